This is an optimization exercise on Yosys and OpenROAD, whose aim is small area, not a production implementation. Where RTL was checked, it was by simulation tests only, not by an equivalence proof against the original. Order is by start time. A run may have started before the one above it ended, and the first run may already hold edits. Not every run is shown, and edits may drop behaviour that the tests do not exercise. Function not checked in runs 1 and 2: the RTL went through the layout flow alone.

==> design.v <==
package izh_pkg;
    typedef enum logic [1:0] {
        LD_IDLE   = 2'd0,
        LD_ADDR   = 2'd1,
        LD_DATA   = 2'd2,
        LD_COMMIT = 2'd3
    } ld_state_t;
    localparam int V_TH     = 30;
    localparam int V_INIT   = -65;
endpackage
module izh_update_dp (
    input  logic [11:0] v,
    input  logic [11:0] u,
    input  logic [11:0] a,
    input  logic [11:0] b,
    input  logic [11:0] c,
    input  logic [11:0] d,
    input  logic [7:0]  stim,
    output logic [11:0] v_next,
    output logic [11:0] u_next,
    output logic        spike
);
    wire n0 = v[0] & v[1];
    wire n1 = v[0] & v[2];
    wire n2 = v[0] & v[3];
    wire n3 = v[0] & v[4];
    wire n4 = v[0] & v[5];
    wire n5 = v[0] & v[6];
    wire n6 = v[0] & v[7];
    wire n7 = v[0] & v[8];
    wire n8 = v[1] & v[2];
    wire n9 = v[1] & v[3];
    wire n10 = v[1] & v[4];
    wire n11 = v[1] & v[5];
    wire n12 = v[1] & v[6];
    wire n13 = v[1] & v[7];
    wire n14 = v[1] & v[8];
    wire n15 = v[2] & v[3];
    wire n16 = v[2] & v[4];
    wire n17 = v[2] & v[5];
    wire n18 = v[2] & v[6];
    wire n19 = v[2] & v[7];
    wire n20 = v[2] & v[8];
    wire n21 = v[3] & v[4];
    wire n22 = v[3] & v[5];
    wire n23 = v[3] & v[6];
    wire n24 = v[3] & v[7];
    wire n25 = v[3] & v[8];
    wire n26 = v[4] & v[5];
    wire n27 = v[4] & v[6];
    wire n28 = v[4] & v[7];
    wire n29 = v[4] & v[8];
    wire n30 = v[5] & v[6];
    wire n31 = v[5] & v[7];
    wire n32 = v[5] & v[8];
    wire n33 = v[6] & v[7];
    wire n34 = v[6] & v[8];
    wire n35 = v[7] & v[8];
    wire n36 = ~(v[9] & v[0]);
    wire n37 = ~(v[9] & v[1]);
    wire n38 = ~(v[9] & v[2]);
    wire n39 = ~(v[9] & v[3]);
    wire n40 = ~(v[9] & v[4]);
    wire n41 = ~(v[9] & v[5]);
    wire n42 = ~(v[9] & v[6]);
    wire n43 = ~(v[9] & v[7]);
    wire n44 = ~(v[9] & v[8]);
    wire n45, n46;
    izh_fa fa_n45 (.a(v[2]), .b(n2), .c(n8), .s(n45), .co(n46));
    wire n47, n48;
    izh_fa fa_n47 (.a(n3), .b(n9), .c(n46), .s(n47), .co(n48));
    wire n49, n50;
    izh_fa fa_n49 (.a(v[3]), .b(n4), .c(n10), .s(n49), .co(n50));
    wire n51, n52;
    izh_fa fa_n51 (.a(n15), .b(n49), .c(n48), .s(n51), .co(n52));
    wire n53, n54;
    izh_fa fa_n53 (.a(n5), .b(n11), .c(n16), .s(n53), .co(n54));
    wire n55, n56;
    izh_fa fa_n55 (.a(n50), .b(n53), .c(n52), .s(n55), .co(n56));
    wire n57, n58;
    izh_fa fa_n57 (.a(v[4]), .b(n6), .c(n12), .s(n57), .co(n58));
    wire n59, n60;
    izh_fa fa_n59 (.a(n17), .b(n21), .c(n54), .s(n59), .co(n60));
    wire n61, n62;
    izh_fa fa_n61 (.a(n57), .b(n59), .c(n56), .s(n61), .co(n62));
    wire n63, n64;
    izh_fa fa_n63 (.a(n7), .b(n13), .c(n18), .s(n63), .co(n64));
    wire n65, n66;
    izh_fa fa_n65 (.a(n22), .b(n58), .c(n63), .s(n65), .co(n66));
    wire n67, n68;
    izh_fa fa_n67 (.a(n60), .b(n65), .c(n62), .s(n67), .co(n68));
    wire n69 = ~(v[5] ^ n36);
    wire n70 = v[5] | n36;
    wire n71, n72;
    izh_fa fa_n71 (.a(n14), .b(n19), .c(n23), .s(n71), .co(n72));
    wire n73, n74;
    izh_fa fa_n73 (.a(n26), .b(n69), .c(n64), .s(n73), .co(n74));
    wire n75, n76;
    izh_fa fa_n75 (.a(n71), .b(n66), .c(n73), .s(n75), .co(n76));
    wire n77, n78;
    izh_fa fa_n77 (.a(n37), .b(n20), .c(n24), .s(n77), .co(n78));
    wire n79, n80;
    izh_fa fa_n79 (.a(n27), .b(n70), .c(n72), .s(n79), .co(n80));
    wire n81, n82;
    izh_fa fa_n81 (.a(n77), .b(n74), .c(n79), .s(n81), .co(n82));
    wire n83, n84;
    izh_fa fa_n83 (.a(v[6]), .b(n38), .c(n25), .s(n83), .co(n84));
    wire n85, n86;
    izh_fa fa_n85 (.a(n28), .b(n30), .c(n78), .s(n85), .co(n86));
    wire n87, n88;
    izh_fa fa_n87 (.a(n83), .b(n80), .c(n85), .s(n87), .co(n88));
    wire n89, n90;
    izh_fa fa_n89 (.a(n39), .b(n29), .c(n31), .s(n89), .co(n90));
    wire n91, n92;
    izh_fa fa_n91 (.a(n84), .b(n89), .c(n86), .s(n91), .co(n92));
    wire n93, n94;
    izh_fa fa_n93 (.a(v[7]), .b(n40), .c(n32), .s(n93), .co(n94));
    wire n95, n96;
    izh_fa fa_n95 (.a(n33), .b(n90), .c(n93), .s(n95), .co(n96));
    wire n97, n98;
    izh_fa fa_n97 (.a(n41), .b(n34), .c(n94), .s(n97), .co(n98));
    wire n99, n100;
    izh_fa fa_n99 (.a(v[8]), .b(n42), .c(n35), .s(n99), .co(n100));
    wire n101, n102;
    izh_ha ha_n101 (.a(v[1]), .b(n0), .s(n101), .co(n102));
    wire n103, n104;
    izh_ha ha_n103 (.a(n1), .b(n102), .s(n103), .co(n104));
    wire n105, n106;
    izh_ha ha_n105 (.a(n45), .b(n104), .s(n105), .co(n106));
    wire n107, n108;
    izh_ha ha_n107 (.a(n47), .b(n106), .s(n107), .co(n108));
    wire n109, n110;
    izh_ha ha_n109 (.a(n51), .b(n108), .s(n109), .co(n110));
    wire n111, n112;
    izh_ha ha_n111 (.a(n55), .b(n110), .s(n111), .co(n112));
    wire n113, n114;
    izh_ha ha_n113 (.a(n61), .b(n112), .s(n113), .co(n114));
    wire n115, n116;
    izh_ha ha_n115 (.a(n67), .b(n114), .s(n115), .co(n116));
    wire n117, n118;
    izh_fa fa_n117 (.a(n75), .b(n68), .c(n116), .s(n117), .co(n118));
    wire n119, n120;
    izh_fa fa_n119 (.a(n76), .b(n81), .c(n118), .s(n119), .co(n120));
    wire n121, n122;
    izh_fa fa_n121 (.a(n82), .b(n87), .c(n120), .s(n121), .co(n122));
    wire n123, n124;
    izh_fa fa_n123 (.a(n88), .b(n91), .c(n122), .s(n123), .co(n124));
    wire n125, n126;
    izh_fa fa_n125 (.a(n95), .b(n92), .c(n124), .s(n125), .co(n126));
    wire n127, n128;
    izh_fa fa_n127 (.a(n97), .b(n96), .c(n126), .s(n127), .co(n128));
    wire n129 = n99 ^ n98 ^ n128;
    wire n130 = ~v[9];
    wire n131 = ~v[0];
    wire n132 = ~v[1];
    wire n133 = ~v[2];
    wire n134 = ~v[3];
    wire n135 = ~v[4];
    wire n136 = ~v[5];
    wire n137 = ~v[6];
    wire n138 = ~v[7];
    wire n139 = ~v[8];
    wire n140 = ~u[0];
    wire n141 = ~u[1];
    wire n142 = ~u[2];
    wire n143 = ~u[3];
    wire n144 = ~u[4];
    wire n145 = ~u[5];
    wire n146 = ~u[6];
    wire n147 = ~u[7];
    wire n148 = ~u[8];
    wire n149 = ~u[9];
    wire n150 = ~u[10];
    wire n151, n152;
    izh_fa fa_n151 (.a(v[0]), .b(n101), .c(n107), .s(n151), .co(n152));
    wire n153, n154;
    izh_fa fa_n153 (.a(1'b0), .b(n103), .c(n152), .s(n153), .co(n154));
    wire n155, n156;
    izh_fa fa_n155 (.a(n101), .b(n105), .c(n154), .s(n155), .co(n156));
    wire n157, n158;
    izh_fa fa_n157 (.a(n103), .b(n107), .c(n156), .s(n157), .co(n158));
    wire n159, n160;
    izh_fa fa_n159 (.a(n105), .b(n109), .c(n158), .s(n159), .co(n160));
    wire n161, n162;
    izh_fa fa_n161 (.a(n131), .b(n140), .c(n107), .s(n161), .co(n162));
    wire n163, n164;
    izh_fa fa_n163 (.a(n161), .b(n111), .c(n117), .s(n163), .co(n164));
    wire n165, n166;
    izh_fa fa_n165 (.a(n160), .b(n163), .c(stim[0]), .s(n165), .co(n166));
    wire n167 = ~(n132 ^ n141);
    wire n168 = n132 | n141;
    wire n169, n170;
    izh_fa fa_n169 (.a(n167), .b(n162), .c(n109), .s(n169), .co(n170));
    wire n171, n172;
    izh_fa fa_n171 (.a(n169), .b(n113), .c(n119), .s(n171), .co(n172));
    wire n173, n174;
    izh_fa fa_n173 (.a(n164), .b(stim[1]), .c(n171), .s(n173), .co(n174));
    wire n175 = ~(n133 ^ n142);
    wire n176 = n133 | n142;
    wire n177, n178;
    izh_fa fa_n177 (.a(n168), .b(n175), .c(n111), .s(n177), .co(n178));
    wire n179, n180;
    izh_fa fa_n179 (.a(n170), .b(n177), .c(n115), .s(n179), .co(n180));
    wire n181, n182;
    izh_fa fa_n181 (.a(n179), .b(stim[2]), .c(n121), .s(n181), .co(n182));
    wire n183, n184;
    izh_fa fa_n183 (.a(n172), .b(n174), .c(n181), .s(n183), .co(n184));
    wire n185 = ~(v[0] ^ n134);
    wire n186 = v[0] | n134;
    wire n187, n188;
    izh_fa fa_n187 (.a(n143), .b(n176), .c(n185), .s(n187), .co(n188));
    wire n189, n190;
    izh_fa fa_n189 (.a(n187), .b(n113), .c(n178), .s(n189), .co(n190));
    wire n191, n192;
    izh_fa fa_n191 (.a(n189), .b(n117), .c(n180), .s(n191), .co(n192));
    wire n193, n194;
    izh_fa fa_n193 (.a(stim[3]), .b(n191), .c(n123), .s(n193), .co(n194));
    wire n195, n196;
    izh_fa fa_n195 (.a(n182), .b(n193), .c(n184), .s(n195), .co(n196));
    wire n197, n198;
    izh_fa fa_n197 (.a(v[1]), .b(n135), .c(n144), .s(n197), .co(n198));
    wire n199, n200;
    izh_fa fa_n199 (.a(n186), .b(n197), .c(n188), .s(n199), .co(n200));
    wire n201, n202;
    izh_fa fa_n201 (.a(n199), .b(n115), .c(n190), .s(n201), .co(n202));
    wire n203, n204;
    izh_fa fa_n203 (.a(n201), .b(n119), .c(n192), .s(n203), .co(n204));
    wire n205, n206;
    izh_fa fa_n205 (.a(stim[4]), .b(n203), .c(n125), .s(n205), .co(n206));
    wire n207, n208;
    izh_fa fa_n207 (.a(n194), .b(n205), .c(n196), .s(n207), .co(n208));
    wire n209, n210;
    izh_fa fa_n209 (.a(v[2]), .b(n136), .c(n145), .s(n209), .co(n210));
    wire n211, n212;
    izh_fa fa_n211 (.a(n198), .b(n209), .c(n200), .s(n211), .co(n212));
    wire n213, n214;
    izh_fa fa_n213 (.a(n211), .b(n117), .c(n202), .s(n213), .co(n214));
    wire n215, n216;
    izh_fa fa_n215 (.a(stim[5]), .b(n213), .c(n121), .s(n215), .co(n216));
    wire n217, n218;
    izh_fa fa_n217 (.a(n204), .b(n215), .c(n127), .s(n217), .co(n218));
    wire n219, n220;
    izh_fa fa_n219 (.a(n206), .b(n217), .c(n208), .s(n219), .co(n220));
    wire n221, n222;
    izh_fa fa_n221 (.a(v[3]), .b(n137), .c(n146), .s(n221), .co(n222));
    wire n223, n224;
    izh_fa fa_n223 (.a(n210), .b(n221), .c(n212), .s(n223), .co(n224));
    wire n225, n226;
    izh_fa fa_n225 (.a(n223), .b(n119), .c(stim[6]), .s(n225), .co(n226));
    wire n227, n228;
    izh_fa fa_n227 (.a(n214), .b(n225), .c(n123), .s(n227), .co(n228));
    wire n229, n230;
    izh_fa fa_n229 (.a(n216), .b(n227), .c(n129), .s(n229), .co(n230));
    wire n231, n232;
    izh_fa fa_n231 (.a(n218), .b(n229), .c(n220), .s(n231), .co(n232));
    wire n233 = ~(v[4] ^ n138);
    wire n234 = v[4] | n138;
    wire n235, n236;
    izh_fa fa_n235 (.a(n147), .b(n233), .c(n222), .s(n235), .co(n236));
    wire n237, n238;
    izh_fa fa_n237 (.a(n235), .b(n224), .c(stim[7]), .s(n237), .co(n238));
    wire n239, n240;
    izh_fa fa_n239 (.a(n121), .b(n226), .c(n237), .s(n239), .co(n240));
    wire n241, n242;
    izh_fa fa_n241 (.a(n239), .b(n125), .c(n228), .s(n241), .co(n242));
    wire n243, n244;
    izh_fa fa_n243 (.a(n241), .b(n230), .c(n232), .s(n243), .co(n244));
    wire n245, n246;
    izh_fa fa_n245 (.a(v[5]), .b(n139), .c(n148), .s(n245), .co(n246));
    wire n247, n248;
    izh_fa fa_n247 (.a(n234), .b(n245), .c(n236), .s(n247), .co(n248));
    wire n249, n250;
    izh_fa fa_n249 (.a(n247), .b(n238), .c(n123), .s(n249), .co(n250));
    wire n251, n252;
    izh_fa fa_n251 (.a(n240), .b(n249), .c(n127), .s(n251), .co(n252));
    wire n253, n254;
    izh_fa fa_n253 (.a(n242), .b(n251), .c(n244), .s(n253), .co(n254));
    wire n255 = ~(v[6] ^ v[9]);
    wire n256 = v[6] | v[9];
    wire n257, n258;
    izh_fa fa_n257 (.a(n149), .b(n255), .c(n246), .s(n257), .co(n258));
    wire n259, n260;
    izh_fa fa_n259 (.a(n257), .b(n248), .c(n125), .s(n259), .co(n260));
    wire n261, n262;
    izh_fa fa_n261 (.a(n250), .b(n259), .c(n129), .s(n261), .co(n262));
    wire n263, n264;
    izh_fa fa_n263 (.a(n252), .b(n261), .c(n254), .s(n263), .co(n264));
    wire n265 = ~(v[7] ^ n150);
    wire n266 = v[7] | n150;
    wire n267, n268;
    izh_fa fa_n267 (.a(n256), .b(n265), .c(n258), .s(n267), .co(n268));
    wire n269, n270;
    izh_fa fa_n269 (.a(n267), .b(n127), .c(n260), .s(n269), .co(n270));
    wire n271, n272;
    izh_fa fa_n271 (.a(n269), .b(n262), .c(n264), .s(n271), .co(n272));
    wire n273, n274;
    izh_fa fa_n273 (.a(v[8]), .b(u[11]), .c(n266), .s(n273), .co(n274));
    wire n275, n276;
    izh_fa fa_n275 (.a(n273), .b(n268), .c(n129), .s(n275), .co(n276));
    wire n277, n278;
    izh_fa fa_n277 (.a(n270), .b(n275), .c(n272), .s(n277), .co(n278));
    wire n279, n280;
    izh_fa fa_n279 (.a(n130), .b(n274), .c(n276), .s(n279), .co(n280));
    wire n281 = v[0] & n103;
    wire n282 = (1'b0 & n105) | (1'b0 & n281) | (n105 & n281);
    wire n283 = n151 & n282;
    wire n284 = (n109 & n153) | (n109 & n283) | (n153 & n283);
    wire n285 = (n111 & n155) | (n111 & n284) | (n155 & n284);
    wire n286 = (n113 & n157) | (n113 & n285) | (n157 & n285);
    wire n287 = (n115 & n159) | (n115 & n286) | (n159 & n286);
    wire n288, n289;
    izh_ha ha_n288 (.a(n165), .b(n287), .s(n288), .co(n289));
    wire n290, n291;
    izh_fa fa_n290 (.a(n166), .b(n173), .c(n289), .s(n290), .co(n291));
    wire n292, n293;
    izh_ha ha_n292 (.a(n183), .b(n291), .s(n292), .co(n293));
    wire n294, n295;
    izh_ha ha_n294 (.a(n195), .b(n293), .s(n294), .co(n295));
    wire n296, n297;
    izh_ha ha_n296 (.a(n207), .b(n295), .s(n296), .co(n297));
    wire n298, n299;
    izh_ha ha_n298 (.a(n219), .b(n297), .s(n298), .co(n299));
    wire n300, n301;
    izh_ha ha_n300 (.a(n231), .b(n299), .s(n300), .co(n301));
    wire n302, n303;
    izh_ha ha_n302 (.a(n243), .b(n301), .s(n302), .co(n303));
    wire n304, n305;
    izh_ha ha_n304 (.a(n253), .b(n303), .s(n304), .co(n305));
    wire n306, n307;
    izh_ha ha_n306 (.a(n263), .b(n305), .s(n306), .co(n307));
    wire n308, n309;
    izh_ha ha_n308 (.a(n271), .b(n307), .s(n308), .co(n309));
    wire n310, n311;
    izh_ha ha_n310 (.a(n277), .b(n309), .s(n310), .co(n311));
    wire n312, n313;
    izh_fa fa_n312 (.a(n279), .b(n278), .c(n311), .s(n312), .co(n313));
    wire n314 = 1'b1 ^ n280 ^ n313;
    wire t0 = n288;
    wire t1 = n290;
    wire t2 = n292;
    wire t3 = n294;
    wire t4 = n296;
    wire t5 = n298;
    wire t6 = n300;
    wire t7 = n302;
    wire t8 = n304;
    wire t9 = n306;
    wire t10 = n308;
    wire t11 = n310;
    wire t12 = n312;
    wire t13 = n314;
    wire n315 = b[1] & ~b[0];
    wire n316 = (b[0] & v[0]) ^ b[1];
    wire n317 = ((b[0] & v[1]) | (n315 & v[0])) ^ b[1];
    wire n318 = ((b[0] & v[2]) | (n315 & v[1])) ^ b[1];
    wire n319 = ((b[0] & v[3]) | (n315 & v[2])) ^ b[1];
    wire n320 = ((b[0] & v[4]) | (n315 & v[3])) ^ b[1];
    wire n321 = ((b[0] & v[5]) | (n315 & v[4])) ^ b[1];
    wire n322 = ((b[0] & v[6]) | (n315 & v[5])) ^ b[1];
    wire n323 = ((b[0] & v[7]) | (n315 & v[6])) ^ b[1];
    wire n324 = ((b[0] & v[8]) | (n315 & v[7])) ^ b[1];
    wire n325 = ((b[0] & v[9]) | (n315 & v[8])) ^ b[1];
    wire n326 = ((b[0] & v[10]) | (n315 & v[9])) ^ b[1];
    wire n327 = ((b[0] & v[11]) | (n315 & v[10])) ^ b[1];
    wire n328 = ~(((b[0] & v[11]) | (n315 & v[11])) ^ b[1]);
    wire n329 = b[2] ^ b[1];
    wire n330 = (b[3] & ~b[2] & ~b[1]) | (~b[3] & b[2] & b[1]);
    wire n331 = (n329 & v[0]) ^ b[3];
    wire n332 = ((n329 & v[1]) | (n330 & v[0])) ^ b[3];
    wire n333 = ((n329 & v[2]) | (n330 & v[1])) ^ b[3];
    wire n334 = ((n329 & v[3]) | (n330 & v[2])) ^ b[3];
    wire n335 = ((n329 & v[4]) | (n330 & v[3])) ^ b[3];
    wire n336 = ((n329 & v[5]) | (n330 & v[4])) ^ b[3];
    wire n337 = ((n329 & v[6]) | (n330 & v[5])) ^ b[3];
    wire n338 = ((n329 & v[7]) | (n330 & v[6])) ^ b[3];
    wire n339 = ((n329 & v[8]) | (n330 & v[7])) ^ b[3];
    wire n340 = ((n329 & v[9]) | (n330 & v[8])) ^ b[3];
    wire n341 = ((n329 & v[10]) | (n330 & v[9])) ^ b[3];
    wire n342 = ((n329 & v[11]) | (n330 & v[10])) ^ b[3];
    wire n343 = ~(((n329 & v[11]) | (n330 & v[11])) ^ b[3]);
    wire n344 = b[4] ^ b[3];
    wire n345 = (b[5] & ~b[4] & ~b[3]) | (~b[5] & b[4] & b[3]);
    wire n346 = (n344 & v[0]) ^ b[5];
    wire n347 = ((n344 & v[1]) | (n345 & v[0])) ^ b[5];
    wire n348 = ((n344 & v[2]) | (n345 & v[1])) ^ b[5];
    wire n349 = ((n344 & v[3]) | (n345 & v[2])) ^ b[5];
    wire n350 = ((n344 & v[4]) | (n345 & v[3])) ^ b[5];
    wire n351 = ((n344 & v[5]) | (n345 & v[4])) ^ b[5];
    wire n352 = ((n344 & v[6]) | (n345 & v[5])) ^ b[5];
    wire n353 = ((n344 & v[7]) | (n345 & v[6])) ^ b[5];
    wire n354 = ((n344 & v[8]) | (n345 & v[7])) ^ b[5];
    wire n355 = ((n344 & v[9]) | (n345 & v[8])) ^ b[5];
    wire n356 = ((n344 & v[10]) | (n345 & v[9])) ^ b[5];
    wire n357 = ((n344 & v[11]) | (n345 & v[10])) ^ b[5];
    wire n358 = ~(((n344 & v[11]) | (n345 & v[11])) ^ b[5]);
    wire n359 = b[6] ^ b[5];
    wire n360 = (b[7] & ~b[6] & ~b[5]) | (~b[7] & b[6] & b[5]);
    wire n361 = (n359 & v[0]) ^ b[7];
    wire n362 = ((n359 & v[1]) | (n360 & v[0])) ^ b[7];
    wire n363 = ((n359 & v[2]) | (n360 & v[1])) ^ b[7];
    wire n364 = ((n359 & v[3]) | (n360 & v[2])) ^ b[7];
    wire n365 = ((n359 & v[4]) | (n360 & v[3])) ^ b[7];
    wire n366 = ((n359 & v[5]) | (n360 & v[4])) ^ b[7];
    wire n367 = ((n359 & v[6]) | (n360 & v[5])) ^ b[7];
    wire n368 = ((n359 & v[7]) | (n360 & v[6])) ^ b[7];
    wire n369 = ((n359 & v[8]) | (n360 & v[7])) ^ b[7];
    wire n370 = ((n359 & v[9]) | (n360 & v[8])) ^ b[7];
    wire n371 = ((n359 & v[10]) | (n360 & v[9])) ^ b[7];
    wire n372 = ((n359 & v[11]) | (n360 & v[10])) ^ b[7];
    wire n373 = ~(((n359 & v[11]) | (n360 & v[11])) ^ b[7]);
    wire n374 = b[8] ^ b[7];
    wire n375 = (b[9] & ~b[8] & ~b[7]) | (~b[9] & b[8] & b[7]);
    wire n376 = (n374 & v[0]) ^ b[9];
    wire n377 = ((n374 & v[1]) | (n375 & v[0])) ^ b[9];
    wire n378 = ((n374 & v[2]) | (n375 & v[1])) ^ b[9];
    wire n379 = ((n374 & v[3]) | (n375 & v[2])) ^ b[9];
    wire n380 = ((n374 & v[4]) | (n375 & v[3])) ^ b[9];
    wire n381 = ((n374 & v[5]) | (n375 & v[4])) ^ b[9];
    wire n382 = ((n374 & v[6]) | (n375 & v[5])) ^ b[9];
    wire n383 = ((n374 & v[7]) | (n375 & v[6])) ^ b[9];
    wire n384 = ((n374 & v[8]) | (n375 & v[7])) ^ b[9];
    wire n385 = ((n374 & v[9]) | (n375 & v[8])) ^ b[9];
    wire n386 = ((n374 & v[10]) | (n375 & v[9])) ^ b[9];
    wire n387 = ((n374 & v[11]) | (n375 & v[10])) ^ b[9];
    wire n388 = ~(((n374 & v[11]) | (n375 & v[11])) ^ b[9]);
    wire n389 = b[10] ^ b[9];
    wire n390 = (b[11] & ~b[10] & ~b[9]) | (~b[11] & b[10] & b[9]);
    wire n391 = (n389 & v[0]) ^ b[11];
    wire n392 = ((n389 & v[1]) | (n390 & v[0])) ^ b[11];
    wire n393 = ((n389 & v[2]) | (n390 & v[1])) ^ b[11];
    wire n394 = ((n389 & v[3]) | (n390 & v[2])) ^ b[11];
    wire n395 = ((n389 & v[4]) | (n390 & v[3])) ^ b[11];
    wire n396 = ((n389 & v[5]) | (n390 & v[4])) ^ b[11];
    wire n397 = ((n389 & v[6]) | (n390 & v[5])) ^ b[11];
    wire n398 = ((n389 & v[7]) | (n390 & v[6])) ^ b[11];
    wire n399 = ((n389 & v[8]) | (n390 & v[7])) ^ b[11];
    wire n400 = ((n389 & v[9]) | (n390 & v[8])) ^ b[11];
    wire n401 = ((n389 & v[10]) | (n390 & v[9])) ^ b[11];
    wire n402 = ((n389 & v[11]) | (n390 & v[10])) ^ b[11];
    wire n403 = ~(((n389 & v[11]) | (n390 & v[11])) ^ b[11]);
    wire n404 = ~u[0];
    wire n405 = ~u[1];
    wire n406 = ~u[2];
    wire n407 = ~u[3];
    wire n408 = ~u[4];
    wire n409 = ~u[5];
    wire n410 = ~u[6];
    wire n411 = ~u[7];
    wire n412 = ~u[8];
    wire n413 = ~u[9];
    wire n414 = ~u[10];
    wire n415, n416;
    izh_fa fa_n415 (.a(b[3]), .b(n318), .c(n331), .s(n415), .co(n416));
    wire n417, n418;
    izh_fa fa_n417 (.a(n319), .b(n332), .c(n416), .s(n417), .co(n418));
    wire n419, n420;
    izh_fa fa_n419 (.a(b[5]), .b(n320), .c(n333), .s(n419), .co(n420));
    wire n421, n422;
    izh_fa fa_n421 (.a(n346), .b(n419), .c(n418), .s(n421), .co(n422));
    wire n423, n424;
    izh_fa fa_n423 (.a(n321), .b(n334), .c(n347), .s(n423), .co(n424));
    wire n425, n426;
    izh_fa fa_n425 (.a(n420), .b(n423), .c(n422), .s(n425), .co(n426));
    wire n427, n428;
    izh_fa fa_n427 (.a(b[7]), .b(n322), .c(n335), .s(n427), .co(n428));
    wire n429, n430;
    izh_fa fa_n429 (.a(n348), .b(n361), .c(n424), .s(n429), .co(n430));
    wire n431, n432;
    izh_fa fa_n431 (.a(n427), .b(n429), .c(n426), .s(n431), .co(n432));
    wire n433, n434;
    izh_fa fa_n433 (.a(n323), .b(n336), .c(n349), .s(n433), .co(n434));
    wire n435, n436;
    izh_fa fa_n435 (.a(n362), .b(n428), .c(n433), .s(n435), .co(n436));
    wire n437, n438;
    izh_fa fa_n437 (.a(n430), .b(n435), .c(n432), .s(n437), .co(n438));
    wire n439 = ~(b[9] ^ n404);
    wire n440 = b[9] | n404;
    wire n441, n442;
    izh_fa fa_n441 (.a(n439), .b(n324), .c(n337), .s(n441), .co(n442));
    wire n443, n444;
    izh_fa fa_n443 (.a(n350), .b(n363), .c(n376), .s(n443), .co(n444));
    wire n445, n446;
    izh_fa fa_n445 (.a(n434), .b(n441), .c(n443), .s(n445), .co(n446));
    wire n447, n448;
    izh_fa fa_n447 (.a(n436), .b(n445), .c(n438), .s(n447), .co(n448));
    wire n449, n450;
    izh_fa fa_n449 (.a(n405), .b(n440), .c(n325), .s(n449), .co(n450));
    wire n451, n452;
    izh_fa fa_n451 (.a(n338), .b(n351), .c(n364), .s(n451), .co(n452));
    wire n453, n454;
    izh_fa fa_n453 (.a(n377), .b(n442), .c(n444), .s(n453), .co(n454));
    wire n455, n456;
    izh_fa fa_n455 (.a(n449), .b(n451), .c(n446), .s(n455), .co(n456));
    wire n457, n458;
    izh_fa fa_n457 (.a(n453), .b(n455), .c(n448), .s(n457), .co(n458));
    wire n459, n460;
    izh_fa fa_n459 (.a(b[11]), .b(n406), .c(n326), .s(n459), .co(n460));
    wire n461, n462;
    izh_fa fa_n461 (.a(n339), .b(n352), .c(n365), .s(n461), .co(n462));
    wire n463, n464;
    izh_fa fa_n463 (.a(n378), .b(n391), .c(n450), .s(n463), .co(n464));
    wire n465, n466;
    izh_fa fa_n465 (.a(n452), .b(n459), .c(n461), .s(n465), .co(n466));
    wire n467, n468;
    izh_fa fa_n467 (.a(n463), .b(n454), .c(n465), .s(n467), .co(n468));
    wire n469, n470;
    izh_fa fa_n469 (.a(n456), .b(n467), .c(n458), .s(n469), .co(n470));
    wire n471, n472;
    izh_fa fa_n471 (.a(n407), .b(n327), .c(n340), .s(n471), .co(n472));
    wire n473, n474;
    izh_fa fa_n473 (.a(n353), .b(n366), .c(n379), .s(n473), .co(n474));
    wire n475, n476;
    izh_fa fa_n475 (.a(n392), .b(n460), .c(n462), .s(n475), .co(n476));
    wire n477, n478;
    izh_fa fa_n477 (.a(n471), .b(n473), .c(n464), .s(n477), .co(n478));
    wire n479, n480;
    izh_fa fa_n479 (.a(n466), .b(n475), .c(n477), .s(n479), .co(n480));
    wire n481, n482;
    izh_fa fa_n481 (.a(n468), .b(n479), .c(n470), .s(n481), .co(n482));
    wire n483 = ~(n408 ^ n328);
    wire n484 = n408 | n328;
    wire n485, n486;
    izh_fa fa_n485 (.a(n341), .b(n354), .c(n367), .s(n485), .co(n486));
    wire n487, n488;
    izh_fa fa_n487 (.a(n380), .b(n393), .c(n483), .s(n487), .co(n488));
    wire n489, n490;
    izh_fa fa_n489 (.a(n472), .b(n474), .c(n485), .s(n489), .co(n490));
    wire n491, n492;
    izh_fa fa_n491 (.a(n487), .b(n476), .c(n489), .s(n491), .co(n492));
    wire n493, n494;
    izh_fa fa_n493 (.a(n478), .b(n491), .c(n480), .s(n493), .co(n494));
    wire n495 = ~(n409 ^ n342);
    wire n496 = n409 | n342;
    wire n497, n498;
    izh_fa fa_n497 (.a(n355), .b(n368), .c(n381), .s(n497), .co(n498));
    wire n499, n500;
    izh_fa fa_n499 (.a(n394), .b(n484), .c(n495), .s(n499), .co(n500));
    wire n501, n502;
    izh_fa fa_n501 (.a(n486), .b(n497), .c(n488), .s(n501), .co(n502));
    wire n503, n504;
    izh_fa fa_n503 (.a(n499), .b(n490), .c(n501), .s(n503), .co(n504));
    wire n505, n506;
    izh_fa fa_n505 (.a(n492), .b(n503), .c(n494), .s(n505), .co(n506));
    wire n507, n508;
    izh_fa fa_n507 (.a(n410), .b(n343), .c(n356), .s(n507), .co(n508));
    wire n509, n510;
    izh_fa fa_n509 (.a(n369), .b(n382), .c(n395), .s(n509), .co(n510));
    wire n511, n512;
    izh_fa fa_n511 (.a(n496), .b(n498), .c(n507), .s(n511), .co(n512));
    wire n513, n514;
    izh_fa fa_n513 (.a(n509), .b(n500), .c(n511), .s(n513), .co(n514));
    wire n515, n516;
    izh_fa fa_n515 (.a(n502), .b(n513), .c(n504), .s(n515), .co(n516));
    wire n517 = ~(n411 ^ n357);
    wire n518 = n411 | n357;
    wire n519, n520;
    izh_fa fa_n519 (.a(n370), .b(n383), .c(n396), .s(n519), .co(n520));
    wire n521, n522;
    izh_fa fa_n521 (.a(n517), .b(n508), .c(n510), .s(n521), .co(n522));
    wire n523, n524;
    izh_fa fa_n523 (.a(n519), .b(n512), .c(n521), .s(n523), .co(n524));
    wire n525, n526;
    izh_fa fa_n525 (.a(n514), .b(n523), .c(n516), .s(n525), .co(n526));
    wire n527, n528;
    izh_fa fa_n527 (.a(n412), .b(n358), .c(n371), .s(n527), .co(n528));
    wire n529, n530;
    izh_fa fa_n529 (.a(n384), .b(n397), .c(n518), .s(n529), .co(n530));
    wire n531, n532;
    izh_fa fa_n531 (.a(n520), .b(n527), .c(n529), .s(n531), .co(n532));
    wire n533, n534;
    izh_fa fa_n533 (.a(n522), .b(n531), .c(n524), .s(n533), .co(n534));
    wire n535 = ~(n413 ^ n372);
    wire n536 = n413 | n372;
    wire n537, n538;
    izh_fa fa_n537 (.a(n385), .b(n398), .c(n535), .s(n537), .co(n538));
    wire n539, n540;
    izh_fa fa_n539 (.a(n528), .b(n530), .c(n537), .s(n539), .co(n540));
    wire n541, n542;
    izh_fa fa_n541 (.a(n532), .b(n539), .c(n534), .s(n541), .co(n542));
    wire n543, n544;
    izh_fa fa_n543 (.a(n414), .b(n373), .c(n386), .s(n543), .co(n544));
    wire n545, n546;
    izh_fa fa_n545 (.a(n399), .b(n536), .c(n543), .s(n545), .co(n546));
    wire n547, n548;
    izh_fa fa_n547 (.a(n538), .b(n545), .c(n540), .s(n547), .co(n548));
    wire n549, n550;
    izh_fa fa_n549 (.a(u[11]), .b(n387), .c(n400), .s(n549), .co(n550));
    wire n551, n552;
    izh_fa fa_n551 (.a(n544), .b(n549), .c(n546), .s(n551), .co(n552));
    wire n553, n554;
    izh_fa fa_n553 (.a(n388), .b(n401), .c(n550), .s(n553), .co(n554));
    wire n555 = ~(n402 ^ n554);
    wire n556 = n402 | n554;
    wire n557 = b[1] & n316;
    wire n558 = n317 & n557;
    wire n559 = n415 & n558;
    wire n560 = n417 & n559;
    wire n561 = n421 & n560;
    wire n562 = n425 & n561;
    wire n563 = n431 & n562;
    wire n564 = n437 & n563;
    wire n565, n566;
    izh_ha ha_n565 (.a(n447), .b(n564), .s(n565), .co(n566));
    wire n567, n568;
    izh_ha ha_n567 (.a(n457), .b(n566), .s(n567), .co(n568));
    wire n569, n570;
    izh_ha ha_n569 (.a(n469), .b(n568), .s(n569), .co(n570));
    wire n571, n572;
    izh_ha ha_n571 (.a(n481), .b(n570), .s(n571), .co(n572));
    wire n573, n574;
    izh_fa fa_n573 (.a(n493), .b(n482), .c(n572), .s(n573), .co(n574));
    wire n575, n576;
    izh_ha ha_n575 (.a(n505), .b(n574), .s(n575), .co(n576));
    wire n577, n578;
    izh_fa fa_n577 (.a(n515), .b(n506), .c(n576), .s(n577), .co(n578));
    wire n579, n580;
    izh_ha ha_n579 (.a(n525), .b(n578), .s(n579), .co(n580));
    wire n581, n582;
    izh_fa fa_n581 (.a(n533), .b(n526), .c(n580), .s(n581), .co(n582));
    wire n583, n584;
    izh_ha ha_n583 (.a(n541), .b(n582), .s(n583), .co(n584));
    wire n585, n586;
    izh_fa fa_n585 (.a(n547), .b(n542), .c(n584), .s(n585), .co(n586));
    wire n587, n588;
    izh_fa fa_n587 (.a(n551), .b(n548), .c(n586), .s(n587), .co(n588));
    wire n589, n590;
    izh_fa fa_n589 (.a(n553), .b(n552), .c(n588), .s(n589), .co(n590));
    wire n591, n592;
    izh_ha ha_n591 (.a(n555), .b(n590), .s(n591), .co(n592));
    wire n593, n594;
    izh_fa fa_n593 (.a(n403), .b(n556), .c(n592), .s(n593), .co(n594));
    wire n595 = 1'b1 ^ n594;
    wire n596 = a[1] & ~a[0];
    wire n597 = (a[0] & n565) ^ a[1];
    wire n598 = ((a[0] & n567) | (n596 & n565)) ^ a[1];
    wire n599 = ((a[0] & n569) | (n596 & n567)) ^ a[1];
    wire n600 = ((a[0] & n571) | (n596 & n569)) ^ a[1];
    wire n601 = ((a[0] & n573) | (n596 & n571)) ^ a[1];
    wire n602 = ((a[0] & n575) | (n596 & n573)) ^ a[1];
    wire n603 = ((a[0] & n577) | (n596 & n575)) ^ a[1];
    wire n604 = ((a[0] & n579) | (n596 & n577)) ^ a[1];
    wire n605 = ((a[0] & n581) | (n596 & n579)) ^ a[1];
    wire n606 = ((a[0] & n583) | (n596 & n581)) ^ a[1];
    wire n607 = ((a[0] & n585) | (n596 & n583)) ^ a[1];
    wire n608 = ((a[0] & n587) | (n596 & n585)) ^ a[1];
    wire n609 = ((a[0] & n589) | (n596 & n587)) ^ a[1];
    wire n610 = ((a[0] & n591) | (n596 & n589)) ^ a[1];
    wire n611 = ((a[0] & n593) | (n596 & n591)) ^ a[1];
    wire n612 = ((a[0] & n595) | (n596 & n593)) ^ a[1];
    wire n613 = ~(((a[0] & n595) | (n596 & n595)) ^ a[1]);
    wire n614 = a[2] ^ a[1];
    wire n615 = (a[3] & ~a[2] & ~a[1]) | (~a[3] & a[2] & a[1]);
    wire n616 = (n614 & n565) ^ a[3];
    wire n617 = ((n614 & n567) | (n615 & n565)) ^ a[3];
    wire n618 = ((n614 & n569) | (n615 & n567)) ^ a[3];
    wire n619 = ((n614 & n571) | (n615 & n569)) ^ a[3];
    wire n620 = ((n614 & n573) | (n615 & n571)) ^ a[3];
    wire n621 = ((n614 & n575) | (n615 & n573)) ^ a[3];
    wire n622 = ((n614 & n577) | (n615 & n575)) ^ a[3];
    wire n623 = ((n614 & n579) | (n615 & n577)) ^ a[3];
    wire n624 = ((n614 & n581) | (n615 & n579)) ^ a[3];
    wire n625 = ((n614 & n583) | (n615 & n581)) ^ a[3];
    wire n626 = ((n614 & n585) | (n615 & n583)) ^ a[3];
    wire n627 = ((n614 & n587) | (n615 & n585)) ^ a[3];
    wire n628 = ((n614 & n589) | (n615 & n587)) ^ a[3];
    wire n629 = ((n614 & n591) | (n615 & n589)) ^ a[3];
    wire n630 = ((n614 & n593) | (n615 & n591)) ^ a[3];
    wire n631 = ((n614 & n595) | (n615 & n593)) ^ a[3];
    wire n632 = ~(((n614 & n595) | (n615 & n595)) ^ a[3]);
    wire n633 = a[4] ^ a[3];
    wire n634 = (a[5] & ~a[4] & ~a[3]) | (~a[5] & a[4] & a[3]);
    wire n635 = (n633 & n565) ^ a[5];
    wire n636 = ((n633 & n567) | (n634 & n565)) ^ a[5];
    wire n637 = ((n633 & n569) | (n634 & n567)) ^ a[5];
    wire n638 = ((n633 & n571) | (n634 & n569)) ^ a[5];
    wire n639 = ((n633 & n573) | (n634 & n571)) ^ a[5];
    wire n640 = ((n633 & n575) | (n634 & n573)) ^ a[5];
    wire n641 = ((n633 & n577) | (n634 & n575)) ^ a[5];
    wire n642 = ((n633 & n579) | (n634 & n577)) ^ a[5];
    wire n643 = ((n633 & n581) | (n634 & n579)) ^ a[5];
    wire n644 = ((n633 & n583) | (n634 & n581)) ^ a[5];
    wire n645 = ((n633 & n585) | (n634 & n583)) ^ a[5];
    wire n646 = ((n633 & n587) | (n634 & n585)) ^ a[5];
    wire n647 = ((n633 & n589) | (n634 & n587)) ^ a[5];
    wire n648 = ((n633 & n591) | (n634 & n589)) ^ a[5];
    wire n649 = ((n633 & n593) | (n634 & n591)) ^ a[5];
    wire n650 = ((n633 & n595) | (n634 & n593)) ^ a[5];
    wire n651 = ~(((n633 & n595) | (n634 & n595)) ^ a[5]);
    wire n652 = a[6] ^ a[5];
    wire n653 = (a[7] & ~a[6] & ~a[5]) | (~a[7] & a[6] & a[5]);
    wire n654 = (n652 & n565) ^ a[7];
    wire n655 = ((n652 & n567) | (n653 & n565)) ^ a[7];
    wire n656 = ((n652 & n569) | (n653 & n567)) ^ a[7];
    wire n657 = ((n652 & n571) | (n653 & n569)) ^ a[7];
    wire n658 = ((n652 & n573) | (n653 & n571)) ^ a[7];
    wire n659 = ((n652 & n575) | (n653 & n573)) ^ a[7];
    wire n660 = ((n652 & n577) | (n653 & n575)) ^ a[7];
    wire n661 = ((n652 & n579) | (n653 & n577)) ^ a[7];
    wire n662 = ((n652 & n581) | (n653 & n579)) ^ a[7];
    wire n663 = ((n652 & n583) | (n653 & n581)) ^ a[7];
    wire n664 = ((n652 & n585) | (n653 & n583)) ^ a[7];
    wire n665 = ((n652 & n587) | (n653 & n585)) ^ a[7];
    wire n666 = ((n652 & n589) | (n653 & n587)) ^ a[7];
    wire n667 = ((n652 & n591) | (n653 & n589)) ^ a[7];
    wire n668 = ((n652 & n593) | (n653 & n591)) ^ a[7];
    wire n669 = ((n652 & n595) | (n653 & n593)) ^ a[7];
    wire n670 = ~(((n652 & n595) | (n653 & n595)) ^ a[7]);
    wire n671 = a[8] ^ a[7];
    wire n672 = (a[9] & ~a[8] & ~a[7]) | (~a[9] & a[8] & a[7]);
    wire n673 = (n671 & n565) ^ a[9];
    wire n674 = ((n671 & n567) | (n672 & n565)) ^ a[9];
    wire n675 = ((n671 & n569) | (n672 & n567)) ^ a[9];
    wire n676 = ((n671 & n571) | (n672 & n569)) ^ a[9];
    wire n677 = ((n671 & n573) | (n672 & n571)) ^ a[9];
    wire n678 = ((n671 & n575) | (n672 & n573)) ^ a[9];
    wire n679 = ((n671 & n577) | (n672 & n575)) ^ a[9];
    wire n680 = ((n671 & n579) | (n672 & n577)) ^ a[9];
    wire n681 = ((n671 & n581) | (n672 & n579)) ^ a[9];
    wire n682 = ((n671 & n583) | (n672 & n581)) ^ a[9];
    wire n683 = ((n671 & n585) | (n672 & n583)) ^ a[9];
    wire n684 = ((n671 & n587) | (n672 & n585)) ^ a[9];
    wire n685 = ((n671 & n589) | (n672 & n587)) ^ a[9];
    wire n686 = ((n671 & n591) | (n672 & n589)) ^ a[9];
    wire n687 = ((n671 & n593) | (n672 & n591)) ^ a[9];
    wire n688 = ((n671 & n595) | (n672 & n593)) ^ a[9];
    wire n689 = ~(((n671 & n595) | (n672 & n595)) ^ a[9]);
    wire n690 = a[10] ^ a[9];
    wire n691 = (a[11] & ~a[10] & ~a[9]) | (~a[11] & a[10] & a[9]);
    wire n692 = (n690 & n565) ^ a[11];
    wire n693 = ((n690 & n567) | (n691 & n565)) ^ a[11];
    wire n694 = ((n690 & n569) | (n691 & n567)) ^ a[11];
    wire n695 = ((n690 & n571) | (n691 & n569)) ^ a[11];
    wire n696 = ((n690 & n573) | (n691 & n571)) ^ a[11];
    wire n697 = ((n690 & n575) | (n691 & n573)) ^ a[11];
    wire n698 = ((n690 & n577) | (n691 & n575)) ^ a[11];
    wire n699 = ((n690 & n579) | (n691 & n577)) ^ a[11];
    wire n700 = ((n690 & n581) | (n691 & n579)) ^ a[11];
    wire n701 = ((n690 & n583) | (n691 & n581)) ^ a[11];
    wire n702 = ((n690 & n585) | (n691 & n583)) ^ a[11];
    wire n703 = ((n690 & n587) | (n691 & n585)) ^ a[11];
    wire n704 = ((n690 & n589) | (n691 & n587)) ^ a[11];
    wire n705 = ((n690 & n591) | (n691 & n589)) ^ a[11];
    wire n706 = ((n690 & n593) | (n691 & n591)) ^ a[11];
    wire n707 = ((n690 & n595) | (n691 & n593)) ^ a[11];
    wire n708 = ~(((n690 & n595) | (n691 & n595)) ^ a[11]);
    wire n709 = ~u[11];
    wire n710, n711;
    izh_fa fa_n710 (.a(a[3]), .b(n616), .c(n599), .s(n710), .co(n711));
    wire n712, n713;
    izh_fa fa_n712 (.a(n617), .b(n600), .c(n711), .s(n712), .co(n713));
    wire n714, n715;
    izh_fa fa_n714 (.a(a[5]), .b(n635), .c(n618), .s(n714), .co(n715));
    wire n716, n717;
    izh_fa fa_n716 (.a(n714), .b(n601), .c(n713), .s(n716), .co(n717));
    wire n718, n719;
    izh_fa fa_n718 (.a(n636), .b(n619), .c(n715), .s(n718), .co(n719));
    wire n720, n721;
    izh_fa fa_n720 (.a(n718), .b(n602), .c(n717), .s(n720), .co(n721));
    wire n722, n723;
    izh_fa fa_n722 (.a(a[7]), .b(n654), .c(n637), .s(n722), .co(n723));
    wire n724, n725;
    izh_fa fa_n724 (.a(n722), .b(n620), .c(n719), .s(n724), .co(n725));
    wire n726, n727;
    izh_fa fa_n726 (.a(n724), .b(n603), .c(n721), .s(n726), .co(n727));
    wire n728, n729;
    izh_fa fa_n728 (.a(n655), .b(n638), .c(n723), .s(n728), .co(n729));
    wire n730, n731;
    izh_fa fa_n730 (.a(n728), .b(n621), .c(n725), .s(n730), .co(n731));
    wire n732, n733;
    izh_fa fa_n732 (.a(n604), .b(n730), .c(n727), .s(n732), .co(n733));
    wire n734, n735;
    izh_fa fa_n734 (.a(a[9]), .b(u[0]), .c(n673), .s(n734), .co(n735));
    wire n736, n737;
    izh_fa fa_n736 (.a(n734), .b(n656), .c(n639), .s(n736), .co(n737));
    wire n738, n739;
    izh_fa fa_n738 (.a(n729), .b(n736), .c(n622), .s(n738), .co(n739));
    wire n740, n741;
    izh_fa fa_n740 (.a(n731), .b(n738), .c(n605), .s(n740), .co(n741));
    wire n742, n743;
    izh_fa fa_n742 (.a(u[1]), .b(n674), .c(n735), .s(n742), .co(n743));
    wire n744, n745;
    izh_fa fa_n744 (.a(n742), .b(n657), .c(n640), .s(n744), .co(n745));
    wire n746, n747;
    izh_fa fa_n746 (.a(n737), .b(n744), .c(n623), .s(n746), .co(n747));
    wire n748, n749;
    izh_fa fa_n748 (.a(n739), .b(n746), .c(n606), .s(n748), .co(n749));
    wire n750, n751;
    izh_fa fa_n750 (.a(a[11]), .b(u[2]), .c(n692), .s(n750), .co(n751));
    wire n752, n753;
    izh_fa fa_n752 (.a(n750), .b(n675), .c(n743), .s(n752), .co(n753));
    wire n754, n755;
    izh_fa fa_n754 (.a(n752), .b(n658), .c(n641), .s(n754), .co(n755));
    wire n756, n757;
    izh_fa fa_n756 (.a(n745), .b(n754), .c(n624), .s(n756), .co(n757));
    wire n758, n759;
    izh_fa fa_n758 (.a(n747), .b(n756), .c(n607), .s(n758), .co(n759));
    wire n760, n761;
    izh_fa fa_n760 (.a(u[3]), .b(n693), .c(n751), .s(n760), .co(n761));
    wire n762, n763;
    izh_fa fa_n762 (.a(n760), .b(n676), .c(n753), .s(n762), .co(n763));
    wire n764, n765;
    izh_fa fa_n764 (.a(n762), .b(n659), .c(n642), .s(n764), .co(n765));
    wire n766, n767;
    izh_fa fa_n766 (.a(n755), .b(n764), .c(n625), .s(n766), .co(n767));
    wire n768, n769;
    izh_fa fa_n768 (.a(n757), .b(n766), .c(n608), .s(n768), .co(n769));
    wire n770, n771;
    izh_fa fa_n770 (.a(u[4]), .b(n694), .c(n761), .s(n770), .co(n771));
    wire n772, n773;
    izh_fa fa_n772 (.a(n770), .b(n677), .c(n763), .s(n772), .co(n773));
    wire n774, n775;
    izh_fa fa_n774 (.a(n772), .b(n660), .c(n643), .s(n774), .co(n775));
    wire n776, n777;
    izh_fa fa_n776 (.a(n765), .b(n774), .c(n626), .s(n776), .co(n777));
    wire n778, n779;
    izh_fa fa_n778 (.a(n767), .b(n776), .c(n609), .s(n778), .co(n779));
    wire n780, n781;
    izh_fa fa_n780 (.a(u[5]), .b(n695), .c(n771), .s(n780), .co(n781));
    wire n782, n783;
    izh_fa fa_n782 (.a(n780), .b(n678), .c(n773), .s(n782), .co(n783));
    wire n784, n785;
    izh_fa fa_n784 (.a(n661), .b(n782), .c(n644), .s(n784), .co(n785));
    wire n786, n787;
    izh_fa fa_n786 (.a(n775), .b(n784), .c(n627), .s(n786), .co(n787));
    wire n788, n789;
    izh_fa fa_n788 (.a(n777), .b(n786), .c(n610), .s(n788), .co(n789));
    wire n790, n791;
    izh_fa fa_n790 (.a(u[6]), .b(n696), .c(n781), .s(n790), .co(n791));
    wire n792, n793;
    izh_fa fa_n792 (.a(n790), .b(n679), .c(n783), .s(n792), .co(n793));
    wire n794, n795;
    izh_fa fa_n794 (.a(n662), .b(n792), .c(n645), .s(n794), .co(n795));
    wire n796, n797;
    izh_fa fa_n796 (.a(n785), .b(n794), .c(n628), .s(n796), .co(n797));
    wire n798, n799;
    izh_fa fa_n798 (.a(n787), .b(n796), .c(n611), .s(n798), .co(n799));
    wire n800, n801;
    izh_fa fa_n800 (.a(u[7]), .b(n697), .c(n791), .s(n800), .co(n801));
    wire n802, n803;
    izh_fa fa_n802 (.a(n680), .b(n800), .c(n793), .s(n802), .co(n803));
    wire n804, n805;
    izh_fa fa_n804 (.a(n663), .b(n802), .c(n646), .s(n804), .co(n805));
    wire n806, n807;
    izh_fa fa_n806 (.a(n795), .b(n804), .c(n629), .s(n806), .co(n807));
    wire n808, n809;
    izh_fa fa_n808 (.a(n797), .b(n806), .c(n612), .s(n808), .co(n809));
    wire n810 = ~(u[8] ^ n698);
    wire n811 = u[8] | n698;
    wire n812, n813;
    izh_fa fa_n812 (.a(n810), .b(n801), .c(n681), .s(n812), .co(n813));
    wire n814, n815;
    izh_fa fa_n814 (.a(n812), .b(n803), .c(n664), .s(n814), .co(n815));
    wire n816, n817;
    izh_fa fa_n816 (.a(n814), .b(n647), .c(n805), .s(n816), .co(n817));
    wire n818, n819;
    izh_fa fa_n818 (.a(n816), .b(n630), .c(n807), .s(n818), .co(n819));
    wire n820, n821;
    izh_fa fa_n820 (.a(n613), .b(n818), .c(n809), .s(n820), .co(n821));
    wire n822 = ~(u[9] ^ n811);
    wire n823 = u[9] | n811;
    wire n824, n825;
    izh_fa fa_n824 (.a(n699), .b(n822), .c(n682), .s(n824), .co(n825));
    wire n826, n827;
    izh_fa fa_n826 (.a(n813), .b(n824), .c(n665), .s(n826), .co(n827));
    wire n828, n829;
    izh_fa fa_n828 (.a(n815), .b(n826), .c(n648), .s(n828), .co(n829));
    wire n830, n831;
    izh_fa fa_n830 (.a(n817), .b(n828), .c(n631), .s(n830), .co(n831));
    wire n832, n833;
    izh_fa fa_n832 (.a(n819), .b(n830), .c(n821), .s(n832), .co(n833));
    wire n834, n835;
    izh_fa fa_n834 (.a(u[10]), .b(n823), .c(n700), .s(n834), .co(n835));
    wire n836, n837;
    izh_fa fa_n836 (.a(n834), .b(n683), .c(n825), .s(n836), .co(n837));
    wire n838, n839;
    izh_fa fa_n838 (.a(n836), .b(n666), .c(n827), .s(n838), .co(n839));
    wire n840, n841;
    izh_fa fa_n840 (.a(n838), .b(n649), .c(n829), .s(n840), .co(n841));
    wire n842, n843;
    izh_fa fa_n842 (.a(n632), .b(n840), .c(n831), .s(n842), .co(n843));
    wire n844, n845;
    izh_fa fa_n844 (.a(n709), .b(n701), .c(n835), .s(n844), .co(n845));
    wire n846, n847;
    izh_fa fa_n846 (.a(n844), .b(n684), .c(n837), .s(n846), .co(n847));
    wire n848, n849;
    izh_fa fa_n848 (.a(n846), .b(n667), .c(n839), .s(n848), .co(n849));
    wire n850, n851;
    izh_fa fa_n850 (.a(n650), .b(n848), .c(n841), .s(n850), .co(n851));
    wire n852, n853;
    izh_fa fa_n852 (.a(n702), .b(n845), .c(n685), .s(n852), .co(n853));
    wire n854, n855;
    izh_fa fa_n854 (.a(n847), .b(n852), .c(n668), .s(n854), .co(n855));
    wire n856, n857;
    izh_fa fa_n856 (.a(n849), .b(n651), .c(n854), .s(n856), .co(n857));
    wire n858 = ~(n703 ^ n686);
    wire n859 = n703 | n686;
    wire n860, n861;
    izh_fa fa_n860 (.a(n853), .b(n858), .c(n669), .s(n860), .co(n861));
    wire n862, n863;
    izh_fa fa_n862 (.a(n855), .b(n860), .c(n857), .s(n862), .co(n863));
    wire n864, n865;
    izh_fa fa_n864 (.a(n704), .b(n859), .c(n687), .s(n864), .co(n865));
    wire n866, n867;
    izh_fa fa_n866 (.a(n670), .b(n864), .c(n861), .s(n866), .co(n867));
    wire n868 = ~(n705 ^ n688);
    wire n869 = n705 | n688;
    wire n870, n871;
    izh_fa fa_n870 (.a(n865), .b(n868), .c(n867), .s(n870), .co(n871));
    wire n872, n873;
    izh_fa fa_n872 (.a(n706), .b(n689), .c(n869), .s(n872), .co(n873));
    wire n874 = ~(n707 ^ n873);
    wire n875 = n707 | n873;
    wire n876 = a[1] & n597;
    wire n877 = n598 & n876;
    wire n878 = n710 & n877;
    wire n879 = n712 & n878;
    wire n880 = n716 & n879;
    wire n881 = n720 & n880;
    wire n882 = n726 & n881;
    wire n883 = n732 & n882;
    wire n884, n885;
    izh_fa fa_n884 (.a(n740), .b(n733), .c(n883), .s(n884), .co(n885));
    wire n886, n887;
    izh_fa fa_n886 (.a(n741), .b(n748), .c(n885), .s(n886), .co(n887));
    wire n888, n889;
    izh_fa fa_n888 (.a(n749), .b(n758), .c(n887), .s(n888), .co(n889));
    wire n890, n891;
    izh_fa fa_n890 (.a(n759), .b(n768), .c(n889), .s(n890), .co(n891));
    wire n892, n893;
    izh_fa fa_n892 (.a(n769), .b(n778), .c(n891), .s(n892), .co(n893));
    wire n894, n895;
    izh_fa fa_n894 (.a(n779), .b(n788), .c(n893), .s(n894), .co(n895));
    wire n896, n897;
    izh_fa fa_n896 (.a(n789), .b(n798), .c(n895), .s(n896), .co(n897));
    wire n898, n899;
    izh_fa fa_n898 (.a(n799), .b(n808), .c(n897), .s(n898), .co(n899));
    wire n900, n901;
    izh_ha ha_n900 (.a(n820), .b(n899), .s(n900), .co(n901));
    wire n902, n903;
    izh_ha ha_n902 (.a(n832), .b(n901), .s(n902), .co(n903));
    wire n904, n905;
    izh_fa fa_n904 (.a(n842), .b(n833), .c(n903), .s(n904), .co(n905));
    wire n906, n907;
    izh_fa fa_n906 (.a(n850), .b(n843), .c(n905), .s(n906), .co(n907));
    wire n908, n909;
    izh_fa fa_n908 (.a(n851), .b(n856), .c(n907), .s(n908), .co(n909));
    wire n910, n911;
    izh_ha ha_n910 (.a(n862), .b(n909), .s(n910), .co(n911));
    wire n912, n913;
    izh_fa fa_n912 (.a(n866), .b(n863), .c(n911), .s(n912), .co(n913));
    wire n914, n915;
    izh_ha ha_n914 (.a(n870), .b(n913), .s(n914), .co(n915));
    wire n916, n917;
    izh_fa fa_n916 (.a(n872), .b(n871), .c(n915), .s(n916), .co(n917));
    wire n918, n919;
    izh_ha ha_n918 (.a(n874), .b(n917), .s(n918), .co(n919));
    wire n920 = n708 ^ n875 ^ n919;
    wire un0 = n884;
    wire un1 = n886;
    wire un2 = n888;
    wire un3 = n890;
    wire un4 = n892;
    wire un5 = n894;
    wire un6 = n896;
    wire un7 = n898;
    wire un8 = n900;
    wire un9 = n902;
    wire un10 = n904;
    wire un11 = n906;
    wire un12 = n908;
    wire un13 = n910;
    wire un14 = n912;
    wire un15 = n914;
    wire un16 = n916;
    wire un17 = n918;
    wire un18 = n920;
    wire n921, n922;
    izh_ha ha_n921 (.a(un0), .b(d[0]), .s(n921), .co(n922));
    wire ujl0 = n921;
    wire n923, n924;
    izh_fa fa_n923 (.a(un1), .b(d[1]), .c(n922), .s(n923), .co(n924));
    wire ujl1 = n923;
    wire n925, n926;
    izh_fa fa_n925 (.a(un2), .b(d[2]), .c(n924), .s(n925), .co(n926));
    wire ujl2 = n925;
    wire n927, n928;
    izh_fa fa_n927 (.a(un3), .b(d[3]), .c(n926), .s(n927), .co(n928));
    wire ujl3 = n927;
    wire n929, n930;
    izh_fa fa_n929 (.a(un4), .b(d[4]), .c(n928), .s(n929), .co(n930));
    wire ujl4 = n929;
    wire n931, n932;
    izh_fa fa_n931 (.a(un5), .b(d[5]), .c(n930), .s(n931), .co(n932));
    wire ujl5 = n931;
    wire n933, n934;
    izh_fa fa_n933 (.a(un6), .b(d[6]), .c(n932), .s(n933), .co(n934));
    wire ujl6 = n933;
    wire n935, n936;
    izh_fa fa_n935 (.a(un7), .b(d[7]), .c(n934), .s(n935), .co(n936));
    wire ujl7 = n935;
    wire n937, n938;
    izh_fa fa_n937 (.a(un8), .b(d[8]), .c(n936), .s(n937), .co(n938));
    wire ujl8 = n937;
    wire n939, n940;
    izh_fa fa_n939 (.a(un9), .b(d[9]), .c(n938), .s(n939), .co(n940));
    wire ujl9 = n939;
    wire n941, n942;
    izh_fa fa_n941 (.a(un10), .b(d[10]), .c(n940), .s(n941), .co(n942));
    wire ujl10 = n941;
    wire uj_k = n942;
    logic [13:0] T;
    logic [18:0] un;
    logic [10:0] ujl;
    logic        v_in_range, t_ge60, t_lo;
    assign T   = {t13, t12, t11, t10, t9, t8, t7, t6, t5, t4, t3, t2, t1, t0};
    assign un  = {un18, un17, un16, un15, un14, un13, un12, un11, un10, un9, un8, un7, un6, un5, un4, un3, un2, un1, un0};
    assign ujl = {ujl10, ujl9, ujl8, ujl7, ujl6, ujl5, ujl4, ujl3, ujl2, ujl1, ujl0};
    assign v_in_range = (v[11:8] == 4'h0) || (v[11:8] == 4'hf) ||
                        ((v[11:8] == 4'he) && v[7] && (v[6] || v[5]));
    assign t_ge60 = !T[13] && ((|T[12:6]) || (&T[5:2]));
    assign t_lo = T[13] && !T[12];
    assign spike = !v_in_range || t_ge60;
    logic       h_all1, h_all0, n_ok, j_ok, j_b11;
    logic [11:0] u_n, u_j;
    assign h_all1 = &un[18:12];
    assign h_all0 = ~|un[18:12];
    assign n_ok   = (h_all1 && un[11]) || (h_all0 && !un[11]);
    assign j_ok   = (d[11] == uj_k) ? n_ok : (uj_k ? h_all1 : h_all0);
    assign j_b11  = un[11] ^ d[11] ^ uj_k;
    assign u_n    = n_ok ? un[11:0] : {un[18], {11{!un[18]}}};
    assign u_j    = j_ok ? {j_b11, ujl} : {un[18], {11{!un[18]}}};
    always_comb begin
        if (spike) begin
            v_next = c;
            u_next = u_j;
        end else begin
            v_next = t_lo ? 12'h800 : T[12:1];
            u_next = u_n;
        end
    end
endmodule
module izh_fa (input logic a, input logic b, input logic c, output logic s, output logic co);
    assign s  = a ^ b ^ c;
    assign co = (a & b) | (a & c) | (b & c);
endmodule
module izh_ha (input logic a, input logic b, output logic s, output logic co);
    assign s  = a ^ b;
    assign co = a & b;
endmodule
import izh_pkg::*;
module izh_neuron_array #(
    parameter int NUM_CH   = 6,
    parameter int W        = 12,
    parameter int CH_BITS  = 3
) (
    input  logic                clk,
    input  logic                reset,
    input  logic                enable,
    input  logic                input_enable,
    input  logic [NUM_CH*8-1:0] stimulus_in,
    input  logic                load_mode,
    input  logic                serial_data,
    input  logic [CH_BITS-1:0]  mon_sel,
    output logic [7:0]          membrane_out,
    output logic [NUM_CH-1:0]   spike_out,
    output logic                params_ready,
    output logic                frame_done,
    output logic                addr_err,
    output logic [2:0]          debug_state
);
    localparam int FW = CH_BITS + 4 * W;
    localparam logic [W-1:0] V_RST = W'(V_INIT);
    function automatic logic [2:0] sub6(input logic [2:0] x, input logic [2:0] y);
        logic [3:0] t;
        t = {1'b0, x} - {1'b0, y};
        sub6 = t[3] ? 3'(t + 4'd6) : t[2:0];
    endfunction
    izh_pkg::ld_state_t   state_q;
    logic [5:0]           cnt_q;
    logic [FW-1:0]        frame_q;
    logic [W-1:0]         rv [NUM_CH];
    logic [W-1:0]         ru [NUM_CH];
    logic [W-1:0]         ra [NUM_CH];
    logic [W-1:0]         rb [NUM_CH];
    logic [W-1:0]         rc [NUM_CH];
    logic [W-1:0]         rd [NUM_CH];
    logic [NUM_CH-1:0]    rdy_q;
    logic [NUM_CH-1:0]    tch_q;
    logic [NUM_CH-1:0]    scan_oh;
    logic [NUM_CH-1:0]    spike_q;
    logic [2:0]           scan_q;
    logic                 adv, commit, addr_ok;
    logic [2:0]           scan_nx, mon_idx, mon_pos;
    logic                 rdy0, tch0;
    logic [W-1:0]         dp_vin, dp_uin, dp_v, dp_u, mon_v;
    logic                 dp_spike;
    logic [7:0]           dp_stim;
    assign adv     = enable && input_enable;
    assign addr_ok = (frame_q[FW-1 -: 3] < 3'd6);
    assign commit  = enable && (state_q == LD_COMMIT) && addr_ok;
    assign scan_nx = !adv ? scan_q : (scan_q == 3'd5) ? 3'd0 : scan_q + 3'd1;
    assign dp_stim = stimulus_in[{scan_q, 3'b000} +: 8];
    assign rdy0    = |(rdy_q & scan_oh);
    assign tch0    = |(tch_q & scan_oh);
    assign dp_vin  = tch0 ? rv[0] : V_RST;
    assign dp_uin  = tch0 ? ru[0] : '0;
    izh_update_dp u_dp (
        .v      (dp_vin),
        .u      (dp_uin),
        .a      (pa),
        .b      (pb),
        .c      (pc),
        .d      (pd),
        .stim   (dp_stim),
        .v_next (dp_v),
        .u_next (dp_u),
        .spike  (dp_spike)
    );
    assign spike_out   = spike_q;
    assign debug_state = {1'b0, state_q};
    always_ff @(posedge clk) begin
        if (reset) begin
            state_q <= LD_IDLE;
        end else if (enable) begin
            case (state_q)
                LD_IDLE:   if (load_mode) state_q <= LD_ADDR;
                LD_ADDR:   if (!load_mode) state_q <= LD_IDLE;
                           else if (cnt_q == 6'd2) state_q <= LD_DATA;
                LD_DATA:   if (!load_mode) state_q <= LD_IDLE;
                           else if (cnt_q == 6'(FW - 1)) state_q <= LD_COMMIT;
                default:   state_q <= LD_IDLE;
            endcase
        end
    end
    always_ff @(posedge clk) begin
        if (enable) begin
            cnt_q   <= (state_q == LD_IDLE) ? 6'd1 : cnt_q + 6'd1;
            frame_q <= {frame_q[FW-2:0], serial_data};
        end
    end
    always_ff @(posedge clk) begin
        if (reset) begin
            frame_done <= 1'b0;
            addr_err   <= 1'b0;
        end else begin
            frame_done <= commit;
            addr_err   <= enable && (state_q == LD_COMMIT) && !addr_ok;
        end
    end
    logic [NUM_CH-1:0] p_ld;
    logic [W-1:0]      pa, pb, pc, pd;
    always_comb begin
        pa = '0;
        pb = '0;
        pc = '0;
        pd = '0;
        for (int k = 0; k < NUM_CH; k++) begin
            p_ld[k]    = commit && (frame_q[FW-1 -: 3] == 3'(k));
            scan_oh[k] = (scan_q == 3'(k));
            pa = pa | ({W{scan_oh[k]}} & ra[k]);
            pb = pb | ({W{scan_oh[k]}} & rb[k]);
            pc = pc | ({W{scan_oh[k]}} & rc[k]);
            pd = pd | ({W{scan_oh[k]}} & rd[k]);
        end
    end
    always_ff @(posedge clk) begin
        for (int k = 0; k < NUM_CH; k++) begin
            if (p_ld[k]) begin
                ra[k] <= frame_q[4*W-1 -: W];
                rb[k] <= frame_q[3*W-1 -: W];
                rc[k] <= frame_q[2*W-1 -: W];
                rd[k] <= frame_q[W-1:0];
            end
        end
    end
    always_ff @(posedge clk) begin
        if (reset) begin
            rdy_q <= '0;
        end else begin
            rdy_q <= rdy_q | p_ld;
        end
    end
    logic s_hd, s_up, s_cp;
    assign s_hd = !adv;
    assign s_up = adv && rdy0;
    assign s_cp = adv && !rdy0;
    always_ff @(posedge clk) begin
        if (adv) begin
            for (int j = 0; j < NUM_CH - 1; j++) begin
                rv[j] <= rv[j + 1];
                ru[j] <= ru[j + 1];
            end
        end
        rv[NUM_CH-1] <= ({W{s_hd}} & rv[NUM_CH-1]) | ({W{s_up}} & dp_v) | ({W{s_cp}} & rv[0]);
        ru[NUM_CH-1] <= ({W{s_hd}} & ru[NUM_CH-1]) | ({W{s_up}} & dp_u) | ({W{s_cp}} & ru[0]);
    end
    always_ff @(posedge clk) begin
        if (reset) begin
            tch_q   <= '0;
            spike_q <= '0;
            scan_q  <= '0;
        end else if (adv) begin
            tch_q   <= tch_q | (scan_oh & rdy_q);
            spike_q[scan_q] <= rdy0 && dp_spike;
            scan_q  <= scan_nx;
        end
    end
    assign mon_idx = (mon_sel < 3'd6) ? mon_sel : 3'd0;
    assign mon_pos = sub6(mon_idx, scan_q);
    assign mon_v   = tch_q[mon_idx] ? rv[mon_pos] : V_RST;
    always_ff @(posedge clk) begin
        if (reset) begin
            membrane_out <= 8'hbf;
            params_ready <= 1'b0;
        end else begin
            membrane_out <= ($signed(mon_v) > 12'sd127)  ? 8'h7f :
                            ($signed(mon_v) < -12'sd128) ? 8'h80 : mon_v[7:0];
            params_ready <= &rdy_q;
        end
    end
endmodule
==> run.sh <==
#!/bin/bash
# synth_recipe.tcl (not shown) runs the flow's synth.tcl, then flattens the netlist and writes it again
# the make line also repeats each setting of config.mk as NAME=value (left out here)
make -C /OpenROAD-flow-scripts/flow DESIGN_CONFIG=/design/flow/config.mk WORK_HOME=/design/flow/orfs CLKGATE_MAP_FILE= SYNTH_SCRIPT=/design/flow/synth_recipe.tcl finish
==> config.mk <==
export PLATFORM = sky130hd
export DESIGN_NAME = izh_neuron_array
export DESIGN_NICKNAME = izh_neuron_array
export VERILOG_FILES = /design/flow/design.v
export SDC_FILE = /design/flow/constraint.sdc
export NUM_CORES = 4
export LEC_CHECK = 0
export ABC_AREA = 1
export CAP_MARGIN = 20
export CORE_MARGIN = 2
export CORE_UTILIZATION = 65
export CTS_BUF_LIST = sky130_fd_sc_hd__clkbuf_8
export CTS_CLUSTER_DIAMETER = 60
export CTS_CLUSTER_SIZE = 16
export SLEW_MARGIN = 20
export SYNTH_HIERARCHICAL = 1
==> constraint.sdc <==
create_clock -name core_clock -period 18.0 [get_ports {clk}]
set_input_delay 3.6000 -clock core_clock [delete_from_list [all_inputs] [get_ports {clk}]]
set_output_delay 3.6000 -clock core_clock [all_outputs]
set_load 0.01 [all_outputs]
==> flow_summary.json, run 1 <==
{
  "status": "no timing/DRC/antenna violations",
  "yosysWarnings": 14,
  "dr.pass1.iters": 6,
  "required_ns": 18.55,
  "clk_pin_slew_ns": 0.09,
  "ios": 77,
  "antennaDiodeCount": 0,
  "drive_gt1_share_pct": 7.599,
  "synth-main-ff-cell": "edfxtp_1",
  "overflow": 0,
  "drc": 0,
  "dr.first_iter.drc_count": 1888,
  "dieArea_um2": 48410,
  "synth_nets": 3033,
  "nNetsFinal": 3078,
  "cp_common_cell": "fa_1",
  "avgSynthCellArea_um2": 11.48,
  "netlist_instances": 2643,
  "cts_sinks": 523,
  "wl_per_cell_um": 21.77,
  "clk-insertion-delay-late_ns": 0.66,
  "fmax_mhz": 57.45,
  "finalHoldViolations": 0,
  "rows": 79,
  "slowest_delay_ns": 0.54,
  "critPathCaptureType": "register",
  "ys_types": 49,
  "tightestPinTransition_ns": 0.8891,
  "cpLargestDelayFamily": "adder cells",
  "hold_slack_ns": 0.4246,
  "finalWirelength_um": 72220,
  "skew_ns": 0.02462,
  "rsz0062_at_grt": "false",
  "maxSlewViolCount": 0,
  "critical_path_arrival_ns": 17.95,
  "design_area_um2": 32670,
  "crit_fanout": 13,
  "area_delta_synth_final_pct": 7.684,
  "worst-path-buf-inv": 7,
  "clock-root-buffer": "clkbuf_8",
  "grt_max_degree": 72,
  "cts_made_buffers": 42,
  "die_w_um": 220.0,
  "synth-seq-area-share_pct": 49.86,
  "groute.usage.overall_pct": 30.55,
  "synth_edf_count": 465,
  "fp.dieH_um": 220.0,
  "initial_core_util_pct": 65.58,
  "clk_path_buf_depth": 3,
  "io_buffers": 75,
  "hp-class": "register to register",
  "cts_tree": "done",
  "core_um2": 46260,
  "synth_area_um2": 30340,
  "crit_type": "register to register",
  "setup_tns_ns": 0,
  "dp_hpwl_um": 50470,
  "via_per_inst": 6.051,
  "ys_ff_latch": 523,
  "critPathSlowestCell": "fa_1",
  "grt_first_pass_wirelength_um": 112600,
  "vias": 20080,
  "cap_violations": 0,
  "setup_viol": 0,
  "fill_cells": 3345,
  "critPathLaunchType": "register",
  "synthArstFlopShare_pct": 0,
  "antenna_found_initial": 0,
  "placed_area_um2": 31720,
  "antenna_left": 0,
  "period_share_pct": 96.70,
  "max-slew-margin-rel_pct": 40.73,
  "grt_pass1_vias": 20030,
  "finalCriticalPeriod_ns": 17.41,
  "cts_max_level": 2,
  "gp_congestion": 0.9590
}
-- flip-flops by register name, summed over array words and instances, names as in the netlist, 6 cells and up --
name          cells
ra               72
rb               72
rc               72
rd               72
ru               72
rv               72
frame_q          51
membrane_out      8
cnt_q             6
rdy_q             6
spike_q           6
tch_q             6
-- synth_stat cells, types with 7 or more instances --
library cell | n | share of area (%)
a211oi_1 | 16 | 0.40
a21oi_1 | 30 | 0.49
a221oi_1 | 49 | 1.4
buf_1 | 7 | 0.087
buf_2 | 31 | 0.51
clkbuf_1 | 103 | 1.3
dfxtp_1 | 58 | 3.8
edfxtp_1 | 465 | 46
fa_1 | 267 | 18
ha_1 | 66 | 2.7
inv_1 | 205 | 2.5
nand2_1 | 551 | 6.8
nand2_2 | 14 | 0.29
nand3_1 | 140 | 2.3
nand3b_1 | 13 | 0.32
nand4_1 | 19 | 0.39
nor2_1 | 125 | 1.5
nor3_1 | 18 | 0.30
o21ai_0 | 58 | 0.96
o22ai_1 | 159 | 3.3
or2_2 | 13 | 0.27
xor2_1 | 165 | 4.8
-- routing by layer --
layer	part of all wire (%)	global-route usage (%)
met3	6.8	4.141
met5	0	0
met1	43	44.25
met4	2.4	8.188
met2	48	49.27
-- worst reg2reg max path: cells and delay by family, from the launching register on --
family | cells | cell delay [ns]
adders and majority gates | 34 | 12.53
and+or+nand+nor | 14 | 2.10
buffers and inverters | 7 | 1.20
AOI/OAI and AO/OA | 4 | 0.72
DFF | 1 | 0.41
xor gates and xnor gates | 2 | 0.35
-- layout by cell type (no fill, tap or decap), types with 5 or more instances in the layout --
cell	Yosys	layout
edfxtp_1	465	465
fa_1	267	267
o22ai_1	159	158
clkinv_1	3	6
o211ai_1	6	6
a211oi_1	16	16
nor2_2	5	5
a21oi_1	30	30
nor2_1	125	124
xor2_1	165	165
nand3_1	140	139
nand2_2	14	15
clkbuf_8	0	43
nor3_1	18	15
o21ai_0	58	57
ha_1	66	63
or2_2	13	12
inv_1	205	206
buf_4	5	74
dfxtp_1	58	57
nand2_1	551	548
a221oi_1	49	48
clkinvlp_4	0	6
inv_2	4	5
nand3b_1	13	13
nand4_1	19	19
clkdlybuf4s50_1	0	74
-- what timing repair did --
action,4_1_cts,5_1_grt
setup endpoints to repair,0,12
gates resized for setup,0,18
hold buffers,0,0
setup buffers,0,11
-- logic make-up (layout without fill, tap and decap cells) --
logic type | after synthesis | in the layout | share of synthesized area [%]
other | 2 | 2 | 0.02476
buffers and inverters | 364 | 432 | 4.842
adder cells (fa/ha/maj) | 333 | 333 | 20.34
flip-flops | 523 | 523 | 49.86
XOR/XNOR | 168 | 168 | 4.851
AO/OA/AOI/OAI | 341 | 341 | 7.309
AND/OR/NAND/NOR | 912 | 912 | 12.77
-- Yosys stat by module, one instance, submodules excluded --
module | cell area, um2 | flip-flops and latches | cells | copies in the design
izh_fa | 20.02 | 0 | 1 | 267
izh_ha | 12.51 | 0 | 1 | 33
izh_neuron_array | 19670 | 523 | 1495 | 1
izh_update_dp | 4906 | 0 | 848 | 1
-- metrics by stage --
| step | instances | setup slack (ns) | utilization [%] |
|---|---|---|---|
| after global routing | 3318 | 0.01840 | 70.62 |
| final | 3318 | 0.5937 | 70.62 |
| after global placement | 3239 | 0.6025 | 68.57 |
| after floorplan | 2643 | 0.6939 | - |
| after detailed placement | 3239 | 0.1485 | 68.57 |
| after CTS | 3306 | 0.1507 | 70.25 |
-- worst paths after layout --
check	start	slack [ns]	end	cells after the start
setup / recovery	scan_q[1]$_SDFFE_PP0P_	0.59	ru[5][10]$_DFF_P_	61
hold / removal	ru[3][2]$_DFFE_PP_	0.42	ru[2][2]$_DFFE_PP_	0
setup reg to reg	scan_q[1]$_SDFFE_PP0P_	0.59	ru[5][10]$_DFF_P_	61
hold reg to reg	ru[3][2]$_DFFE_PP_	0.42	ru[2][2]$_DFFE_PP_	0
-- final cells by class --
type / count / area [um2] / area share [%]
timing repair buffer: 152 / 1338 / 4.095
tap: 607 / 759.5 / 2.325
sequential: 523 / 15130 / 46.30
multi-input combinational: 1756 / 13830 / 42.35
clock buffer: 43 / 591.8 / 1.812
clock inverter: 24 / 185.2 / 0.5669
inverter: 213 / 832.0 / 2.547
Power of run 1 is not shown: default switching activity piles up to over one toggle a cycle in this logic, so the estimate is an artifact.
==> run 2, diff against run 1 <==
--- a/config.mk
+++ b/config.mk
@@ -10,7 +10,7 @@
 export CORE_MARGIN = 2
 export CORE_UTILIZATION = 65
-export CTS_BUF_LIST = sky130_fd_sc_hd__clkbuf_8
-export CTS_CLUSTER_DIAMETER = 60
-export CTS_CLUSTER_SIZE = 16
+export CTS_BUF_LIST = sky130_fd_sc_hd__clkbuf_16
+export CTS_CLUSTER_DIAMETER = 100
+export CTS_CLUSTER_SIZE = 30
 export SLEW_MARGIN = 20
 export SYNTH_HIERARCHICAL = 1
==> flow_summary.json, run 2 <==
{
  "synth_nets": 3033,
  "cap_violations": 0,
  "cpLargestDelayFamily": "adder cells",
  "finalWirelength_um": 71760,
  "crit_type": "register to register",
  "clk-insertion-delay-late_ns": 0.60,
  "maxSlewViolCount": 0,
  "initial_core_util_pct": 65.58,
  "synth_comb_area_leader": "adder cells",
  "final_common_cell": "nand2_1",
  "nNetsFinal": 3061,
  "clk_pin_slew_ns": 0.11,
  "dr.pass1.iters": 6,
  "antenna_left": 0,
  "fp.dieH_um": 220.0,
  "hold_buffers": 0,
  "grt_pass1_vias": 19880,
  "avgSynthCellArea_um2": 11.48,
  "overflow": 0,
  "r2r_slack_ns": 0.64,
  "antenna_found_initial": 0,
  "fin_cells": 3295,
  "synthMuxAreaShare_pct": 0,
  "skew_ns": 0.03761,
  "wl_per_cell_um": 21.78,
  "cts_sinks": 523,
  "dieArea_um2": 48410,
  "synth-xor-area-share_pct": 4.850,
  "r2r-start": "scan_q[0]$_SDFFE_PP0P_",
  "ys_types": 49,
  "cts_made_buffers": 23,
  "cts_tree": "done",
  "clock-root-buffer": "clkbuf_16",
  "netlist_instances": 2643,
  "r2r_end": "ru[5][9]$_DFF_P_",
  "synth_common_cells": "nand2_1, edfxtp_1, fa_1, inv_1, xor2_1",
  "endpoint": "ru[5][9]$_DFF_P_",
  "dp_hpwl_um": 50470,
  "finalHoldViolations": 0,
  "crit_fanout": 28,
  "synthArstFlopShare_pct": 0,
  "gp_congestion": 0.9590,
  "grt_first_pass_wirelength_um": 111300,
  "critPathCaptureType": "register",
  "fmax_mhz": 57.59,
  "critPathSlowestCell": "fa_1",
  "synth_fa_ha_area_share_pct": 20.34,
  "grt_max_degree": 72,
  "cp_common_cell": "fa_1",
  "mostFrequentLayoutCells": "nand2_1, edfxtp_1, fa_1",
  "clk_path_buf_depth": 3,
  "yosys-top-cells-area": "edfxtp_1, fa_1, nand2_1",
  "core_um2": 46260,
  "max-slew-margin-rel_pct": 40.13,
  "yosysMostFrequentCell": "nand2_1",
  "setup_viol": 0,
  "critPathLaunchType": "register",
  "slowest_delay_ns": 0.54,
  "synth_area_um2": 30340,
  "finalCriticalPeriod_ns": 17.36,
  "status": "no timing/DRC/antenna violations",
  "tightestPinTransition_ns": 0.8981,
  "required_ns": 18.47,
  "synth-seq-area-share_pct": 49.86,
  "hp-class": "register to register",
  "groute.usage.overall_pct": 30.17,
  "synth_edf_count": 465,
  "placedCellCount": 3239,
  "antennaDiodeCount": 0,
  "worst-path-buf-inv": 8,
  "area_delta_synth_final_pct": 7.552,
  "vias": 20010,
  "synth-simple-area-share_pct": 12.77,
  "rows": 79,
  "die_w_um": 220.0,
  "ys_ff_latch": 523,
  "ios": 77,
  "dr.first_iter.drc_count": 2075,
  "cts_max_level": 1,
  "setup_ws_ns": 0.6355,
  "via_per_inst": 6.074,
  "synth.largest_area_cell": "edfxtp_1",
  "period_share_pct": 96.47,
  "yosysWarnings": 14,
  "io_buffers": 75,
  "setup_tns_ns": 0,
  "reg2regPathDepth": 63,
  "place_ws_ns": 0.1485,
  "cp-startpoint": "scan_q[0]$_SDFFE_PP0P_",
  "drc": 0,
  "synth_top_area_share_pct": 46.03,
  "critical_path_arrival_ns": 17.84,
  "synth_compound_area_share_pct": 7.309,
  "synth-main-ff-cell": "edfxtp_1",
  "path_depth": 63,
  "drive_gt1_share_pct": 6.696
}
==> run 2: cell counts after synthesis <==
Identical to the previous run, type by type.
==> run 2: logic make-up (layout without fill, tap and decap cells) <==
| group | Yosys count | in the layout |
|---|---|---|
| and+or+nand+nor | 912 | 912 |
| DFF | 523 | 523 |
| buffers and inverters | 364 | 409 |
| AOI/OAI and AO/OA | 341 | 341 |
| adders and majority gates | 333 | 333 |
| xor gates and xnor gates | 168 | 168 |
| other | 2 | 2 |
==> run 2: final cells by class <==
cell class	instances	area, um2
inverters	213	832.0
repair buffers	154	1340
well taps	607	759.5
multi-input cells	1756	13830
clock inverters	19	165.2
clock buffers	23	575.6
fillers	3352	13630
flip-flops and latches	523	15130
==> run 2: per-module statistics from Yosys, one instance, submodules excluded <==
module,cells inside,flops+latches
izh_neuron_array,1495,523
izh_ha,1,0
izh_update_dp,848,0
izh_fa,1,0
==> run 2: timing repair <==
action | in CTS | in global routing
setup buffers | 0 | 13
resized for setup | 0 | 17
setup endpoints to repair | 0 | 12
==> run 2: per-stage QoR <==
step / utilization (%) / hold slack (ns) / cell area [um2]
floorplan: - / 0.4003 / 30340
global placement: 68.57 / 0.4021 / 31720
CTS: 70.17 / 0.4249 / 32460
global route: 70.53 / 0.4283 / 32630
detailed placement: 68.57 / 0.4045 / 31720
finish: 70.53 / 0.4267 / 32630
==> run 2: worst min-delay path by stage <==
stage	startpoint	to	slack [ns]	depth (start not counted)
4_1_cts	ru[4][9]$_DFFE_PP_	ru[3][9]$_DFFE_PP_	0.42	0
5_1_grt	ru[4][9]$_DFFE_PP_	ru[3][9]$_DFFE_PP_	0.43	0
2_1_floorplan	ru[1][0]$_DFFE_PP_	ru[0][0]$_DFFE_PP_	0.40	0
6_report	ru[4][9]$_DFFE_PP_	ru[3][9]$_DFFE_PP_	0.43	0
3_3_place_gp	ru[4][7]$_DFFE_PP_	ru[3][7]$_DFFE_PP_	0.40	0
3_5_place_dp	ru[3][0]$_DFFE_PP_	ru[2][0]$_DFFE_PP_	0.40	0
==> run 2: routing by layer <==
layer	up-vias	wire [um]	GRT usage [%]
met5	-	0	0
met4	0	2004	7.942
met3	129	5591	4.348
met2	874	34320	48.71
met1	9944	29840	43.53
li1	9067	-	-
==> run 2: worst reg2reg max path, delay by kind of cell (launching register included) <==
family          cells  cell delay [ns]
compound gates      3             0.47
xor+xnor            2             0.24
fa+ha+maj          35            12.93
buf+inv             8             1.32
flops               1             0.44
simple gates       15             1.85
Power of run 2 is left out for the same reason.
==> run 3, diff against run 2 <==
--- a/design.v
+++ b/design.v
@@ -1214,6 +1214,6 @@
             params_ready <= 1'b0;
         end else begin
-            membrane_out <= ($signed(mon_v) > 12'sd127)  ? 8'h7f :
-                            ($signed(mon_v) < -12'sd128) ? 8'h80 : mon_v[7:0];
+            membrane_out <= (mon_v[11:7] == 5'b00000 || mon_v[11:7] == 5'b11111) ? mon_v[7:0] :
+                            {mon_v[11], {7{!mon_v[11]}}};
             params_ready <= &rdy_q;
         end
--- a/config.mk
+++ b/config.mk
@@ -10,7 +10,7 @@
 export CORE_MARGIN = 2
 export CORE_UTILIZATION = 65
-export CTS_BUF_LIST = sky130_fd_sc_hd__clkbuf_16
-export CTS_CLUSTER_DIAMETER = 100
-export CTS_CLUSTER_SIZE = 30
+export CTS_BUF_LIST = sky130_fd_sc_hd__clkbuf_8
+export CTS_CLUSTER_DIAMETER = 60
+export CTS_CLUSTER_SIZE = 16
 export SLEW_MARGIN = 20
 export SYNTH_HIERARCHICAL = 1
==> flow_summary.json, run 3 <==
{
  "status": "no timing/DRC/antenna violations",
  "fin_util_pct": 70.41,
  "initial_core_util_pct": 65.56,
  "antenna_left": 0,
  "nNetsFinal": 3061,
  "yosysWarnings": 14,
  "cts_sinks": 523,
  "wl_per_cell_um": 21.67,
  "critPathCaptureType": "register",
  "netlist_instances": 2638,
  "synth_top_area_share_pct": 45.94,
  "r2r_slack_ns": 0.72,
  "finalCriticalPeriod_ns": 17.28,
  "ys_ff_latch": 523,
  "antennaDiodeCount": 0,
  "finalHoldViolations": 0,
  "overflow": 0,
  "synth_common_cells": "nand2_1, edfxtp_1, fa_1, inv_1, xor2_1",
  "grt_pass1_vias": 19940,
  "synth_nets": 3028,
  "groute.usage.overall_pct": 30.37,
  "dr.pass1.iters": 5,
  "period_share_pct": 96.02,
  "grt_first_pass_wirelength_um": 112200,
  "area_delta_synth_final_pct": 7.393,
  "rows": 79,
  "required_ns": 18.53,
  "clk-insertion-delay-late_ns": 0.66,
  "max-slew-margin-rel_pct": 37.57,
  "dp_hpwl_um": 50080,
  "synth_area_um2": 30390,
  "drive_gt1_share_pct": 7.244,
  "core_um2": 46360,
  "finalWirelength_um": 71490,
  "critical_path_arrival_ns": 17.81,
  "crit_fanout": 12,
  "fmax_mhz": 57.86,
  "cts_made_buffers": 40,
  "antenna_found_initial": 0,
  "clock-root-buffer": "clkbuf_8",
  "maxSlewViolCount": 0,
  "dr.first_iter.drc_count": 1670,
  "io_buffers": 75,
  "ys_types": 52,
  "hp-class": "register to register",
  "fill_cells": 3281,
  "tightestPinTransition_ns": 0.9364,
  "via_per_inst": 6.070,
  "skew_ns": 0.03102,
  "synth.largest_area_cell": "edfxtp_1",
  "crit_type": "register to register",
  "slowest_delay_ns": 0.53,
  "cp_common_cell": "fa_1",
  "drc": 0,
  "critPathLaunchType": "register",
  "synth-seq-area-share_pct": 49.76,
  "dieArea_um2": 48510,
  "gp_congestion": 0.9490,
  "vias": 20030,
  "synthArstFlopShare_pct": 0,
  "clk_pin_slew_ns": 0.10,
  "critPathSlowestCell": "fa_1",
  "avgSynthCellArea_um2": 11.52,
  "synth_edf_count": 465,
  "synth-main-ff-cell": "edfxtp_1",
  "die_w_um": 220.2,
  "cap_violations": 0,
  "fp.dieH_um": 220.2,
  "yosys-top-cells-area": "edfxtp_1, fa_1, nand2_1",
  "cts_max_level": 2,
  "seqCellArea_um2": 15130,
  "yosysMostFrequentCell": "nand2_1",
  "multi_input_area_um2": 13930,
  "grt_max_degree": 79,
  "mostFrequentLayoutCells": "nand2_1, edfxtp_1, fa_1",
  "ios": 77,
  "cts_tree": "done",
  "setup_viol": 0,
  "final_common_cell": "nand2_1",
  "clk_path_buf_depth": 3
}
## run 3: per-layer routing
metal / share of wire (%) / GRT usage (%) / vias up
li1: - / - / 9061
met4: 2.6 / 8.501 / 0
met1: 43 / 44.67 / 10050
met5: 0 / 0 / -
met2: 47 / 48.08 / 783
met3: 6.8 / 4.179 / 127
## run 3: critical path, delay by kind of cell (launching register included)
family / cells / cell delay, ns
AOI/OAI and AO/OA: 3 / 0.45
xor gates and xnor gates: 2 / 0.32
adders and majority gates: 35 / 12.75
buffers and inverters: 6 / 0.99
DFF: 1 / 0.46
and+or+nand+nor: 15 / 2.19
## run 3: cells by family (layout without fill, tap and decap cells)
logic type	count (synthesis)	after routing	share of synthesized area, %
AO/OA/AOI/OAI	342	342	7.303
flip-flops	523	523	49.76
XOR/XNOR	170	170	4.899
other	2	2	0.02471
buffers and inverters	363	417	4.796
AND/OR/NAND/NOR	905	905	12.91
adder cells (fa/ha/maj)	333	333	20.30
## run 3: timing repair
action,in CTS,in global routing
gates resized for setup,0,23
setup buffers,0,7
hold buffers,0,0
setup endpoints to repair,0,12
## run 3: metrics by stage
| step | cells | setup WS, ns | hold slack, ns | instance area (um2) | TNS [ns] |
|---|---|---|---|---|---|
| 6_report | 3299 | 0.7169 | 0.4207 | 32640 | 0 |
| 3_5_place_dp | 3229 | 0.1533 | 0.4045 | 31730 | 0 |
| 2_1_floorplan | 2638 | 0.6255 | 0.4003 | 30390 | 0 |
| 4_1_cts | 3292 | 0.1258 | 0.4227 | 32470 | 0 |
| 3_3_place_gp | 3229 | 0.5926 | 0.4012 | 31730 | 0 |
| 5_1_grt | 3299 | -0.02195 | 0.4247 | 32640 | -0.02195 |
## run 3: path summary, 6_finish.rpt
kind,start,endpoint,depth (start not counted)
setup / recovery,scan_q[1]$_SDFFE_PP0P_,ru[5][5]$_DFF_P_,61
hold / removal,rv[5][1]$_DFF_P_,rv[4][1]$_DFFE_PP_,0
setup reg to reg,scan_q[1]$_SDFFE_PP0P_,ru[5][5]$_DFF_P_,61
hold reg to reg,rv[5][1]$_DFF_P_,rv[4][1]$_DFFE_PP_,0
## run 3: layout make-up
cell class / instances / area share, %
multi-input combinational: 1752 / 42.69
tap: 607 / 2.327
timing repair buffer: 137 / 3.806
sequential: 523 / 46.34
clock buffer: 40 / 1.687
clock inverter: 23 / 0.5826
inverter: 217 / 2.572
## run 3: Yosys stat by module (local to each module, per instance)
module            copies in the design  flip-flops and latches  cell area, um2
izh_neuron_array                     1                     523           19730
izh_update_dp                        1                       0            4906
izh_fa                             267                       0           20.02
izh_ha                              33                       0           12.51
Power of run 3 is left out for the same reason.
==> run 4, diff against run 3 <==
--- a/config.mk
+++ b/config.mk
@@ -7,10 +7,10 @@
 export LEC_CHECK = 0
 export ABC_AREA = 1
-export CAP_MARGIN = 20
+export CAP_MARGIN = 5
 export CORE_MARGIN = 2
-export CORE_UTILIZATION = 65
+export CORE_UTILIZATION = 70
 export CTS_BUF_LIST = sky130_fd_sc_hd__clkbuf_8
 export CTS_CLUSTER_DIAMETER = 60
 export CTS_CLUSTER_SIZE = 16
-export SLEW_MARGIN = 20
+export SLEW_MARGIN = 5
 export SYNTH_HIERARCHICAL = 1
==> flow_summary.json, run 4 <==
{
  "final_common_cell": "nand2_1",
  "hp-class": "register to register",
  "maxSlewViolCount": 0,
  "ys_ff_latch": 523,
  "skew_ns": 0.05382,
  "antenna_left": 0,
  "yosysMostFrequentCell": "nand2_1",
  "synth_nets": 3028,
  "ios": 77,
  "crit_type": "register to register",
  "antenna_found_initial": 0,
  "cpLargestDelayFamily": "adder cells",
  "placedCellCount": 3206,
  "fmax_mhz": 57.21,
  "cap_violations": 0,
  "seqCellArea_um2": 15130,
  "core_um2": 42980,
  "fill_cells": 2870,
  "critPathCaptureType": "register",
  "dieArea_um2": 45100,
  "grt_first_pass_wirelength_um": 110500,
  "critPathSlowestCell": "fa_1",
  "worst-path-buf-inv": 7,
  "crit_fanout": 28,
  "hold_slack_ns": 0.4084,
  "dr.first_iter.drc_count": 2206,
  "critPathLaunchType": "register",
  "yosys-top-cells-area": "edfxtp_1, fa_1, nand2_1",
  "cts_tree": "done",
  "overflow": 0,
  "grt_max_degree": 77,
  "synth-main-ff-cell": "edfxtp_1",
  "vias": 20250,
  "synth_top_area_share_pct": 45.94,
  "clk-insertion-delay-late_ns": 0.66,
  "slowest_delay_ns": 0.45,
  "period_share_pct": 97.11,
  "netlist_instances": 2638,
  "max-slew-margin-rel_pct": 19.24,
  "dr.pass1.iters": 6,
  "finalHoldViolations": 0,
  "tightestPinTransition_ns": 1.211,
  "die_w_um": 212.4,
  "wl_per_cell_um": 21.52,
  "dp_hpwl_um": 49920,
  "drc": 0,
  "finalWirelength_um": 70730,
  "cts_max_level": 2,
  "clock-root-buffer": "clkbuf_8",
  "nNetsFinal": 3067,
  "cp_common_cell": "fa_1",
  "setup_viol": 0,
  "multi_input_area_um2": 13910,
  "ys_types": 52,
  "antennaDiodeCount": 0,
  "synth_edf_count": 465,
  "synth_area_um2": 30390,
  "initial_core_util_pct": 70.71,
  "clk_pin_slew_ns": 0.10,
  "synth.largest_area_cell": "edfxtp_1",
  "grt_pass1_vias": 20020,
  "avgSynthCellArea_um2": 11.52,
  "yosysWarnings": 14,
  "io_buffers": 75,
  "rows": 76,
  "synth-seq-area-share_pct": 49.76,
  "finalCriticalPeriod_ns": 17.48,
  "fp.dieH_um": 212.4,
  "fin_cells": 3287,
  "via_per_inst": 6.159,
  "hold_buffers": 0,
  "clk_path_buf_depth": 3,
  "critical_path_arrival_ns": 17.97,
  "synth_common_cells": "nand2_1, edfxtp_1, fa_1, inv_1, xor2_1",
  "area_delta_synth_final_pct": 7.451,
  "required_ns": 18.49,
  "cts_sinks": 523,
  "mostFrequentLayoutCells": "nand2_1, edfxtp_1, fa_1",
  "status": "no timing/DRC/antenna violations",
  "gp_congestion": 1.018,
  "cts_made_buffers": 42,
  "synthArstFlopShare_pct": 0,
  "groute.usage.overall_pct": 32.40,
  "drive_gt1_share_pct": 7.476
}
-- run 4: cell count changes in the layout (fill, tap and decap cells not counted), moves of 4 or more --
cell,previous run,this run
buf_4,57,64
clkinv_1,8,2
inv_1,208,214
clkbuf_8,40,44
-- run 4: repair_timing --
action	CTS	global route
setup endpoints to repair	0	12
resized for setup	0	17
setup buffers	0	12
-- run 4: worst paths after layout --
check                              start            endpoint  slack (ns)  cells after the start
setup / recovery  scan_q[0]$_SDFFE_PP0P_    ru[5][9]$_DFF_P_        0.52                     62
hold / removal        ru[3][9]$_DFFE_PP_  ru[2][9]$_DFFE_PP_        0.41                      0
setup reg to reg  scan_q[0]$_SDFFE_PP0P_    ru[5][9]$_DFF_P_        0.52                     62
hold reg to reg       ru[3][9]$_DFFE_PP_  ru[2][9]$_DFFE_PP_        0.41                      0
-- run 4: through the flow --
stage / TNS [ns] / util [%] / setup slack (ns) / cell area (um2)
final: 0 / 75.98 / 0.5197 / 32660
after global routing: -0.6063 / 75.98 / -0.1375 / 32660
after CTS: 0 / 75.60 / 0.1596 / 32490
after detailed placement: 0 / 73.75 / 0.1462 / 31700
after global placement: 0 / 73.75 / 0.6025 / 31700
after floorplan: 0 / - / 0.6255 / 30390
-- run 4: kinds of logic (layout without fill, tap and decap cells) --
family	Yosys count	in the layout	share of synthesized area (%)
fa+ha+maj	333	333	20.30
flops	523	523	49.76
simple gates	905	905	12.91
xor+xnor	170	170	4.899
buf+inv	363	427	4.796
compound gates	342	342	7.303
other cells	2	2	0.02471
-- run 4: layer usage --
layer	global-route usage (%)	vias to the layer above	routed length, um
li1	-	9079	-
met1	45.43	10030	28890
met2	51.05	946	32820
met3	6.440	186	6410
met4	11.91	0	2605
met5	0	-	0
-- run 4: final cells by class --
type | instances | area share (%)
Timing Repair Buffer | 141 | 3.850
Multi-Input combinational cell | 1752 | 42.58
Inverter | 217 | 2.571
Clock inverter | 25 | 0.5862
Tap cell | 585 | 2.241
Sequential cell | 523 | 46.31
Clock buffer | 44 | 1.854
-- run 4: per-module statistics from Yosys, one instance, submodules excluded --
module | copies in the design | cells | cell area (um2) | flip-flops and latches
izh_fa | 267 | 1 | 20.02 | 0
izh_update_dp | 1 | 848 | 4906 | 0
izh_ha | 33 | 1 | 12.51 | 0
izh_neuron_array | 1 | 1490 | 19730 | 523
Power of run 4 is left out for the same reason.
==> run 5, diff against run 4 <==
==> config.mk (replaced) <==
export PLATFORM = sky130hd
export DESIGN_NAME = izh_neuron_array
export DESIGN_NICKNAME = izh_neuron_array
export VERILOG_FILES = /design/flow/design.v
export SDC_FILE = /design/flow/constraint.sdc
export NUM_CORES = 4
export LEC_CHECK = 0
export ABC_AREA = 1
export CAP_MARGIN = 20
export CORE_MARGIN = 2
export CORE_UTILIZATION = 65
export CTS_BUF_LIST = sky130_fd_sc_hd__clkbuf_4
export CTS_CLUSTER_DIAMETER = 40
export CTS_CLUSTER_SIZE = 10
export SLEW_MARGIN = 20
export SYNTH_HIERARCHICAL = 1
==> flow_summary.json, run 5 <==
{
  "status": "no timing/DRC/antenna violations",
  "yosys-top-cells-area": "edfxtp_1, fa_1, nand2_1",
  "synth_nets": 3028,
  "yosysWarnings": 14,
  "crit_fanout": 26,
  "critPathSlowestCell": "fa_1",
  "cap_violations": 0,
  "overflow": 0,
  "cts_made_buffers": 71,
  "groute.usage.overall_pct": 30.85,
  "final_common_cell": "nand2_1",
  "synth_compound_area_share_pct": 7.303,
  "grt_first_pass_wirelength_um": 113400,
  "skew_ns": 0.05300,
  "synth_area_um2": 30390,
  "critPathLaunchType": "register",
  "netlist_instances": 2638,
  "hold_buffers": 0,
  "io_buffers": 75,
  "cts_sinks": 523,
  "dr.pass1.iters": 5,
  "initial_core_util_pct": 65.56,
  "place_ws_ns": 0.1533,
  "period_share_pct": 95.89,
  "synth_fa_ha_area_share_pct": 20.30,
  "drive_gt1_share_pct": 9.253,
  "max-slew-margin-rel_pct": 36.50,
  "hp-class": "register to register",
  "yosysMostFrequentCell": "nand2_1",
  "clock-root-buffer": "clkbuf_4",
  "synth-xor-area-share_pct": 4.899,
  "mostFrequentLayoutCells": "nand2_1, edfxtp_1, fa_1",
  "antenna_left": 0,
  "synth-main-ff-cell": "edfxtp_1",
  "finalHoldViolations": 0,
  "clk_path_buf_depth": 3,
  "slowest_delay_ns": 0.53,
  "rows": 79,
  "ios": 77,
  "core_um2": 46360,
  "synth-seq-area-share_pct": 49.76,
  "crit_type": "register to register",
  "synth_edf_count": 465,
  "dieArea_um2": 48510,
  "ys_ff_latch": 523,
  "synthArstFlopShare_pct": 0,
  "ys_types": 52,
  "synth-simple-area-share_pct": 12.91,
  "drc": 0,
  "vias": 20300,
  "cts_tree": "done",
  "required_ns": 18.73,
  "antenna_found_initial": 2,
  "fill_cells": 3306,
  "fp.dieH_um": 220.2,
  "area_delta_synth_final_pct": 8.101,
  "synthMuxAreaShare_pct": 0,
  "clk_pin_slew_ns": 0.10,
  "gp_congestion": 0.9490,
  "critical_path_arrival_ns": 17.99,
  "finalCriticalPeriod_ns": 17.26,
  "synth.largest_area_cell": "edfxtp_1",
  "synth_common_cells": "nand2_1, edfxtp_1, fa_1, inv_1, xor2_1",
  "critPathCaptureType": "register",
  "grt_max_degree": 79,
  "setup_ws_ns": 0.7398,
  "clk-insertion-delay-late_ns": 0.88,
  "die_w_um": 220.2,
  "dr.first_iter.drc_count": 1919,
  "synth_comb_area_leader": "adder cells",
  "avgSynthCellArea_um2": 11.52,
  "tightestPinTransition_ns": 0.9525,
  "cp_common_cell": "fa_1",
  "cts_max_level": 3,
  "setup_viol": 0,
  "nNetsFinal": 3092,
  "synth_top_area_share_pct": 45.94,
  "dp_hpwl_um": 50080,
  "grt_pass1_vias": 20260,
  "wl_per_cell_um": 21.46,
  "finalWirelength_um": 71990,
  "fmax_mhz": 57.94,
  "maxSlewViolCount": 0,
  "via_per_inst": 6.052
}
[run 5: cell counts after synthesis]
Identical to the previous run, type by type.
[run 5: cells by family after synthesis]
group | after synthesis
simple gates | 905
buf+inv | 363
flops | 523
compound gates | 342
fa+ha+maj | 333
xor+xnor | 170
other cells | 2
[run 5: per-layer routing]
metal  vias to the layer above  global-route usage [%]  routed length [um]  share of wire (%)
li1                       9163                       -                   -                  -
met1                     10220                   45.09               31330                 44
met2                       775                   48.27               34150                 47
met3                       145                   4.605                4472                6.2
met4                         0                   9.933                2043                2.8
met5                         -                       0                   0                  0
[run 5: area by class of cell]
type                    count  area, um2  area share, %
inverters                 217      839.6          2.555
clock inverters            33      331.6          1.009
clock buffers              83      623.1          1.896
diodes                      2      5.005        0.01523
flip-flops and latches    523      15130          46.04
repair buffers            137       1239          3.770
well taps                 607      759.5          2.312
multi-input cells        1752      13930          42.41
[run 5: what timing repair did]
| action | CTS | global route |
|---|---|---|
| endpoints found under the setup margin | 0 | 12 |
| resized for setup | 0 | 22 |
| setup buffers | 0 | 7 |
[run 5: modules after synthesis (local to each module, per instance)]
module / flip-flops and latches / cells inside / area (um2) / copies in the design
izh_update_dp: 0 / 848 / 4906 / 1
izh_fa: 0 / 1 / 20.02 / 267
izh_ha: 0 / 1 / 12.51 / 33
izh_neuron_array: 523 / 1490 / 19730 / 1
[run 5: final timing paths]
| check | startpoint | endpoint | slack, ns | cells after the start |
|---|---|---|---|---|
| worst max-delay path | scan_q[0]$_SDFFE_PP0P_ | ru[5][5]$_DFF_P_ | 0.74 | 61 |
| worst min-delay path | ru[3][8]$_DFFE_PP_ | ru[2][8]$_DFFE_PP_ | 0.43 | 0 |
| worst min register to register | ru[3][8]$_DFFE_PP_ | ru[2][8]$_DFFE_PP_ | 0.43 | 0 |
| worst max register to register | scan_q[0]$_SDFFE_PP0P_ | ru[5][5]$_DFF_P_ | 0.74 | 61 |
[run 5: metrics by stage]
step                setup TNS (ns)  utilization (%)  instances  hold slack, ns  area [um2]
floorplan                        0                -       2638          0.4003       30390
global placement                 0            68.45       3229          0.4012       31730
detailed placement               0            68.45       3229          0.4045       31730
CTS                              0            70.51       3345          0.4280       32690
global route               -0.1405            70.87       3353          0.4391       32850
finish                           0            70.88       3354          0.4264       32860
[run 5: critical path: cells and delay by family, from the launching register on]
kind	cells	cell delay [ns]
adder cells (fa/ha/maj)	35	12.75
AND/OR/NAND/NOR	15	2.02
buffers and inverters	6	1.08
AO/OA/AOI/OAI	3	0.53
flip-flops	1	0.42
XOR/XNOR	2	0.36
Power of run 5 is left out for the same reason.
==> run 6, diff against run 5 <==
==> flow/run.sh (new file) <==
#!/bin/bash
# Own flow: the standard layout (standard.sh), with one change: Yosys's ABC
# technology mapping for the combinational logic uses an area-oriented script
# (&nf with area recovery) instead of ORFS's delay-oriented "map -B 0.9".
# Registers, their names and cell types are untouched (dfflibmap runs before ABC).
set -euo pipefail
W=$(pwd)
rm -rf "$W/orfs_scripts"
cp -r "$FLOW_HOME/scripts" "$W/orfs_scripts"
printf '&get -n\n&st\n&dch\n&nf -R 1000\n&put\ntopo\n' > "$W/orfs_scripts/abc_area.script"
export SCRIPTS_DIR="$W/orfs_scripts"
bash "$W/standard.sh" > "$W/standard_flow.log" 2>&1
==> standard.sh (new file) <==
#!/bin/bash
# synth_recipe.tcl (not shown) runs the flow's synth.tcl, then flattens the netlist and writes it again
# the make line also repeats each setting of config.mk as NAME=value (left out here)
make -C /OpenROAD-flow-scripts/flow DESIGN_CONFIG=/design/flow/config.mk WORK_HOME=/design/flow/orfs CLKGATE_MAP_FILE= SYNTH_SCRIPT=/design/flow/synth_recipe.tcl "${@:-finish}"
--- a/config.mk
+++ b/config.mk
@@ -10,7 +10,7 @@
 export CORE_MARGIN = 2
 export CORE_UTILIZATION = 65
-export CTS_BUF_LIST = sky130_fd_sc_hd__clkbuf_4
-export CTS_CLUSTER_DIAMETER = 40
-export CTS_CLUSTER_SIZE = 10
+export CTS_BUF_LIST = sky130_fd_sc_hd__clkbuf_8
+export CTS_CLUSTER_DIAMETER = 60
+export CTS_CLUSTER_SIZE = 16
 export SLEW_MARGIN = 20
 export SYNTH_HIERARCHICAL = 1
removed: run.sh
==> flow_summary.json, run 6 <==
{
  "final_common_cell": "edfxtp_1",
  "synthArstFlopShare_pct": 0,
  "finalHoldViolations": 0,
  "core_um2": 43170,
  "drive_gt1_share_pct": 8.584,
  "grt_first_pass_wirelength_um": 103800,
  "dr.pass1.iters": 10,
  "min_to": "ru[3][8]$_DFFE_PP_",
  "fin_util_pct": 73.18,
  "r2r-start": "scan_q[0]$_SDFFE_PP0P_",
  "clk-insertion-delay-late_ns": 0.61,
  "cp_common_cell": "fa_1",
  "tightestPinTransition_ns": 0.9461,
  "grt_pass1_vias": 18580,
  "crit_type": "register to register",
  "dp_hpwl_um": 46280,
  "finalCriticalPeriod_ns": 17.48,
  "synth_top_area_share_pct": 48.90,
  "vias": 18200,
  "max-slew-margin-rel_pct": 36.93,
  "setup_viol": 0,
  "critPathLaunchType": "register",
  "finalWirelength_um": 66190,
  "mostFrequentLayoutCells": "edfxtp_1, fa_1, xnor2_1",
  "synth_area_um2": 28550,
  "fill_cells": 2890,
  "yosysMostFrequentCell": "edfxtp_1",
  "synth-seq-area-share_pct": 52.97,
  "io_buffers": 75,
  "critPathSlowestCell": "fa_1",
  "status": "no timing/DRC/antenna violations",
  "critPathCaptureType": "register",
  "dieArea_um2": 45620,
  "wl_per_cell_um": 23.85,
  "cts_sinks": 523,
  "ios": 77,
  "dr.first_iter.drc_count": 2268,
  "die_w_um": 213.6,
  "ys_ff_latch": 523,
  "worstHoldStart": "ru[4][8]$_DFFE_PP_",
  "antenna_found_initial": 0,
  "initial_core_util_pct": 66.14,
  "fmax_mhz": 57.21,
  "yosysWarnings": 14,
  "required_ns": 18.46,
  "ys_types": 47,
  "synth.largest_area_cell": "edfxtp_1",
  "slowest_delay_ns": 0.47,
  "rows": 76,
  "maxSlewViolCount": 0,
  "hp-class": "register to register",
  "r2r_slack_ns": 0.52,
  "synth-main-ff-cell": "edfxtp_1",
  "yosys-top-cells-area": "edfxtp_1, fa_1, xnor2_1",
  "reg2regPathDepth": 61,
  "gp_congestion": 0.9168,
  "crit_fanout": 13,
  "fp.dieH_um": 213.6,
  "cts_max_level": 2,
  "antenna_left": 0,
  "clk_path_buf_depth": 3,
  "synth_edf_count": 465,
  "synth_common_cells": "edfxtp_1, fa_1, xnor2_1, a22oi_1, nand2_1",
  "critical_path_arrival_ns": 17.94,
  "netlist_instances": 1956,
  "skew_ns": 0.05044,
  "multi_input_area_um2": 13250,
  "cts_made_buffers": 39,
  "antennaDiodeCount": 0,
  "overflow": 0,
  "nNetsFinal": 2558,
  "clk_pin_slew_ns": 0.10,
  "cap_violations": 0,
  "grt_max_degree": 71,
  "drc": 0,
  "min_path_cells": 0,
  "via_per_inst": 6.559,
  "avgSynthCellArea_um2": 14.60,
  "cts_tree": "done",
  "groute.usage.overall_pct": 30.01,
  "seqCellArea_um2": 15130,
  "synth_nets": 2346,
  "r2r_end": "ru[5][11]$_DFF_P_",
  "period_share_pct": 97.11,
  "area_delta_synth_final_pct": 10.65,
  "clock-root-buffer": "clkbuf_8"
}
[run 6: cell types whose count changed after synthesis, sizes merged, moves of 98 or more]
cell,previous run,this run
nand2,557,154
inv,213,0
a22oi,1,161
xnor2,4,164
o22ai,156,3
xor2,166,18
a222oi,0,127
nand3,142,28
clkbuf,98,0
[run 6: what timing repair did]
| item | 4_1_cts | 5_1_grt |
|---|---|---|
| setup buffers | 0 | 3 |
| hold buffers | 0 | 0 |
| gates resized for setup | 0 | 23 |
| endpoints found under the setup margin | 0 | 12 |
[run 6: modules after synthesis (local to each module, per instance)]
module / flip-flops and latches / cells inside
izh_fa: 0 / 1
izh_ha: 0 / 1
izh_neuron_array: 523 / 1010
izh_update_dp: 0 / 646
[run 6: final cells by class]
cell class | count | area share, %
Timing Repair Buffer | 171 | 4.665
Multi-Input combinational cell | 1339 | 41.93
Inverter | 94 | 1.125
Sequential cell | 523 | 47.89
Tap cell | 585 | 2.317
Clock buffer | 39 | 1.699
Clock inverter | 24 | 0.3762
[run 6: cell families (layout without fill, tap and decap cells)]
family,after synthesis,in the layout,share of synthesized area (%)
DFF,523,523,52.97
and+or+nand+nor,377,378,6.091
other,2,2,0.02630
muxes,11,11,0.7449
adders and majority gates,333,333,21.61
buffers and inverters,95,328,1.262
AOI/OAI and AO/OA,433,433,11.71
xor gates and xnor gates,182,182,5.583
[run 6: per-stage QoR]
stage	area [um2]	cells	setup slack (ns)	TNS, ns	hold WS (ns)
final	31590	2775	0.5199	0	0.4048
after global routing	31590	2775	-0.09650	-0.2615	0.4113
after floorplan	28590	1956	0.001934	0	0.4003
after CTS	31460	2771	0.1078	0	0.4066
after detailed placement	30810	2708	0.04114	0	0.4045
after global placement	30810	2708	0.6089	0	0.4017
[run 6: critical path: cells and delay by family, from the launching register on]
kind	cells	cell delay, ns
multiplexers	1	0.33
AO/OA/AOI/OAI	7	1.36
AND/OR/NAND/NOR	8	1.19
flip-flops	1	0.41
XOR/XNOR	4	0.64
buffers and inverters	6	0.88
adder cells (fa/ha/maj)	35	12.50
[run 6: per-layer routing]
layer / vias up / track usage [%] / part of all wire, %
met5: - / 0 / 0
met3: 99 / 3.896 / 8.0
li1: 7922 / - / -
met4: 0 / 9.315 / 2.4
met1: 9349 / 44.15 / 41
met2: 832 / 47.62 / 48
[run 6: worst max-delay path by stage]
| stage | from | to | slack, ns |
|---|---|---|---|
| 2_1_floorplan | scan_q[0]$_SDFFE_PP0P_ | ru[5][11]$_DFF_P_ | 0.002 |
| 3_5_place_dp | scan_q[1]$_SDFFE_PP0P_ | ru[5][10]$_DFF_P_ | 0.04 |
| 6_report | scan_q[0]$_SDFFE_PP0P_ | ru[5][11]$_DFF_P_ | 0.52 |
| 5_1_grt | scan_q[0]$_SDFFE_PP0P_ | ru[5][11]$_DFF_P_ | -0.1 |
| 3_3_place_gp | scan_q[0]$_SDFFE_PP0P_ | ru[5][9]$_DFF_P_ | 0.61 |
| 4_1_cts | scan_q[1]$_SDFFE_PP0P_ | ru[5][4]$_DFF_P_ | 0.11 |
Power of run 6 is left out for the same reason.
==> run 7, diff against run 6 <==
==> flow/run.sh (replaced) <==
#!/bin/bash
# Own flow: the standard layout (standard.sh), with two changes:
#  - Yosys's ABC technology mapping of the combinational logic uses an area-oriented
#    script (&nf with area recovery) instead of ORFS's delay-oriented "map -B 0.9".
#    Registers, their names and cell types are untouched (dfflibmap runs before ABC).
#  - clock tree synthesis does not add dummy load cells.
set -euo pipefail
W=$(pwd)
rm -rf "$W/orfs_scripts"
cp -r "$FLOW_HOME/scripts" "$W/orfs_scripts"
printf '&get -n\n&st\n&dch\n&nf -R 1000\n&put\ntopo\n' > "$W/orfs_scripts/abc_area.script"
export SCRIPTS_DIR="$W/orfs_scripts"
export CTS_ARGS="-sink_clustering_enable -repair_clock_nets -buf_list sky130_fd_sc_hd__clkbuf_8 -sink_clustering_size 16 -sink_clustering_max_diameter 60 -dont_use_dummy_load"
bash "$W/standard.sh" > "$W/standard_flow.log" 2>&1
==> flow_summary.json, run 7 <==
{
  "cp_common_cell": "fa_1",
  "die_w_um": 213.6,
  "final_common_cell": "edfxtp_1",
  "use_met1_pct": 44.09,
  "area_delta_synth_final_pct": 10.28,
  "crit_fanout": 13,
  "fp.dieH_um": 213.6,
  "worst-path-buf-inv": 6,
  "yosysWarnings": 14,
  "synth-seq-area-share_pct": 52.97,
  "setup_viol": 0,
  "maxSlewViolCount": 0,
  "worstHoldStart": "ru[4][4]$_DFFE_PP_",
  "synth_edf_count": 465,
  "reg2regPathDepth": 60,
  "core_um2": 43170,
  "finalCriticalPeriod_ns": 17.47,
  "grtUsageMet2_pct": 47.69,
  "ys_ff_latch": 523,
  "synth_area_um2": 28550,
  "min_path_cells": 0,
  "mostFrequentLayoutCells": "edfxtp_1, fa_1, xnor2_1",
  "io_buffers": 75,
  "skew_ns": 0.08044,
  "initial_core_util_pct": 66.14,
  "finalHoldViolations": 0,
  "cpLargestDelayFamily": "adder cells",
  "r2r-start": "scan_q[0]$_SDFFE_PP0P_",
  "netlist_instances": 1956,
  "critPathLaunchType": "register",
  "synth_nets": 2346,
  "status": "no timing/DRC/antenna violations",
  "period_share_pct": 97.04,
  "cap_violations": 0,
  "fin_util_pct": 72.94,
  "dr.pass1.iters": 7,
  "cts_tree": "done",
  "critPathSlowestCell": "fa_1",
  "critPathCaptureType": "register",
  "groute.usage.overall_pct": 29.97,
  "ios": 77,
  "clk_path_buf_depth": 3,
  "vias": 18180,
  "ys_types": 47,
  "crit_type": "register to register",
  "cts_max_level": 2,
  "antenna_left": 0,
  "nNetsFinal": 2560,
  "grt_pass1_vias": 18550,
  "grt_first_pass_wirelength_um": 103700,
  "avgSynthCellArea_um2": 14.60,
  "use_met3_pct": 3.837,
  "min_to": "ru[3][4]$_DFFE_PP_",
  "drive_gt1_share_pct": 8.533,
  "synth.largest_area_cell": "edfxtp_1",
  "wl_per_cell_um": 24.03,
  "antenna_found_initial": 0,
  "finalWirelength_um": 66160,
  "antennaDiodeCount": 0,
  "dr.first_iter.drc_count": 2151,
  "hp-class": "register to register",
  "synth_common_cells": "edfxtp_1, fa_1, xnor2_1, a22oi_1, nand2_1",
  "slowest_delay_ns": 0.48,
  "tightestPinTransition_ns": 0.9454,
  "yosys-top-cells-area": "edfxtp_1, fa_1, xnor2_1",
  "critical_path_arrival_ns": 17.89,
  "clk-insertion-delay-late_ns": 0.59,
  "max-slew-margin-rel_pct": 36.97,
  "setup_ws_ns": 0.5324,
  "gp_congestion": 0.9168,
  "synth_top_area_share_pct": 48.90,
  "drc": 0,
  "yosysMostFrequentCell": "edfxtp_1",
  "r2r_end": "ru[5][11]$_DFF_P_",
  "rows": 76,
  "required_ns": 18.42,
  "r2r_slack_ns": 0.53,
  "fmax_mhz": 57.25,
  "clk_pin_slew_ns": 0.10,
  "cts_made_buffers": 39,
  "dieArea_um2": 45620,
  "top_usage_layer": "met2",
  "overflow": 0,
  "synth-main-ff-cell": "edfxtp_1",
  "dp_hpwl_um": 46280,
  "place_ws_ns": 0.04114,
  "cts_sinks": 523,
  "synthArstFlopShare_pct": 0,
  "grt_max_degree": 71,
  "via_per_inst": 6.603,
  "setup_tns_ns": 0,
  "clock-root-buffer": "clkbuf_8"
}
-- run 7: final cells by class --
class	count	area, um2
Fill cell	2904	11680
Inverter	94	355.3
Clock buffer	39	536.8
Multi-Input combinational cell	1339	13250
Tap cell	585	732.0
Timing Repair Buffer	173	1489
Sequential cell	523	15130
-- run 7: cell families (layout without fill, tap and decap cells) --
logic type      Yosys count  in the layout  synth area share, %
other cells               2              2              0.02630
simple gates            377            378                6.091
flops                   523            523                52.97
compound gates          433            433                11.71
xor+xnor                182            182                5.583
buf+inv                  95            306                1.262
mux                      11             11               0.7449
fa+ha+maj               333            333                21.61
-- run 7: timing repair --
| action | 4_1_cts | 5_1_grt |
|---|---|---|
| endpoints found under the hold margin | 0 | 0 |
| setup buffers | 0 | 5 |
| setup endpoints to repair | 0 | 12 |
| hold buffers | 0 | 0 |
| gates resized for setup | 0 | 23 |
-- run 7: how the worst max path moves through the flow --
stage / startpoint / to / slack (ns) / depth (start not counted)
2_1_floorplan: scan_q[0]$_SDFFE_PP0P_ / ru[5][11]$_DFF_P_ / 0.002 / 58
3_3_place_gp: scan_q[0]$_SDFFE_PP0P_ / ru[5][9]$_DFF_P_ / 0.61 / 59
3_5_place_dp: scan_q[1]$_SDFFE_PP0P_ / ru[5][10]$_DFF_P_ / 0.04 / 58
4_1_cts: scan_q[1]$_SDFFE_PP0P_ / ru[5][4]$_DFF_P_ / 0.07 / 58
5_1_grt: scan_q[0]$_SDFFE_PP0P_ / ru[5][11]$_DFF_P_ / -0.09 / 60
6_report: scan_q[0]$_SDFFE_PP0P_ / ru[5][11]$_DFF_P_ / 0.53 / 60
-- run 7: modules after synthesis (local to each module, per instance) --
module / cell area, um2 / cells inside / times used
izh_neuron_array: 18470 / 1010 / 1
izh_ha: 12.51 / 1 / 33
izh_update_dp: 4322 / 646 / 1
izh_fa: 20.02 / 1 / 267
-- run 7: metrics by stage --
stage | instances | cell area (um2) | hold WS (ns)
after floorplan | 1956 | 28590 | 0.4003
after global placement | 2708 | 30810 | 0.4017
after detailed placement | 2708 | 30810 | 0.4045
after CTS | 2747 | 31340 | 0.3645
after global routing | 2753 | 31490 | 0.3606
final | 2753 | 31490 | 0.3622
-- run 7: routing by layer --
metal	vias to the layer above	share of wire, %	wire length [um]
met2	877	48	31930
met1	9294	41	26980
met4	0	2.5	1642
met3	111	8.5	5610
li1	7895	-	-
met5	-	0	0
Power of run 7 is left out for the same reason.
==> run 8, diff against run 7 <==
--- a/design.v
+++ b/design.v
@@ -10,6 +10,11 @@
 endpackage
 module izh_update_dp (
-    input  logic [11:0] v,
-    input  logic [11:0] u,
+    input  logic [11:0] v_cur,
+    input  logic [11:0] u_cur,
+    input  logic [11:0] v_last,
+    input  logic [11:0] u_last,
+    input  logic        touched,
+    input  logic        ready,
+    input  logic        adv,
     input  logic [11:0] a,
     input  logic [11:0] b,
@@ -17,8 +22,11 @@
     input  logic [11:0] d,
     input  logic [7:0]  stim,
-    output logic [11:0] v_next,
-    output logic [11:0] u_next,
+    output logic [11:0] v_d,
+    output logic [11:0] u_d,
     output logic        spike
 );
+    logic [11:0] v, u, v_next, u_next;
+    assign v = touched ? v_cur : 12'hfbf;
+    assign u = touched ? u_cur : 12'h000;
     wire n0 = v[0] & v[1];
     wire n1 = v[0] & v[2];
@@ -1039,4 +1047,10 @@
         end
     end
+    logic s_hd, s_up, s_cp;
+    assign s_hd = !adv;
+    assign s_up = adv && ready;
+    assign s_cp = adv && !ready;
+    assign v_d = ({12{s_hd}} & v_last) | ({12{s_up}} & v_next) | ({12{s_cp}} & v_cur);
+    assign u_d = ({12{s_hd}} & u_last) | ({12{s_up}} & u_next) | ({12{s_cp}} & u_cur);
 endmodule
 module izh_fa (input logic a, input logic b, input logic c, output logic s, output logic co);
@@ -1093,5 +1107,5 @@
     logic [2:0]           scan_nx, mon_idx, mon_pos;
     logic                 rdy0, tch0;
-    logic [W-1:0]         dp_vin, dp_uin, dp_v, dp_u, mon_v;
+    logic [W-1:0]         dp_v, dp_u, mon_v;
     logic                 dp_spike;
     logic [7:0]           dp_stim;
@@ -1103,9 +1117,12 @@
     assign rdy0    = |(rdy_q & scan_oh);
     assign tch0    = |(tch_q & scan_oh);
-    assign dp_vin  = tch0 ? rv[0] : V_RST;
-    assign dp_uin  = tch0 ? ru[0] : '0;
     izh_update_dp u_dp (
-        .v      (dp_vin),
-        .u      (dp_uin),
+        .v_cur  (rv[0]),
+        .u_cur  (ru[0]),
+        .v_last (rv[NUM_CH-1]),
+        .u_last (ru[NUM_CH-1]),
+        .touched(tch0),
+        .ready  (rdy0),
+        .adv    (adv),
         .a      (pa),
         .b      (pb),
@@ -1113,6 +1130,6 @@
         .d      (pd),
         .stim   (dp_stim),
-        .v_next (dp_v),
-        .u_next (dp_u),
+        .v_d    (dp_v),
+        .u_d    (dp_u),
         .spike  (dp_spike)
     );
@@ -1181,8 +1198,4 @@
         end
     end
-    logic s_hd, s_up, s_cp;
-    assign s_hd = !adv;
-    assign s_up = adv && rdy0;
-    assign s_cp = adv && !rdy0;
     always_ff @(posedge clk) begin
         if (adv) begin
@@ -1192,6 +1205,6 @@
             end
         end
-        rv[NUM_CH-1] <= ({W{s_hd}} & rv[NUM_CH-1]) | ({W{s_up}} & dp_v) | ({W{s_cp}} & rv[0]);
-        ru[NUM_CH-1] <= ({W{s_hd}} & ru[NUM_CH-1]) | ({W{s_up}} & dp_u) | ({W{s_cp}} & ru[0]);
+        rv[NUM_CH-1] <= dp_v;
+        ru[NUM_CH-1] <= dp_u;
     end
     always_ff @(posedge clk) begin
==> flow_summary.json, run 8 <==
{
  "synth-seq-area-share_pct": 53.19,
  "wl_per_cell_um": 23.84,
  "antennaDiodeCount": 0,
  "finalWirelength_um": 65190,
  "multi_input_area_um2": 13240,
  "ios": 77,
  "finalHoldViolations": 0,
  "core_um2": 43170,
  "yosysWarnings": 20,
  "cts_made_buffers": 40,
  "yosys-top-cells-area": "edfxtp_1, fa_1, dfxtp_1",
  "nNetsFinal": 2542,
  "maxSlewViolCount": 0,
  "finalCriticalPeriod_ns": 17.35,
  "drc": 0,
  "die_w_um": 213.1,
  "hp-class": "register to register",
  "tightestPinTransition_ns": 1.099,
  "netlist_instances": 1944,
  "synth_common_cells": "edfxtp_1, fa_1, nand2_1, nor2_1, xnor2_1",
  "grt_first_pass_wirelength_um": 102200,
  "critPathSlowestCell": "fa_1",
  "synth_edf_count": 465,
  "clk-insertion-delay-late_ns": 0.63,
  "slowest_delay_ns": 0.52,
  "overflow": 0,
  "antenna_left": 0,
  "crit_type": "register to register",
  "grt_max_degree": 92,
  "required_ns": 18.44,
  "dr.pass1.iters": 10,
  "gp_congestion": 0.9240,
  "synthArstFlopShare_pct": 0,
  "drive_gt1_share_pct": 8.423,
  "status": "no timing/DRC/antenna violations",
  "dieArea_um2": 45430,
  "critical_path_arrival_ns": 17.79,
  "area_delta_synth_final_pct": 10.19,
  "antenna_found_initial": 0,
  "via_per_inst": 6.602,
  "skew_ns": 0.1059,
  "placed_area_um2": 30630,
  "yosysMostFrequentCell": "edfxtp_1",
  "setup_viol": 0,
  "period_share_pct": 96.37,
  "clk_path_buf_depth": 3,
  "fp.dieH_um": 213.1,
  "avgSynthCellArea_um2": 14.63,
  "ys_ff_latch": 523,
  "grt_pass1_vias": 18190,
  "ys_types": 48,
  "synth.largest_area_cell": "edfxtp_1",
  "dr.first_iter.drc_count": 2234,
  "final_common_cell": "edfxtp_1",
  "fmax_mhz": 57.65,
  "vias": 18050,
  "initial_core_util_pct": 65.86,
  "synth_area_um2": 28430,
  "cp_common_cell": "fa_1",
  "cts_max_level": 2,
  "io_buffers": 75,
  "synth_top_area_share_pct": 49.11,
  "dp_hpwl_um": 45580,
  "cts_tree": "done",
  "critPathLaunchType": "register",
  "cts_sinks": 523,
  "mostFrequentLayoutCells": "edfxtp_1, fa_1, nand2_1",
  "fill_cells": 2935,
  "seqCellArea_um2": 15130,
  "design_area_um2": 31330,
  "synth_nets": 2335,
  "rows": 76,
  "crit_fanout": 18,
  "clock-root-buffer": "clkbuf_8",
  "max-slew-margin-rel_pct": 26.71,
  "groute.usage.overall_pct": 29.87,
  "clk_pin_slew_ns": 0.10,
  "critPathCaptureType": "register",
  "synth-main-ff-cell": "edfxtp_1",
  "cap_violations": 0
}
## run 8: cell types whose count changed after synthesis, moves of 18 or more
cell and delta:
a221o_1 +23, o22ai_1 +60, clkinv_1 -23, xor2_1 +46
a222oi_1 -23, a21oi_1 +29, and2_0 -31, nand2_1 -18
nor2_1 +34, a22oi_1 -63, xnor2_1 -48
## run 8: final cells by class
cell class | instances | share of cell area (%)
multi-input cells | 1352 | 42.25
inverters | 71 | 0.8666
well taps | 585 | 2.336
clock buffers | 40 | 1.757
repair buffers | 163 | 4.501
flip-flops and latches | 523 | 48.29
## run 8: critical path: cells and delay by family, from the launching register on
| family | cells | cell delay, ns |
|---|---|---|
| buf+inv | 3 | 0.52 |
| flops | 1 | 0.34 |
| xor+xnor | 2 | 0.39 |
| fa+ha+maj | 35 | 12.63 |
| simple gates | 9 | 1.34 |
| compound gates | 9 | 1.90 |
## run 8: timing repair
item / in CTS / in global routing
setup buffers: 0 / 4
hold endpoints to repair: 0 / 0
gates resized for setup: 1 / 24
hold buffers: 0 / 0
pin swaps: 0 / 5
gates cloned: 0 / 3
setup endpoints to repair: 7 / 12
## run 8: path summary, 6_finish.rpt
path                                             start             endpoint  slack [ns]  cells past startpoint
worst min register to register     ru[4][11]$_DFFE_PP_  ru[3][11]$_DFFE_PP_        0.37                      0
worst max-delay path            scan_q[1]$_SDFFE_PP0P_     ru[5][3]$_DFF_P_        0.65                     58
worst max register to register  scan_q[1]$_SDFFE_PP0P_     ru[5][3]$_DFF_P_        0.65                     58
worst min-delay path               ru[4][11]$_DFFE_PP_  ru[3][11]$_DFFE_PP_        0.37                      0
## run 8: cell families (layout without fill, tap and decap cells)
| kind of cell | Yosys count | in the layout | synth area share (%) |
|---|---|---|---|
| XOR/XNOR | 180 | 180 | 5.545 |
| AND/OR/NAND/NOR | 350 | 352 | 5.430 |
| AO/OA/AOI/OAI | 474 | 475 | 12.42 |
| multiplexers | 9 | 9 | 0.6689 |
| other | 2 | 2 | 0.02641 |
| adder cells (fa/ha/maj) | 334 | 334 | 21.75 |
| flip-flops | 523 | 523 | 53.19 |
| buffers and inverters | 72 | 274 | 0.9638 |
## run 8: stage by stage
stage	hold WS (ns)	worst slack [ns]	instances	utilization, %	setup TNS (ns)
2_1_floorplan	0.4003	0.06563	1944	-	0
3_3_place_gp	0.4002	0.4401	2687	70.95	0
3_5_place_dp	0.4045	-0.08969	2687	70.95	-0.7384
4_1_cts	0.3684	0.1622	2727	72.23	0
5_1_grt	0.3688	-0.009377	2734	72.57	-0.009377
6_report	0.3655	0.6529	2734	72.57	0
## run 8: per-layer routing
layer  track usage (%)  vias up  wire [um]
met5                 0        -          0
met4             9.171        0       1738
met3             4.692      111       5388
met2             47.43      853      31130
met1             43.31     9162      26930
li1                  -     7923          -
## run 8: Yosys stat by module, one instance, submodules excluded
module | cells | cell area (um2) | copies in the design | flops+latches
izh_fa | 1 | 20.02 | 267 | 0
izh_neuron_array | 938 | 18000 | 1 | 523
izh_update_dp | 706 | 4674 | 1 | 0
izh_ha | 1 | 12.51 | 33 | 0
Power of run 8 is left out for the same reason.
==> run 9, diff against run 8 <==
--- a/design.v
+++ b/design.v
@@ -183,11 +183,11 @@
     izh_fa fa_n151 (.a(v[0]), .b(n101), .c(n107), .s(n151), .co(n152));
     wire n153, n154;
-    izh_fa fa_n153 (.a(1'b0), .b(n103), .c(n152), .s(n153), .co(n154));
+    izh_fa fa_n153 (.a(n103), .b(n152), .c(n109), .s(n153), .co(n154));
     wire n155, n156;
-    izh_fa fa_n155 (.a(n101), .b(n105), .c(n154), .s(n155), .co(n156));
+    izh_fa fa_n155 (.a(n101), .b(n105), .c(n111), .s(n155), .co(n156));
     wire n157, n158;
-    izh_fa fa_n157 (.a(n103), .b(n107), .c(n156), .s(n157), .co(n158));
+    izh_fa fa_n157 (.a(n103), .b(n107), .c(n113), .s(n157), .co(n158));
     wire n159, n160;
-    izh_fa fa_n159 (.a(n105), .b(n109), .c(n158), .s(n159), .co(n160));
+    izh_fa fa_n159 (.a(n105), .b(n109), .c(n115), .s(n159), .co(n160));
     wire n161, n162;
     izh_fa fa_n161 (.a(n131), .b(n140), .c(n107), .s(n161), .co(n162));
@@ -311,10 +311,10 @@
     izh_fa fa_n279 (.a(n130), .b(n274), .c(n276), .s(n279), .co(n280));
     wire n281 = v[0] & n103;
-    wire n282 = (1'b0 & n105) | (1'b0 & n281) | (n105 & n281);
+    wire n282 = n105 & n281;
     wire n283 = n151 & n282;
-    wire n284 = (n109 & n153) | (n109 & n283) | (n153 & n283);
-    wire n285 = (n111 & n155) | (n111 & n284) | (n155 & n284);
-    wire n286 = (n113 & n157) | (n113 & n285) | (n157 & n285);
-    wire n287 = (n115 & n159) | (n115 & n286) | (n159 & n286);
+    wire n284 = n153 & n283;
+    wire n285 = (n154 & n155) | (n154 & n284) | (n155 & n284);
+    wire n286 = (n156 & n157) | (n156 & n285) | (n157 & n285);
+    wire n287 = (n158 & n159) | (n158 & n286) | (n159 & n286);
     wire n288, n289;
     izh_ha ha_n288 (.a(n165), .b(n287), .s(n288), .co(n289));
--- a/flow/run.sh
+++ b/flow/run.sh
@@ -1,4 +1,4 @@
 #!/bin/bash
-# Own flow: the standard layout (standard.sh), with two changes:
+# Own flow: the standard layout (standard.sh), with these changes:
 #  - Yosys's ABC technology mapping of the combinational logic uses an area-oriented
 #    script (&nf with area recovery) instead of ORFS's delay-oriented "map -B 0.9".
==> flow_summary.json, run 9 <==
{
  "synth_nets": 2327,
  "min_path_cells": 0,
  "finalWirelength_um": 72030,
  "nNetsFinal": 2542,
  "synth.largest_area_cell": "edfxtp_1",
  "cp-startpoint": "scan_q[1]$_SDFFE_PP0P_",
  "final_common_cell": "edfxtp_1",
  "dieArea_um2": 45350,
  "endpoint": "ru[5][0]$_DFF_P_",
  "groute.usage.overall_pct": 33.12,
  "synth_edf_count": 465,
  "placed_area_um2": 30640,
  "clk-insertion-delay-late_ns": 0.64,
  "synth-main-ff-cell": "edfxtp_1",
  "yosysWarnings": 20,
  "critPathLaunchType": "register",
  "wl_per_cell_um": 26.35,
  "gp_congestion": 0.9398,
  "antennaDiodeCount": 0,
  "cp_common_cell": "fa_1",
  "dp_hpwl_um": 50510,
  "clk_path_buf_depth": 3,
  "fmax_mhz": 57.34,
  "required_ns": 18.51,
  "cts_made_buffers": 42,
  "core_um2": 43080,
  "area_delta_synth_final_pct": 10.40,
  "yosys-top-cells-area": "edfxtp_1, fa_1, dfxtp_1",
  "status": "no timing/DRC/antenna violations",
  "antenna_left": 0,
  "cap_violations": 0,
  "finalCriticalPeriod_ns": 17.44,
  "skew_ns": 0.1092,
  "grt_max_degree": 95,
  "period_share_pct": 96.88,
  "critPathCaptureType": "register",
  "placedCellCount": 2688,
  "initial_core_util_pct": 65.88,
  "reg2regPathDepth": 60,
  "ios": 77,
  "maxSlewViolCount": 0,
  "r2r-start": "scan_q[1]$_SDFFE_PP0P_",
  "rows": 76,
  "synth_top_area_share_pct": 49.20,
  "crit_fanout": 21,
  "critPathSlowestCell": "fa_1",
  "cts_max_level": 2,
  "drive_gt1_share_pct": 8.748,
  "place_ws_ns": -0.06702,
  "r2r_end": "ru[5][0]$_DFF_P_",
  "slowest_delay_ns": 0.45,
  "avgSynthCellArea_um2": 14.66,
  "synth_common_cells": "edfxtp_1, fa_1, nand2_1, nor2_1, xnor2_1",
  "crit_type": "register to register",
  "io_buffers": 75,
  "clk_pin_slew_ns": 0.09,
  "mostFrequentLayoutCells": "edfxtp_1, fa_1, nand2_1",
  "fin_util_pct": 72.73,
  "grt_first_pass_wirelength_um": 110600,
  "via_per_inst": 6.696,
  "vias": 18310,
  "hold_buffers": 0,
  "antenna_found_initial": 0,
  "cts_sinks": 523,
  "synth_area_um2": 28380,
  "fin_cells": 2734,
  "design_area_um2": 31330,
  "synth-seq-area-share_pct": 53.29,
  "netlist_instances": 1936,
  "finalHoldViolations": 0,
  "clock-root-buffer": "clkbuf_8",
  "hp-class": "register to register",
  "critical_path_arrival_ns": 17.95,
  "overflow": 0,
  "drc": 0,
  "die_w_um": 213.0,
  "dr.first_iter.drc_count": 2121,
  "tightestPinTransition_ns": 1.027,
  "r2r_slack_ns": 0.56,
  "synthArstFlopShare_pct": 0,
  "grt_pass1_vias": 18610,
  "setup_viol": 0,
  "setup_ws_ns": 0.5616,
  "yosysMostFrequentCell": "edfxtp_1",
  "fp.dieH_um": 213.0,
  "max-slew-margin-rel_pct": 30.58,
  "ys_ff_latch": 523,
  "dr.pass1.iters": 8,
  "ys_types": 48,
  "cts_tree": "done"
}
==> run 9: cell count changes after synthesis, sizes merged, moves of 2 or more <==
cell,change
nand2,+20
a21oi,-12
o21ai,-13
mux2i,+2
xnor2,-2
a22oi,-3
==> run 9: cells by family after synthesis <==
logic type,share of synthesized area (%)
compound gates,11.95
xor+xnor,5.524
fa+ha+maj,21.79
buf+inv,0.9655
flops,53.29
mux,0.7803
other cells,0.01321
simple gates,5.687
==> run 9: how the worst min path moves through the flow <==
stage	startpoint	to	slack, ns
after floorplan	ru[1][0]$_DFFE_PP_	ru[0][0]$_DFFE_PP_	0.40
after global placement	ru[4][11]$_DFFE_PP_	ru[3][11]$_DFFE_PP_	0.40
after detailed placement	ru[1][0]$_DFFE_PP_	ru[0][0]$_DFFE_PP_	0.40
after CTS	ru[3][5]$_DFFE_PP_	ru[2][5]$_DFFE_PP_	0.40
after global routing	ru[4][7]$_DFFE_PP_	ru[3][7]$_DFFE_PP_	0.39
final	ru[4][7]$_DFFE_PP_	ru[3][7]$_DFFE_PP_	0.39
==> run 9: final cells by class <==
type	count	area (um2)
clock buffer	42	578.1
timing repair buffer	171	1485
sequential	523	15130
fill	2792	11750
tap	585	732.0
inverter	71	275.3
multi-input combinational	1342	13130
==> run 9: critical path: cells and delay by family (launching register included) <==
family                     cells  cell delay (ns)
adders and majority gates     35            12.68
and+or+nand+nor               10             1.52
buffers and inverters          4             0.55
AOI/OAI and AO/OA              5             1.14
muxes                          2             0.40
xor gates and xnor gates       4             0.70
DFF                            1             0.38
==> run 9: Yosys stat by module (local to each module, per instance) <==
| module | flip-flops and latches | cells | cell area [um2] |
|---|---|---|---|
| izh_fa | 0 | 1 | 20.02 |
| izh_neuron_array | 523 | 938 | 18000 |
| izh_ha | 0 | 1 | 12.51 |
| izh_update_dp | 0 | 698 | 4622 |
==> run 9: stage by stage <==
step                setup TNS, ns  hold WS [ns]
finish                          0        0.3902
global route            -0.004285        0.3937
CTS                             0        0.3971
detailed placement        -0.2915        0.4045
global placement                0        0.4024
floorplan                       0        0.4003
==> run 9: repair_timing <==
action | 4_1_cts | 5_1_grt
setup endpoints to repair | 0 | 12
resized for setup | 0 | 24
setup buffers | 0 | 3
==> run 9: per-layer routing <==
layer	GRT usage [%]	up-vias	routed length, um
met1	45.80	9311	27850
li1	-	7882	-
met2	53.72	981	35030
met5	0	-	0
met4	12.85	0	2819
met3	5.060	133	6328
Power of run 9 is left out for the same reason.
==> run 10, diff against run 9 <==
--- a/flow/run.sh
+++ b/flow/run.sh
@@ -11,4 +11,4 @@
 printf '&get -n\n&st\n&dch\n&nf -R 1000\n&put\ntopo\n' > "$W/orfs_scripts/abc_area.script"
 export SCRIPTS_DIR="$W/orfs_scripts"
-export CTS_ARGS="-sink_clustering_enable -repair_clock_nets -buf_list sky130_fd_sc_hd__clkbuf_8 -sink_clustering_size 16 -sink_clustering_max_diameter 60 -dont_use_dummy_load"
+export CTS_ARGS="-sink_clustering_enable -repair_clock_nets -buf_list sky130_fd_sc_hd__clkbuf_8 -sink_clustering_size 20 -sink_clustering_max_diameter 60 -dont_use_dummy_load"
 bash "$W/standard.sh" > "$W/standard_flow.log" 2>&1
==> flow_summary.json, run 10 <==
{
  "status": "no timing/DRC/antenna violations",
  "use_met3_pct": 4.824,
  "dieArea_um2": 45350,
  "clk_pin_slew_ns": 0.11,
  "critPathLaunchType": "register",
  "yosysMostFrequentCell": "edfxtp_1",
  "critPathSlowestCell": "fa_1",
  "avgSynthCellArea_um2": 14.66,
  "mostFrequentLayoutCells": "edfxtp_1, fa_1, nand2_1",
  "fin_util_pct": 72.49,
  "ios": 77,
  "vias": 18240,
  "rows": 76,
  "ys_ff_latch": 523,
  "io_buffers": 75,
  "cts_made_buffers": 35,
  "grt_max_degree": 95,
  "crit_fanout": 47,
  "cts_tree": "done",
  "drc": 0,
  "tightestPinTransition_ns": 1.014,
  "yosys-top-cells-area": "edfxtp_1, fa_1, dfxtp_1",
  "overflow": 0,
  "crit_type": "register to register",
  "hold_slack_ns": 0.3843,
  "final_common_cell": "edfxtp_1",
  "placedCellCount": 2688,
  "core_um2": 43080,
  "netlist_instances": 1936,
  "period_share_pct": 96.70,
  "grtUsageMet2_pct": 53.02,
  "clock-root-buffer": "clkbuf_8",
  "grt_first_pass_wirelength_um": 110400,
  "place_ws_ns": -0.06702,
  "nNetsFinal": 2534,
  "cp_common_cell": "fa_1",
  "groute.usage.overall_pct": 33.04,
  "synth_edf_count": 465,
  "cts_sinks": 523,
  "clk_path_buf_depth": 3,
  "antenna_left": 0,
  "finalHoldViolations": 0,
  "antenna_found_initial": 1,
  "use_met1_pct": 45.75,
  "wl_per_cell_um": 26.46,
  "die_w_um": 213.0,
  "yosysWarnings": 20,
  "multi_input_area_um2": 13130,
  "area_delta_synth_final_pct": 10.03,
  "synth_nets": 2327,
  "synth-seq-area-share_pct": 53.29,
  "hp-class": "register to register",
  "finalWirelength_um": 72170,
  "maxSlewViolCount": 0,
  "fin_cells": 2727,
  "hold_buffers": 0,
  "ys_types": 48,
  "fp.dieH_um": 213.0,
  "dp_hpwl_um": 50510,
  "setup_ws_ns": 0.5931,
  "finalCriticalPeriod_ns": 17.41,
  "initial_core_util_pct": 65.88,
  "synthArstFlopShare_pct": 0,
  "dr.first_iter.drc_count": 2344,
  "synth-main-ff-cell": "edfxtp_1",
  "top_usage_layer": "met2",
  "slowest_delay_ns": 0.46,
  "synth_top_area_share_pct": 49.20,
  "gp_congestion": 0.9398,
  "cts_max_level": 2,
  "grt_pass1_vias": 18540,
  "clk-insertion-delay-late_ns": 0.62,
  "critPathCaptureType": "register",
  "via_per_inst": 6.689,
  "fill_cells": 2820,
  "dr.pass1.iters": 7,
  "fmax_mhz": 57.45,
  "setup_viol": 0,
  "synth_common_cells": "edfxtp_1, fa_1, nand2_1, nor2_1, xnor2_1",
  "synth.largest_area_cell": "edfxtp_1",
  "synth_area_um2": 28380,
  "skew_ns": 0.1084,
  "seqCellArea_um2": 15130,
  "critical_path_arrival_ns": 17.92,
  "max-slew-margin-rel_pct": 31.42,
  "drive_gt1_share_pct": 8.407,
  "required_ns": 18.51,
  "cap_violations": 0
}
-- run 10: final timing paths --
kind / cells after the start / slack [ns] / startpoint / to
worst max-delay path: 60 / 0.59 / scan_q[0]$_SDFFE_PP0P_ / ru[5][0]$_DFF_P_
worst min-delay path: 0 / 0.38 / ru[1][11]$_DFFE_PP_ / ru[0][11]$_DFFE_PP_
worst max register to register: 60 / 0.59 / scan_q[0]$_SDFFE_PP0P_ / ru[5][0]$_DFF_P_
worst min register to register: 0 / 0.38 / ru[1][11]$_DFFE_PP_ / ru[0][11]$_DFFE_PP_
-- run 10: cell families (layout without fill, tap and decap cells) --
logic type,after synthesis,count (layout),share of synthesized area [%]
compound gates,447,447,11.95
xor+xnor,179,179,5.524
fa+ha+maj,334,334,21.79
buf+inv,72,276,0.9655
flops,523,523,53.29
mux,12,12,0.7803
other cells,1,2,0.01321
simple gates,368,369,5.687
-- run 10: critical path, delay by kind of cell (launching register included) --
family                     cells  cell delay (ns)
DFF                            1             0.37
AOI/OAI and AO/OA              7             1.39
adders and majority gates     35            12.61
buffers and inverters          5             0.86
and+or+nand+nor                7             0.95
xor gates and xnor gates       4             0.75
muxes                          2             0.45
-- run 10: repair_timing --
item | CTS | global route
endpoints found under the setup margin | 0 | 12
gates resized for setup | 0 | 23
setup buffers | 0 | 2
-- run 10: cell type report --
| cell class | instances | share of cell area, % |
|---|---|---|
| antenna | 1 | 0.008014 |
| clock buffer | 35 | 1.543 |
| inverter | 71 | 0.8815 |
| multi-input combinational | 1342 | 42.06 |
| sequential | 523 | 48.45 |
| tap | 585 | 2.344 |
| timing repair buffer | 170 | 4.720 |
-- run 10: per-layer routing --
| metal | wire length, um | part of all wire (%) | up-vias |
|---|---|---|---|
| li1 | - | - | 7867 |
| met1 | 28060 | 39 | 9299 |
| met2 | 34530 | 48 | 942 |
| met3 | 6356 | 8.8 | 133 |
| met4 | 3219 | 4.5 | 0 |
| met5 | 0 | 0 | - |
-- run 10: modules after synthesis, one instance, submodules excluded --
| module | flip-flops and latches | cell area, um2 |
|---|---|---|
| izh_update_dp | 0 | 4622 |
| izh_fa | 0 | 20.02 |
| izh_neuron_array | 523 | 18000 |
| izh_ha | 0 | 12.51 |
-- run 10: through the flow --
step | TNS, ns | instance area (um2)
3_5_place_dp | -0.2915 | 30640
5_1_grt | -0.01857 | 31230
2_1_floorplan | 0 | 28430
3_3_place_gp | 0 | 30640
6_report | 0 | 31230
4_1_cts | 0 | 31120
Power of run 10 is left out for the same reason.
==> run 11, diff against run 10 <==
--- a/config.mk
+++ b/config.mk
@@ -9,5 +9,5 @@
 export CAP_MARGIN = 20
 export CORE_MARGIN = 2
-export CORE_UTILIZATION = 65
+export CORE_UTILIZATION = 72
 export CTS_BUF_LIST = sky130_fd_sc_hd__clkbuf_8
 export CTS_CLUSTER_DIAMETER = 60
==> flow_summary.json, run 11 <==
{
  "ys_ff_latch": 523,
  "placed_area_um2": 30490,
  "setup_viol": 0,
  "ys_types": 48,
  "status": "no timing/DRC/antenna violations",
  "io_buffers": 75,
  "grt_pass1_vias": 19540,
  "antennaDiodeCount": 0,
  "drive_gt1_share_pct": 8.633,
  "drc": 0,
  "dr.pass1.iters": 9,
  "grt_max_degree": 72,
  "design_area_um2": 31170,
  "hp-class": "register to register",
  "gp_congestion": 0.9378,
  "ios": 77,
  "cp_common_cell": "fa_1",
  "critPathLaunchType": "register",
  "synth-seq-area-share_pct": 53.29,
  "groute.usage.overall_pct": 36.23,
  "cts_sinks": 523,
  "synth_nets": 2327,
  "synth_top_area_share_pct": 49.20,
  "critical_path_arrival_ns": 18.04,
  "vias": 18770,
  "finalHoldViolations": 0,
  "mostFrequentLayoutCells": "edfxtp_1, fa_1, nand2_1",
  "clock-root-buffer": "clkbuf_8",
  "cpLargestDelayFamily": "adder cells",
  "clk_path_buf_depth": 3,
  "fmax_mhz": 57.06,
  "tightestPinTransition_ns": 1.069,
  "maxSlewViolCount": 0,
  "netlist_instances": 1936,
  "synthArstFlopShare_pct": 0,
  "synth.largest_area_cell": "edfxtp_1",
  "initial_core_util_pct": 73.26,
  "slowest_delay_ns": 0.45,
  "overflow": 0,
  "avgSynthCellArea_um2": 14.66,
  "required_ns": 18.52,
  "synth_common_cells": "edfxtp_1, fa_1, nand2_1, nor2_1, xnor2_1",
  "cap_violations": 0,
  "final_common_cell": "edfxtp_1",
  "synth-main-ff-cell": "edfxtp_1",
  "dieArea_um2": 41020,
  "critPathSlowestCell": "fa_1",
  "finalWirelength_um": 71860,
  "antenna_left": 0,
  "area_delta_synth_final_pct": 9.823,
  "crit_type": "register to register",
  "rows": 72,
  "yosys-top-cells-area": "edfxtp_1, fa_1, dfxtp_1",
  "finalCriticalPeriod_ns": 17.52,
  "wl_per_cell_um": 27.00,
  "hold_buffers": 0,
  "critPathCaptureType": "register",
  "skew_ns": 0.05917,
  "worst-path-buf-inv": 6,
  "synth_area_um2": 28380,
  "max-slew-margin-rel_pct": 28.48,
  "period_share_pct": 97.36,
  "yosysWarnings": 20,
  "fp.dieH_um": 202.5,
  "dp_hpwl_um": 49520,
  "via_per_inst": 7.055,
  "clk_pin_slew_ns": 0.12,
  "clk-insertion-delay-late_ns": 0.61,
  "antenna_found_initial": 0,
  "yosysMostFrequentCell": "edfxtp_1",
  "grt_first_pass_wirelength_um": 111800,
  "nNetsFinal": 2536,
  "cts_max_level": 2,
  "die_w_um": 202.5,
  "crit_fanout": 13,
  "synth_edf_count": 465,
  "dr.first_iter.drc_count": 2666,
  "cts_tree": "done",
  "cts_made_buffers": 34,
  "core_um2": 38740,
  "rsz0062_at_grt": "true"
}
run 11: cells by family (layout without fill, tap and decap cells):
family,after synthesis,in the layout,synth area share [%]
flops,523,523,53.29
compound gates,447,447,11.95
simple gates,368,368,5.687
fa+ha+maj,334,334,21.79
xor+xnor,179,179,5.524
buf+inv,72,279,0.9655
mux,12,12,0.7803
other cells,1,1,0.01321
run 11: per-module statistics from Yosys (local to each module, per instance):
module            times used  cells  flops+latches  cell area [um2]
izh_neuron_array           1    938            523            18000
izh_ha                    33      1              0            12.51
izh_update_dp              1    698              0             4622
izh_fa                   267      1              0            20.02
run 11: worst paths after layout:
check | from | to | slack [ns] | cells after the start
worst min-delay path | ru[1][11]$_DFFE_PP_ | ru[0][11]$_DFFE_PP_ | 0.38 | 0
worst min register to register | ru[1][11]$_DFFE_PP_ | ru[0][11]$_DFFE_PP_ | 0.38 | 0
worst max-delay path | scan_q[1]$_SDFFE_PP0P_ | ru[5][3]$_DFF_P_ | 0.48 | 61
worst max register to register | scan_q[1]$_SDFFE_PP0P_ | ru[5][3]$_DFF_P_ | 0.48 | 61
run 11: routing by layer:
layer | vias to the layer above | wire (um) | global-route usage, %
met4 | 0 | 3441 | 16.48
met1 | 9415 | 25650 | 48.10
met3 | 213 | 7835 | 7.319
li1 | 7870 | - | -
met2 | 1275 | 34930 | 58.92
met5 | - | 0 | 0
run 11: through the flow:
stage | hold slack, ns | TNS, ns | util, % | setup slack (ns) | instances
6_report | 0.3767 | 0 | 80.46 | 0.4753 | 2661
5_1_grt | 0.3718 | -0.5104 | 80.46 | -0.1587 | 2661
4_1_cts | 0.3782 | 0 | 79.95 | 0.0009504 | 2647
3_5_place_dp | 0.4045 | -2.148 | 78.72 | -0.2084 | 2613
3_3_place_gp | 0.4003 | 0 | 78.72 | 0.4084 | 2613
2_1_floorplan | 0.4003 | 0 | - | 0.03386 | 1936
run 11: repair_timing:
action,CTS,global route
setup buffers,0,13
pin swaps,0,11
endpoints found under the setup margin,11,12
resized for setup,2,23
run 11: cell type report:
type	count	area, um2
flip-flops and latches	523	15130
inverters	71	275.3
multi-input cells	1341	13140
clock buffers	34	467.9
fillers	2151	7570
repair buffers	174	1505
well taps	518	648.1
Power of run 11 is left out for the same reason.

==> port drivers added, routing unchanged <==
The flow's constraints put no driver on any port. The routed layouts listed below were extracted and timed again, unchanged, in two steps. Step 1 (the two cells are an assumption about what drives the block):
set clk [get_ports {clk}]
set_driving_cell -lib_cell sky130_fd_sc_hd__clkbuf_16 $clk
set_driving_cell -lib_cell sky130_fd_sc_hd__buf_2 [delete_from_list [all_inputs] $clk]
Step 2 also shifts input and output timing later by t, the mid clock arrival at the registers, as if the neighbouring blocks saw the same clock. Three values: ideal ports, drivers, drivers and shift; two values: the first two.
run	t (ns)	setup WS [ns]	hold slack, ns	worst slew at a driven data input, ns
run 1	0.704	0.594 / 0.594 / 0.594	0.425 / 0.425 / 0.425	0.06
run 2	0.642	0.636 / 0.636 / 0.636	0.427 / 0.427 / 0.427	0.06
run 3	0.698	0.717 / 0.717 / 0.717	0.421 / 0.421 / 0.421	0.05
run 4	0.684	0.520 / 0.520 / 0.520	0.408 / 0.408 / 0.408	0.05
run 5	0.903	0.740 / 0.740 / 0.740	0.426 / 0.426 / 0.426	0.05
run 6	0.637	0.520 / 0.520 / 0.520	0.405 / 0.405 / 0.405	0.05
run 7	0.598	0.532 / 0.532 / 0.532	0.362 / 0.362 / 0.362	0.05
run 8	0.636	0.653 / 0.653 / 0.653	0.366 / 0.366 / 0.366	0.04
run 9	0.637	0.562 / 0.562 / 0.562	0.390 / 0.390 / 0.390	0.05
run 10	0.623	0.593 / 0.593 / 0.593	0.384 / 0.384 / 0.384	0.05
run 11	0.633	0.475 / 0.475 / 0.475	0.377 / 0.377 / 0.377	0.06
After both steps setup and hold are still met in every run listed.
